Context: an optimization exercise on an open-source flow, tuned for small area and a short achievable clock period. The choices shown serve that exercise and are no tape-out recipe. Only simulation tests tie the RTL to the original design; equivalence was not proved. The runs stand in the order in which they began. Some may have run side by side, so a run need not build on the results above it, and the first need not be the original design. Some runs may be left out. An edit can pass the tests and still lose a function that they never use.

File: design/flow/config.mk
export PLATFORM = sky130hd
export DESIGN_NAME = sharedMemSys
export DESIGN_NICKNAME = sharedMemSys
export VERILOG_FILES = /design/flow/design.v
export SDC_FILE = /design/flow/constraint.sdc
export NUM_CORES = 4
export LEC_CHECK = 0
export CAP_MARGIN = 20
export CORE_MARGIN = 2
export CORE_UTILIZATION = 40
export SETUP_SLACK_MARGIN = 1.0
export SLEW_MARGIN = 20
File: design/flow/run.sh
#!/bin/bash
# synth_recipe.tcl (not shown) runs the flow's synth.tcl, then flattens the netlist and writes it again
# the make line also repeats each setting of config.mk as NAME=value (left out here)
make -C /OpenROAD-flow-scripts/flow DESIGN_CONFIG=/design/flow/config.mk WORK_HOME=/design/flow/orfs CLKGATE_MAP_FILE= SYNTH_SCRIPT=/design/flow/synth_recipe.tcl finish
File: design/flow/design.v
package memArbPkg;
  localparam int nMasters   = 4;   
  localparam int sliceLen   = 4;   
  localparam int addrW      = 6;   
  localparam int dataW      = 16;
  localparam int queueDepth = 4;   
  typedef logic [addrW-1:0]    addr_t;      
  typedef logic [dataW-1:0]    data_t;      
  typedef logic [nMasters-1:0] grant_t;     
  typedef logic [1:0]          slotCnt_t;   
  typedef enum logic [2:0] {
    idle = 3'd0,
    own0 = 3'd1,
    own1 = 3'd2,
    own2 = 3'd3,
    own3 = 3'd4
  } arbState_e;
endpackage
`timescale 1ns/1ps
module cmdQueueMaster (
  input  logic             clk,
  input  logic             rst,
  input  logic             cmdValid,
  input  logic             cmdWrite,
  input  memArbPkg::addr_t cmdAddr,
  input  memArbPkg::data_t cmdData,
  output logic             cmdFull,
  output logic             req,
  input  logic             gntMine,
  output logic             memEn,
  output logic             memWe,
  output memArbPkg::addr_t memAddr,
  output memArbPkg::data_t memWdata
);
  logic             qWrite [memArbPkg::queueDepth];
  memArbPkg::addr_t qAddr  [memArbPkg::queueDepth];
  memArbPkg::data_t qData  [memArbPkg::queueDepth];
  logic [$clog2(memArbPkg::queueDepth)-1:0] wrPtr;
  logic [$clog2(memArbPkg::queueDepth)-1:0] rdPtr;
  logic [$clog2(memArbPkg::queueDepth):0]   count;
  logic                                     push;
  logic                                     pop;
  assign cmdFull = (count == memArbPkg::queueDepth);
  assign req     = (count != '0);   
  assign push    = cmdValid && !cmdFull;   
  assign pop     = gntMine && req;
  always_ff @(posedge clk) begin
    if (push) begin
      qWrite[wrPtr] <= cmdWrite;
      qAddr[wrPtr]  <= cmdAddr;
      qData[wrPtr]  <= cmdData;
    end
  end
  always_ff @(posedge clk or negedge rst) begin
    if (!rst) begin
      wrPtr <= '0;
      rdPtr <= '0;
      count <= '0;
    end else begin
      if (push) begin
        wrPtr <= wrPtr + 1'b1;   
      end
      if (pop) begin
        rdPtr <= rdPtr + 1'b1;
      end
      case ({push, pop})
        2'b10:   count <= count + 1'b1;
        2'b01:   count <= count - 1'b1;
        default: count <= count;   
      endcase
    end
  end
  assign memEn    = pop;
  assign memWe    = pop && qWrite[rdPtr];
  assign memAddr  = qAddr[rdPtr];
  assign memWdata = qData[rdPtr];
endmodule
`timescale 1ns/1ps
module sliceArbiter (
  input  logic                          clk,
  input  logic                          rst,
  input  logic [memArbPkg::nMasters-1:0] req,
  output memArbPkg::grant_t             gnt
);
  logic [2:0]           state;   
  logic [2:0]           nextState;
  memArbPkg::slotCnt_t  cnt;
  logic                 sliceEnd;
  logic                 clrCnt;
  logic [$clog2(memArbPkg::nMasters)-1:0] ownerIdx;
  function automatic logic [2:0] pickOwner(
    input int unsigned                    start,
    input logic [memArbPkg::nMasters-1:0] reqV
  );
    logic [2:0]           sel;
    int unsigned          idx;
    logic                 found;
    sel   = memArbPkg::idle;
    found = 1'b0;
    for (int off = 0; off < memArbPkg::nMasters; off++) begin
      idx = (start + off) % memArbPkg::nMasters;
      if (!found && reqV[idx]) begin
        sel   = 3'(idx + 1);   
        found = 1'b1;
      end
    end
    pickOwner = sel;
  endfunction
  assign ownerIdx = ($clog2(memArbPkg::nMasters))'(state - 3'd1);   
  assign sliceEnd = (cnt == memArbPkg::slotCnt_t'(memArbPkg::sliceLen - 1));
  assign clrCnt   = (state == memArbPkg::idle) || sliceEnd;
  always_ff @(posedge clk or negedge rst) begin
    if (!rst) begin
      cnt <= '0;
    end else if (clrCnt) begin
      cnt <= '0;   
    end else begin
      cnt <= cnt + 2'd1;
    end
  end
  always_comb begin
    nextState = state;
    if (state == memArbPkg::idle) begin
      nextState = pickOwner(0, req);   
    end else if (sliceEnd) begin
      nextState = pickOwner((int'(ownerIdx) + 1) % memArbPkg::nMasters, req);
    end
  end
  always_ff @(posedge clk or negedge rst) begin
    if (!rst) begin
      state <= memArbPkg::idle;
    end else begin
      state <= nextState;
    end
  end
  always_comb begin
    for (int i = 0; i < memArbPkg::nMasters; i++) begin
      gnt[i] = (state == 3'(i + 1));
    end
  end
endmodule
`timescale 1ns/1ps
module sharedRam (
  input  logic                           clk,
  input  logic                           rst,
  input  memArbPkg::grant_t              gnt,
  input  logic [memArbPkg::nMasters-1:0] memEn,
  input  logic [memArbPkg::nMasters-1:0] memWe,
  input  logic [memArbPkg::nMasters*memArbPkg::addrW-1:0] memAddr,    
  input  logic [memArbPkg::nMasters*memArbPkg::dataW-1:0] memWdata,   
  output logic [memArbPkg::nMasters-1:0] rdValid,
  output memArbPkg::data_t               rdData
);
  memArbPkg::data_t mem [2**memArbPkg::addrW];
  logic             selEn;
  logic             selWe;
  memArbPkg::addr_t selAddr;
  memArbPkg::data_t selWdata;
  always_comb begin
    selEn    = 1'b0;
    selWe    = 1'b0;
    selAddr  = '0;
    selWdata = '0;
    for (int i = 0; i < memArbPkg::nMasters; i++) begin
      selEn    = selEn | (gnt[i] & memEn[i]);
      selWe    = selWe | (gnt[i] & memWe[i]);
      selAddr  = selAddr | (memAddr[i*memArbPkg::addrW +: memArbPkg::addrW] & {memArbPkg::addrW{gnt[i]}});
      selWdata = selWdata | (memWdata[i*memArbPkg::dataW +: memArbPkg::dataW] & {memArbPkg::dataW{gnt[i]}});
    end
  end
  always_ff @(posedge clk) begin
    if (selEn) begin
      if (selWe) begin
        mem[selAddr] <= selWdata;
      end else begin
        rdData <= mem[selAddr];   
      end
    end
  end
  always_ff @(posedge clk or negedge rst) begin
    if (!rst) begin
      rdValid <= '0;
    end else if (selEn && !selWe) begin
      rdValid <= gnt;
    end else begin
      rdValid <= '0;
    end
  end
endmodule
`timescale 1ns/1ps
module sharedMemSys (
  input  logic                           clk,
  input  logic                           rst,
  input  logic [memArbPkg::nMasters-1:0] cmdValid,
  input  logic [memArbPkg::nMasters-1:0] cmdWrite,
  input  logic [memArbPkg::nMasters*memArbPkg::addrW-1:0] cmdAddr,   
  input  logic [memArbPkg::nMasters*memArbPkg::dataW-1:0] cmdData,   
  output logic [memArbPkg::nMasters-1:0] cmdFull,
  output logic [memArbPkg::nMasters-1:0] rdValid,
  output memArbPkg::data_t               rdData,
  output memArbPkg::grant_t              gnt
);
  logic [memArbPkg::nMasters-1:0] req;
  logic [memArbPkg::nMasters-1:0] memEn;
  logic [memArbPkg::nMasters-1:0] memWe;
  logic [memArbPkg::nMasters*memArbPkg::addrW-1:0] memAddr;    
  logic [memArbPkg::nMasters*memArbPkg::dataW-1:0] memWdata;   
  for (genvar i = 0; i < memArbPkg::nMasters; i++) begin : gMaster
    cmdQueueMaster queueMaster (
      .clk      (clk),
      .rst      (rst),
      .cmdValid (cmdValid[i]),
      .cmdWrite (cmdWrite[i]),
      .cmdAddr  (cmdAddr[i*memArbPkg::addrW +: memArbPkg::addrW]),
      .cmdData  (cmdData[i*memArbPkg::dataW +: memArbPkg::dataW]),
      .cmdFull  (cmdFull[i]),
      .req      (req[i]),
      .gntMine  (gnt[i]),   
      .memEn    (memEn[i]),
      .memWe    (memWe[i]),
      .memAddr  (memAddr[i*memArbPkg::addrW +: memArbPkg::addrW]),
      .memWdata (memWdata[i*memArbPkg::dataW +: memArbPkg::dataW])
    );
  end
  sliceArbiter arbiter (
    .clk (clk),
    .rst (rst),
    .req (req),
    .gnt (gnt)
  );
  sharedRam ram (
    .clk      (clk),
    .rst      (rst),
    .gnt      (gnt),
    .memEn    (memEn),
    .memWe    (memWe),
    .memAddr  (memAddr),
    .memWdata (memWdata),
    .rdValid  (rdValid),
    .rdData   (rdData)
  );
endmodule
File: design/flow/constraint.sdc
create_clock -name core_clock -period 4.0 [get_ports {clk}]
set_input_delay 0.8000 -clock core_clock [delete_from_list [all_inputs] [get_ports {clk}]]
set_output_delay 0.8000 -clock core_clock [all_outputs]
set_load 0.01 [all_outputs]
==> results of run 1 <==
[Yosys cell counts (19+ instances only)]
| cell | number |
|---|---|
| buf_1 | 29 |
| nand4_1 | 544 |
| clkbuf_1 | 110 |
| a221oi_1 | 20 |
| nand2_1 | 45 |
| a22o_1 | 19 |
| mux2i_1 | 360 |
| ha_1 | 27 |
| a221o_1 | 19 |
| buf_2 | 85 |
| o21ai_0 | 21 |
| dfrtp_1 | 37 |
| o22ai_1 | 59 |
| edfxtp_1 | 1408 |
| buf_4 | 27 |
| a21oi_1 | 109 |
| a22oi_1 | 23 |
| mux4_2 | 95 |
| mux2_2 | 25 |
| inv_1 | 32 |
| nor2_1 | 84 |
[logic make-up after synthesis]
family / after synthesis
mux: 483
fa+ha+maj: 31
flops: 1445
xor+xnor: 24
compound gates: 305
buf+inv: 303
simple gates: 760
[state kept, by name, indices dropped and copies added, names as in the netlist, 3 cells and up]
register,count
arbiter.state,3
gMaster.queueMaster.count,12
gMaster.queueMaster.qData,256
ram.mem,1024
ram.rdValid,4
gMaster.queueMaster.qAddr,96
gMaster.queueMaster.qWrite,16
gMaster.queueMaster.wrPtr,8
ram.rdData,16
gMaster.queueMaster.rdPtr,8
[layout make-up]
type | instances | area, sq um
Fill cell | 11500 | 70200
Timing Repair Buffer | 603 | 8130
Sequential cell | 1445 | 43200
Clock inverter | 72 | 596
Inverter | 35 | 151
Clock buffer | 189 | 4020
Tap cell | 1903 | 2380
Multi-Input combinational cell | 1605 | 14700
[worst reg2reg max path, stage by stage, from the launching register on]
cell       delay, ns
dfrtp_2         0.43
mux4_2          0.57
nand2_2         0.11
and4_4          0.35
buf_12          0.15
buf_6           0.10
buf_12          0.12
clkbuf_16       0.16
mux2i_1         0.23
mux2i_1         0.14
a21oi_1         0.18
o22ai_1         0.21
or4_1           0.56
[metrics by stage]
| stage | setup WS (ns) | utilization (%) |
|---|---|---|
| global route | 0.353 | 51.0 |
| global placement | -0.0565 | 43.9 |
| floorplan | 0.919 | - |
| finish | 0.444 | 51.0 |
| CTS | 0.489 | 48.5 |
| detailed placement | -0.0978 | 43.9 |
[layer usage]
layer | GRT usage [%] | wire length (um) | up-vias
li1 | - | - | 14800
met1 | 29.7 | 68500 | 17800
met2 | 32.6 | 77700 | 1648
met3 | 3.76 | 13600 | 281
met4 | 6.74 | 5430 | 20
met5 | 0 | 175 | -
[how the worst max path moves through the flow]
| stage | from | to | slack (ns) | depth (start not counted) |
|---|---|---|---|---|
| floorplan | gMaster[3].queueMaster.rdPtr[0] | ram.mem[0][10] | 0.92 | 5 |
| global placement | gMaster[1].queueMaster.rdPtr[0] | ram.rdData[8] | -0.06 | 10 |
| detailed placement | gMaster[1].queueMaster.rdPtr[0] | ram.rdData[8] | -0.1 | 10 |
| CTS | gMaster[0].queueMaster.rdPtr[0] | ram.rdData[8] | 0.49 | 11 |
| global route | gMaster[0].queueMaster.rdPtr[0] | ram.rdData[0] | 0.35 | 12 |
| finish | gMaster[0].queueMaster.rdPtr[0] | ram.rdData[11] | 0.44 | 12 |
[repair_timing]
item / 4_1_cts / 5_1_grt
setup buffers: 67 / 142
gates resized for setup: 135 / 323
gates cloned: 19 / 40
pin swaps: 32 / 89
setup endpoints to repair: 1699 / 1266
==> results.ini, run 1 <==
[setup_path]
reg2reg_from = gMaster[0].queueMaster.rdPtr[0]
cpPeakStageDelay_ns = 0.57
cp_slowest_cell = mux4_2
path_cells = mux4_2 -> nand2_2 -> and4_4 -> buf_12 -> buf_6 -> buf_12 -> clkbuf_16 -> mux2i_1 -> mux2i_1 -> a21oi_1 -> o22ai_1 -> or4_1
r2r_slack_ns = 0.44
crit_arrival_ns = 4.07
critical_path.top_delay_family = simple AND/OR/NAND/NOR gates
r2r-end = ram.rdData[11]
crit_fanout = 5
crit_type = reg -> reg
critPathBufInv = 4
startpoint_type = register
ff2ff_path_depth = 12
end_kind = register
worst_ep_required_time_ns = 4.51

[layout]
synthToLayoutAreaGrowth_pct = 26.6
finalInstanceArea_sq_mm = 0.0732
nets = 3970
final_cells = 5852
drive_above_1_share_pct = 26.9
layout_common_cells = edfxtp_1 (1408), nand4_1 (544), mux2i_1 (344), buf_4 (208), clkbuf_16 (190)
final_common_cell = edfxtp_1
antenna_cells = 0

[synthesis]
ys_top_cells_by_area = edfxtp_1 (73%), mux2i_1 (6.2%), nand4_1 (5.9%)
synthArstFlopShare_pct = 2.56
netlist_instances = 3351
syn_nets = 3480
synthXorXnorAreaFrac_pct = 0.363
synth_compound_area_share_pct = 3.48
synth_top_area_cell = edfxtp_1
yosysTopAreaCellShare_pct = 73.1
synth_ff_type = edfxtp_1
syn_avg_cell_area_sq_um = 17.3
ys_types = 62
synth_edf_count = 1408
synthAdderAreaFrac_pct = 0.723
synth_comb_area_leader = multiplexers
yosys.area_share.simple_pct = 7.71
seq_area_frac_synth_pct = 74.7
synth_mux_area_share_pct = 10.5
syn_area_sq_mm = 0.0578
yosys_warnings = 3
ys_ff_latch = 1445

[sta]
worst_pin_slew_ns = 0.958
rsz0062_at_grt = true
hold_viol = 0
max_freq_mhz = 281
holdWs_ns = 0.0240
setup_viol = 0
slew_headroom_pct = 36.1
period_minus_slack_ns = 3.56
drv_slew = 0
fin_setup_tns_ns = 0
skew_ns = 0.0422
finalCritPeriodShare_pct = 88.9

[detailed_routing]
vias = 34600
viasPerCell = 5.91
ant_nets = 0
drtIter0Drc = 4243
first_pass_iters = 5
drc = 0
avgRoutedWirePerCell_um = 28.3
wl_um = 165000

[place]
io_buffers = 125
dp_cells = 5323
gp_congestion = 0.837
hpwl_um = 89300
placed_area_sq_mm = 0.0630

[worst_hold_path]
min_path_type = in -> async

[global_routing]
grt_pass1_wl_um = 226000
antenna_found_initial = 13
grt_pass1_vias = 32200
grtUsageTotal_pct = 20.9
grt_max_degree = 84
overflow = 0

[floorplan]
die_h_um = 384
core_area_sq_mm = 0.143
die_x_um = 384
initial_utilization_pct = 40.3
pin_count = 126
rows = 139
dieArea_sq_mm = 0.148

[run_status]
status = no timing/DRC/antenna violations

[clock_network]
clk_latency_ns = 0.79
cts.root.buffer_cell = clkbuf_16
cts_buffers = 151
clk_path_buf_depth = 3
cts_tree = done
clkSinkCount = 1445
htreeDepth = 4
cts_hold_buffers = 0
clk_pin_slew_ns = 0.06

[job]
cap_violations = 0

Power of run 1 is not shown: the default activity estimate is doubtful for this run.
==> inputs of run 2 (changes only) <==
==> design/flow/design.v (replaced) <==
package memArbPkg;
  localparam int nMasters   = 4;   
  localparam int sliceLen   = 4;   
  localparam int addrW      = 6;   
  localparam int dataW      = 16;
  localparam int queueDepth = 4;   
  typedef logic [addrW-1:0]    addr_t;      
  typedef logic [dataW-1:0]    data_t;      
  typedef logic [nMasters-1:0] grant_t;     
  typedef logic [1:0]          slotCnt_t;   
  typedef enum logic [2:0] {
    idle = 3'd0,
    own0 = 3'd1,
    own1 = 3'd2,
    own2 = 3'd3,
    own3 = 3'd4
  } arbState_e;
endpackage
`timescale 1ns/1ps
module cmdQueueMaster (
  input  logic             clk,
  input  logic             rst,
  input  logic             cmdValid,
  input  logic             cmdWrite,
  input  memArbPkg::addr_t cmdAddr,
  input  memArbPkg::data_t cmdData,
  input  logic             pop,         
  output logic             cmdFull,
  output logic             req,         
  output logic             nextReq,     
  output logic             nextWrite,   
  output memArbPkg::addr_t nextAddr,
  output memArbPkg::data_t nextData
);
  logic             qWrite [memArbPkg::queueDepth];
  memArbPkg::addr_t qAddr  [memArbPkg::queueDepth];
  memArbPkg::data_t qData  [memArbPkg::queueDepth];
  logic [1:0] wrPtr;
  logic [1:0] rdPtr;
  logic [2:0] count;   
  logic       push;
  logic [1:0] nextRd;
  logic       bypass;
  assign cmdFull = count[2];
  assign req     = (count != 3'd0);
  assign push    = cmdValid && !count[2];
  always_ff @(posedge clk) begin
    if (push) begin
      qWrite[wrPtr] <= cmdWrite;
      qAddr[wrPtr]  <= cmdAddr;
      qData[wrPtr]  <= cmdData;
    end
  end
  always_ff @(posedge clk or negedge rst) begin
    if (!rst) begin
      wrPtr <= '0;
      rdPtr <= '0;
      count <= '0;
    end else begin
      if (push) wrPtr <= wrPtr + 2'd1;
      if (pop)  rdPtr <= rdPtr + 2'd1;
      case ({push, pop})
        2'b10:   count <= count + 3'd1;
        2'b01:   count <= count - 3'd1;
        default: count <= count;
      endcase
    end
  end
  assign nextRd  = rdPtr + {1'b0, pop};
  assign bypass  = (count == {2'b00, pop});
  assign nextReq = !bypass || push;
  always_comb begin
    if (bypass) begin
      nextWrite = cmdWrite;
      nextAddr  = cmdAddr;
      nextData  = cmdData;
    end else begin
      nextWrite = qWrite[nextRd];
      nextAddr  = qAddr[nextRd];
      nextData  = qData[nextRd];
    end
  end
endmodule
`timescale 1ns/1ps
module sliceArbiter (
  input  logic                           clk,
  input  logic                           rst,
  input  logic [memArbPkg::nMasters-1:0] req,
  output memArbPkg::grant_t              gnt,
  output memArbPkg::grant_t              nextGnt
);
  memArbPkg::slotCnt_t cnt;
  logic                idle;
  logic                sliceEnd;
  assign idle     = (gnt == '0);
  assign sliceEnd = (cnt == 2'd3);
  always_comb begin
    nextGnt = gnt;
    if (idle) begin
      casez (req)
        4'b???1: nextGnt = 4'b0001;
        4'b??10: nextGnt = 4'b0010;
        4'b?100: nextGnt = 4'b0100;
        4'b1000: nextGnt = 4'b1000;
        default: nextGnt = 4'b0000;
      endcase
    end else if (sliceEnd) begin
      nextGnt = '0;
      for (int o = 0; o < 4; o++) begin
        if (gnt[o]) begin
          for (int k = 3; k >= 0; k--) begin
            if (req[(o + 1 + k) % 4]) nextGnt = 4'(1 << ((o + 1 + k) % 4));
          end
        end
      end
    end
  end
  always_ff @(posedge clk or negedge rst) begin
    if (!rst) begin
      gnt <= '0;
      cnt <= '0;
    end else begin
      gnt <= nextGnt;
      cnt <= (idle || sliceEnd) ? 2'd0 : cnt + 2'd1;
    end
  end
endmodule
`timescale 1ns/1ps
module sharedRam (
  input  logic                           clk,
  input  logic                           rst,
  input  memArbPkg::grant_t              gnt,
  input  logic                           issValid,
  input  logic                           issWrite,
  input  memArbPkg::addr_t               issAddr,
  input  memArbPkg::data_t               issData,
  output logic [memArbPkg::nMasters-1:0] rdValid,
  output memArbPkg::data_t               rdData
);
  memArbPkg::data_t mem [2**memArbPkg::addrW];
  always_ff @(posedge clk) begin
    if (issValid && issWrite) begin
      mem[issAddr] <= issData;
    end
  end
  always_ff @(posedge clk) begin
    rdData <= mem[issAddr];
  end
  always_ff @(posedge clk or negedge rst) begin
    if (!rst) begin
      rdValid <= '0;
    end else begin
      rdValid <= (issValid && !issWrite) ? gnt : '0;
    end
  end
endmodule
`timescale 1ns/1ps
module sharedMemSys (
  input  logic                           clk,
  input  logic                           rst,
  input  logic [memArbPkg::nMasters-1:0] cmdValid,
  input  logic [memArbPkg::nMasters-1:0] cmdWrite,
  input  logic [memArbPkg::nMasters*memArbPkg::addrW-1:0] cmdAddr,   
  input  logic [memArbPkg::nMasters*memArbPkg::dataW-1:0] cmdData,   
  output logic [memArbPkg::nMasters-1:0] cmdFull,
  output logic [memArbPkg::nMasters-1:0] rdValid,
  output memArbPkg::data_t               rdData,
  output memArbPkg::grant_t              gnt
);
  localparam int NM = memArbPkg::nMasters;
  localparam int AW = memArbPkg::addrW;
  localparam int DW = memArbPkg::dataW;
  logic [NM-1:0]    req;
  logic [NM-1:0]    nextReq;
  logic [NM-1:0]    nextWrite;
  logic [NM*AW-1:0] nextAddr;
  logic [NM*DW-1:0] nextData;
  memArbPkg::grant_t nextGnt;
  logic             issValid;
  logic             issWrite;
  memArbPkg::addr_t issAddr;
  memArbPkg::data_t issData;
  for (genvar i = 0; i < NM; i++) begin : gMaster
    cmdQueueMaster queueMaster (
      .clk       (clk),
      .rst       (rst),
      .cmdValid  (cmdValid[i]),
      .cmdWrite  (cmdWrite[i]),
      .cmdAddr   (cmdAddr[i*AW +: AW]),
      .cmdData   (cmdData[i*DW +: DW]),
      .pop       (issValid && gnt[i]),
      .cmdFull   (cmdFull[i]),
      .req       (req[i]),
      .nextReq   (nextReq[i]),
      .nextWrite (nextWrite[i]),
      .nextAddr  (nextAddr[i*AW +: AW]),
      .nextData  (nextData[i*DW +: DW])
    );
  end
  sliceArbiter arbiter (
    .clk     (clk),
    .rst     (rst),
    .req     (req),
    .gnt     (gnt),
    .nextGnt (nextGnt)
  );
  logic             selWrite;
  memArbPkg::addr_t selAddr;
  memArbPkg::data_t selData;
  always_comb begin
    selWrite = 1'b0;
    selAddr  = '0;
    selData  = '0;
    for (int i = 0; i < NM; i++) begin
      selWrite = selWrite | (nextWrite[i] & nextGnt[i]);
      selAddr  = selAddr | (nextAddr[i*AW +: AW] & {AW{nextGnt[i]}});
      selData  = selData | (nextData[i*DW +: DW] & {DW{nextGnt[i]}});
    end
  end
  always_ff @(posedge clk or negedge rst) begin
    if (!rst) begin
      issValid <= 1'b0;
    end else begin
      issValid <= |(nextGnt & nextReq);
    end
  end
  always_ff @(posedge clk) begin
    issWrite <= selWrite;
    issAddr  <= selAddr;
    issData  <= selData;
  end
  sharedRam ram (
    .clk      (clk),
    .rst      (rst),
    .gnt      (gnt),
    .issValid (issValid),
    .issWrite (issWrite),
    .issAddr  (issAddr),
    .issData  (issData),
    .rdValid  (rdValid),
    .rdData   (rdData)
  );
endmodule
--- a/design/flow/config.mk
+++ b/design/flow/config.mk
@@ -8,5 +8,5 @@
 export CAP_MARGIN = 20
 export CORE_MARGIN = 2
-export CORE_UTILIZATION = 40
-export SETUP_SLACK_MARGIN = 1.0
+export CORE_UTILIZATION = 55
+export SETUP_SLACK_MARGIN = 1.8
 export SLEW_MARGIN = 20
==> run 2 against run 1 <==
Net effect:
- flip-flop and latch count grew 25
- first-iteration DRC count increased by 12%
- via count down 2.3%
- global-route usage up 13 points
==> results.ini, run 2 <==
[floorplan]
initial_utilization_pct = 55.6  ; +15 points
rows = 118  ; -15%
die_x_um = 328  ; -15%
core_area_sq_mm = 0.104  ; -28%
dieArea_sq_mm = 0.108  ; -27%
die_h_um = 328  ; -15%
pin_count = 126  ; unchanged

[worst_hold_path]
min_path_type = reg -> reg
min_delay_path_depth = 1

[synthesis]
synth_edf_count = 1392  ; -1.1%
synth_top_area_cell = edfxtp_1
synthArstFlopShare_pct = 2.65  ; +0.093 points
yosys_warnings = 4  ; +1
synth_most_common_cell = edfxtp_1
ys_types = 72  ; +16%
syn_area_sq_mm = 0.0578  ; about the same
synth_ff_type = edfxtp_1
ys_ff_latch = 1470  ; +1.7%
yosysTopAreaCellShare_pct = 72.3  ; -0.80 points
seq_area_frac_synth_pct = 75.3  ; +0.63 points
syn_avg_cell_area_sq_um = 19.0  ; +9.9%
syn_nets = 3174  ; -8.8%
ys_top_cells_by_area = edfxtp_1 (72%), mux4_2 (7.5%), mux2_2 (2.9%)
netlist_instances = 3047  ; -9.1%
synthTopCellsByCount = edfxtp_1 (1392), mux4_2 (193), mux2_2 (148)

[layout]
final_core_util_pct = 70.1  ; +19 points
layout_common_cells = edfxtp_1 (1392), buf_4 (236), mux4_2 (193), clkbuf_16 (164), buf_12 (108)
largest_register_ffs = 1024  ; unchanged
synthToLayoutAreaGrowth_pct = 26.1
final_common_cell = edfxtp_1
reg_top3 = ram.mem (1024), gMaster.queueMaster.qData (256), gMaster.queueMaster.qAddr (96)
finalInstanceArea_sq_mm = 0.0729  ; -0.45%
nets = 3700  ; -6.8%
fill_cells = 6509  ; -43%
largest-register = ram.mem
drive_above_1_share_pct = 37.0  ; +10 points

[clock_network]
cts_buffers = 151  ; unchanged
clkSinkCount = 1470  ; +1.7%
cts_tree = done
clk_path_buf_depth = 3  ; unchanged
clk_pin_slew_ns = 0.06  ; about the same
cts.root.buffer_cell = clkbuf_16
htreeDepth = 4  ; unchanged
clk_latency_ns = 0.76  ; -0.03 ns

[detailed_routing]
drc = 0  ; unchanged
ant_nets = 0  ; unchanged
drtIter0Drc = 4749  ; +12%
wl_um = 181000  ; +9.3%
vias = 33800  ; -2.3%
viasPerCell = 6.67  ; +13%
first_pass_iters = 9  ; +4
avgRoutedWirePerCell_um = 35.6  ; +26%

[sta]
max_freq_mhz = 382  ; +36%
worst_pin_slew_ns = 1.10  ; +0.144 ns
rsz0062_at_grt = true
hold_viol = 0  ; unchanged
fin_setup_tns_ns = 0  ; unchanged
slew_headroom_pct = 26.5  ; -9.6 points
setup_viol = 0  ; unchanged
finalCritPeriodShare_pct = 65.4  ; -23 points
skew_ns = 0.0176  ; -0.0246 ns
drv_slew = 0  ; unchanged
period_minus_slack_ns = 2.62  ; -0.939 ns

[global_routing]
overflow = 0  ; unchanged
grt_pass1_vias = 33700  ; +4.4%
grt_max_degree = 65  ; -23%
antenna_found_initial = 13  ; unchanged
grtUsageTotal_pct = 33.5  ; +13 points
grt_pass1_wl_um = 252000  ; +12%

[place]
hpwl_um = 106000  ; +18%
placed_area_sq_mm = 0.0619  ; -1.9%
io_buffers = 125  ; unchanged
gp_congestion = 0.959  ; +15%

[setup_path]
crit_type = reg -> reg
crit_arrival_ns = 3.24  ; -0.83 ns
crit_fanout = 5  ; unchanged
startpoint_type = register
end_kind = register
ff2ff_path_depth = 7  ; -5
worst_ep_required_time_ns = 4.62  ; +0.11 ns

[job]
cap_violations = 0  ; unchanged

[run_status]
status = no timing/DRC/antenna violations

[run 2: cell count changes after synthesis, moves of 28 or more]
cell,previous run,this run
nand2_1,45,73
mux4_2,95,193
a22oi_1,23,70
o21ai_0,21,114
a221oi_1,20,86
dfxtp_1,0,39
mux2_2,25,148
a21oi_1,109,34
mux2i_1,360,113
nand4_1,544,9
[run 2: metrics by stage]
| stage | instances | setup slack (ns) | hold WS [ns] |
|---|---|---|---|
| after floorplan | 3047 | 1.54 | 0.415 |
| after global routing | 5069 | 1.39 | 0.468 |
| after global placement | 4517 | 0.765 | 0.431 |
| final | 5074 | 1.38 | 0.447 |
| after CTS | 5018 | 1.42 | 0.448 |
| after detailed placement | 4517 | 0.734 | 0.441 |
[run 2: final cells by class]
| type | instances | area, sq um | share of cell area, % |
|---|---|---|---|
| Clock buffer | 199 | 4100 | 5.63 |
| Sequential cell | 1470 | 43600 | 59.8 |
| Tap cell | 1380 | 1730 | 2.37 |
| Inverter | 35 | 154 | 0.211 |
| Timing Repair Buffer | 573 | 7220 | 9.90 |
| Clock inverter | 70 | 624 | 0.856 |
| Antenna cell | 5 | 12.5 | 0.0172 |
| Multi-Input combinational cell | 1342 | 15400 | 21.2 |
[run 2: repair_timing]
action	4_1_cts	5_1_grt
pin swaps	111	47
setup buffers	201	42
cloned	30	9
hold buffers	1	0
endpoints found under the setup margin	1051	338
hold endpoints to repair	9	0
resized for setup	591	111
[run 2: kinds of logic (layout without fill, tap and decap cells)]
family / after synthesis / count (layout) / share of synthesized area [%]
compound gates: 528 / 528 / 6.62
xor+xnor: 28 / 28 / 0.424
fa+ha+maj: 29 / 29 / 0.680
buf+inv: 235 / 877 / 1.97
flops: 1470 / 1470 / 75.3
mux: 459 / 459 / 12.5
other cells: 0 / 5 / 0
simple gates: 298 / 298 / 2.51
[run 2: metal layers]
layer | vias to the layer above | wire length, um | global-route usage, %
met1 | 17600 | 65800 | 43.8
met4 | 8 | 10400 | 16.7
met3 | 495 | 17100 | 7.27
met5 | - | 42 | 0
li1 | 13700 | - | -
met2 | 2037 | 87400 | 53.6
[run 2: worst max-delay path, cell delays in order (launching register included)]
cell	delay, ns
dfxtp_4	0.45
buf_12	0.14
buf_12	0.11
mux2_4	0.29
a221o_1	0.36
a222oi_1	0.52
o2bb2ai_1	0.13
or4_1	0.48
[run 2: path summary, 6_finish.rpt]
kind                                 from                              end  slack (ns)
setup / recovery               issAddr[1]                    ram.rdData[2]        1.38
hold / removal             arbiter.cnt[0]                   arbiter.cnt[0]        0.45
setup reg to reg               issAddr[1]                    ram.rdData[2]        1.38
hold reg to reg            arbiter.cnt[0]                   arbiter.cnt[0]        0.45
max in group asynchronous             rst  gMaster[0].queueMaster.count[2]        2.66
min in group asynchronous             rst                   ram.rdValid[1]        0.53
Power of run 2 is not shown: the default activity estimate is doubtful for this run.
==> inputs of run 3 (changes only) <==
--- a/design/flow/design.v
+++ b/design/flow/design.v
@@ -29,7 +29,6 @@
   output logic             req,         
   output logic             nextReq,     
-  output logic             nextWrite,   
-  output memArbPkg::addr_t nextAddr,
-  output memArbPkg::data_t nextData
+  output logic [4:0]       nextSel,     
+  output logic [4*23-1:0]  entries      
 );
   logic             qWrite [memArbPkg::queueDepth];
@@ -71,13 +70,9 @@
   assign nextReq = !bypass || push;
   always_comb begin
-    if (bypass) begin
-      nextWrite = cmdWrite;
-      nextAddr  = cmdAddr;
-      nextData  = cmdData;
-    end else begin
-      nextWrite = qWrite[nextRd];
-      nextAddr  = qAddr[nextRd];
-      nextData  = qData[nextRd];
-    end
+    for (int k = 0; k < 4; k++) begin
+      nextSel[k] = !bypass && (nextRd == 2'(k));
+      entries[k*23 +: 23] = {qWrite[k], qAddr[k], qData[k]};
+    end
+    nextSel[4] = bypass;
   end
 endmodule
@@ -131,19 +126,41 @@
   input  logic                           rst,
   input  memArbPkg::grant_t              gnt,
-  input  logic                           issValid,
-  input  logic                           issWrite,
-  input  memArbPkg::addr_t               issAddr,
-  input  memArbPkg::data_t               issData,
+  input  logic                           phase,      
+  input  logic                           issRead,    
+  input  logic                           issWe,      
+  input  logic                           issWeDup,   
+  input  logic [7:0]                     issHi,      
+  input  logic [7:0]                     issLo,      
+  input  memArbPkg::data_t               issDataX,   
   output logic [memArbPkg::nMasters-1:0] rdValid,
   output memArbPkg::data_t               rdData
 );
-  memArbPkg::data_t mem [2**memArbPkg::addrW];
-  always_ff @(posedge clk) begin
-    if (issValid && issWrite) begin
-      mem[issAddr] <= issData;
-    end
-  end
-  always_ff @(posedge clk) begin
-    rdData <= mem[issAddr];
+  localparam int NW = 2**memArbPkg::addrW;
+  localparam int DW = memArbPkg::dataW;
+  logic [NW-1:0][DW-1:0] mem;       
+  logic [NW-1:0]         wordSel;
+  logic [NW-1:0]         wordWe;
+  logic [NW-1:0]         wordHold;
+  logic [DW-1:0]         rdWord;
+  always_comb begin
+    for (int w = 0; w < NW; w++) begin
+      wordSel[w]  = issHi[w/8] && issLo[w%8];
+      wordWe[w]   = issHi[w/8] && issLo[w%8] && issWe;
+      wordHold[w] = !(issHi[w/8] && issLo[w%8] && issWeDup);
+    end
+  end
+  always_ff @(posedge clk) begin
+    for (int w = 0; w < NW; w++) begin
+      mem[w] <= ~((mem[w] | {DW{wordWe[w]}}) & ({DW{wordHold[w]}} | issDataX));
+    end
+  end
+  always_comb begin
+    rdWord = '0;
+    for (int w = 0; w < NW; w++) begin
+      rdWord = rdWord | (mem[w] & {DW{wordSel[w]}});
+    end
+  end
+  always_ff @(posedge clk) begin
+    rdData <= rdWord ^ {DW{phase}};
   end
   always_ff @(posedge clk or negedge rst) begin
@@ -151,5 +168,5 @@
       rdValid <= '0;
     end else begin
-      rdValid <= (issValid && !issWrite) ? gnt : '0;
+      rdValid <= issRead ? gnt : '0;
     end
   end
@@ -173,12 +190,15 @@
   logic [NM-1:0]    req;
   logic [NM-1:0]    nextReq;
-  logic [NM-1:0]    nextWrite;
-  logic [NM*AW-1:0] nextAddr;
-  logic [NM*DW-1:0] nextData;
+  logic [5*NM-1:0]    nextSel;
+  logic [4*23*NM-1:0] entries;
   memArbPkg::grant_t nextGnt;
   logic             issValid;
-  logic             issWrite;
-  memArbPkg::addr_t issAddr;
-  memArbPkg::data_t issData;
+  logic             issRead;
+  logic             issWe;
+  logic             issWeDup;
+  logic [7:0]       issHi;
+  logic [7:0]       issLo;
+  memArbPkg::data_t issDataX;
+  logic             phase;
   for (genvar i = 0; i < NM; i++) begin : gMaster
     cmdQueueMaster queueMaster (
@@ -193,7 +213,6 @@
       .req       (req[i]),
       .nextReq   (nextReq[i]),
-      .nextWrite (nextWrite[i]),
-      .nextAddr  (nextAddr[i*AW +: AW]),
-      .nextData  (nextData[i*DW +: DW])
+      .nextSel   (nextSel[5*i +: 5]),
+      .entries   (entries[4*23*i +: 4*23])
     );
   end
@@ -205,28 +224,47 @@
     .nextGnt (nextGnt)
   );
-  logic             selWrite;
-  memArbPkg::addr_t selAddr;
-  memArbPkg::data_t selData;
-  always_comb begin
-    selWrite = 1'b0;
-    selAddr  = '0;
-    selData  = '0;
+  logic [22:0] sel;
+  always_comb begin
+    sel = '0;
     for (int i = 0; i < NM; i++) begin
-      selWrite = selWrite | (nextWrite[i] & nextGnt[i]);
-      selAddr  = selAddr | (nextAddr[i*AW +: AW] & {AW{nextGnt[i]}});
-      selData  = selData | (nextData[i*DW +: DW] & {DW{nextGnt[i]}});
-    end
-  end
+      for (int k = 0; k < 4; k++) begin
+        sel = sel | (entries[(4*i+k)*23 +: 23] & {23{nextGnt[i] & nextSel[5*i+k]}});
+      end
+      sel = sel | ({cmdWrite[i], cmdAddr[i*AW +: AW], cmdData[i*DW +: DW]} & {23{nextGnt[i] & nextSel[5*i+4]}});
+    end
+  end
+  logic nextValid;
+  logic [NM-1:0] nextWr;   
+  always_comb begin
+    for (int i = 0; i < NM; i++) begin
+      nextWr[i] = 1'b0;
+      for (int k = 0; k < 4; k++) begin
+        nextWr[i] = nextWr[i] | (nextSel[5*i+k] & entries[(4*i+k)*23 + 22]);
+      end
+      nextWr[i] = nextWr[i] | (nextSel[5*i+4] & cmdWrite[i]);
+    end
+  end
+  assign nextValid = |(nextGnt & nextReq);
   always_ff @(posedge clk or negedge rst) begin
     if (!rst) begin
       issValid <= 1'b0;
-    end else begin
-      issValid <= |(nextGnt & nextReq);
-    end
-  end
-  always_ff @(posedge clk) begin
-    issWrite <= selWrite;
-    issAddr  <= selAddr;
-    issData  <= selData;
+      issRead  <= 1'b0;
+      issWe    <= 1'b0;
+      issWeDup <= 1'b0;
+      phase    <= 1'b0;
+    end else begin
+      issValid <= nextValid;
+      issRead  <= nextValid && !sel[22];
+      issWe    <= nextValid && sel[22];
+      issWeDup <= |(nextGnt & nextReq & nextWr);
+      phase    <= !phase;
+    end
+  end
+  always_ff @(posedge clk) begin
+    for (int k = 0; k < 8; k++) begin
+      issHi[k] <= (sel[21:19] == 3'(k));
+      issLo[k] <= (sel[18:16] == 3'(k));
+    end
+    issDataX <= sel[15:0] ^ {16{!phase}};   
   end
   sharedRam ram (
@@ -234,8 +272,11 @@
     .rst      (rst),
     .gnt      (gnt),
-    .issValid (issValid),
-    .issWrite (issWrite),
-    .issAddr  (issAddr),
-    .issData  (issData),
+    .phase    (phase),
+    .issRead  (issRead),
+    .issWe    (issWe),
+    .issWeDup (issWeDup),
+    .issHi    (issHi),
+    .issLo    (issLo),
+    .issDataX (issDataX),
     .rdValid  (rdValid),
     .rdData   (rdData)
--- a/design/flow/config.mk
+++ b/design/flow/config.mk
@@ -8,5 +8,6 @@
 export CAP_MARGIN = 20
 export CORE_MARGIN = 2
-export CORE_UTILIZATION = 55
+export CORE_UTILIZATION = 65
 export SETUP_SLACK_MARGIN = 1.8
 export SLEW_MARGIN = 20
+export TNS_END_PERCENT = 5
==> run 3 against run 2 <==
Net effect:
- via count is 50% higher
- global-route usage up 27 points
- cell area decreased by 12%
- highest routed layer unchanged
==> results.ini, run 3 <==
[global_routing]
grt_pass1_vias = 46200  ; +37%
overflow = 0  ; unchanged
grt_max_degree = 65  ; unchanged
grt_pass1_wl_um = 356000  ; +41%
antenna_found_initial = 32  ; +19
grtUsageTotal_pct = 60.5  ; +27 points

[clock_network]
cts_tree = done
clk_latency_ns = 0.80  ; +0.04 ns
clkSinkCount = 1483  ; +0.88%
htreeDepth = 4  ; unchanged
cts.root.buffer_cell = clkbuf_16
clk_path_buf_depth = 3  ; unchanged
cts_buffers = 146  ; -3.3%
cts_hold_buffers = 0  ; -1
clk_pin_slew_ns = 0.06  ; about the same

[layout]
largest-register = ram.mem
drive_above_1_share_pct = 21.1  ; -16 points
largest_register_ffs = 1024  ; unchanged
finalInstanceArea_sq_mm = 0.0641  ; -12%
regArea_sq_mm = 0.0337  ; -23%
final_common_cell = dfxtp_1
nets = 4797  ; +30%
final_cells = 5876  ; +16%
layout_common_cells = dfxtp_1 (1040), o22ai_1 (1033), buf_4 (399), edfxtp_1 (368), a22o_1 (259)
reg_top3 = ram.mem (1024), gMaster.queueMaster.qData (256), gMaster.queueMaster.qAddr (96)
multi_input_area_sq_mm = 0.0191  ; +24%
fill_cells = 4994  ; -23%
synthToLayoutAreaGrowth_pct = 20.1

[synthesis]
ys_types = 74  ; +2.8%
syn_avg_cell_area_sq_um = 12.0  ; -37%
ys_top_cells_by_area = dfxtp_1 (40%), edfxtp_1 (21%), o22ai_1 (12%)
yosys_warnings = 4  ; unchanged
ys_ff_latch = 1483  ; +0.88%
synth_edf_count = 368  ; -74%
syn_area_sq_mm = 0.0534  ; -7.6%
synth_top_area_cell = dfxtp_1
syn_nets = 4588  ; +45%
seq_area_frac_synth_pct = 62.9  ; -12 points
synthTopCellsByCount = dfxtp_1 (1072), o22ai_1 (1039), clkbuf_1 (465)
netlist_instances = 4461  ; +46%
synth_most_common_cell = dfxtp_1
yosysTopAreaCellShare_pct = 40.2  ; -32 points
synth_ff_type = dfxtp_1
synthArstFlopShare_pct = 2.90  ; +0.25 points

[setup_path]
end_kind = register
critical_path.top_delay_family = multiplexers
r2r_slack_ns = 0.49  ; -0.89 ns
path_cells = nand2_4 -> inv_4 -> ha_4 -> buf_12 -> buf_16 -> mux4_2 -> mux2_4 -> a222oi_1 -> buf_4 -> nand3_2 -> xnor2_1
cp_slowest_cell = a222oi_1
startpoint_type = register
crit_fanout = 8  ; +3
cpPeakStageDelay_ns = 0.86  ; +0.34 ns
critPathBufInv = 4  ; +2
ff2ff_path_depth = 11  ; +4
reg2reg_from = arbiter.gnt[1]
crit_arrival_ns = 4.16  ; +0.92 ns
worst_ep_required_time_ns = 4.66  ; +0.04 ns
crit_type = reg -> reg
r2r-end = issDataX[1]

[detailed_routing]
drtIter0Drc = 12200  ; +160%
viasPerCell = 8.62  ; +29%
vias = 50600  ; +50%
ant_nets = 0  ; unchanged
drc = 0  ; unchanged
wl_um = 265000  ; +47%
first_pass_iters = 17  ; +8
avgRoutedWirePerCell_um = 45.1  ; +27%

[sta]
rsz0062_at_grt = true
period_minus_slack_ns = 3.51  ; +0.889 ns
setup_viol = 0  ; unchanged
max_freq_mhz = 285  ; -25%
worst_pin_slew_ns = 1.35  ; +0.243 ns
drv_slew = 0  ; unchanged
layout_setup_ws_ns = 0.495  ; -0.889 ns
hold_viol = 0  ; unchanged
skew_ns = 0.0424  ; +0.0248 ns
slew_headroom_pct = 10.3  ; -16 points
finalCritPeriodShare_pct = 87.6  ; +22 points
fin_setup_tns_ns = 0  ; unchanged

[job]
cap_violations = 0  ; unchanged

[place]
io_buffers = 125  ; unchanged
hpwl_um = 157000  ; +49%
placed_area_sq_mm = 0.0568  ; -8.2%
dpl_worst_slack_ns = 0.309  ; -0.424 ns
dp_cells = 5482  ; +21%
gp_congestion = 1.13  ; +18%

[floorplan]
dieArea_sq_mm = 0.0845  ; -22%
initial_utilization_pct = 65.4  ; +9.7 points
core_area_sq_mm = 0.0817  ; -21%
die_x_um = 291  ; -11%
die_h_um = 291  ; -11%
pin_count = 126  ; unchanged
rows = 105  ; -11%

[worst_hold_path]
min_path_type = in -> async

[run_status]
status = no timing/DRC/antenna violations

==> run 3: changes by cell type in the layout (fill, tap and decap cells not counted), moves of 57 or more <==
cell	change
dfxtp_1	+1033
edfxtp_1	-1024
o22ai_1	+993
a22o_1	+247
buf_4	+163
a221oi_1	+153
mux4_2	-137
mux2_2	-96
buf_12	-90
nand2_1	+71
nand4_1	+63
nor2_4	-59
and2_4	+57
and3_1	+57
==> run 3: cells by family (layout without fill, tap and decap cells) <==
kind of cell,count (synthesis),after routing,share of synthesized area [%]
buf+inv,557,875,4.00
compound gates,1696,1696,22.6
fa+ha+maj,29,29,0.736
flops,1483,1483,62.9
other cells,0,25,0
xor+xnor,62,63,1.02
simple gates,516,517,5.23
mux,118,118,3.55
==> run 3: worst register-to-register path: cells and delay by family, from the launching register on <==
kind	cells	cell delay, ns
compound gates	1	0.86
xor+xnor	1	0.13
fa+ha+maj	1	0.28
buf+inv	4	0.58
flops	1	0.47
mux	2	0.87
simple gates	2	0.19
==> run 3: routing by layer <==
metal / vias to the layer above / track usage [%] / wire [um]
li1: 18200 / - / -
met1: 24100 / 68.3 / 80600
met2: 6199 / 79.9 / 102000
met3: 2145 / 35.4 / 49300
met4: 32 / 54.0 / 32700
met5: - / 1.76 / 629
==> run 3: worst max path at each step <==
stage / start / endpoint / slack, ns / cells past startpoint
finish: arbiter.gnt[1] / issDataX[1] / 0.49 / 11
global route: arbiter.gnt[1] / issDataX[1] / 0.55 / 11
CTS: issValid / issHi[3] / 0.90 / 9
detailed placement: issHi[7] / ram.rdData[15] / 0.31 / 8
global placement: issHi[7] / ram.rdData[15] / 0.27 / 8
floorplan: arbiter.gnt[1] / issHi[6] / 1.11 / 11
==> run 3: layout make-up <==
cell class	count	share of cell area, %
inverters	37	0.220
well taps	1070	2.09
clock buffers	226	6.76
diodes	25	0.0975
flip-flops and latches	1483	52.5
clock inverters	33	0.560
multi-input cells	2423	29.8
repair buffers	579	7.95
==> run 3: per-stage QoR <==
stage / util, % / hold slack (ns)
floorplan: - / 0.410
global placement: 69.5 / 0.417
detailed placement: 69.5 / 0.426
CTS: 77.6 / 0.0379
global route: 78.4 / 0.0434
finish: 78.5 / 0.0178
==> run 3: repair_timing <==
item	CTS	global route
setup buffers	68	37
cloned	2	1
pin swaps	63	19
gates resized for setup	335	70
endpoints found under the setup margin	779	474
Power of run 3 is not shown: the default activity estimate is doubtful for this run.
==> inputs of run 4 (changes only) <==
--- a/design/flow/design.v
+++ b/design/flow/design.v
@@ -29,24 +29,23 @@
   output logic             req,         
   output logic             nextReq,     
-  output logic [4:0]       nextSel,     
-  output logic [4*23-1:0]  entries      
-);
-  logic             qWrite [memArbPkg::queueDepth];
-  memArbPkg::addr_t qAddr  [memArbPkg::queueDepth];
-  memArbPkg::data_t qData  [memArbPkg::queueDepth];
+  output logic             nextWrite,   
+  output memArbPkg::addr_t nextAddr,
+  output memArbPkg::data_t nextData
+);
+  localparam int CW = 1 + memArbPkg::addrW + memArbPkg::dataW;   
+  logic [CW-1:0] q [4];
   logic [1:0] wrPtr;
-  logic [1:0] rdPtr;
-  logic [2:0] count;   
+  logic [3:0] rdOne;    
+  logic [4:0] level;    
   logic       push;
-  logic [1:0] nextRd;
   logic       bypass;
-  assign cmdFull = count[2];
-  assign req     = (count != 3'd0);
-  assign push    = cmdValid && !count[2];
+  logic [4:0] src;      
+  logic [CW-1:0] head;
+  assign cmdFull = level[4];
+  assign req     = !level[0];
+  assign push    = cmdValid && !level[4];
   always_ff @(posedge clk) begin
     if (push) begin
-      qWrite[wrPtr] <= cmdWrite;
-      qAddr[wrPtr]  <= cmdAddr;
-      qData[wrPtr]  <= cmdData;
+      q[wrPtr] <= {cmdWrite, cmdAddr, cmdData};
     end
   end
@@ -54,26 +53,29 @@
     if (!rst) begin
       wrPtr <= '0;
-      rdPtr <= '0;
-      count <= '0;
+      rdOne <= 4'b0001;
+      level <= 5'b00001;
     end else begin
       if (push) wrPtr <= wrPtr + 2'd1;
-      if (pop)  rdPtr <= rdPtr + 2'd1;
+      if (pop)  rdOne <= {rdOne[2:0], rdOne[3]};
       case ({push, pop})
-        2'b10:   count <= count + 3'd1;
-        2'b01:   count <= count - 3'd1;
-        default: count <= count;
+        2'b10:   level <= {level[3:0], 1'b0};
+        2'b01:   level <= {1'b0, level[4:1]};
+        default: level <= level;
       endcase
     end
   end
-  assign nextRd  = rdPtr + {1'b0, pop};
-  assign bypass  = (count == {2'b00, pop});
+  assign bypass  = level[0] || (level[1] && pop);
   assign nextReq = !bypass || push;
   always_comb begin
     for (int k = 0; k < 4; k++) begin
-      nextSel[k] = !bypass && (nextRd == 2'(k));
-      entries[k*23 +: 23] = {qWrite[k], qAddr[k], qData[k]};
-    end
-    nextSel[4] = bypass;
-  end
+      src[k] = !bypass && (pop ? rdOne[(k + 3) % 4] : rdOne[k]);
+    end
+    src[4] = bypass;
+    head = {cmdWrite, cmdAddr, cmdData} & {CW{src[4]}};
+    for (int k = 0; k < 4; k++) begin
+      head = head | (q[k] & {CW{src[k]}});
+    end
+  end
+  assign {nextWrite, nextAddr, nextData} = head;
 endmodule
 `timescale 1ns/1ps
@@ -125,12 +127,11 @@
   input  logic                           clk,
   input  logic                           rst,
-  input  memArbPkg::grant_t              gnt,
-  input  logic                           phase,      
-  input  logic                           issRead,    
+  input  logic [memArbPkg::nMasters-1:0] issPop,     
+  input  logic                           issWrite,   
   input  logic                           issWe,      
   input  logic                           issWeDup,   
   input  logic [7:0]                     issHi,      
   input  logic [7:0]                     issLo,      
-  input  memArbPkg::data_t               issDataX,   
+  input  memArbPkg::data_t               issData,
   output logic [memArbPkg::nMasters-1:0] rdValid,
   output memArbPkg::data_t               rdData
@@ -138,9 +139,18 @@
   localparam int NW = 2**memArbPkg::addrW;
   localparam int DW = memArbPkg::dataW;
+  logic                  phase;     
   logic [NW-1:0][DW-1:0] mem;       
   logic [NW-1:0]         wordSel;
   logic [NW-1:0]         wordWe;
   logic [NW-1:0]         wordHold;
+  logic [DW-1:0]         wrBits;
   logic [DW-1:0]         rdWord;
+  always_ff @(posedge clk or negedge rst) begin
+    if (!rst) begin
+      phase <= 1'b0;
+    end else begin
+      phase <= !phase;
+    end
+  end
   always_comb begin
     for (int w = 0; w < NW; w++) begin
@@ -150,7 +160,8 @@
     end
   end
+  assign wrBits = issData ^ {DW{phase}};
   always_ff @(posedge clk) begin
     for (int w = 0; w < NW; w++) begin
-      mem[w] <= ~((mem[w] | {DW{wordWe[w]}}) & ({DW{wordHold[w]}} | issDataX));
+      mem[w] <= ~((mem[w] | {DW{wordWe[w]}}) & ({DW{wordHold[w]}} | wrBits));
     end
   end
@@ -168,5 +179,5 @@
       rdValid <= '0;
     end else begin
-      rdValid <= issRead ? gnt : '0;
+      rdValid <= issPop & {memArbPkg::nMasters{!issWrite}};
     end
   end
@@ -188,17 +199,17 @@
   localparam int AW = memArbPkg::addrW;
   localparam int DW = memArbPkg::dataW;
-  logic [NM-1:0]    req;
-  logic [NM-1:0]    nextReq;
-  logic [5*NM-1:0]    nextSel;
-  logic [4*23*NM-1:0] entries;
+  logic [NM-1:0]     req;
+  logic [NM-1:0]     nextReq;
+  logic [NM-1:0]     nextWrite;
+  logic [NM*AW-1:0]  nextAddr;
+  logic [NM*DW-1:0]  nextData;
   memArbPkg::grant_t nextGnt;
-  logic             issValid;
-  logic             issRead;
+  logic [NM-1:0]    issPop;     
+  logic             issWrite;
   logic             issWe;
   logic             issWeDup;
   logic [7:0]       issHi;
   logic [7:0]       issLo;
-  memArbPkg::data_t issDataX;
-  logic             phase;
+  memArbPkg::data_t issData;
   for (genvar i = 0; i < NM; i++) begin : gMaster
     cmdQueueMaster queueMaster (
@@ -209,10 +220,11 @@
       .cmdAddr   (cmdAddr[i*AW +: AW]),
       .cmdData   (cmdData[i*DW +: DW]),
-      .pop       (issValid && gnt[i]),
+      .pop       (issPop[i]),
       .cmdFull   (cmdFull[i]),
       .req       (req[i]),
       .nextReq   (nextReq[i]),
-      .nextSel   (nextSel[5*i +: 5]),
-      .entries   (entries[4*23*i +: 4*23])
+      .nextWrite (nextWrite[i]),
+      .nextAddr  (nextAddr[i*AW +: AW]),
+      .nextData  (nextData[i*DW +: DW])
     );
   end
@@ -224,59 +236,48 @@
     .nextGnt (nextGnt)
   );
-  logic [22:0] sel;
-  always_comb begin
-    sel = '0;
+  logic             selWrite;
+  memArbPkg::addr_t selAddr;
+  memArbPkg::data_t selData;
+  logic [NM-1:0]    nextPop;
+  always_comb begin
+    selWrite = 1'b0;
+    selAddr  = '0;
+    selData  = '0;
     for (int i = 0; i < NM; i++) begin
-      for (int k = 0; k < 4; k++) begin
-        sel = sel | (entries[(4*i+k)*23 +: 23] & {23{nextGnt[i] & nextSel[5*i+k]}});
-      end
-      sel = sel | ({cmdWrite[i], cmdAddr[i*AW +: AW], cmdData[i*DW +: DW]} & {23{nextGnt[i] & nextSel[5*i+4]}});
-    end
-  end
-  logic nextValid;
-  logic [NM-1:0] nextWr;   
-  always_comb begin
-    for (int i = 0; i < NM; i++) begin
-      nextWr[i] = 1'b0;
-      for (int k = 0; k < 4; k++) begin
-        nextWr[i] = nextWr[i] | (nextSel[5*i+k] & entries[(4*i+k)*23 + 22]);
-      end
-      nextWr[i] = nextWr[i] | (nextSel[5*i+4] & cmdWrite[i]);
-    end
-  end
-  assign nextValid = |(nextGnt & nextReq);
-  always_ff @(posedge clk or negedge rst) begin
-    if (!rst) begin
-      issValid <= 1'b0;
-      issRead  <= 1'b0;
+      selWrite = selWrite | (nextWrite[i] & nextGnt[i]);
+      selAddr  = selAddr | (nextAddr[i*AW +: AW] & {AW{nextGnt[i]}});
+      selData  = selData | (nextData[i*DW +: DW] & {DW{nextGnt[i]}});
+    end
+  end
+  assign nextPop = nextGnt & nextReq;
+  always_ff @(posedge clk or negedge rst) begin
+    if (!rst) begin
+      issPop   <= '0;
       issWe    <= 1'b0;
       issWeDup <= 1'b0;
-      phase    <= 1'b0;
-    end else begin
-      issValid <= nextValid;
-      issRead  <= nextValid && !sel[22];
-      issWe    <= nextValid && sel[22];
-      issWeDup <= |(nextGnt & nextReq & nextWr);
-      phase    <= !phase;
-    end
-  end
-  always_ff @(posedge clk) begin
+    end else begin
+      issPop   <= nextPop;
+      issWe    <= (|nextPop) && selWrite;
+      issWeDup <= |(nextPop & nextWrite);   
+    end
+  end
+  always_ff @(posedge clk) begin
+    issWrite <= selWrite;
     for (int k = 0; k < 8; k++) begin
-      issHi[k] <= (sel[21:19] == 3'(k));
-      issLo[k] <= (sel[18:16] == 3'(k));
-    end
-    issDataX <= sel[15:0] ^ {16{!phase}};   
+      issHi[k] <= (selAddr[5:3] == 3'(k));
+      issLo[k] <= (selAddr[2:0] == 3'(k));
+    end
+    issData <= selData;
   end
   sharedRam ram (
     .clk      (clk),
     .rst      (rst),
-    .gnt      (gnt),
-    .phase    (phase),
-    .issRead  (issRead),
+    .issPop   (issPop),
+    .issWrite (issWrite),
     .issWe    (issWe),
     .issWeDup (issWeDup),
     .issHi    (issHi),
     .issLo    (issLo),
-    .issDataX (issDataX),
+    .issData  (issData),
     .rdValid  (rdValid),
     .rdData   (rdData)
==> design/flow/flow/run.sh (new file) <==
#!/bin/bash
# standard layout, with port buffers of a plain buffer cell instead of the
# delay-type buffer buffer_ports picks on its own
set -euo pipefail
bash standard.sh "BUFFER_PORTS_ARGS=-buffer_cell sky130_fd_sc_hd__buf_2" finish > make_finish.log 2>&1
==> design/flow/standard.sh (new file) <==
#!/bin/bash
# synth_recipe.tcl (not shown) runs the flow's synth.tcl, then flattens the netlist and writes it again
# the make line also repeats each setting of config.mk as NAME=value (left out here)
make -C /OpenROAD-flow-scripts/flow DESIGN_CONFIG=/design/flow/config.mk WORK_HOME=/design/flow/orfs CLKGATE_MAP_FILE= SYNTH_SCRIPT=/design/flow/synth_recipe.tcl "${@:-finish}"
--- a/design/flow/config.mk
+++ b/design/flow/config.mk
@@ -8,5 +8,5 @@
 export CAP_MARGIN = 20
 export CORE_MARGIN = 2
-export CORE_UTILIZATION = 65
+export CORE_UTILIZATION = 55
 export SETUP_SLACK_MARGIN = 1.8
 export SLEW_MARGIN = 20
removed: design/flow/run.sh
==> run 4 against run 3 <==
Net effect:
- critical path depth down 4
- wire length down 1.1%
- sequential share of layout area down 0.29 points
- critical path type unchanged
- highest routed layer unchanged
- global-route usage down 9.4 points
==> results.ini, run 4 <==
[run_status]
status = no timing/DRC/antenna violations

[place]
gp_congestion = 1.13  ; about the same
hpwl_um = 153000  ; -3.1%
io_buffers = 125  ; unchanged

[layout]
fill_cells = 7281  ; +46%
largest_register_ffs = 1024  ; unchanged
largest-register = ram.mem
reg_top3 = ram.mem (1024), gMaster.queueMaster.q (368), gMaster.queueMaster.level (20)
regArea_sq_mm = 0.0342  ; +1.4%
final_common_cell = o22ai_1
nets = 5047  ; +5.2%
synthToLayoutAreaGrowth_pct = 21.8
layout_common_cells = o22ai_1 (1081), dfxtp_1 (1057), a22oi_1 (383), edfxtp_1 (368), buf_4 (290)
multi_input_area_sq_mm = 0.0190  ; -0.63%
drive_above_1_share_pct = 21.4  ; +0.27 points

[floorplan]
pin_count = 126  ; unchanged
die_x_um = 316  ; +8.9%
dieArea_sq_mm = 0.100  ; +19%
rows = 114  ; +8.6%
initial_utilization_pct = 55.5  ; -9.8 points
die_h_um = 316  ; +8.9%
core_area_sq_mm = 0.0967  ; +18%

[synthesis]
synth_most_common_cell = o22ai_1
synth_comb_area_leader = compound AO/OA/AOI/OAI gates
ys_types = 64  ; -14%
seq_area_frac_synth_pct = 63.4  ; +0.55 points
synth_ff_type = dfxtp_1
ys_ff_latch = 1502  ; +1.3%
synth_compound_area_share_pct = 24.7  ; +2.1 points
syn_area_sq_mm = 0.0537  ; +0.55%
synthArstFlopShare_pct = 4.06  ; +1.2 points
synthTopCellsByCount = o22ai_1 (1085), dfxtp_1 (1073), clkbuf_1 (443)
synthXorXnorAreaFrac_pct = 0.587  ; -0.43 points
syn_avg_cell_area_sq_um = 11.3  ; -5.7%
syn_nets = 4877  ; +6.3%
netlist_instances = 4758  ; +6.7%
synth_mux_area_share_pct = 0.266  ; -3.3 points
synthAdderAreaFrac_pct = 0.489  ; -0.25 points
yosys.area_share.simple_pct = 6.22  ; +1.0 points
synth_top_area_cell = dfxtp_1
yosys_warnings = 4  ; unchanged
yosysTopAreaCellShare_pct = 40.0  ; -0.18 points
synth_edf_count = 368  ; unchanged
ys_top_cells_by_area = dfxtp_1 (40%), edfxtp_1 (21%), o22ai_1 (13%)

[sta]
max_freq_mhz = 339  ; +19%
setup_viol = 0  ; unchanged
fin_setup_tns_ns = 0  ; unchanged
drv_slew = 0  ; unchanged
rsz0062_at_grt = true
slew_headroom_pct = 13.3  ; +3.0 points
period_minus_slack_ns = 2.95  ; -0.555 ns
hold_viol = 0  ; unchanged
worst_pin_slew_ns = 1.30  ; -0.0445 ns
skew_ns = 0.0264  ; -0.0160 ns
finalCritPeriodShare_pct = 73.8  ; -14 points

[global_routing]
grt_pass1_wl_um = 356000  ; about the same
grtUsageTotal_pct = 51.1  ; -9.4 points
grt_max_degree = 65  ; unchanged
grt_pass1_vias = 44900  ; -2.9%
antenna_found_initial = 24  ; -25%
overflow = 0  ; unchanged

[clock_network]
clk_path_buf_depth = 3  ; unchanged
cts_buffers = 153  ; +4.8%
htreeDepth = 4  ; unchanged
clkSinkCount = 1502  ; +1.3%
cts_tree = done
clk_latency_ns = 0.78  ; -0.02 ns
cts.root.buffer_cell = clkbuf_16
clk_pin_slew_ns = 0.06  ; about the same
cts_hold_buffers = 0  ; unchanged

[detailed_routing]
drc = 0  ; unchanged
vias = 49800  ; -1.6%
viasPerCell = 7.86  ; -8.8%
wl_um = 262000  ; -1.1%
drtIter0Drc = 10800  ; -12%
avgRoutedWirePerCell_um = 41.3  ; -8.4%
ant_nets = 0  ; unchanged
first_pass_iters = 12  ; -5

[setup_path]
cpPeakStageDelay_ns = 0.99  ; +0.13 ns
crit_type = reg -> reg
startpoint_type = register
critical_path.top_delay_family = compound AO/OA/AOI/OAI gates
path_cells = buf_12 -> buf_8 -> a222oi_1 -> o22ai_1 -> nor2_1 -> nand4_1 -> xnor2_2
crit_arrival_ns = 3.61  ; -0.55 ns
cp_slowest_cell = a222oi_1
worst_ep_required_time_ns = 4.66  ; about the same
crit_fanout = 23  ; +15
end_kind = register
critPathBufInv = 2  ; -2

[worst_hold_path]
min_path_type = in -> async

[job]
cap_violations = 0  ; unchanged

==> run 4: cell types whose count changed after synthesis, moves of 36 or more <==
cell and change:
o22ai_1 +46, nand4_1 -36, mux2i_1 -37, a22o_1 -241, a21oi_1 +152, a222oi_1 +130
mux4_2 -56, buf_1 +38, nand3_1 +121, a221oi_1 -263, a22oi_1 +400, and2_1 -65
==> run 4: logic make-up (layout without fill, tap and decap cells) <==
family	count (synthesis)	count (layout)
AOI/OAI and AO/OA	1961	1962
muxes	14	14
DFF	1502	1502
adders and majority gates	21	21
buffers and inverters	590	870
xor gates and xnor gates	36	36
and+or+nand+nor	634	634
other	0	26
==> run 4: layout make-up <==
class,count,area share [%]
flip-flops and latches,1502,52.2
multi-input cells,2667,29.1
repair buffers,569,8.62
clock buffers,235,6.84
well taps,1276,2.44
clock inverters,31,0.476
inverters,35,0.253
diodes,26,0.0995
==> run 4: metrics by stage <==
| step | cell area, sq um | util, % | cells | setup slack, ns | hold WS (ns) |
|---|---|---|---|---|---|
| after floorplan | 53700 | - | 4758 | 1.79 | 0.404 |
| after global placement | 55800 | 57.7 | 5792 | 0.977 | 0.415 |
| after detailed placement | 55800 | 57.7 | 5792 | 1.01 | 0.421 |
| after CTS | 63900 | 66.0 | 6227 | 1.47 | 0.204 |
| after global routing | 65400 | 67.6 | 6320 | 1.34 | 0.225 |
| final | 65400 | 67.6 | 6341 | 1.05 | 0.163 |
==> run 4: worst reg2reg max path, stage by stage (launching register included) <==
cell,delay (ns)
dfxtp_4,0.36
buf_12,0.17
buf_8,0.19
a222oi_1,1.00
o22ai_1,0.30
nor2_1,0.28
nand4_1,0.22
xnor2_2,0.32
==> run 4: routing by layer <==
layer | vias up | part of all wire [%] | track usage, %
li1 | 19300 | - | -
met1 | 24100 | 33 | 59.7
met2 | 4949 | 40 | 70.1
met3 | 1481 | 15 | 23.9
met4 | 16 | 11 | 43.7
met5 | - | 0.20 | 3.84
==> run 4: worst paths after layout <==
kind | cells after the start | startpoint | to | slack, ns
max | 7 | issHi[1] | ram.rdData[15] | 1.05
min | 1 | rst | ram.rdValid[0] | 0.16
max reg2reg | 7 | issHi[1] | ram.rdData[15] | 1.05
min reg2reg | 1 | ram.mem[493] | ram.mem[493] | 0.43
max in group asynchronous | 1 | rst | issWe | 3.02
min in group core_clock | 1 | cmdData[8] | gMaster[0].queueMaster.q[1][8] | 0.27
==> run 4: timing repair <==
item | in CTS | in global routing
pin swaps | 87 | 95
endpoints found under the hold margin | 0 | 0
setup buffers | 162 | 81
gates cloned | 7 | 6
setup endpoints to repair | 1074 | 983
resized for setup | 249 | 145
Power of run 4 is not shown: the default activity estimate is doubtful for this run.
==> inputs of run 5 (changes only) <==
--- a/design/flow/design.v
+++ b/design/flow/design.v
@@ -26,6 +26,6 @@
   input  memArbPkg::data_t cmdData,
   input  logic             pop,         
+  input  logic             nextPop,     
   output logic             cmdFull,
-  output logic             req,         
   output logic             nextReq,     
   output logic             nextWrite,   
@@ -35,14 +35,16 @@
   localparam int CW = 1 + memArbPkg::addrW + memArbPkg::dataW;   
   logic [CW-1:0] q [4];
-  logic [1:0] wrPtr;
-  logic [3:0] rdOne;    
-  logic [4:0] level;    
-  logic       push;
-  logic       bypass;
-  logic [4:0] src;      
+  logic [1:0]    wrPtr;
+  logic [3:0]    rdOne;     
+  logic [4:0]    level;     
+  logic [4:0]    src;       
+  logic          push;
+  logic [3:0]    rdOneNext;
+  logic [4:0]    levelNext;
+  logic          bypassNext;
   logic [CW-1:0] head;
   assign cmdFull = level[4];
-  assign req     = !level[0];
   assign push    = cmdValid && !level[4];
+  assign nextReq = !src[4] || push;
   always_ff @(posedge clk) begin
     if (push) begin
@@ -50,4 +52,13 @@
     end
   end
+  always_comb begin
+    rdOneNext = pop ? {rdOne[2:0], rdOne[3]} : rdOne;
+    case ({push, pop})
+      2'b10:   levelNext = {level[3:0], 1'b0};
+      2'b01:   levelNext = {1'b0, level[4:1]};
+      default: levelNext = level;
+    endcase
+    bypassNext = levelNext[0] || (levelNext[1] && nextPop);
+  end
   always_ff @(posedge clk or negedge rst) begin
     if (!rst) begin
@@ -55,21 +66,16 @@
       rdOne <= 4'b0001;
       level <= 5'b00001;
+      src   <= 5'b10000;
     end else begin
       if (push) wrPtr <= wrPtr + 2'd1;
-      if (pop)  rdOne <= {rdOne[2:0], rdOne[3]};
-      case ({push, pop})
-        2'b10:   level <= {level[3:0], 1'b0};
-        2'b01:   level <= {1'b0, level[4:1]};
-        default: level <= level;
-      endcase
+      rdOne <= rdOneNext;
+      level <= levelNext;
+      for (int k = 0; k < 4; k++) begin
+        src[k] <= !bypassNext && (nextPop ? rdOneNext[(k + 3) % 4] : rdOneNext[k]);
+      end
+      src[4] <= bypassNext;
     end
   end
-  assign bypass  = level[0] || (level[1] && pop);
-  assign nextReq = !bypass || push;
   always_comb begin
-    for (int k = 0; k < 4; k++) begin
-      src[k] = !bypass && (pop ? rdOne[(k + 3) % 4] : rdOne[k]);
-    end
-    src[4] = bypass;
     head = {cmdWrite, cmdAddr, cmdData} & {CW{src[4]}};
     for (int k = 0; k < 4; k++) begin
@@ -83,29 +89,30 @@
   input  logic                           clk,
   input  logic                           rst,
-  input  logic [memArbPkg::nMasters-1:0] req,
-  output memArbPkg::grant_t              gnt,
-  output memArbPkg::grant_t              nextGnt
+  input  logic [memArbPkg::nMasters-1:0] nextReq,    
+  output memArbPkg::grant_t              gnt,        
+  output memArbPkg::grant_t              gntAhead    
 );
-  memArbPkg::slotCnt_t cnt;
+  memArbPkg::slotCnt_t cntAhead;   
+  memArbPkg::grant_t   pick;
   logic                idle;
   logic                sliceEnd;
-  assign idle     = (gnt == '0);
-  assign sliceEnd = (cnt == 2'd3);
+  assign idle     = (gntAhead == '0);
+  assign sliceEnd = (cntAhead == 2'd3);
   always_comb begin
-    nextGnt = gnt;
+    pick = gntAhead;
     if (idle) begin
-      casez (req)
-        4'b???1: nextGnt = 4'b0001;
-        4'b??10: nextGnt = 4'b0010;
-        4'b?100: nextGnt = 4'b0100;
-        4'b1000: nextGnt = 4'b1000;
-        default: nextGnt = 4'b0000;
+      casez (nextReq)
+        4'b???1: pick = 4'b0001;
+        4'b??10: pick = 4'b0010;
+        4'b?100: pick = 4'b0100;
+        4'b1000: pick = 4'b1000;
+        default: pick = 4'b0000;
       endcase
     end else if (sliceEnd) begin
-      nextGnt = '0;
+      pick = '0;
       for (int o = 0; o < 4; o++) begin
-        if (gnt[o]) begin
+        if (gntAhead[o]) begin
           for (int k = 3; k >= 0; k--) begin
-            if (req[(o + 1 + k) % 4]) nextGnt = 4'(1 << ((o + 1 + k) % 4));
+            if (nextReq[(o + 1 + k) % 4]) pick = 4'(1 << ((o + 1 + k) % 4));
           end
         end
@@ -115,9 +122,11 @@
   always_ff @(posedge clk or negedge rst) begin
     if (!rst) begin
-      gnt <= '0;
-      cnt <= '0;
+      gnt      <= '0;
+      gntAhead <= '0;
+      cntAhead <= '0;
     end else begin
-      gnt <= nextGnt;
-      cnt <= (idle || sliceEnd) ? 2'd0 : cnt + 2'd1;
+      gnt      <= gntAhead;
+      gntAhead <= pick;
+      cntAhead <= (idle || sliceEnd) ? 2'd0 : cntAhead + 2'd1;
     end
   end
@@ -145,5 +154,5 @@
   logic [NW-1:0]         wordHold;
   logic [DW-1:0]         wrBits;
-  logic [DW-1:0]         rdWord;
+  logic [DW-1:0]         rdWord;    
   always_ff @(posedge clk or negedge rst) begin
     if (!rst) begin
@@ -153,10 +162,8 @@
     end
   end
-  always_comb begin
-    for (int w = 0; w < NW; w++) begin
-      wordSel[w]  = issHi[w/8] && issLo[w%8];
-      wordWe[w]   = issHi[w/8] && issLo[w%8] && issWe;
-      wordHold[w] = !(issHi[w/8] && issLo[w%8] && issWeDup);
-    end
+  for (genvar w = 0; w < NW; w++) begin : gWord
+    ramAnd2  uSel  (.a(issHi[w/8]), .b(issLo[w%8]), .y(wordSel[w]));
+    ramAnd3  uWe   (.a(issHi[w/8]), .b(issLo[w%8]), .c(issWe), .y(wordWe[w]));
+    ramNand3 uHold (.a(issHi[w/8]), .b(issLo[w%8]), .c(issWeDup), .y(wordHold[w]));
   end
   assign wrBits = issData ^ {DW{phase}};
@@ -166,9 +173,19 @@
     end
   end
-  always_comb begin
-    rdWord = '0;
-    for (int w = 0; w < NW; w++) begin
-      rdWord = rdWord | (mem[w] & {DW{wordSel[w]}});
+  for (genvar b = 0; b < DW; b++) begin : gRead
+    logic [NW/2-1:0] pairN;   
+    logic [NW/8-1:0] oct;     
+    logic [NW/16-1:0] hexN;   
+    for (genvar k = 0; k < NW/2; k++) begin : gPair
+      ramAoi22 u (.a0(mem[2*k][b]), .s0(wordSel[2*k]), .a1(mem[2*k+1][b]), .s1(wordSel[2*k+1]),
+                  .y(pairN[k]));
+    end
+    for (genvar k = 0; k < NW/8; k++) begin : gOct
+      ramNand4 u (.a(pairN[4*k]), .b(pairN[4*k+1]), .c(pairN[4*k+2]), .d(pairN[4*k+3]), .y(oct[k]));
+    end
+    for (genvar k = 0; k < NW/16; k++) begin : gHex
+      ramNor2 u (.a(oct[2*k]), .b(oct[2*k+1]), .y(hexN[k]));
     end
+    ramNand4 uAll (.a(hexN[0]), .b(hexN[1]), .c(hexN[2]), .d(hexN[3]), .y(rdWord[b]));
   end
   always_ff @(posedge clk) begin
@@ -183,4 +200,22 @@
   end
 endmodule
+module ramAnd2 (input logic a, input logic b, output logic y);
+  assign y = a & b;
+endmodule
+module ramAnd3 (input logic a, input logic b, input logic c, output logic y);
+  assign y = a & b & c;
+endmodule
+module ramNand3 (input logic a, input logic b, input logic c, output logic y);
+  assign y = !(a & b & c);
+endmodule
+module ramAoi22 (input logic a0, input logic s0, input logic a1, input logic s1, output logic y);
+  assign y = !((a0 & s0) | (a1 & s1));
+endmodule
+module ramNand4 (input logic a, input logic b, input logic c, input logic d, output logic y);
+  assign y = !(a & b & c & d);
+endmodule
+module ramNor2 (input logic a, input logic b, output logic y);
+  assign y = !(a | b);
+endmodule
 `timescale 1ns/1ps
 module sharedMemSys (
@@ -199,10 +234,10 @@
   localparam int AW = memArbPkg::addrW;
   localparam int DW = memArbPkg::dataW;
-  logic [NM-1:0]     req;
   logic [NM-1:0]     nextReq;
   logic [NM-1:0]     nextWrite;
   logic [NM*AW-1:0]  nextAddr;
   logic [NM*DW-1:0]  nextData;
-  memArbPkg::grant_t nextGnt;
+  memArbPkg::grant_t nextGnt;   
+  logic [NM-1:0]     nextPop;   
   logic [NM-1:0]    issPop;     
   logic             issWrite;
@@ -221,6 +256,6 @@
       .cmdData   (cmdData[i*DW +: DW]),
       .pop       (issPop[i]),
+      .nextPop   (nextPop[i]),
       .cmdFull   (cmdFull[i]),
-      .req       (req[i]),
       .nextReq   (nextReq[i]),
       .nextWrite (nextWrite[i]),
@@ -230,14 +265,13 @@
   end
   sliceArbiter arbiter (
-    .clk     (clk),
-    .rst     (rst),
-    .req     (req),
-    .gnt     (gnt),
-    .nextGnt (nextGnt)
+    .clk      (clk),
+    .rst      (rst),
+    .nextReq  (nextReq),
+    .gnt      (gnt),
+    .gntAhead (nextGnt)
   );
   logic             selWrite;
   memArbPkg::addr_t selAddr;
   memArbPkg::data_t selData;
-  logic [NM-1:0]    nextPop;
   always_comb begin
     selWrite = 1'b0;
--- a/design/flow/config.mk
+++ b/design/flow/config.mk
@@ -8,6 +8,9 @@
 export CAP_MARGIN = 20
 export CORE_MARGIN = 2
-export CORE_UTILIZATION = 55
-export SETUP_SLACK_MARGIN = 1.8
+export CORE_UTILIZATION = 50
+export CTS_CLUSTER_DIAMETER = 100
+export CTS_CLUSTER_SIZE = 30
+export SETUP_SLACK_MARGIN = 1.9
 export SLEW_MARGIN = 20
-export TNS_END_PERCENT = 5
+export SYNTH_HIERARCHICAL = 1
+export TNS_END_PERCENT = 10
==> run 5 against run 4 <==
Net effect:
- fmax increased by 34%
- first-iteration DRC count decreased by 62%
- die area increased by 16%
- clock skew decreased by 0.0016 ns
- cell count decreased by 5.7%
- hold slack got worse by 0.059 ns
- non-clock buffer count decreased by 286
- critical path type unchanged
==> results.ini, run 5 <==
[layout]
final_cells = 5980  ; -5.7%
synthToLayoutAreaGrowth_pct = 7.36
final_common_cell = dfxtp_1
largest-register = ram.mem
layout_common_cells = dfxtp_1 (1059), o22ai_1 (1025), a22oi_2 (518), edfxtp_1 (368), nand4_1 (145)
largest_register_ffs = 1024  ; unchanged
reg_top3 = ram.mem (1024), gMaster.queueMaster.q (368)
drive_above_1_share_pct = 24.2  ; +2.9 points
nets = 4571  ; -9.4%

[setup_path]
crit_type = reg -> reg
crit_arrival_ns = 2.79  ; -0.82 ns
crit_fanout = 7  ; -70%
startpoint_type = register
end_kind = register
worst_ep_required_time_ns = 4.59  ; -0.07 ns

[clock_network]
clk_latency_ns = 0.72  ; -0.06 ns
cts_tree = done
cts_hold_buffers = 0  ; unchanged
clk_pin_slew_ns = 0.12  ; +0.06 ns
cts_buffers = 57  ; -63%
cts.root.buffer_cell = clkbuf_16
clk_path_buf_depth = 3  ; unchanged
clkSinkCount = 1526  ; +1.6%
htreeDepth = 2  ; -2

[synthesis]
synthArstFlopShare_pct = 5.57  ; +1.5 points
ys_types = 58  ; -9.4%
yosys_warnings = 10  ; +6
ys_top_cells_by_area = dfxtp_1 (38%), edfxtp_1 (20%), o22ai_1 (11%)
synth_edf_count = 368  ; unchanged
seq_area_frac_synth_pct = 61.3  ; -2.2 points
synth_top_area_cell = dfxtp_1
yosysTopAreaCellShare_pct = 38.0  ; -2.0 points
ys_ff_latch = 1526  ; +1.6%
syn_avg_cell_area_sq_um = 12.5  ; +11%
netlist_instances = 4520  ; -5.0%
synthTopCellsByCount = dfxtp_1 (1073), o22ai_1 (1025), a22oi_2 (512)
synth_ff_type = dfxtp_1
syn_area_sq_mm = 0.0566  ; +5.3%
syn_nets = 4643  ; -4.8%
synth_most_common_cell = dfxtp_1

[detailed_routing]
viasPerCell = 6.70  ; -15%
vias = 40100  ; -20%
drtIter0Drc = 4090  ; -62%
drc = 0  ; unchanged
ant_nets = 0  ; unchanged
wl_um = 170000  ; -35%
first_pass_iters = 6  ; -6
avgRoutedWirePerCell_um = 28.5  ; -31%

[floorplan]
initial_utilization_pct = 50.4  ; -5.2 points
die_h_um = 340  ; +7.6%
rows = 123  ; +7.9%
dieArea_sq_mm = 0.116  ; +16%
core_area_sq_mm = 0.112  ; +16%
pin_count = 126  ; unchanged
die_x_um = 340  ; +7.6%

[sta]
max_freq_mhz = 455  ; +34%
slew_headroom_pct = 34.5  ; +21 points
finalCritPeriodShare_pct = 54.9  ; -19 points
hold_viol = 0  ; unchanged
setup_viol = 0  ; unchanged
fin_setup_tns_ns = 0  ; unchanged
rsz0062_at_grt = true
drv_slew = 0  ; unchanged
period_minus_slack_ns = 2.20  ; -0.753 ns
skew_ns = 0.0248  ; -0.00160 ns
worst_pin_slew_ns = 0.981  ; -0.320 ns

[worst_hold_path]
min_path_type = in -> async

[global_routing]
overflow = 0  ; unchanged
antenna_found_initial = 17  ; -29%
grt_pass1_wl_um = 252000  ; -29%
grtUsageTotal_pct = 28.3  ; -23 points
grt_pass1_vias = 37800  ; -16%
grt_max_degree = 65  ; unchanged

[place]
dp_cells = 5829  ; +0.64%
io_buffers = 125  ; unchanged
gp_congestion = 0.839  ; -26%
hpwl_um = 106000  ; -30%

[job]
cap_violations = 0  ; unchanged

[run_status]
status = no timing/DRC/antenna violations

## run 5: worst paths after layout
check	from	end	slack (ns)	cells past startpoint
hold reg to reg	arbiter.cntAhead[0]	arbiter.cntAhead[0]	0.44	1
hold / removal	rst	gMaster[0].queueMaster.rdOne[2]	0.10	1
min in group core_clock	cmdWrite[3]	gMaster[3].queueMaster.q[2][22]	0.30	1
max in group asynchronous	rst	gMaster[2].queueMaster.src[4]	3.09	2
setup reg to reg	gMaster[0].queueMaster.src[4]	issHi[5]	1.80	5
setup / recovery	gMaster[0].queueMaster.src[4]	issHi[5]	1.80	5
## run 5: final cells by class
type                       count  area [sq um]
inverter                      22          82.6
sequential                  1526         34800
timing repair buffer         283          2060
clock buffer                  79          1570
tap                         1500          1880
multi-input combinational   2558         20300
fill                        9655         51600
clock inverter                 5          47.5
antenna                        7          17.5
## run 5: cell families after synthesis
family          count (synthesis)  synth area share [%]
flops                        1526                  61.3
simple gates                  627                  5.85
xor+xnor                       36                 0.915
fa+ha+maj                      25                 0.553
buf+inv                       437                  3.80
mux                            17                 0.338
compound gates               1852                  27.3
## run 5: through the flow
| stage | hold slack (ns) | utilization, % | instance area (sq um) | setup WS [ns] |
|---|---|---|---|---|
| floorplan | 0.408 | - | 56600 | 1.99 |
| global placement | 0.425 | 51.6 | 57900 | 0.944 |
| detailed placement | 0.431 | 51.6 | 57900 | 0.920 |
| CTS | 0.0961 | 53.6 | 60200 | 1.78 |
| global route | 0.145 | 54.1 | 60700 | 1.75 |
| finish | 0.103 | 54.1 | 60700 | 1.80 |
## run 5: metal layers
layer / vias to the layer above / part of all wire, % / global-route usage, %
li1: 18000 / - / -
met1: 20400 / 44 / 40.3
met2: 1474 / 47 / 44.9
met3: 254 / 6.3 / 3.56
met4: 12 / 3.4 / 9.32
met5: - / 0.040 / 0
## run 5: per-module statistics from Yosys (local to each module, per instance)
module | copies in the design | cells inside | area [sq um]
ramAnd2 | 64 | 1 | 6.26
ramAoi22 | 512 | 1 | 12.5
cmdQueueMaster | 4 | 240 | 4070
sliceArbiter | 1 | 41 | 472
sharedRam | 1 | 2462 | 29700
sharedMemSys | 1 | 145 | 1490
ramNand4 | 144 | 1 | 6.26
ramAnd3 | 64 | 1 | 6.26
ramNor2 | 64 | 1 | 3.75
ramNand3 | 64 | 1 | 5.00
## run 5: critical path: stages (launching register included)
cell	delay, ns
dfstp_4	0.52
a222oi_1	0.35
nand2_1	0.14
a22o_4	0.29
a221o_2	0.37
nor3_4	0.39
## run 5: what timing repair did
| item | CTS | global route |
|---|---|---|
| setup buffers | 22 | 35 |
| pin swaps | 24 | 37 |
| gates cloned | 1 | 2 |
| resized for setup | 197 | 78 |
| setup endpoints to repair | 914 | 728 |
Power of run 5 is not shown: the default activity estimate is doubtful for this run.
==> inputs of run 6 (changes only) <==
--- a/design/flow/design.v
+++ b/design/flow/design.v
@@ -174,13 +174,12 @@
   end
   for (genvar b = 0; b < DW; b++) begin : gRead
-    logic [NW/2-1:0] pairN;   
-    logic [NW/8-1:0] oct;     
+    logic [NW/8-1:0]  oct;    
     logic [NW/16-1:0] hexN;   
-    for (genvar k = 0; k < NW/2; k++) begin : gPair
-      ramAoi22 u (.a0(mem[2*k][b]), .s0(wordSel[2*k]), .a1(mem[2*k+1][b]), .s1(wordSel[2*k+1]),
-                  .y(pairN[k]));
-    end
     for (genvar k = 0; k < NW/8; k++) begin : gOct
-      ramNand4 u (.a(pairN[4*k]), .b(pairN[4*k+1]), .c(pairN[4*k+2]), .d(pairN[4*k+3]), .y(oct[k]));
+      logic [7:0] bits;
+      for (genvar j = 0; j < 8; j++) begin : gBit
+        assign bits[j] = mem[8*k+j][b];
+      end
+      ramOr8 u (.a(bits), .s(wordSel[8*k +: 8]), .y(oct[k]));
     end
     for (genvar k = 0; k < NW/16; k++) begin : gHex
@@ -209,6 +208,12 @@
   assign y = !(a & b & c);
 endmodule
-module ramAoi22 (input logic a0, input logic s0, input logic a1, input logic s1, output logic y);
-  assign y = !((a0 & s0) | (a1 & s1));
+module ramOr8 (input logic [7:0] a, input logic [7:0] s, output logic y);
+  logic [3:0] pairN;   
+  always_comb begin
+    for (int k = 0; k < 4; k++) begin
+      pairN[k] = !((a[2*k] & s[2*k]) | (a[2*k+1] & s[2*k+1]));
+    end
+  end
+  assign y = !(&pairN);
 endmodule
 module ramNand4 (input logic a, input logic b, input logic c, input logic d, output logic y);
--- a/design/flow/config.mk
+++ b/design/flow/config.mk
@@ -9,6 +9,6 @@
 export CORE_MARGIN = 2
 export CORE_UTILIZATION = 50
-export CTS_CLUSTER_DIAMETER = 100
-export CTS_CLUSTER_SIZE = 30
+export CTS_CLUSTER_DIAMETER = 60
+export CTS_CLUSTER_SIZE = 24
 export SETUP_SLACK_MARGIN = 1.9
 export SLEW_MARGIN = 20
==> run 6 against run 5 <==
Net effect:
- flip-flop and latch count did not move
- fmax fell by 8.6%
- synthesized area fell by 4.5%
- first-iteration DRC count rose by 18%
- global-route usage rose by 0.78 points
- still clean on timing, DRC and antenna
- clock skew rose by 0.017 ns
- register-to-register slack got worse by 0.21 ns
==> results.ini, run 6 <==
[sta]
max_freq_mhz = 416  ; -8.6%
hold_viol = 0  ; unchanged
worst_pin_slew_ns = 1.03  ; +0.0512 ns
setup_viol = 0  ; unchanged
period_minus_slack_ns = 2.40  ; +0.206 ns
drv_slew = 0  ; unchanged
finalCritPeriodShare_pct = 60.1  ; +5.1 points
fin_setup_tns_ns = 0  ; unchanged
slew_headroom_pct = 31.2  ; -3.4 points
holdWs_ns = 0.167  ; +0.0640 ns
rsz0062_at_grt = true
skew_ns = 0.0419  ; +0.0172 ns

[detailed_routing]
first_pass_iters = 8  ; +2
viasPerCell = 6.76  ; +0.99%
avgRoutedWirePerCell_um = 28.1  ; -1.4%
drtIter0Drc = 4809  ; +18%
vias = 40300  ; +0.70%
wl_um = 168000  ; -1.6%
drc = 0  ; unchanged
ant_nets = 0  ; unchanged

[setup_path]
worst_ep_required_time_ns = 4.57  ; -0.02 ns
crit_arrival_ns = 2.97  ; +0.18 ns
crit_type = reg -> reg
startpoint_type = register
crit_start = gMaster[3].queueMaster.src[1]
r2r_slack_ns = 1.60  ; -0.21 ns
ff2ff_path_depth = 6  ; +1
crit_fanout = 23  ; +16
r2r-end = issHi[3]
worstSetupEndpoint = issHi[3]
end_kind = register
reg2reg_from = gMaster[3].queueMaster.src[1]

[clock_network]
htreeDepth = 3  ; +1
clk_pin_slew_ns = 0.09  ; -0.03 ns
clkSinkCount = 1526  ; unchanged
cts_buffers = 112  ; +96%
cts_hold_buffers = 0  ; unchanged
cts.root.buffer_cell = clkbuf_16
cts_tree = done
clk_latency_ns = 0.74  ; +0.02 ns
clk_path_buf_depth = 3  ; unchanged

[layout]
nets = 4581  ; +0.22%
final_common_cell = dfxtp_1
synthToLayoutAreaGrowth_pct = 12.1
largest_register_ffs = 1024  ; unchanged
drive_above_1_share_pct = 16.3  ; -8.0 points
reg_top3 = ram.mem (1024), gMaster.queueMaster.q (368)
layout_common_cells = dfxtp_1 (1053), o22ai_1 (1025), a22oi_1 (590), edfxtp_1 (368), nand4_1 (145)
largest-register = ram.mem

[floorplan]
dieArea_sq_mm = 0.111  ; -4.5%
rows = 120  ; -2.4%
initial_utilization_pct = 50.5  ; +0.096 points
pin_count = 126  ; unchanged
die_h_um = 333  ; -2.3%
die_x_um = 333  ; -2.3%
core_area_sq_mm = 0.107  ; -4.7%

[synthesis]
syn_area_sq_mm = 0.0540  ; -4.5%
ys_top_cells_by_area = dfxtp_1 (40%), edfxtp_1 (20%), o22ai_1 (12%)
synth_ff_type = dfxtp_1
syn_avg_cell_area_sq_um = 12.0  ; -4.5%
synth_edf_count = 368  ; unchanged
ys_ff_latch = 1526  ; unchanged
yosys_warnings = 11  ; +1
seq_area_frac_synth_pct = 64.2  ; +2.9 points
synthArstFlopShare_pct = 5.57  ; unchanged
synth_most_common_cell = dfxtp_1
yosysTopAreaCellShare_pct = 39.8  ; +1.8 points
ys_types = 57  ; -1.7%
syn_nets = 4643  ; unchanged
synth_top_area_cell = dfxtp_1
synthTopCellsByCount = dfxtp_1 (1073), o22ai_1 (1025), a22oi_1 (654)
netlist_instances = 4520  ; unchanged

[global_routing]
grt_pass1_wl_um = 247000  ; -1.9%
grt_pass1_vias = 37500  ; -0.81%
antenna_found_initial = 20  ; +3
overflow = 0  ; unchanged
grtUsageTotal_pct = 29.1  ; +0.78 points
grt_max_degree = 65  ; unchanged

[place]
gp_congestion = 0.906  ; +8.0%
io_buffers = 125  ; unchanged
hpwl_um = 104000  ; -1.8%

[worst_hold_path]
min_path_type = in -> async

[run_status]
status = no timing/DRC/antenna violations

[job]
cap_violations = 0  ; unchanged

## run 6: changes by cell type after synthesis
| cell | change |
|---|---|
| a22oi_1 | +512 |
| a22oi_2 | -512 |
## run 6: Yosys stat by module, one instance, submodules excluded
module,cells,flip-flops and latches,cell area (sq um),copies in the design
sharedRam,2462,1045,29700,1
ramNand4,1,0,6.26,16
cmdQueueMaster,240,108,4070,4
sliceArbiter,41,10,472,1
ramNor2,1,0,3.75,64
sharedMemSys,145,39,1490,1
ramOr8,5,0,36.3,128
ramAnd3,1,0,6.26,64
ramAnd2,1,0,6.26,64
ramNand3,1,0,5.00,64
## run 6: metrics by stage
stage                     cells  util [%]  worst slack [ns]  instance area [sq um]
after floorplan            4520         -              1.99                  54000
after detailed placement   5702      51.4             0.812                  55100
final                      5963      56.6              1.60                  60600
after global routing       5960      56.6              1.52                  60600
after global placement     5702      51.4             0.623                  55000
after CTS                  5934      56.0              1.66                  60000
## run 6: layout make-up
type / count / area, sq um
multi-input cells: 2558 / 18100
well taps: 1403 / 1760
diodes: 7 / 17.5
repair buffers: 238 / 1850
flip-flops and latches: 1526 / 34800
clock buffers: 125 / 3030
inverters: 22 / 82.6
clock inverters: 84 / 980
fillers: 8982 / 46500
## run 6: critical path: stages (launching register included)
cell and delay [ns]:
dfrtp_1 0.74, a22oi_1 0.29, nand2_1 0.08, a22o_1 0.26, a221o_2 0.37, buf_4 0.16
nor3_4 0.33
## run 6: worst min path at each step
stage	to	slack, ns
2_1_floorplan	arbiter.cntAhead[0]	0.41
3_3_place_gp	arbiter.cntAhead[0]	0.43
3_5_place_dp	arbiter.cntAhead[0]	0.43
4_1_cts	ram.rdValid[0]	0.17
5_1_grt	arbiter.gnt[1]	0.21
6_report	arbiter.gnt[1]	0.17
## run 6: logic make-up after synthesis
| kind of cell | share of synthesized area, % |
|---|---|
| multiplexers | 0.354 |
| AO/OA/AOI/OAI | 23.8 |
| XOR/XNOR | 0.959 |
| adder cells (fa/ha/maj) | 0.579 |
| buffers and inverters | 3.98 |
| AND/OR/NAND/NOR | 6.13 |
| flip-flops | 64.2 |
## run 6: what timing repair did
item,4_1_cts,5_1_grt
setup endpoints to repair,1061,616
pin swaps,47,32
gates cloned,1,2
gates resized for setup,238,108
setup buffers,22,20
## run 6: layer usage
metal  GRT usage (%)  up-vias  share of wire (%)
li1                -    18100                  -
met1            41.2    20200                 43
met2            45.2     1721                 46
met3            4.90      289                7.3
met4            10.1       20                4.0
met5               0        -              0.075
Power of run 6 is not shown: the default activity estimate is doubtful for this run.
==> inputs of run 7 (changes only) <==
--- a/design/flow/design.v
+++ b/design/flow/design.v
@@ -162,8 +162,14 @@
     end
   end
+  logic [7:0] rowWe;
+  logic [7:0] rowWeDup;
+  for (genvar h = 0; h < 8; h++) begin : gRow
+    ramAnd2 uWe  (.a(issHi[h]), .b(issWe), .y(rowWe[h]));
+    ramAnd2 uDup (.a(issHi[h]), .b(issWeDup), .y(rowWeDup[h]));
+  end
   for (genvar w = 0; w < NW; w++) begin : gWord
     ramAnd2  uSel  (.a(issHi[w/8]), .b(issLo[w%8]), .y(wordSel[w]));
-    ramAnd3  uWe   (.a(issHi[w/8]), .b(issLo[w%8]), .c(issWe), .y(wordWe[w]));
-    ramNand3 uHold (.a(issHi[w/8]), .b(issLo[w%8]), .c(issWeDup), .y(wordHold[w]));
+    ramAnd2  uWe   (.a(rowWe[w/8]), .b(issLo[w%8]), .y(wordWe[w]));
+    ramNand2 uHold (.a(rowWeDup[w/8]), .b(issLo[w%8]), .y(wordHold[w]));
   end
   assign wrBits = issData ^ {DW{phase}};
@@ -202,9 +208,6 @@
   assign y = a & b;
 endmodule
-module ramAnd3 (input logic a, input logic b, input logic c, output logic y);
-  assign y = a & b & c;
-endmodule
-module ramNand3 (input logic a, input logic b, input logic c, output logic y);
-  assign y = !(a & b & c);
+module ramNand2 (input logic a, input logic b, output logic y);
+  assign y = !(a & b);
 endmodule
 module ramOr8 (input logic [7:0] a, input logic [7:0] s, output logic y);
@@ -276,17 +279,23 @@
     .gntAhead (nextGnt)
   );
+  localparam int CW = 1 + AW + DW;   
   logic             selWrite;
   memArbPkg::addr_t selAddr;
   memArbPkg::data_t selData;
-  always_comb begin
-    selWrite = 1'b0;
-    selAddr  = '0;
-    selData  = '0;
-    for (int i = 0; i < NM; i++) begin
-      selWrite = selWrite | (nextWrite[i] & nextGnt[i]);
-      selAddr  = selAddr | (nextAddr[i*AW +: AW] & {AW{nextGnt[i]}});
-      selData  = selData | (nextData[i*DW +: DW] & {DW{nextGnt[i]}});
+  logic [CW-1:0]    sel;
+  for (genvar c = 0; c < CW; c++) begin : gSel
+    logic [NM-1:0] bits;
+    for (genvar i = 0; i < NM; i++) begin : gBit
+      if (c == CW - 1) begin : gW
+        assign bits[i] = nextWrite[i];
+      end else if (c >= DW) begin : gA
+        assign bits[i] = nextAddr[i*AW + c - DW];
+      end else begin : gD
+        assign bits[i] = nextData[i*DW + c];
+      end
     end
+    issSel4 u (.a(bits), .g(nextGnt), .y(sel[c]));
   end
+  assign {selWrite, selAddr, selData} = sel;
   assign nextPop = nextGnt & nextReq;
   always_ff @(posedge clk or negedge rst) begin
@@ -323,2 +332,5 @@
   );
 endmodule
+module issSel4 (input logic [3:0] a, input logic [3:0] g, output logic y);
+  assign y = !(!((a[0] & g[0]) | (a[1] & g[1])) & !((a[2] & g[2]) | (a[3] & g[3])));
+endmodule
==> run 7 against run 6 <==
Net effect:
- still clean on timing, DRC and antenna
- worst setup slack improved by 0.23 ns
- critical path depth up 1
- die area hardly changed
- synthesized cell count up 0.18%
- first-iteration DRC count grew 3.0%
- clock-buffer cell count down 6
- global-route usage is 0.83 points lower
- wire length fell by 3.0%
- cell count is 0.23% lower
- sequential share of layout area up 0.58 points
- register-to-register slack gained 0.23 ns
- critical path type unchanged
- critical endpoint is now ram.rdData[15]
==> results.ini, run 7 <==
[detailed_routing]
avgRoutedWirePerCell_um = 27.3  ; -2.8%
ant_nets = 0  ; unchanged
drtIter0Drc = 4955  ; +3.0%
viasPerCell = 6.70  ; -0.89%
drc = 0  ; unchanged
vias = 39900  ; -1.1%
wl_um = 162000  ; -3.0%
first_pass_iters = 9  ; +1

[synthesis]
yosys_warnings = 11  ; unchanged
ys_top_cells_by_area = dfxtp_1 (40%), edfxtp_1 (20%), o22ai_1 (12%)
synthArstFlopShare_pct = 5.57  ; unchanged
netlist_instances = 4528  ; +0.18%
synth_comb_area_leader = compound AO/OA/AOI/OAI gates
synth_top_area_cell = dfxtp_1
synth_edf_count = 368  ; unchanged
synth_ff_type = dfxtp_1
synthXorXnorAreaFrac_pct = 0.960  ; about the same
synthAdderAreaFrac_pct = 0.579  ; about the same
syn_area_sq_mm = 0.0540  ; about the same
syn_avg_cell_area_sq_um = 11.9  ; -0.25%
yosys.area_share.simple_pct = 6.21  ; +0.088 points
seq_area_frac_synth_pct = 64.2  ; about the same
synthTopCellsByCount = dfxtp_1 (1073), o22ai_1 (1025), a22oi_1 (658)
syn_nets = 4651  ; +0.17%
synth_mux_area_share_pct = 0.355  ; about the same
ys_types = 55  ; -3.5%
synth_most_common_cell = dfxtp_1
synth_compound_area_share_pct = 23.8  ; -0.041 points
ys_ff_latch = 1526  ; unchanged
yosysTopAreaCellShare_pct = 39.8  ; about the same

[setup_path]
end_kind = register
crit_fanout = 16  ; -30%
startpoint_type = register
crit_type = reg -> reg
r2r_slack_ns = 1.83  ; +0.23 ns
worst_ep_required_time_ns = 4.60  ; +0.03 ns
crit_arrival_ns = 2.77  ; -0.20 ns
ff2ff_path_depth = 7  ; +1
reg2reg_from = issLo[1]
r2r-end = ram.rdData[15]

[layout]
synthToLayoutAreaGrowth_pct = 10.9
largest_register_ffs = 1024  ; unchanged
drive_above_1_share_pct = 14.6  ; -1.7 points
largest-register = ram.mem
final_cells = 5949  ; -0.23%
finalInstanceArea_sq_mm = 0.0599  ; -1.2%
nets = 4568  ; -0.28%
layout_common_cells = dfxtp_1 (1059), o22ai_1 (1025), a22oi_1 (610), edfxtp_1 (368), nand2_1 (206)
reg_top3 = ram.mem (1024), gMaster.queueMaster.q (368)
final_common_cell = dfxtp_1

[clock_network]
clk_latency_ns = 0.73  ; about the same
cts_buffers = 113  ; +0.89%
cts_tree = done
clk_pin_slew_ns = 0.08  ; about the same
clkSinkCount = 1526  ; unchanged
htreeDepth = 3  ; unchanged
cts_hold_buffers = 0  ; unchanged
clk_path_buf_depth = 3  ; unchanged
cts.root.buffer_cell = clkbuf_16

[global_routing]
antenna_found_initial = 22  ; +10%
globalRouteMet2Util_pct = 43.9  ; -1.3 points
grtUsageTotal_pct = 28.3  ; -0.83 points
met3_usage_pct = 4.57  ; -0.34 points
grt.busiest_layer = met2
overflow = 0  ; unchanged
grt_max_degree = 72  ; +11%
grt_pass1_wl_um = 242000  ; -2.2%
met1_usage_pct = 40.1  ; -1.1 points
grt_pass1_vias = 37600  ; +0.29%

[worst_hold_path]
min_path_type = in -> async

[sta]
layout_setup_ws_ns = 1.83  ; +0.234 ns
setup_viol = 0  ; unchanged
drv_slew = 0  ; unchanged
worst_pin_slew_ns = 1.01  ; -0.0200 ns
finalCritPeriodShare_pct = 54.3  ; -5.8 points
slew_headroom_pct = 32.5  ; +1.3 points
fin_setup_tns_ns = 0  ; unchanged
max_freq_mhz = 461  ; +11%
rsz0062_at_grt = true
skew_ns = 0.0343  ; -0.00768 ns
period_minus_slack_ns = 2.17  ; -0.234 ns
hold_viol = 0  ; unchanged

[place]
gp_congestion = 0.869  ; -4.1%
hpwl_um = 102000  ; -2.7%
placed_area_sq_mm = 0.0549  ; -0.22%
dp_cells = 5710  ; +0.14%
io_buffers = 125  ; unchanged
dpl_worst_slack_ns = 1.18  ; +0.370 ns

[floorplan]
pin_count = 126  ; unchanged
die_h_um = 333  ; about the same
initial_utilization_pct = 50.4  ; about the same
die_x_um = 333  ; about the same
rows = 120  ; unchanged
dieArea_sq_mm = 0.111  ; about the same
core_area_sq_mm = 0.107  ; unchanged

[job]
cap_violations = 0  ; unchanged

[run_status]
status = no timing/DRC/antenna violations

==> run 7: cells by family after synthesis <==
logic type / after synthesis
flip-flops: 1526
buffers and inverters: 427
AO/OA/AOI/OAI: 1850
adder cells (fa/ha/maj): 25
AND/OR/NAND/NOR: 647
multiplexers: 17
XOR/XNOR: 36
==> run 7: final cells by class <==
| cell class | instances | area, sq um |
|---|---|---|
| fill | 9051 | 47200 |
| sequential | 1526 | 34700 |
| multi-input combinational | 2578 | 17900 |
| clock buffer | 119 | 2920 |
| tap | 1403 | 1760 |
| timing repair buffer | 204 | 1350 |
| clock inverter | 92 | 1080 |
| inverter | 22 | 82.6 |
| antenna | 5 | 12.5 |
==> run 7: modules after synthesis (local to each module, per instance) <==
module | cells | times used
cmdQueueMaster | 240 | 4
issSel4 | 3 | 23
ramAnd2 | 1 | 144
ramNand2 | 1 | 64
ramNand4 | 1 | 16
ramNor2 | 1 | 64
ramOr8 | 5 | 128
sharedMemSys | 68 | 1
sharedRam | 2462 | 1
sliceArbiter | 41 | 1
==> run 7: through the flow <==
stage                     hold WS [ns]  util, %
after floorplan                  0.408        -
after global placement           0.427     51.3
after detailed placement         0.431     51.3
after CTS                        0.212     55.6
after global routing             0.274     55.9
final                            0.211     55.9
==> run 7: timing repair <==
item | 4_1_cts | 5_1_grt
cloned | 0 | 3
setup buffers | 13 | 7
pin swaps | 18 | 26
resized for setup | 189 | 75
endpoints found under the setup margin | 988 | 789
==> run 7: layer usage <==
layer	wire (um)	part of all wire, %
met1	69600	43
met2	75000	46
met3	12100	7.5
met4	5570	3.4
met5	189	0.12
==> run 7: critical path: stages (launching register included) <==
cell	delay, ns
dfxtp_2	0.43
buf_4	0.20
and2_4	0.21
a22oi_1	0.27
nand4_1	0.29
nor2_2	0.33
nand4_1	0.15
xor2_1	0.16
==> run 7: worst max-delay path by stage <==
stage / start / cells after the start / slack, ns / endpoint
finish: issLo[1] / 7 / 1.83 / ram.rdData[15]
global route: gMaster[0].queueMaster.src[4] / 5 / 1.80 / arbiter.gntAhead[1]
CTS: ram.rdData[14] / 1 / 1.77 / rdData[14]
detailed placement: issLo[3] / 6 / 1.18 / ram.rdData[12]
global placement: issLo[3] / 6 / 1.23 / ram.rdData[3]
floorplan: cmdValid[0] / 3 / 2.01 / gMaster[0].queueMaster.q[0][0]
Power of run 7 is not shown: the default activity estimate is doubtful for this run.
==> inputs of run 8 (changes only) <==
--- a/design/flow/config.mk
+++ b/design/flow/config.mk
@@ -8,7 +8,7 @@
 export CAP_MARGIN = 20
 export CORE_MARGIN = 2
-export CORE_UTILIZATION = 50
-export CTS_CLUSTER_DIAMETER = 60
-export CTS_CLUSTER_SIZE = 24
+export CORE_UTILIZATION = 60
+export CTS_CLUSTER_DIAMETER = 70
+export CTS_CLUSTER_SIZE = 30
 export SETUP_SLACK_MARGIN = 1.9
 export SLEW_MARGIN = 20
==> run 8 against run 7 <==
Net effect:
- still clean
- critical path depth is 3 lower
- die area is 16% lower
- clock skew is 0.0084 ns lower
- hold slack worse by 0.0065 ns
- worst setup slack worse by 0.025 ns
- wire length is 3.3% lower
- clock-buffer cell count is 38 lower
- register-to-register slack worse by 0.03 ns
- flip-flop and latch count stayed put
- global-route usage is 4.7 points higher
- first-iteration DRC count is 4.3% lower
- synthesized cell count stayed put
- critical endpoint is now ram.mem[525]
- largest cell class unchanged
==> results.ini, run 8 <==
[sta]
period_minus_slack_ns = 2.20  ; +0.0251 ns
finalCritPeriodShare_pct = 54.9  ; +0.63 points
rsz0062_at_grt = true
worst_pin_slew_ns = 1.03  ; +0.0140 ns
slew_headroom_pct = 31.6  ; -0.94 points
max_freq_mhz = 456  ; -1.1%
holdWs_ns = 0.205  ; -0.00652 ns
drv_slew = 0  ; unchanged
fin_setup_tns_ns = 0  ; unchanged
setup_viol = 0  ; unchanged
hold_viol = 0  ; unchanged
skew_ns = 0.0258  ; -0.00843 ns

[setup_path]
critPathBufInv = 2  ; +1
critical_path.top_delay_family = XOR/XNOR gates
crit_type = reg -> reg
path_cells = buf_12 -> xor2_4 -> buf_12 -> o22ai_1
cp_slowest_cell = xor2_4
r2r_slack_ns = 1.80  ; -0.03 ns
end_kind = register
worst_ep_required_time_ns = 4.52  ; -0.08 ns
startpoint_type = register
ff2ff_path_depth = 4  ; -3
crit_fanout = 43  ; +27
r2r-end = ram.mem[525]
cpMostUsedCell = buf_12
reg2reg_from = ram.phase
crit_arrival_ns = 2.72  ; -0.05 ns
cpPeakStageDelay_ns = 0.73  ; +0.30 ns

[clock_network]
clkSinkCount = 1526  ; unchanged
clk_path_buf_depth = 3  ; unchanged
htreeDepth = 3  ; unchanged
cts_buffers = 70  ; -38%
cts.root.buffer_cell = clkbuf_16
clk_pin_slew_ns = 0.11  ; +0.03 ns
cts_hold_buffers = 0  ; unchanged
cts_tree = done
clk_latency_ns = 0.67  ; -0.06 ns

[place]
io_buffers = 125  ; unchanged
gp_congestion = 0.894  ; +2.8%
hpwl_um = 98300  ; -3.2%

[synthesis]
synthTopCellsByCount = dfxtp_1 (1073), o22ai_1 (1025), a22oi_1 (658)
synthArstFlopShare_pct = 5.57  ; unchanged
netlist_instances = 4528  ; unchanged
syn_avg_cell_area_sq_um = 11.9  ; unchanged
synth_most_common_cell = dfxtp_1
synth_top_area_cell = dfxtp_1
syn_nets = 4651  ; unchanged
synth_edf_count = 368  ; unchanged
synth_ff_type = dfxtp_1
seq_area_frac_synth_pct = 64.2  ; unchanged
syn_area_sq_mm = 0.0540  ; unchanged
ys_types = 55  ; unchanged
yosysTopAreaCellShare_pct = 39.8  ; unchanged
ys_ff_latch = 1526  ; unchanged
yosys_warnings = 11  ; unchanged
ys_top_cells_by_area = dfxtp_1 (40%), edfxtp_1 (20%), o22ai_1 (12%)

[global_routing]
grt_pass1_wl_um = 235000  ; -2.6%
antenna_found_initial = 19  ; -14%
grt_pass1_vias = 36600  ; -2.5%
grtUsageTotal_pct = 33.0  ; +4.7 points
grt_max_degree = 66  ; -8.3%
overflow = 0  ; unchanged

[detailed_routing]
first_pass_iters = 9  ; unchanged
avgRoutedWirePerCell_um = 27.9  ; +2.2%
ant_nets = 0  ; unchanged
drc = 0  ; unchanged
drtIter0Drc = 4741  ; -4.3%
viasPerCell = 6.99  ; +4.3%
vias = 39400  ; -1.2%
wl_um = 157000  ; -3.3%

[floorplan]
die_h_um = 304  ; -8.6%
dieArea_sq_mm = 0.0924  ; -16%
rows = 110  ; -8.3%
pin_count = 126  ; unchanged
die_x_um = 304  ; -8.6%
core_area_sq_mm = 0.0896  ; -16%
initial_utilization_pct = 60.2  ; +9.8 points

[layout]
largest_register_ffs = 1024  ; unchanged
reg_top3 = ram.mem (1024), gMaster.queueMaster.q (368)
synthToLayoutAreaGrowth_pct = 7.19
layout_common_cells = dfxtp_1 (1065), o22ai_1 (1025), a22oi_1 (623), edfxtp_1 (368), nand2_1 (208)
final_common_cell = dfxtp_1
largest-register = ram.mem
final_core_util_pct = 64.6  ; +8.7 points
nets = 4525  ; -0.94%
drive_above_1_share_pct = 12.4  ; -2.2 points

[job]
cap_violations = 0  ; unchanged

[worst_hold_path]
min_path_type = in -> async

[run_status]
status = no timing/DRC/antenna violations

run 8: cell counts after synthesis:
No cell type changed its count.
run 8: Yosys stat by module (local to each module, per instance), excerpt:
module          cell area, sq um  times used  cells inside
cmdQueueMaster              4070           4           240
issSel4                     18.8          23             3
ramAnd2                     6.26         144             1
ramNand2                    3.75          64             1
ramNand4                    6.26          16             1
ramOr8                      36.3         128             5
sharedMemSys                 995           1            68
sharedRam                  29700           1          2462
sliceArbiter                 472           1            41
run 8: what timing repair did:
item | in CTS | in global routing
cloned | 1 | 0
setup buffers | 7 | 13
pin swaps | 20 | 9
resized for setup | 182 | 61
setup endpoints to repair | 962 | 699
run 8: how the worst max path moves through the flow:
stage                        startpoint  cells after the start  slack, ns                             end
after floorplan             cmdValid[0]                      3       2.01  gMaster[0].queueMaster.q[0][0]
after global placement         issLo[0]                      6       1.16                   ram.rdData[1]
after detailed placement       issLo[0]                      6       1.15                   ram.rdData[1]
after CTS                 ram.rdData[1]                      1       1.80                       rdData[1]
after global routing          ram.phase                      5       1.75                     ram.mem[62]
final                         ram.phase                      4       1.80                    ram.mem[525]
run 8: worst register-to-register path, stage by stage, from the launching register on:
cell,delay [ns]
dfrtp_4,0.59
buf_12,0.19
xor2_4,0.73
buf_12,0.31
o22ai_1,0.24
run 8: routing by layer:
layer | up-vias | wire length, um | global-route usage (%)
met1 | 19700 | 66800 | 46.6
met3 | 266 | 11700 | 5.28
met5 | - | 126 | 0
met4 | 20 | 6310 | 12.8
met2 | 1604 | 72300 | 51.3
li1 | 17800 | - | -
run 8: cell families (layout without fill, tap and decap cells):
| kind of cell | Yosys count | after routing | synth area share [%] |
|---|---|---|---|
| simple gates | 647 | 647 | 6.21 |
| mux | 17 | 17 | 0.355 |
| buf+inv | 427 | 349 | 3.88 |
| xor+xnor | 36 | 37 | 0.960 |
| other cells | 0 | 6 | 0 |
| flops | 1526 | 1526 | 64.2 |
| compound gates | 1850 | 1850 | 23.8 |
| fa+ha+maj | 25 | 25 | 0.579 |
run 8: cell type report:
type,instances,area (sq um)
timing repair buffer,206,1320
sequential,1526,34700
antenna,6,15.0
clock buffer,81,1900
inverter,22,82.6
multi-input combinational,2576,17800
fill,7030,31700
clock inverter,40,522
tap,1176,1470
run 8: stage by stage:
stage	std cells	worst slack [ns]	instance area (sq um)
after floorplan	4528	2.01	54000
after global placement	5485	1.16	54700
after detailed placement	5485	1.15	54700
after CTS	5614	1.80	57600
after global routing	5631	1.75	57900
final	5633	1.80	57900
Power of run 8 is not shown: the default activity estimate is doubtful for this run.
==> inputs of run 9 (changes only) <==
--- a/design/flow/design.v
+++ b/design/flow/design.v
@@ -139,5 +139,4 @@
   input  logic                           issWrite,   
   input  logic                           issWe,      
-  input  logic                           issWeDup,   
   input  logic [7:0]                     issHi,      
   input  logic [7:0]                     issLo,      
@@ -163,13 +162,11 @@
   end
   logic [7:0] rowWe;
-  logic [7:0] rowWeDup;
   for (genvar h = 0; h < 8; h++) begin : gRow
     ramAnd2 uWe  (.a(issHi[h]), .b(issWe), .y(rowWe[h]));
-    ramAnd2 uDup (.a(issHi[h]), .b(issWeDup), .y(rowWeDup[h]));
   end
   for (genvar w = 0; w < NW; w++) begin : gWord
     ramAnd2  uSel  (.a(issHi[w/8]), .b(issLo[w%8]), .y(wordSel[w]));
     ramAnd2  uWe   (.a(rowWe[w/8]), .b(issLo[w%8]), .y(wordWe[w]));
-    ramNand2 uHold (.a(rowWeDup[w/8]), .b(issLo[w%8]), .y(wordHold[w]));
+    ramNand2 uHold (.a(rowWe[w/8]), .b(issLo[w%8]), .y(wordHold[w]));
   end
   assign wrBits = issData ^ {DW{phase}};
@@ -251,5 +248,4 @@
   logic             issWrite;
   logic             issWe;
-  logic             issWeDup;
   logic [7:0]       issHi;
   logic [7:0]       issLo;
@@ -303,9 +299,7 @@
       issPop   <= '0;
       issWe    <= 1'b0;
-      issWeDup <= 1'b0;
     end else begin
       issPop   <= nextPop;
-      issWe    <= (|nextPop) && selWrite;
-      issWeDup <= |(nextPop & nextWrite);   
+      issWe    <= |(nextPop & nextWrite);
     end
   end
@@ -324,5 +318,4 @@
     .issWrite (issWrite),
     .issWe    (issWe),
-    .issWeDup (issWeDup),
     .issHi    (issHi),
     .issLo    (issLo),
==> run 9 against run 8 <==
Net effect:
- synthesized cell count shrank 0.24%
- synthesized area shrank 0.16%
- hold slack lost 0.0097 ns
- largest cell class unchanged
- highest routed layer unchanged
==> results.ini, run 9 <==
[sta]
hold_viol = 0  ; unchanged
max_freq_mhz = 454  ; -0.37%
rsz0062_at_grt = true
setup_viol = 0  ; unchanged
worst_pin_slew_ns = 1.01  ; -0.0187 ns
fin_setup_tns_ns = 0  ; unchanged
finalCritPeriodShare_pct = 55.1  ; +0.20 points
drv_slew = 0  ; unchanged
layout_setup_ws_ns = 1.80  ; -0.00811 ns
skew_ns = 0.0340  ; +0.00816 ns
slew_headroom_pct = 32.8  ; +1.2 points
period_minus_slack_ns = 2.20  ; +0.00811 ns

[synthesis]
ys_top_cells_by_area = dfxtp_1 (40%), edfxtp_1 (21%), o22ai_1 (12%)
synth_edf_count = 368  ; unchanged
ys_types = 54  ; -1.8%
yosys_warnings = 11  ; unchanged
netlist_instances = 4517  ; -0.24%
yosysTopAreaCellShare_pct = 39.9  ; +0.062 points
seq_area_frac_synth_pct = 64.3  ; about the same
synth_top_area_cell = dfxtp_1
synthTopCellsByCount = dfxtp_1 (1073), o22ai_1 (1025), a22oi_1 (658)
synthArstFlopShare_pct = 5.51  ; -0.062 points
ys_ff_latch = 1525  ; -0.066%
syn_avg_cell_area_sq_um = 11.9  ; about the same
synth_most_common_cell = dfxtp_1
synth_ff_type = dfxtp_1
syn_area_sq_mm = 0.0539  ; -0.16%
syn_nets = 4640  ; -0.24%

[setup_path]
critPathBufInv = 1  ; -1
crit_arrival_ns = 2.74  ; +0.02 ns
end_kind = register
startpoint_type = register
crit_type = reg -> reg
cpPeakStageDelay_ns = 0.43  ; -0.30 ns
worst_ep_required_time_ns = 4.54  ; +0.02 ns
critical_path.top_delay_family = simple AND/OR/NAND/NOR gates
cpMostUsedCell = nand4_1
path_cells = buf_4 -> and2_2 -> a22oi_1 -> nand4_1 -> nor2_2 -> nand4_1 -> xor2_1
cp_slowest_cell = dfxtp_2
crit_fanout = 16  ; -63%

[global_routing]
grtUsageTotal_pct = 31.8  ; -1.1 points
antenna_found_initial = 18  ; -1
overflow = 0  ; unchanged
grt_pass1_wl_um = 229000  ; -2.5%
grt_pass1_vias = 36900  ; +0.65%
grt_max_degree = 65  ; -1.5%

[layout]
final_common_cell = dfxtp_1
synthToLayoutAreaGrowth_pct = 7.09  ; about the same
largest_register_ffs = 1024  ; unchanged
drive_above_1_share_pct = 12.9  ; +0.48 points
layout_common_cells = dfxtp_1 (1066), o22ai_1 (1025), a22oi_1 (622), edfxtp_1 (368), nand2_1 (198)
nets = 4503  ; -0.49%
reg_top3 = ram.mem (1024), gMaster.queueMaster.q (368)
largest-register = ram.mem

[worst_hold_path]
min_path_type = in -> async

[detailed_routing]
viasPerCell = 6.97  ; -0.33%
vias = 39100  ; -0.86%
first_pass_iters = 7  ; -2
drtIter0Drc = 4590  ; -3.2%
ant_nets = 0  ; unchanged
avgRoutedWirePerCell_um = 27.2  ; -2.5%
drc = 0  ; unchanged
wl_um = 152000  ; -3.0%

[place]
gp_congestion = 0.908  ; +1.6%
io_buffers = 125  ; unchanged
dpl_worst_slack_ns = 1.44  ; +0.283 ns
hpwl_um = 95000  ; -3.4%

[clock_network]
clk_path_buf_depth = 3  ; unchanged
cts_tree = done
htreeDepth = 3  ; unchanged
clkSinkCount = 1525  ; -0.066%
cts_hold_buffers = 0  ; unchanged
cts.root.buffer_cell = clkbuf_16
clk_latency_ns = 0.66  ; about the same
cts_buffers = 69  ; -1.4%
clk_pin_slew_ns = 0.11  ; about the same

[job]
cap_violations = 0  ; unchanged

[floorplan]
dieArea_sq_mm = 0.0922  ; -0.15%
die_h_um = 304  ; about the same
initial_utilization_pct = 60.8  ; +0.55 points
core_area_sq_mm = 0.0886  ; -1.1%
rows = 109  ; -0.91%
die_x_um = 304  ; about the same
pin_count = 126  ; unchanged

[run_status]
status = no timing/DRC/antenna violations

## run 9: cell count changes after synthesis
cell	change
o41a_1	-1
and3_1	-2
nand2_1	-1
and3b_2	+3
dfrtp_1	-1
and2_1	-6
and2_4	-2
nor2_1	-1
and3b_1	-2
and3_2	+2
## run 9: what timing repair did
action / CTS / global route
setup endpoints to repair: 1058 / 1044
pin swaps: 26 / 6
cloned: 2 / 0
resized for setup: 198 / 48
setup buffers: 5 / 2
## run 9: metrics by stage
| stage | hold WS [ns] | std cells | util [%] | cell area, sq um |
|---|---|---|---|---|
| 6_report | 0.195 | 5603 | 65.1 | 57700 |
| 2_1_floorplan | 0.408 | 4517 | - | 53900 |
| 4_1_cts | 0.228 | 5594 | 64.9 | 57600 |
| 3_5_place_dp | 0.425 | 5465 | 61.6 | 54600 |
| 3_3_place_gp | 0.427 | 5465 | 61.6 | 54600 |
| 5_1_grt | 0.260 | 5600 | 65.1 | 57700 |
## run 9: worst reg2reg max path: stages (launching register included)
cell and delay, ns:
dfxtp_2 0.43, buf_4 0.26, and2_2 0.34, a22oi_1 0.42, nand4_1 0.17, nor2_2 0.19, nand4_1 0.13, xor2_1 0.16
## run 9: kinds of logic after synthesis
| logic type | Yosys count | share of synthesized area [%] |
|---|---|---|
| AO/OA/AOI/OAI | 1849 | 23.8 |
| multiplexers | 17 | 0.355 |
| flip-flops | 1525 | 64.3 |
| AND/OR/NAND/NOR | 638 | 6.14 |
| buffers and inverters | 427 | 3.89 |
| adder cells (fa/ha/maj) | 25 | 0.580 |
| XOR/XNOR | 36 | 0.961 |
## run 9: final timing paths
kind / start / to / slack [ns] / cells after the start
setup reg to reg: issLo[5] / ram.rdData[13] / 1.80 / 7
hold reg to reg: arbiter.cntAhead[0] / arbiter.cntAhead[0] / 0.44 / 1
min in group core_clock: cmdAddr[8] / gMaster[1].queueMaster.q[0][18] / 0.37 / 1
hold / removal: rst / gMaster[3].queueMaster.level[4] / 0.20 / 1
max in group asynchronous: rst / gMaster[2].queueMaster.level[0] / 2.93 / 2
setup / recovery: issLo[5] / ram.rdData[13] / 1.80 / 7
## run 9: final cells by class
class | count | area [sq um]
Clock inverter | 32 | 468
Multi-Input combinational cell | 2567 | 17800
Inverter | 22 | 82.6
Sequential cell | 1525 | 34700
Tap cell | 1165 | 1460
Clock buffer | 90 | 1960
Antenna cell | 7 | 17.5
Fill cell | 6975 | 30900
Timing Repair Buffer | 195 | 1280
## run 9: layer usage
metal | track usage, % | part of all wire (%)
met5 | 0 | 0.087
met2 | 49.4 | 46
met1 | 45.9 | 43
met3 | 4.77 | 7.7
met4 | 11.1 | 3.5
## run 9: per-module statistics from Yosys, one instance, submodules excluded, a selection
module	cells	area, sq um	copies in the design
ramOr8	5	36.3	128
ramNand2	1	3.75	64
ramNor2	1	3.75	64
cmdQueueMaster	240	4070	4
issSel4	3	18.8	23
sliceArbiter	41	472	1
sharedRam	2462	29700	1
Power of run 9 is not shown: the default activity estimate is doubtful for this run.
==> inputs of run 10 (changes only) <==
--- a/design/flow/config.mk
+++ b/design/flow/config.mk
@@ -8,5 +8,5 @@
 export CAP_MARGIN = 20
 export CORE_MARGIN = 2
-export CORE_UTILIZATION = 60
+export CORE_UTILIZATION = 70
 export CTS_CLUSTER_DIAMETER = 70
 export CTS_CLUSTER_SIZE = 30
==> run 10 against run 9 <==
Net effect:
- still clean
- clock skew shrank 0.0097 ns
- utilization grew 9.8 points
- fmax shrank 3.2%
- non-clock buffer count shrank 1
- critical path depth shrank 1
- flip-flop and latch count is the same
- cell area shrank 1.3%
- clock-buffer cell count shrank 9
- largest cell class unchanged
==> results.ini, run 10 <==
[setup_path]
worst_ep_required_time_ns = 4.57  ; +0.03 ns
ff2ff_path_depth = 6  ; -1
crit_start = issHi[2]
end_kind = register
startpoint_type = register
crit_arrival_ns = 2.85  ; +0.11 ns
crit_type = reg -> reg
crit_fanout = 16  ; unchanged
r2r-end = ram.rdData[10]
r2r_slack_ns = 1.72  ; -0.07 ns
reg2reg_from = issHi[2]

[floorplan]
pin_count = 126  ; unchanged
initial_utilization_pct = 70.8  ; +10 points
dieArea_sq_mm = 0.0792  ; -14%
rows = 101  ; -7.3%
die_x_um = 281  ; -7.3%
die_h_um = 281  ; -7.3%
core_area_sq_mm = 0.0761  ; -14%

[synthesis]
synth_edf_count = 368  ; unchanged
ys_top_cells_by_area = dfxtp_1 (40%), edfxtp_1 (21%), o22ai_1 (12%)
synth_most_common_cell = dfxtp_1
ys_ff_latch = 1525  ; unchanged
syn_avg_cell_area_sq_um = 11.9  ; unchanged
netlist_instances = 4517  ; unchanged
yosysTopAreaCellShare_pct = 39.9  ; unchanged
ys_types = 54  ; unchanged
syn_area_sq_mm = 0.0539  ; unchanged
synth_top_area_cell = dfxtp_1
synthTopCellsByCount = dfxtp_1 (1073), o22ai_1 (1025), a22oi_1 (658)
syn_nets = 4640  ; unchanged
synth_ff_type = dfxtp_1
yosys_warnings = 11  ; unchanged
seq_area_frac_synth_pct = 64.3  ; unchanged
synthArstFlopShare_pct = 5.51  ; unchanged

[place]
hpwl_um = 96300  ; +1.3%
gp_congestion = 0.924  ; +1.8%
io_buffers = 125  ; unchanged

[clock_network]
clk_path_buf_depth = 3  ; unchanged
cts_tree = done
htreeDepth = 2  ; -1
cts_buffers = 59  ; -14%
clkSinkCount = 1525  ; unchanged
cts.root.buffer_cell = clkbuf_16
clk_latency_ns = 0.69  ; +0.03 ns
clk_pin_slew_ns = 0.11  ; about the same
cts_hold_buffers = 0  ; unchanged

[layout]
fill_cells = 5205  ; -25%
layout_common_cells = dfxtp_1 (1064), o22ai_1 (1025), a22oi_1 (626), edfxtp_1 (368), nand2_1 (205)
final_common_cell = dfxtp_1
largest_register_ffs = 1024  ; unchanged
synthToLayoutAreaGrowth_pct = 5.68
drive_above_1_share_pct = 12.1  ; -0.88 points
nets = 4493  ; -0.22%
largest-register = ram.mem
reg_top3 = ram.mem (1024), gMaster.queueMaster.q (368)

[sta]
hold_viol = 0  ; unchanged
finalCritPeriodShare_pct = 56.9  ; +1.8 points
period_minus_slack_ns = 2.28  ; +0.0737 ns
fin_setup_tns_ns = 0  ; unchanged
drv_slew = 0  ; unchanged
max_freq_mhz = 439  ; -3.2%
holdWs_ns = 0.147  ; -0.0486 ns
setup_viol = 0  ; unchanged
rsz0062_at_grt = true
slew_headroom_pct = 22.9  ; -9.9 points
skew_ns = 0.0243  ; -0.00971 ns
worst_pin_slew_ns = 1.16  ; +0.149 ns

[detailed_routing]
ant_nets = 0  ; unchanged
wl_um = 154000  ; +1.2%
drc = 0  ; unchanged
avgRoutedWirePerCell_um = 28.3  ; +4.1%
drtIter0Drc = 6035  ; +31%
first_pass_iters = 6  ; -1
viasPerCell = 7.44  ; +6.7%
vias = 40500  ; +3.7%

[global_routing]
overflow = 0  ; unchanged
grt_pass1_vias = 37200  ; +0.94%
antenna_found_initial = 12  ; -6
grtUsageTotal_pct = 37.8  ; +5.9 points
grt_pass1_wl_um = 230000  ; +0.18%
grt_max_degree = 65  ; unchanged

[run_status]
status = no timing/DRC/antenna violations

[job]
cap_violations = 0  ; unchanged

[worst_hold_path]
min_path_type = in -> async

## run 10: cell counts after synthesis
Identical to the previous run, type by type.
## run 10: metal layers
metal / track usage [%] / part of all wire, % / vias up
li1: - / - / 17700
met1: 53.7 / 39 / 19900
met2: 56.9 / 45 / 2514
met3: 7.18 / 11 / 359
met4: 16.6 / 4.6 / 8
met5: 0 / 0.030 / -
## run 10: modules after synthesis, one instance, submodules excluded, excerpt
module / cells / flip-flops and latches / times used / cell area [sq um]
sharedRam: 2462 / 1045 / 1 / 29700
ramNand2: 1 / 0 / 64 / 3.75
cmdQueueMaster: 240 / 108 / 4 / 4070
issSel4: 3 / 0 / 23 / 18.8
sliceArbiter: 41 / 10 / 1 / 472
sharedMemSys: 65 / 38 / 1 / 961
ramNor2: 1 / 0 / 64 / 3.75
ramAnd2: 1 / 0 / 136 / 6.26
ramOr8: 5 / 0 / 128 / 36.3
## run 10: repair_timing
item / CTS / global route
pin swaps: 18 / 11
endpoints found under the hold margin: 0 / 0
gates resized for setup: 168 / 67
cloned: 2 / 1
setup endpoints to repair: 1085 / 1092
setup buffers: 9 / 6
## run 10: worst max-delay path by stage
stage	to	slack, ns	cells after the start
2_1_floorplan	gMaster[0].queueMaster.q[0][0]	2.01	3
3_3_place_gp	ram.rdData[1]	1.27	7
3_5_place_dp	ram.rdData[14]	1.24	7
4_1_cts	ram.mem[74]	1.84	3
5_1_grt	ram.mem[153]	1.75	3
6_report	ram.rdData[10]	1.72	6
## run 10: stage by stage
| stage | utilization, % | std cells | worst slack [ns] | cell area [sq um] |
|---|---|---|---|---|
| 4_1_cts | 74.5 | 5429 | 1.84 | 56700 |
| 6_report | 74.9 | 5445 | 1.72 | 57000 |
| 2_1_floorplan | - | 4517 | 2.01 | 53900 |
| 5_1_grt | 74.9 | 5443 | 1.75 | 57000 |
| 3_3_place_gp | 71.4 | 5321 | 1.27 | 54300 |
| 3_5_place_dp | 71.4 | 5321 | 1.24 | 54300 |
## run 10: cell type report
| type | count | area, sq um | share of cell area (%) |
|---|---|---|---|
| sequential | 1525 | 34700 | 61.0 |
| multi-input combinational | 2568 | 17800 | 31.2 |
| clock buffer | 81 | 1660 | 2.91 |
| tap | 1030 | 1290 | 2.26 |
| timing repair buffer | 194 | 1240 | 2.19 |
| clock inverter | 16 | 180 | 0.316 |
| inverter | 22 | 82.6 | 0.145 |
| antenna | 9 | 22.5 | 0.0395 |
## run 10: cell families (layout without fill, tap and decap cells)
family	after synthesis	count (layout)	share of synthesized area, %
AO/OA/AOI/OAI	1849	1849	23.8
flip-flops	1525	1525	64.3
AND/OR/NAND/NOR	638	638	6.14
buffers and inverters	427	313	3.89
XOR/XNOR	36	39	0.961
adder cells (fa/ha/maj)	25	25	0.580
multiplexers	17	17	0.355
other	0	9	0
## run 10: worst max-delay path: stages, from the launching register on
cell and delay [ns]:
dfxtp_1 0.48, and2_2 0.39, a22oi_1 0.38, nand4_1 0.29, nor2_2 0.31, nand4_1 0.14
xor2_1 0.16
Power of run 10 is not shown: the default activity estimate is doubtful for this run.
==> inputs of run 11 (changes only) <==
--- a/design/flow/design.v
+++ b/design/flow/design.v
@@ -141,5 +141,6 @@
   input  logic [7:0]                     issHi,      
   input  logic [7:0]                     issLo,      
-  input  memArbPkg::data_t               issData,
+  input  logic                           phase,      
+  input  memArbPkg::data_t               issDataX,   
   output logic [memArbPkg::nMasters-1:0] rdValid,
   output memArbPkg::data_t               rdData
@@ -147,5 +148,4 @@
   localparam int NW = 2**memArbPkg::addrW;
   localparam int DW = memArbPkg::dataW;
-  logic                  phase;     
   logic [NW-1:0][DW-1:0] mem;       
   logic [NW-1:0]         wordSel;
@@ -154,11 +154,4 @@
   logic [DW-1:0]         wrBits;
   logic [DW-1:0]         rdWord;    
-  always_ff @(posedge clk or negedge rst) begin
-    if (!rst) begin
-      phase <= 1'b0;
-    end else begin
-      phase <= !phase;
-    end
-  end
   logic [7:0] rowWe;
   for (genvar h = 0; h < 8; h++) begin : gRow
@@ -170,5 +163,5 @@
     ramNand2 uHold (.a(rowWe[w/8]), .b(issLo[w%8]), .y(wordHold[w]));
   end
-  assign wrBits = issData ^ {DW{phase}};
+  assign wrBits = issDataX;
   always_ff @(posedge clk) begin
     for (int w = 0; w < NW; w++) begin
@@ -250,5 +243,6 @@
   logic [7:0]       issHi;
   logic [7:0]       issLo;
-  memArbPkg::data_t issData;
+  memArbPkg::data_t issDataX;   
+  logic             phase;      
   for (genvar i = 0; i < NM; i++) begin : gMaster
     cmdQueueMaster queueMaster (
@@ -299,5 +293,7 @@
       issPop   <= '0;
       issWe    <= 1'b0;
+      phase    <= 1'b0;
     end else begin
+      phase    <= !phase;
       issPop   <= nextPop;
       issWe    <= |(nextPop & nextWrite);
@@ -310,5 +306,5 @@
       issLo[k] <= (selAddr[2:0] == 3'(k));
     end
-    issData <= selData;
+    issDataX <= selData ^ {DW{!phase}};
   end
   sharedRam ram (
@@ -320,5 +316,6 @@
     .issHi    (issHi),
     .issLo    (issLo),
-    .issData  (issData),
+    .phase    (phase),
+    .issDataX (issDataX),
     .rdValid  (rdValid),
     .rdData   (rdData)
--- a/design/flow/config.mk
+++ b/design/flow/config.mk
@@ -8,5 +8,5 @@
 export CAP_MARGIN = 20
 export CORE_MARGIN = 2
-export CORE_UTILIZATION = 70
+export CORE_UTILIZATION = 60
 export CTS_CLUSTER_DIAMETER = 70
 export CTS_CLUSTER_SIZE = 30
==> run 11 against run 10 <==
Net effect:
- still clean on timing, DRC and antenna
- cell count increased by 3.5%
- wire length increased by 5.6%
- worst setup slack improved by 0.055 ns
- critical path depth unchanged
- hold slack improved by 0.021 ns
==> results.ini, run 11 <==
[synthesis]
synth_edf_count = 368  ; unchanged
yosysTopAreaCellShare_pct = 38.5  ; -1.4 points
syn_nets = 4656  ; +0.34%
synth_top_area_cell = dfxtp_1
netlist_instances = 4533  ; +0.35%
seq_area_frac_synth_pct = 62.0  ; -2.3 points
ys_top_cells_by_area = dfxtp_1 (38%), edfxtp_1 (20%), o22ai_1 (10%)
synthTopCellsByCount = dfxtp_1 (1073), o22ai_1 (891), a22oi_1 (658)
syn_avg_cell_area_sq_um = 12.3  ; +3.3%
yosys_warnings = 11  ; unchanged
synth_most_common_cell = dfxtp_1
synth_ff_type = dfxtp_1
ys_ff_latch = 1525  ; unchanged
synthArstFlopShare_pct = 5.51  ; unchanged
syn_area_sq_mm = 0.0559  ; +3.6%
ys_types = 52  ; -3.7%

[worst_hold_path]
min_path_type = in -> async

[sta]
max_freq_mhz = 450  ; +2.5%
finalCritPeriodShare_pct = 55.5  ; -1.4 points
slew_headroom_pct = 21.2  ; -1.8 points
setup_viol = 0  ; unchanged
fin_setup_tns_ns = 0  ; unchanged
skew_ns = 0.0341  ; +0.00986 ns
rsz0062_at_grt = true
worst_pin_slew_ns = 1.18  ; +0.0263 ns
drv_slew = 0  ; unchanged
holdWs_ns = 0.168  ; +0.0210 ns
period_minus_slack_ns = 2.22  ; -0.0551 ns
hold_viol = 0  ; unchanged

[layout]
layout_common_cells = dfxtp_1 (1048), o22ai_1 (891), a22oi_1 (607), edfxtp_1 (368), nand2_1 (196)
largest-register = ram.mem
largest_register_ffs = 1024  ; unchanged
reg_top3 = ram.mem (1024), gMaster.queueMaster.q (368)
synthToLayoutAreaGrowth_pct = 4.05
final_common_cell = dfxtp_1
nets = 4468  ; -0.56%
drive_above_1_share_pct = 16.1  ; +4.0 points

[setup_path]
cpMostUsedCell = nand4_1
crit_start = issHi[7]
cpPeakStageDelay_ns = 0.48  ; about the same
reg2reg_from = issHi[7]
crit_type = reg -> reg
ff2ff_path_depth = 6  ; unchanged
crit_arrival_ns = 2.76  ; -0.09 ns
startpoint_type = register
crit_fanout = 16  ; unchanged
end_kind = register
critPathBufInv = 0  ; unchanged
cp_slowest_cell = dfxtp_1
worst_ep_required_time_ns = 4.53  ; -0.04 ns
path_depth = 6  ; unchanged
path_cells = and2_4 -> a22oi_1 -> nand4_1 -> nor2_1 -> nand4_1 -> xor2_1
critical_path.top_delay_family = simple AND/OR/NAND/NOR gates

[global_routing]
grt_pass1_wl_um = 241000  ; +5.0%
grtUsageTotal_pct = 33.2  ; -4.5 points
grt_pass1_vias = 36500  ; -1.9%
antenna_found_initial = 6  ; -6
overflow = 0  ; unchanged
grt_max_degree = 85  ; +31%

[detailed_routing]
wl_um = 163000  ; +5.6%
viasPerCell = 6.98  ; -6.1%
drc = 0  ; unchanged
vias = 39400  ; -2.8%
drtIter0Drc = 5553  ; -8.0%
ant_nets = 0  ; unchanged
avgRoutedWirePerCell_um = 28.9  ; +2.0%
first_pass_iters = 7  ; +1

[clock_network]
cts_tree = done
clk_pin_slew_ns = 0.11  ; about the same
clk_latency_ns = 0.69  ; about the same
htreeDepth = 3  ; +1
clkSinkCount = 1525  ; unchanged
cts_hold_buffers = 0  ; unchanged
cts_buffers = 68  ; +15%
clk_path_buf_depth = 3  ; unchanged
cts.root.buffer_cell = clkbuf_16

[place]
hpwl_um = 101000  ; +5.0%
gp_congestion = 0.910  ; -1.5%
io_buffers = 125  ; unchanged

[floorplan]
initial_utilization_pct = 60.7  ; -10 points
die_h_um = 309  ; +9.8%
core_area_sq_mm = 0.0919  ; +21%
dieArea_sq_mm = 0.0955  ; +21%
rows = 111  ; +9.9%
die_x_um = 309  ; +9.8%
pin_count = 126  ; unchanged

[job]
cap_violations = 0  ; unchanged

[run_status]
status = no timing/DRC/antenna violations

run 11: changes by cell type after synthesis, sizes merged:
cell	before	now
xor2	32	16
buf	232	243
clkbuf	173	178
xnor2	4	20
run 11: worst paths after layout:
kind,to,slack (ns)
min in group core_clock,gMaster[3].queueMaster.q[3][1],0.34
worst max-delay path,ram.rdData[7],1.78
worst min register to register,arbiter.cntAhead[0],0.44
max in group asynchronous,gMaster[0].queueMaster.src[2],3.22
worst min-delay path,gMaster[3].queueMaster.wrPtr[1],0.17
worst max register to register,ram.rdData[7],1.78
run 11: Yosys stat by module (local to each module, per instance):
module / cells / times used / area, sq um
sharedRam: 2458 / 1 / 31400
cmdQueueMaster: 240 / 4 / 4070
sharedMemSys: 85 / 1 / 1150
sliceArbiter: 41 / 1 / 472
ramOr8: 5 / 128 / 36.3
issSel4: 3 / 23 / 18.8
ramAnd2: 1 / 136 / 6.26
ramNand4: 1 / 16 / 6.26
ramNand2: 1 / 64 / 3.75
ramNor2: 1 / 64 / 3.75
run 11: logic make-up after synthesis:
| kind of cell | count (synthesis) | synth area share (%) |
|---|---|---|
| buffers and inverters | 443 | 6.13 |
| XOR/XNOR | 36 | 0.565 |
| flip-flops | 1525 | 62.0 |
| AO/OA/AOI/OAI | 1849 | 24.5 |
| adder cells (fa/ha/maj) | 25 | 0.560 |
| AND/OR/NAND/NOR | 638 | 5.91 |
| multiplexers | 17 | 0.343 |
run 11: per-layer routing:
metal / global-route usage (%) / wire length (um) / up-vias
li1: - / - / 17600
met1: 48.4 / 69800 / 19500
met2: 50.3 / 73100 / 1965
met3: 4.47 / 12800 / 306
met4: 13.3 / 7090 / 8
met5: 0 / 46 / -
run 11: layout make-up:
| cell class | instances | area [sq um] |
|---|---|---|
| antenna | 1 | 2.50 |
| clock buffer | 85 | 1940 |
| clock inverter | 32 | 400 |
| fill | 7273 | 33800 |
| inverter | 22 | 82.6 |
| multi-input combinational | 2565 | 18400 |
| sequential | 1525 | 34800 |
| tap | 1243 | 1560 |
| timing repair buffer | 163 | 945 |
run 11: timing repair:
action | 4_1_cts | 5_1_grt
setup buffers | 0 | 0
setup endpoints to repair | 1093 | 866
gates resized for setup | 251 | 44
pin swaps | 27 | 4
run 11: per-stage QoR:
stage / setup slack (ns) / instances / util, % / area (sq um)
finish: 1.78 / 5636 / 63.2 / 58100
global placement: 1.38 / 5517 / 59.9 / 55000
CTS: 1.77 / 5634 / 63.1 / 58000
detailed placement: 1.35 / 5517 / 59.9 / 55000
global route: 1.74 / 5636 / 63.2 / 58100
floorplan: 2.01 / 4533 / - / 55900
Power of run 11 is not shown: the default activity estimate is doubtful for this run.
==> inputs of run 12 (changes only) <==
==> design/flow/flow/run.sh (replaced) <==
#!/bin/bash
# standard layout, with port buffers of a plain buffer cell instead of the
# delay-type buffer buffer_ports picks on its own, and timing repair free to
# change a cell's drive strength (not only within its footprint)
set -euo pipefail
bash standard.sh "BUFFER_PORTS_ARGS=-buffer_cell sky130_fd_sc_hd__buf_2" MATCH_CELL_FOOTPRINT=0 finish > make_finish.log 2>&1
--- a/design/flow/config.mk
+++ b/design/flow/config.mk
@@ -11,6 +11,6 @@
 export CTS_CLUSTER_DIAMETER = 70
 export CTS_CLUSTER_SIZE = 30
-export SETUP_SLACK_MARGIN = 1.9
+export SETUP_SLACK_MARGIN = 2.1
 export SLEW_MARGIN = 20
 export SYNTH_HIERARCHICAL = 1
-export TNS_END_PERCENT = 10
+export TNS_END_PERCENT = 100
==> run 12 against run 11 <==
Net effect:
- die area did not move
- flip-flop and latch count stayed put
- cell count increased by 1.8%
- wire length rose by 4.2%
- first-iteration DRC count shrank 0.34%
- synthesized area did not move
- fmax increased by 5.3%
- worst setup slack better by 0.11 ns
==> results.ini, run 12 <==
[sta]
drv_slew = 0  ; unchanged
rsz0062_at_grt = true
period_minus_slack_ns = 2.11  ; -0.113 ns
worst_pin_slew_ns = 1.19  ; +0.00968 ns
skew_ns = 0.0316  ; -0.00257 ns
max_freq_mhz = 474  ; +5.3%
setup_viol = 0  ; unchanged
slew_headroom_pct = 20.5  ; -0.64 points
finalCritPeriodShare_pct = 52.7  ; -2.8 points
fin_setup_tns_ns = 0  ; unchanged
hold_viol = 0  ; unchanged

[layout]
largest-register = ram.mem
synthToLayoutAreaGrowth_pct = 8.54
nets = 4562  ; +2.1%
final_common_cell = dfxtp_1
layout_common_cells = dfxtp_1 (1027), o22ai_1 (891), a22oi_1 (477), edfxtp_1 (368), a22oi_2 (181)
drive_above_1_share_pct = 24.3  ; +8.2 points
largest_register_ffs = 1024  ; unchanged
reg_top3 = ram.mem (1024), gMaster.queueMaster.q (368)

[setup_path]
path_depth = 8  ; +2
critPathBufInv = 2  ; +2
crit_start = issLo[2]
ff2ff_path_depth = 8  ; +2
crit_type = reg -> reg
crit_arrival_ns = 2.66  ; -0.10 ns
crit_fanout = 8  ; -8
startpoint_type = register
end_kind = register
cpPeakStageDelay_ns = 0.42  ; -0.06 ns
cpMostUsedCell = nand4_1
path_cells = buf_12 -> and2_4 -> buf_4 -> a22oi_2 -> nand4_1 -> nor2_4 -> nand4_1 -> xor2_1
cp_slowest_cell = dfxtp_4
reg2reg_from = issLo[2]
worst_ep_required_time_ns = 4.55  ; +0.02 ns
critical_path.top_delay_family = simple AND/OR/NAND/NOR gates

[synthesis]
syn_area_sq_mm = 0.0559  ; unchanged
synth_compound_area_share_pct = 24.5  ; unchanged
ys_top_cells_by_area = dfxtp_1 (38%), edfxtp_1 (20%), o22ai_1 (10%)
synth_mux_area_share_pct = 0.343  ; unchanged
synth_most_common_cell = dfxtp_1
syn_avg_cell_area_sq_um = 12.3  ; unchanged
seq_area_frac_synth_pct = 62.0  ; unchanged
ys_types = 52  ; unchanged
synth_ff_type = dfxtp_1
synth_edf_count = 368  ; unchanged
yosysTopAreaCellShare_pct = 38.5  ; unchanged
syn_nets = 4656  ; unchanged
synthXorXnorAreaFrac_pct = 0.565  ; unchanged
yosys.area_share.simple_pct = 5.91  ; unchanged
synthAdderAreaFrac_pct = 0.560  ; unchanged
synth_top_area_cell = dfxtp_1
synthArstFlopShare_pct = 5.51  ; unchanged
synth_comb_area_leader = compound AO/OA/AOI/OAI gates
ys_ff_latch = 1525  ; unchanged
netlist_instances = 4533  ; unchanged
yosys_warnings = 11  ; unchanged
synthTopCellsByCount = dfxtp_1 (1073), o22ai_1 (891), a22oi_1 (658)

[floorplan]
die_h_um = 309  ; unchanged
pin_count = 126  ; unchanged
rows = 111  ; unchanged
core_area_sq_mm = 0.0919  ; unchanged
initial_utilization_pct = 60.7  ; unchanged
dieArea_sq_mm = 0.0955  ; unchanged
die_x_um = 309  ; unchanged

[global_routing]
antenna_found_initial = 5  ; -1
grt_max_degree = 65  ; -24%
grt_pass1_wl_um = 246000  ; +1.9%
grt_pass1_vias = 37200  ; +1.9%
overflow = 0  ; unchanged
grtUsageTotal_pct = 34.3  ; +1.0 points

[place]
io_buffers = 125  ; unchanged
gp_congestion = 0.894  ; -1.8%
hpwl_um = 102000  ; +0.81%

[detailed_routing]
drc = 0  ; unchanged
wl_um = 170000  ; +4.2%
viasPerCell = 6.95  ; -0.43%
drtIter0Drc = 5534  ; -0.34%
first_pass_iters = 7  ; unchanged
ant_nets = 0  ; unchanged
avgRoutedWirePerCell_um = 29.6  ; +2.4%
vias = 39900  ; +1.3%

[clock_network]
cts.root.buffer_cell = clkbuf_16
clk_path_buf_depth = 3  ; unchanged
htreeDepth = 3  ; unchanged
cts_hold_buffers = 0  ; unchanged
clk_latency_ns = 0.69  ; about the same
cts_tree = done
clkSinkCount = 1525  ; unchanged
clk_pin_slew_ns = 0.11  ; about the same
cts_buffers = 70  ; +2.9%

[job]
cap_violations = 0  ; unchanged

[run_status]
status = no timing/DRC/antenna violations

[worst_hold_path]
min_path_type = in -> async

[run 12: per-module statistics from Yosys, one instance, submodules excluded]
module	copies in the design	flops+latches	area, sq um	cells
cmdQueueMaster	4	108	4070	240
ramAnd2	136	0	6.26	1
ramNand4	16	0	6.26	1
ramNand2	64	0	3.75	1
sliceArbiter	1	10	472	41
sharedRam	1	1044	31400	2458
sharedMemSys	1	39	1150	85
ramOr8	128	0	36.3	5
ramNor2	64	0	3.75	1
issSel4	23	0	18.8	3
[run 12: worst reg2reg max path: stages, from the launching register on]
cell and delay (ns):
dfxtp_4 0.42, buf_12 0.18, and2_4 0.19, buf_4 0.16, a22oi_2 0.17, nand4_1 0.32
nor2_4 0.27, nand4_1 0.13, xor2_1 0.16
[run 12: metrics by stage]
stage                     instances  hold WS (ns)  util, %  setup WS [ns]  area, sq um
after floorplan                4533         0.408        -           2.11        55900
after global placement         5510         0.426     59.8          0.883        55000
after detailed placement       5510         0.424     59.8          0.916        55000
after CTS                      5682         0.201     64.8           1.89        59600
after global routing           5732         0.250     65.9           1.87        60600
final                          5736         0.175     65.9           1.89        60600
[run 12: cells by family (layout without fill, tap and decap cells)]
| family | count (synthesis) | count (layout) |
|---|---|---|
| other cells | 0 | 5 |
| simple gates | 638 | 652 |
| compound gates | 1849 | 1849 |
| fa+ha+maj | 25 | 25 |
| xor+xnor | 36 | 36 |
| mux | 17 | 17 |
| flops | 1525 | 1525 |
| buf+inv | 443 | 384 |
[run 12: final timing paths]
kind                       slack (ns)                               to
min in group core_clock          0.35  gMaster[0].queueMaster.q[0][11]
max in group asynchronous        2.96    gMaster[2].queueMaster.src[4]
setup reg to reg                 1.89                    ram.rdData[2]
hold reg to reg                  0.44              arbiter.cntAhead[0]
setup / recovery                 1.89                    ram.rdData[2]
hold / removal                   0.18                   arbiter.gnt[2]
[run 12: timing repair]
item,in CTS,in global routing
gates resized for setup,610,136
setup buffers,39,42
endpoints found under the setup margin,1207,1125
gates cloned,12,7
pin swaps,147,129
[run 12: final cells by class]
cell class                 instances  area [sq um]
clock buffer                      83          1900
tap                             1243          1560
inverter                          22          82.6
antenna                            5          12.5
timing repair buffer             241          2060
sequential                      1525         34900
fill                            7041         31300
clock inverter                    38           419
multi-input combinational       2579         19700
[run 12: per-layer routing]
layer / GRT usage, % / part of all wire (%) / vias to the layer above
met3: 5.89 / 8.2 / 325
li1: - / - / 17800
met4: 13.9 / 4.6 / 4
met1: 48.8 / 42 / 19800
met2: 52.2 / 45 / 1963
met5: 0 / 0.012 / -
Power of run 12 is not shown: the default activity estimate is doubtful for this run.
==> inputs of run 13 (changes only) <==
--- a/design/flow/config.mk
+++ b/design/flow/config.mk
@@ -11,6 +11,6 @@
 export CTS_CLUSTER_DIAMETER = 70
 export CTS_CLUSTER_SIZE = 30
-export SETUP_SLACK_MARGIN = 2.1
+export SETUP_SLACK_MARGIN = 2.0
 export SLEW_MARGIN = 20
 export SYNTH_HIERARCHICAL = 1
-export TNS_END_PERCENT = 100
+export TNS_END_PERCENT = 50
==> run 13 against run 12 <==
Net effect:
- still clean
- cell count down 0.77%
- sequential share of layout area up 0.96 points
- flip-flop and latch count did not move
- critical endpoint is now ram.rdData[11]
- largest cell class unchanged
==> results.ini, run 13 <==
[synthesis]
synth_ff_type = dfxtp_1
syn_area_sq_mm = 0.0559  ; unchanged
synth_most_common_cell = dfxtp_1
ys_ff_latch = 1525  ; unchanged
synth_comb_area_leader = compound AO/OA/AOI/OAI gates
syn_nets = 4656  ; unchanged
netlist_instances = 4533  ; unchanged
ys_types = 52  ; unchanged
seq_area_frac_synth_pct = 62.0  ; unchanged
synth_edf_count = 368  ; unchanged
yosys_warnings = 11  ; unchanged
yosysTopAreaCellShare_pct = 38.5  ; unchanged
yosys.area_share.simple_pct = 5.91  ; unchanged
synth_compound_area_share_pct = 24.5  ; unchanged
synthTopCellsByCount = dfxtp_1 (1073), o22ai_1 (891), a22oi_1 (658)
synth_top_area_cell = dfxtp_1
synthXorXnorAreaFrac_pct = 0.565  ; unchanged
syn_avg_cell_area_sq_um = 12.3  ; unchanged
synthAdderAreaFrac_pct = 0.560  ; unchanged
synthArstFlopShare_pct = 5.51  ; unchanged
synth_mux_area_share_pct = 0.343  ; unchanged
ys_top_cells_by_area = dfxtp_1 (38%), edfxtp_1 (20%), o22ai_1 (10%)

[setup_path]
worst_ep_required_time_ns = 4.54  ; about the same
end_kind = register
startpoint_type = register
crit_fanout = 8  ; unchanged
crit_type = reg -> reg
crit_arrival_ns = 2.63  ; -0.03 ns

[sta]
skew_ns = 0.0351  ; +0.00355 ns
finalCritPeriodShare_pct = 52.4  ; -0.30 points
setup_viol = 0  ; unchanged
drv_slew = 0  ; unchanged
worst_pin_slew_ns = 1.17  ; -0.0230 ns
hold_viol = 0  ; unchanged
slew_headroom_pct = 22.1  ; +1.5 points
rsz0062_at_grt = true
period_minus_slack_ns = 2.10  ; -0.0121 ns
max_freq_mhz = 477  ; +0.58%
fin_setup_tns_ns = 0  ; unchanged

[layout]
synthToLayoutAreaGrowth_pct = 6.71
nets = 4522  ; -0.88%
layout_common_cells = dfxtp_1 (1028), o22ai_1 (891), a22oi_1 (509), edfxtp_1 (368), nand2_1 (181)
largest-register = ram.mem
largest_register_ffs = 1024  ; unchanged
reg_top3 = ram.mem (1024), gMaster.queueMaster.q (368)
drive_above_1_share_pct = 21.3  ; -2.9 points
final_common_cell = dfxtp_1

[floorplan]
core_area_sq_mm = 0.0919  ; unchanged
die_x_um = 309  ; unchanged
rows = 111  ; unchanged
dieArea_sq_mm = 0.0955  ; unchanged
initial_utilization_pct = 60.7  ; unchanged
die_h_um = 309  ; unchanged
pin_count = 126  ; unchanged

[global_routing]
grt_pass1_vias = 36600  ; -1.6%
grt_max_degree = 85  ; +31%
grt_pass1_wl_um = 244000  ; -0.95%
grtUsageTotal_pct = 33.5  ; -0.74 points
overflow = 0  ; unchanged
antenna_found_initial = 7  ; +2

[clock_network]
clk_path_buf_depth = 3  ; unchanged
cts_buffers = 68  ; -2.9%
clk_latency_ns = 0.69  ; about the same
clk_pin_slew_ns = 0.11  ; about the same
clkSinkCount = 1525  ; unchanged
cts_hold_buffers = 0  ; unchanged
cts_tree = done
cts.root.buffer_cell = clkbuf_16
htreeDepth = 3  ; unchanged

[detailed_routing]
viasPerCell = 6.98  ; +0.43%
wl_um = 166000  ; -2.2%
ant_nets = 0  ; unchanged
first_pass_iters = 9  ; +2
drc = 0  ; unchanged
avgRoutedWirePerCell_um = 29.1  ; -1.5%
drtIter0Drc = 5453  ; -1.5%
vias = 39800  ; -0.34%

[place]
io_buffers = 125  ; unchanged
hpwl_um = 101000  ; -0.81%
gp_congestion = 0.910  ; +1.8%

[worst_hold_path]
min_path_type = in -> async

[run_status]
status = no timing/DRC/antenna violations

[job]
cap_violations = 0  ; unchanged

## run 13: cell counts after synthesis
No cell type changed its count.
## run 13: final cells by class
cell class | count | area (sq um)
Antenna cell | 3 | 7.51
Clock buffer | 85 | 1940
Clock inverter | 32 | 400
Fill cell | 7129 | 32300
Inverter | 22 | 82.6
Multi-Input combinational cell | 2578 | 19300
Sequential cell | 1525 | 34800
Tap cell | 1243 | 1560
Timing Repair Buffer | 204 | 1490
## run 13: Yosys stat by module, one instance, submodules excluded
module	cells inside	cell area, sq um	flops+latches
cmdQueueMaster	240	4070	108
issSel4	3	18.8	0
ramAnd2	1	6.26	0
ramNand2	1	3.75	0
ramNand4	1	6.26	0
ramNor2	1	3.75	0
ramOr8	5	36.3	0
sharedMemSys	85	1150	39
sharedRam	2458	31400	1044
sliceArbiter	41	472	10
## run 13: repair_timing
action	CTS	global route
gates cloned	5	9
endpoints found under the setup margin	1120	372
setup buffers	19	21
pin swaps	63	109
resized for setup	389	208
## run 13: worst max-delay path, stage by stage (launching register included)
cell and delay (ns):
dfxtp_4 0.41, buf_6 0.14, and2_4 0.18, buf_8 0.16, a22oi_2 0.22, nand4_1 0.29
nor2_2 0.27, nand4_1 0.13, xor2_1 0.15
## run 13: worst paths after layout
path,end,cells past startpoint,start,slack (ns)
max,ram.rdData[11],8,issLo[3],1.90
min,gMaster[3].queueMaster.wrPtr[1],1,rst,0.17
max reg2reg,ram.rdData[11],8,issLo[3],1.90
min reg2reg,arbiter.cntAhead[0],1,arbiter.cntAhead[0],0.44
max in group asynchronous,gMaster[0].queueMaster.src[3],1,rst,3.22
min in group core_clock,gMaster[3].queueMaster.q[0][16],1,cmdAddr[18],0.35
## run 13: cell families after synthesis
group,after synthesis
multiplexers,17
adder cells (fa/ha/maj),25
XOR/XNOR,36
flip-flops,1525
buffers and inverters,443
AO/OA/AOI/OAI,1849
AND/OR/NAND/NOR,638
## run 13: per-stage QoR
stage	utilization (%)	hold slack, ns	setup WS (ns)	cells	instance area (sq um)
finish	64.8	0.171	1.90	5692	59600
global route	64.8	0.227	1.86	5690	59600
CTS	63.6	0.312	1.84	5658	58500
detailed placement	59.9	0.428	1.35	5517	55000
global placement	59.9	0.428	1.38	5517	55000
floorplan	-	0.408	2.01	4533	55900
## run 13: metal layers
layer	GRT usage (%)	share of wire, %	vias up
li1	-	-	17700
met1	48.8	43	19700
met2	50.9	45	1981
met3	4.32	7.7	311
met4	13.7	4.3	8
met5	0	0.028	-
Power of run 13 is not shown: the default activity estimate is doubtful for this run.
==> inputs of run 14 (changes only) <==
--- a/design/flow/config.mk
+++ b/design/flow/config.mk
@@ -11,6 +11,6 @@
 export CTS_CLUSTER_DIAMETER = 70
 export CTS_CLUSTER_SIZE = 30
-export SETUP_SLACK_MARGIN = 2.0
+export SETUP_SLACK_MARGIN = 2.25
 export SLEW_MARGIN = 20
 export SYNTH_HIERARCHICAL = 1
-export TNS_END_PERCENT = 50
+export TNS_END_PERCENT = 100
==> run 14 against run 13 <==
Net effect:
- first-iteration DRC count is 11% higher
- largest cell class unchanged
- hold slack worse by 0.075 ns
- wire length rose by 5.9%
- flip-flop and latch count did not move
- fmax fell by 2.1%
- clock-buffer cell count fell by 6
- sequential share of layout area shrank 1.4 points
- global-route usage rose by 2.1 points
- die area did not move
- cell area up 2.6%
- register-to-register slack lost 0.05 ns
- cell count grew 1.2%
- still clean
==> results.ini, run 14 <==
[run_status]
status = no timing/DRC/antenna violations

[setup_path]
end_kind = register
crit_fanout = 8  ; unchanged
startpoint_type = register
ff2ff_path_depth = 8  ; unchanged
worst_ep_required_time_ns = 4.54  ; about the same
crit_arrival_ns = 2.68  ; +0.05 ns
crit_type = reg -> reg

[synthesis]
synthTopCellsByCount = dfxtp_1 (1073), o22ai_1 (891), a22oi_1 (658)
synth_ff_type = dfxtp_1
ys_top_cells_by_area = dfxtp_1 (38%), edfxtp_1 (20%), o22ai_1 (10%)
synth_top_area_cell = dfxtp_1
ys_types = 52  ; unchanged
syn_area_sq_mm = 0.0559  ; unchanged
netlist_instances = 4533  ; unchanged
syn_nets = 4656  ; unchanged
seq_area_frac_synth_pct = 62.0  ; unchanged
synthArstFlopShare_pct = 5.51  ; unchanged
synth_most_common_cell = dfxtp_1
yosys_warnings = 11  ; unchanged
ys_ff_latch = 1525  ; unchanged
syn_avg_cell_area_sq_um = 12.3  ; unchanged
synth_edf_count = 368  ; unchanged
yosysTopAreaCellShare_pct = 38.5  ; unchanged

[sta]
drv_slew = 0  ; unchanged
worst_pin_slew_ns = 1.18  ; +0.0106 ns
fin_setup_tns_ns = 0  ; unchanged
period_minus_slack_ns = 2.14  ; +0.0456 ns
holdWs_ns = 0.0966  ; -0.0747 ns
slew_headroom_pct = 21.4  ; -0.71 points
finalCritPeriodShare_pct = 53.6  ; +1.1 points
rsz0062_at_grt = true
max_freq_mhz = 467  ; -2.1%
setup_viol = 0  ; unchanged
hold_viol = 0  ; unchanged
skew_ns = 0.0302  ; -0.00495 ns

[clock_network]
cts_buffers = 71  ; +4.4%
clk_path_buf_depth = 3  ; unchanged
clk_latency_ns = 0.68  ; about the same
htreeDepth = 3  ; unchanged
clk_pin_slew_ns = 0.11  ; about the same
cts_tree = done
cts.root.buffer_cell = clkbuf_16
clkSinkCount = 1525  ; unchanged

[place]
gp_congestion = 0.933  ; +2.5%
io_buffers = 125  ; unchanged
dp_cells = 5506  ; -0.20%
hpwl_um = 104000  ; +2.5%

[global_routing]
grt_max_degree = 78  ; -8.2%
overflow = 0  ; unchanged
grt_pass1_wl_um = 255000  ; +4.8%
antenna_found_initial = 8  ; +1
grt_pass1_vias = 37900  ; +3.5%
grtUsageTotal_pct = 35.6  ; +2.1 points

[detailed_routing]
drc = 0  ; unchanged
drtIter0Drc = 6056  ; +11%
wl_um = 176000  ; +5.9%
avgRoutedWirePerCell_um = 30.5  ; +4.6%
viasPerCell = 7.07  ; +1.1%
first_pass_iters = 8  ; -1
vias = 40700  ; +2.4%
ant_nets = 0  ; unchanged

[worst_hold_path]
min_path_type = in -> async

[layout]
layout_common_cells = dfxtp_1 (1025), o22ai_1 (891), a22oi_1 (463), edfxtp_1 (368), a22oi_2 (195)
largest-register = ram.mem
nets = 4589  ; +1.5%
fill_cells = 6953  ; -2.5%
synthToLayoutAreaGrowth_pct = 9.46
reg_top3 = ram.mem (1024), gMaster.queueMaster.q (368)
drive_above_1_share_pct = 25.4  ; +4.1 points
final_common_cell = dfxtp_1
final_cells = 5763  ; +1.2%
largest_register_ffs = 1024  ; unchanged

[floorplan]
die_x_um = 309  ; unchanged
pin_count = 126  ; unchanged
dieArea_sq_mm = 0.0955  ; unchanged
rows = 111  ; unchanged
die_h_um = 309  ; unchanged
initial_utilization_pct = 60.7  ; unchanged
core_area_sq_mm = 0.0919  ; unchanged

[job]
cap_violations = 0  ; unchanged

==> run 14: path summary, 6_finish.rpt <==
kind                                      from                        endpoint  slack (ns)
max in group asynchronous                  rst   gMaster[1].queueMaster.src[2]        3.15
min reg2reg                arbiter.cntAhead[0]             arbiter.cntAhead[0]        0.44
min                                        rst                  ram.rdValid[3]         0.1
max                                   issLo[3]                   ram.rdData[3]        1.86
min in group core_clock            cmdData[17]  gMaster[1].queueMaster.q[0][1]        0.34
max reg2reg                           issLo[3]                   ram.rdData[3]        1.86
==> run 14: final cells by class <==
class,count,area [sq um],area share (%)
sequential,1525,34900,57.1
multi-input combinational,2581,19900,32.6
timing repair buffer,265,2200,3.60
clock buffer,79,1880,3.07
tap,1243,1560,2.54
clock inverter,45,573,0.937
inverter,22,92.6,0.151
antenna,3,7.51,0.0123
==> run 14: metal layers <==
metal	up-vias	routed length, um	share of wire, %	GRT usage [%]
met3	402	15300	8.7	5.75
li1	17900	-	-	-
met1	20200	72500	41	50.6
met2	2261	79000	45	54.1
met4	4	8950	5.1	15.8
met5	-	21	0.012	0
==> run 14: logic make-up (layout without fill, tap and decap cells) <==
logic type	after synthesis	in the layout	share of synthesized area (%)
AOI/OAI and AO/OA	1849	1849	24.5
DFF	1525	1525	62.0
and+or+nand+nor	638	654	5.91
buffers and inverters	443	411	6.13
xor gates and xnor gates	36	36	0.565
adders and majority gates	25	25	0.560
muxes	17	17	0.343
other	0	3	0
==> run 14: what timing repair did <==
action,CTS,global route
hold buffers,0,0
gates cloned,11,7
pin swaps,134,171
resized for setup,637,179
setup endpoints to repair,1129,1017
hold endpoints to repair,0,0
setup buffers,76,35
==> run 14: Yosys stat by module, one instance, submodules excluded, a selection <==
| module | cells | cell area [sq um] | copies in the design |
|---|---|---|---|
| sharedRam | 2458 | 31400 | 1 |
| cmdQueueMaster | 240 | 4070 | 4 |
| sharedMemSys | 85 | 1150 | 1 |
| sliceArbiter | 41 | 472 | 1 |
| ramOr8 | 5 | 36.3 | 128 |
| ramNand4 | 1 | 6.26 | 16 |
| ramAnd2 | 1 | 6.26 | 136 |
| ramNor2 | 1 | 3.75 | 64 |
==> run 14: critical path: stages, from the launching register on <==
cell,delay [ns]
dfxtp_4,0.38
buf_12,0.15
and2_4,0.15
buf_8,0.14
a22oi_2,0.23
nand4_1,0.38
nor2_4,0.29
nand4_1,0.12
xor2_1,0.15
==> run 14: per-stage QoR <==
step                      setup slack [ns]  cell area [sq um]  util, %
after CTS                             1.93              60100     65.4
final                                 1.86              61100     66.5
after detailed placement             0.641              55100     59.9
after global routing                  1.86              61100     66.5
after floorplan                       2.21              56000        -
after global placement               0.639              55100     59.9
Power of run 14 is not shown: the default activity estimate is doubtful for this run.
==> inputs of run 15 (changes only) <==
--- a/design/flow/config.mk
+++ b/design/flow/config.mk
@@ -11,6 +11,6 @@
 export CTS_CLUSTER_DIAMETER = 70
 export CTS_CLUSTER_SIZE = 30
-export SETUP_SLACK_MARGIN = 2.25
+export SETUP_SLACK_MARGIN = 1.95
 export SLEW_MARGIN = 20
 export SYNTH_HIERARCHICAL = 1
-export TNS_END_PERCENT = 100
+export TNS_END_PERCENT = 30
==> run 15 against run 14 <==
Net effect:
- hold slack better by 0.076 ns
- synthesized cell count stayed put
- clock-buffer cell count grew 6
- cell count shrank 1.9%
- sequential share of layout area increased by 2.6 points
- highest routed layer unchanged
- wire length down 7.2%
- die area did not move
- largest cell class unchanged
- worst setup slack got worse by 0.033 ns
- non-clock buffer count fell by 88
- utilization shrank 3.1 points
- still clean on timing, DRC and antenna
==> results.ini, run 15 <==
[detailed_routing]
first_pass_iters = 10  ; +2
wl_um = 163000  ; -7.2%
drc = 0  ; unchanged
vias = 39500  ; -3.0%
drtIter0Drc = 5488  ; -9.4%
avgRoutedWirePerCell_um = 28.9  ; -5.3%
viasPerCell = 6.99  ; -1.1%
ant_nets = 0  ; unchanged

[sta]
worst_pin_slew_ns = 1.18  ; +0.00310 ns
hold_viol = 0  ; unchanged
skew_ns = 0.0302  ; +0.0000570 ns
slew_headroom_pct = 21.1  ; -0.21 points
drv_slew = 0  ; unchanged
max_freq_mhz = 460  ; -1.5%
setup_viol = 0  ; unchanged
finalCritPeriodShare_pct = 54.4  ; +0.81 points
rsz0062_at_grt = true
period_minus_slack_ns = 2.18  ; +0.0326 ns
fin_setup_tns_ns = 0  ; unchanged
layout_setup_ws_ns = 1.82  ; -0.0326 ns

[floorplan]
rows = 111  ; unchanged
core_area_sq_mm = 0.0919  ; unchanged
initial_utilization_pct = 60.7  ; unchanged
pin_count = 126  ; unchanged
dieArea_sq_mm = 0.0955  ; unchanged
die_x_um = 309  ; unchanged
die_h_um = 309  ; unchanged

[setup_path]
worstSetupEndpoint = issDataX[9]
crit_fanout = 14  ; +6
cpPeakStageDelay_ns = 0.56  ; +0.18 ns
worst_ep_required_time_ns = 4.54  ; about the same
end_kind = register
r2r-end = issDataX[9]
cpMostUsedCell = nand2_1
ff2ff_path_depth = 6  ; -2
cp_slowest_cell = a22oi_1
startpoint_type = register
crit_arrival_ns = 2.72  ; +0.04 ns
reg2reg_from = gMaster[2].queueMaster.src[2]
crit_start = gMaster[2].queueMaster.src[2]
path_cells = buf_4 -> a222oi_1 -> nand2_1 -> a22oi_1 -> nand2_1 -> xnor2_1
r2r_slack_ns = 1.82  ; -0.03 ns
crit_type = reg -> reg

[clock_network]
clk_path_buf_depth = 3  ; unchanged
clk_pin_slew_ns = 0.11  ; about the same
clkSinkCount = 1525  ; unchanged
cts_hold_buffers = 0  ; unchanged
clk_latency_ns = 0.69  ; about the same
cts_tree = done
cts.root.buffer_cell = clkbuf_16
htreeDepth = 3  ; unchanged
cts_buffers = 68  ; -4.2%

[synthesis]
syn_nets = 4656  ; unchanged
seq_area_frac_synth_pct = 62.0  ; unchanged
ys_types = 52  ; unchanged
ys_ff_latch = 1525  ; unchanged
synth_most_common_cell = dfxtp_1
netlist_instances = 4533  ; unchanged
yosys_warnings = 11  ; unchanged
syn_area_sq_mm = 0.0559  ; unchanged
synth_ff_type = dfxtp_1
syn_avg_cell_area_sq_um = 12.3  ; unchanged
synthArstFlopShare_pct = 5.51  ; unchanged
yosysTopAreaCellShare_pct = 38.5  ; unchanged
synth_top_area_cell = dfxtp_1
synth_edf_count = 368  ; unchanged
synthTopCellsByCount = dfxtp_1 (1073), o22ai_1 (891), a22oi_1 (658)
ys_top_cells_by_area = dfxtp_1 (38%), edfxtp_1 (20%), o22ai_1 (10%)

[layout]
synthToLayoutAreaGrowth_pct = 4.39
regArea_sq_mm = 0.0348  ; -0.37%
multi_input_area_sq_mm = 0.0185  ; -7.4%
final_common_cell = dfxtp_1
largest_register_ffs = 1024  ; unchanged
final_cells = 5651  ; -1.9%
drive_above_1_share_pct = 17.2  ; -8.3 points
nets = 4482  ; -2.3%
fill_cells = 7272  ; +4.6%
finalInstanceArea_sq_mm = 0.0583  ; -4.6%
reg_top3 = ram.mem (1024), gMaster.queueMaster.q (368)
largest-register = ram.mem
layout_common_cells = dfxtp_1 (1047), o22ai_1 (891), a22oi_1 (616), edfxtp_1 (368), nand2_1 (179)

[place]
placed_area_sq_mm = 0.0550  ; about the same
hpwl_um = 101000  ; -2.4%
gp_congestion = 0.910  ; -2.4%
io_buffers = 125  ; unchanged
dpl_worst_slack_ns = 1.35  ; +0.711 ns
dp_cells = 5517  ; +0.20%

[global_routing]
overflow = 0  ; unchanged
antenna_found_initial = 8  ; unchanged
grtUsageTotal_pct = 33.4  ; -2.3 points
grt_max_degree = 85  ; +9.0%
grt_pass1_vias = 36500  ; -3.6%
grt_pass1_wl_um = 242000  ; -5.1%

[job]
cap_violations = 0  ; unchanged

[run_status]
status = no timing/DRC/antenna violations

[worst_hold_path]
min_path_type = in -> async

-- run 15: logic make-up (layout without fill, tap and decap cells) --
family,Yosys count,count (layout),synth area share [%]
xor+xnor,36,36,0.565
mux,17,17,0.343
other cells,0,2,0
fa+ha+maj,25,25,0.560
flops,1525,1525,62.0
simple gates,638,638,5.91
buf+inv,443,316,6.13
compound gates,1849,1849,24.5
-- run 15: worst min path at each step --
stage / slack [ns] / cells past startpoint / end
after floorplan: 0.41 / 1 / arbiter.cntAhead[0]
after global placement: 0.43 / 1 / arbiter.cntAhead[0]
after detailed placement: 0.43 / 1 / arbiter.cntAhead[0]
after CTS: 0.31 / 1 / gMaster[3].queueMaster.q[3][1]
after global routing: 0.23 / 1 / gMaster[3].queueMaster.level[1]
final: 0.17 / 1 / gMaster[3].queueMaster.level[1]
-- run 15: worst max-delay path, delay by kind of cell (launching register included) --
kind	cells	cell delay, ns
buffers and inverters	1	0.23
AO/OA/AOI/OAI	2	0.87
flip-flops	1	0.51
XOR/XNOR	1	0.15
AND/OR/NAND/NOR	2	0.28
-- run 15: repair_timing --
action	4_1_cts	5_1_grt
resized for setup	313	28
setup buffers	14	0
setup endpoints to repair	1113	398
pin swaps	33	0
-- run 15: layout make-up --
cell class	instances	area share, %
flip-flops and latches	1525	59.6
repair buffers	177	1.85
inverters	22	0.142
multi-input cells	2565	31.7
clock inverters	32	0.687
well taps	1243	2.67
clock buffers	85	3.33
diodes	2	0.00858
-- run 15: stage by stage --
step / utilization, % / hold slack (ns)
after floorplan: - / 0.408
after global placement: 59.9 / 0.428
after detailed placement: 59.9 / 0.428
after CTS: 63.3 / 0.312
after global routing: 63.4 / 0.227
final: 63.4 / 0.173
-- run 15: metal layers --
| metal | GRT usage (%) | part of all wire (%) | vias up |
|---|---|---|---|
| met3 | 4.43 | 7.4 | 295 |
| met5 | 0 | 0.025 | - |
| met4 | 12.8 | 4.1 | 8 |
| met1 | 48.7 | 43 | 19600 |
| li1 | - | - | 17700 |
| met2 | 50.7 | 45 | 1954 |
-- run 15: per-module statistics from Yosys, one instance, submodules excluded --
module,flops+latches,cells
ramNor2,0,1
ramOr8,0,5
issSel4,0,3
sliceArbiter,10,41
cmdQueueMaster,108,240
sharedRam,1044,2458
sharedMemSys,39,85
ramAnd2,0,1
ramNand2,0,1
ramNand4,0,1
Power of run 15 is not shown: the default activity estimate is doubtful for this run.
==> inputs of run 16 (changes only) <==
--- a/design/flow/config.mk
+++ b/design/flow/config.mk
@@ -8,9 +8,9 @@
 export CAP_MARGIN = 20
 export CORE_MARGIN = 2
-export CORE_UTILIZATION = 60
+export CORE_UTILIZATION = 64
 export CTS_CLUSTER_DIAMETER = 70
 export CTS_CLUSTER_SIZE = 30
-export SETUP_SLACK_MARGIN = 1.95
+export SETUP_SLACK_MARGIN = 2.0
 export SLEW_MARGIN = 20
 export SYNTH_HIERARCHICAL = 1
-export TNS_END_PERCENT = 30
+export TNS_END_PERCENT = 50
==> run 16 against run 15 <==
Net effect:
- still clean on timing, DRC and antenna
- via count increased by 1.6%
- register-to-register slack better by 0.08 ns
- flip-flop and latch count stayed put
- wire length is 0.24% higher
- fmax rose by 4.0%
- clock skew increased by 0.014 ns
- utilization rose by 5.0 points
- worst setup slack gained 0.083 ns
- hold slack better by 0.074 ns
- sequential share of layout area fell by 0.84 points
- first-iteration DRC count grew 8.6%
- highest routed layer unchanged
==> results.ini, run 16 <==
[setup_path]
r2r_slack_ns = 1.91  ; +0.08 ns
critPathBufInv = 1  ; unchanged
cpPeakStageDelay_ns = 0.48  ; -0.08 ns
end_kind = output port
reg2reg_from = gMaster[3].queueMaster.src[2]
critical_path.top_delay_family = flip-flops
crit_arrival_ns = 1.29  ; -1.43 ns
path_depth = 1  ; -5
ff2ff_path_depth = 6  ; unchanged
path_cells = buf_6
crit_fanout = 3  ; -11
crit_type = reg -> out
worst_ep_required_time_ns = 3.20  ; -1.34 ns
cp_slowest_cell = dfrtp_2
startpoint_type = register
r2r-end = issDataX[12]

[layout]
multi_input_area_sq_mm = 0.0192  ; +4.1%
finalInstanceArea_sq_mm = 0.0592  ; +1.6%
regArea_sq_mm = 0.0348  ; +0.18%
synthToLayoutAreaGrowth_pct = 6.07
drive_above_1_share_pct = 21.1  ; +3.9 points
largest_register_ffs = 1024  ; unchanged
largest-register = ram.mem
reg_top3 = ram.mem (1024), gMaster.queueMaster.q (368)
layout_common_cells = dfxtp_1 (1033), o22ai_1 (891), a22oi_1 (507), edfxtp_1 (368), nand2_1 (163)
fill_cells = 6409  ; -12%
nets = 4517  ; +0.78%
final_core_util_pct = 68.4  ; +5.0 points
final_common_cell = dfxtp_1

[detailed_routing]
viasPerCell = 7.16  ; +2.4%
vias = 40100  ; +1.6%
avgRoutedWirePerCell_um = 29.2  ; +1.1%
first_pass_iters = 9  ; -1
drc = 0  ; unchanged
drtIter0Drc = 5962  ; +8.6%
wl_um = 164000  ; +0.24%
ant_nets = 0  ; unchanged

[sta]
drv_slew = 0  ; unchanged
layout_setup_ws_ns = 1.91  ; +0.0827 ns
finalCritPeriodShare_pct = 52.3  ; -2.1 points
slew_headroom_pct = 20.4  ; -0.75 points
max_freq_mhz = 478  ; +4.0%
rsz0062_at_grt = true
fin_setup_tns_ns = 0  ; unchanged
skew_ns = 0.0446  ; +0.0144 ns
period_minus_slack_ns = 2.09  ; -0.0827 ns
setup_viol = 0  ; unchanged
worst_pin_slew_ns = 1.19  ; +0.0112 ns
hold_viol = 0  ; unchanged

[synthesis]
syn_avg_cell_area_sq_um = 12.3  ; unchanged
synthArstFlopShare_pct = 5.51  ; unchanged
syn_area_sq_mm = 0.0559  ; unchanged
synth_top_area_cell = dfxtp_1
syn_nets = 4656  ; unchanged
ys_types = 52  ; unchanged
seq_area_frac_synth_pct = 62.0  ; unchanged
synth_ff_type = dfxtp_1
ys_top_cells_by_area = dfxtp_1 (38%), edfxtp_1 (20%), o22ai_1 (10%)
yosysTopAreaCellShare_pct = 38.5  ; unchanged
netlist_instances = 4533  ; unchanged
yosys_warnings = 11  ; unchanged
synth_most_common_cell = dfxtp_1
ys_ff_latch = 1525  ; unchanged
synth_edf_count = 368  ; unchanged
synthTopCellsByCount = dfxtp_1 (1073), o22ai_1 (891), a22oi_1 (658)

[global_routing]
antenna_found_initial = 12  ; +4
grt_max_degree = 68  ; -20%
grt_pass1_vias = 37300  ; +2.0%
grtUsageTotal_pct = 35.0  ; +1.7 points
grt_pass1_wl_um = 240000  ; -0.81%
overflow = 0  ; unchanged

[run_status]
status = no timing/DRC/antenna violations

[floorplan]
rows = 108  ; -2.7%
die_h_um = 299  ; -3.1%
dieArea_sq_mm = 0.0896  ; -6.2%
pin_count = 126  ; unchanged
die_x_um = 299  ; -3.1%
initial_utilization_pct = 64.5  ; +3.7 points
core_area_sq_mm = 0.0866  ; -5.8%

[clock_network]
cts_hold_buffers = 0  ; unchanged
clk_latency_ns = 0.68  ; about the same
cts_buffers = 67  ; -1.5%
htreeDepth = 3  ; unchanged
clkSinkCount = 1525  ; unchanged
clk_path_buf_depth = 3  ; unchanged
clk_pin_slew_ns = 0.11  ; about the same
cts.root.buffer_cell = clkbuf_16
cts_tree = done

[job]
cap_violations = 0  ; unchanged

[place]
gp_congestion = 0.949  ; +4.2%
io_buffers = 125  ; unchanged
hpwl_um = 101000  ; -0.24%
placed_area_sq_mm = 0.0550  ; about the same
dpl_worst_slack_ns = 1.34  ; -0.0152 ns

[worst_hold_path]
min_path_type = in -> async

## run 16: cell counts after synthesis
No cell type changed its count.
## run 16: worst max path at each step
stage / from / to / slack [ns]
finish: gMaster[2].queueMaster.level[4] / cmdFull[2] / 1.91
global route: gMaster[2].queueMaster.level[4] / cmdFull[2] / 1.88
CTS: gMaster[2].queueMaster.level[4] / cmdFull[2] / 1.86
detailed placement: cmdAddr[0] / issLo[4] / 1.34
global placement: cmdAddr[0] / issLo[4] / 1.40
floorplan: cmdValid[0] / gMaster[0].queueMaster.q[0][0] / 2.01
## run 16: modules after synthesis, one instance, submodules excluded
module,copies in the design,cells inside
sharedRam,1,2458
ramNor2,64,1
sharedMemSys,1,85
ramNand4,16,1
sliceArbiter,1,41
ramAnd2,136,1
cmdQueueMaster,4,240
ramOr8,128,5
issSel4,23,3
ramNand2,64,1
## run 16: metrics by stage
step | cells | hold WS (ns)
after floorplan | 4533 | 0.408
after CTS | 5559 | 0.264
after global placement | 5433 | 0.430
after global routing | 5602 | 0.315
final | 5603 | 0.246
after detailed placement | 5434 | 0.427
## run 16: what timing repair did
action / CTS / global route
gates resized for setup: 371 / 195
endpoints found under the setup margin: 1102 / 763
setup buffers: 8 / 24
cloned: 1 / 13
pin swaps: 39 / 87
## run 16: layout make-up
type,count,share of cell area [%]
antenna,7,0.0296
clock buffer,92,3.30
clock inverter,24,0.422
inverter,22,0.139
multi-input combinational,2577,32.5
sequential,1525,58.8
tap,1155,2.44
timing repair buffer,201,2.41
## run 16: cell families after synthesis
family	count (synthesis)	synth area share, %
AOI/OAI and AO/OA	1849	24.5
xor gates and xnor gates	36	0.565
adders and majority gates	25	0.560
buffers and inverters	443	6.13
DFF	1525	62.0
muxes	17	0.343
and+or+nand+nor	638	5.91
## run 16: layer usage
layer / up-vias / global-route usage [%] / part of all wire (%)
met5: - / 0 / 0.037
met4: 12 / 14.7 / 4.9
met3: 352 / 4.91 / 8.6
met2: 2200 / 53.2 / 45
met1: 19800 / 50.8 / 41
li1: 17700 / - / -
Power of run 16 is not shown: the default activity estimate is doubtful for this run.
==> inputs of run 17 (changes only) <==
--- a/design/flow/config.mk
+++ b/design/flow/config.mk
@@ -11,6 +11,6 @@
 export CTS_CLUSTER_DIAMETER = 70
 export CTS_CLUSTER_SIZE = 30
-export SETUP_SLACK_MARGIN = 2.0
+export SETUP_SLACK_MARGIN = 1.95
 export SLEW_MARGIN = 20
 export SYNTH_HIERARCHICAL = 1
-export TNS_END_PERCENT = 50
+export TNS_END_PERCENT = 30
==> run 17 against run 16 <==
Net effect:
- critical endpoint is now rdData[12]
- register-to-register slack lost 0.07 ns
- hold slack lost 0.014 ns
- cell count shrank 0.46%
- global-route usage shrank 0.10 points
- utilization shrank 1.0 points
- largest cell class unchanged
- die area is the same
==> results.ini, run 17 <==
[place]
gp_congestion = 0.949  ; unchanged
dpl_worst_slack_ns = 1.34  ; unchanged
hpwl_um = 101000  ; unchanged
io_buffers = 125  ; unchanged

[detailed_routing]
wl_um = 162000  ; -1.1%
first_pass_iters = 10  ; +1
avgRoutedWirePerCell_um = 29.0  ; -0.63%
drc = 0  ; unchanged
drtIter0Drc = 5908  ; -0.91%
viasPerCell = 7.15  ; about the same
ant_nets = 0  ; unchanged
vias = 39900  ; -0.54%

[clock_network]
clk_path_buf_depth = 3  ; unchanged
htreeDepth = 3  ; unchanged
clk_latency_ns = 0.68  ; about the same
clk_pin_slew_ns = 0.11  ; about the same
cts_tree = done
cts.root.buffer_cell = clkbuf_16
clkSinkCount = 1525  ; unchanged
cts_buffers = 67  ; unchanged

[worst_hold_path]
min_path_type = in -> async

[synthesis]
ys_ff_latch = 1525  ; unchanged
synth_most_common_cell = dfxtp_1
synthArstFlopShare_pct = 5.51  ; unchanged
netlist_instances = 4533  ; unchanged
synth_edf_count = 368  ; unchanged
syn_area_sq_mm = 0.0559  ; unchanged
syn_nets = 4656  ; unchanged
synthTopCellsByCount = dfxtp_1 (1073), o22ai_1 (891), a22oi_1 (658)
yosys_warnings = 11  ; unchanged
ys_top_cells_by_area = dfxtp_1 (38%), edfxtp_1 (20%), o22ai_1 (10%)
yosysTopAreaCellShare_pct = 38.5  ; unchanged
syn_avg_cell_area_sq_um = 12.3  ; unchanged
ys_types = 52  ; unchanged
synth_top_area_cell = dfxtp_1
synth_ff_type = dfxtp_1
seq_area_frac_synth_pct = 62.0  ; unchanged

[sta]
finalCritPeriodShare_pct = 54.6  ; +2.3 points
period_minus_slack_ns = 2.18  ; +0.0916 ns
layout_setup_ws_ns = 1.82  ; -0.0916 ns
fin_setup_tns_ns = 0  ; unchanged
setup_viol = 0  ; unchanged
skew_ns = 0.0362  ; -0.00843 ns
rsz0062_at_grt = true
worst_pin_slew_ns = 1.19  ; -0.00808 ns
drv_slew = 0  ; unchanged
hold_viol = 0  ; unchanged
slew_headroom_pct = 20.9  ; +0.54 points
max_freq_mhz = 458  ; -4.2%

[setup_path]
crit_arrival_ns = 1.38  ; +0.09 ns
crit_fanout = 1  ; -2
path_cells = buf_2
end_kind = output port
critical_path.top_delay_family = flip-flops
worst_ep_required_time_ns = 3.20  ; about the same
startpoint_type = register
cpPeakStageDelay_ns = 0.52  ; +0.04 ns
crit_type = reg -> out
critPathBufInv = 1  ; unchanged
cp_slowest_cell = dfxtp_1

[global_routing]
grt_max_degree = 68  ; unchanged
grt_pass1_vias = 37200  ; -0.11%
grtUsageTotal_pct = 34.9  ; -0.10 points
antenna_found_initial = 12  ; unchanged
grt_pass1_wl_um = 239000  ; -0.36%
overflow = 0  ; unchanged

[floorplan]
dieArea_sq_mm = 0.0896  ; unchanged
pin_count = 126  ; unchanged
initial_utilization_pct = 64.5  ; unchanged
die_h_um = 299  ; unchanged
die_x_um = 299  ; unchanged
core_area_sq_mm = 0.0866  ; unchanged
rows = 108  ; unchanged

[layout]
largest-register = ram.mem
final_common_cell = dfxtp_1
synthToLayoutAreaGrowth_pct = 4.52
layout_common_cells = dfxtp_1 (1044), o22ai_1 (891), a22oi_1 (569), edfxtp_1 (368), nand2_1 (195)
largest_register_ffs = 1024  ; unchanged
reg_top3 = ram.mem (1024), gMaster.queueMaster.q (368)
nets = 4490  ; -0.60%
drive_above_1_share_pct = 17.8  ; -3.3 points

[job]
cap_violations = 0  ; unchanged

[run_status]
status = no timing/DRC/antenna violations

## run 17: cell counts after synthesis
No cell type changed its count.
## run 17: layout make-up
class	instances	area, sq um
flip-flops and latches	1525	34800
clock buffers	92	1950
diodes	8	20.0
inverters	22	82.6
repair buffers	183	1150
well taps	1155	1450
fillers	6527	28200
clock inverters	24	250
multi-input cells	2568	18700
## run 17: metal layers
layer,track usage (%),routed length (um)
met4,15.0,7690
met1,50.5,66700
met3,5.01,14300
met5,0,48
met2,52.9,73000
## run 17: modules after synthesis (local to each module, per instance)
module          cells inside  flops+latches  times used
ramOr8                     5              0         128
ramAnd2                    1              0         136
sliceArbiter              41             10           1
cmdQueueMaster           240            108           4
ramNand4                   1              0          16
sharedRam               2458           1044           1
sharedMemSys              85             39           1
ramNor2                    1              0          64
ramNand2                   1              0          64
issSel4                    3              0          23
## run 17: what timing repair did
item                        CTS  global route
setup endpoints to repair  1090           638
resized for setup           306            85
gates cloned                  0             4
pin swaps                    33            35
setup buffers                 0            15
hold endpoints to repair      0             0
hold buffers                  0             0
## run 17: final timing paths
| kind | cells after the start | endpoint | slack (ns) | start |
|---|---|---|---|---|
| setup / recovery | 1 | rdData[12] | 1.82 | ram.rdData[12] |
| hold / removal | 1 | gMaster[3].queueMaster.wrPtr[1] | 0.23 | rst |
| setup reg to reg | 3 | ram.mem[210] | 1.84 | issWe |
| hold reg to reg | 1 | arbiter.cntAhead[0] | 0.44 | arbiter.cntAhead[0] |
| max in group asynchronous | 2 | gMaster[2].queueMaster.rdOne[0] | 2.90 | rst |
| min in group core_clock | 1 | gMaster[1].queueMaster.q[1][15] | 0.36 | cmdData[31] |
## run 17: cell families after synthesis
logic type,after synthesis,share of synthesized area (%)
AOI/OAI and AO/OA,1849,24.5
xor gates and xnor gates,36,0.565
adders and majority gates,25,0.560
buffers and inverters,443,6.13
DFF,1525,62.0
muxes,17,0.343
and+or+nand+nor,638,5.91
## run 17: stage by stage
stage               hold slack (ns)  area (sq um)  util (%)  cells
floorplan                     0.408         55900         -   4533
global placement              0.430         55000      63.4   5433
detailed placement            0.427         55000      63.5   5434
CTS                           0.264         57900      66.8   5550
global route                  0.314         58400      67.4   5575
finish                        0.232         58400      67.4   5577
Power of run 17 is not shown: the default activity estimate is doubtful for this run.
==> inputs of run 18 (changes only) <==
--- a/design/flow/config.mk
+++ b/design/flow/config.mk
@@ -8,5 +8,5 @@
 export CAP_MARGIN = 20
 export CORE_MARGIN = 2
-export CORE_UTILIZATION = 64
+export CORE_UTILIZATION = 62
 export CTS_CLUSTER_DIAMETER = 70
 export CTS_CLUSTER_SIZE = 30
@@ -14,3 +14,3 @@
 export SLEW_MARGIN = 20
 export SYNTH_HIERARCHICAL = 1
-export TNS_END_PERCENT = 30
+export TNS_END_PERCENT = 20
==> run 18 against run 17 <==
Net effect:
- clock-buffer cell count fell by 11
- first-iteration DRC count fell by 1.4%
- wire length fell by 1.4%
- hold slack got worse by 0.043 ns
- sequential share of layout area barely moved
- worst setup slack got worse by 0.058 ns
- synthesized cell count did not move
- global-route usage fell by 1.4 points
- fmax fell by 2.6%
- critical endpoint is now ram.rdData[7]
- register-to-register slack got worse by 0.08 ns
- via count fell by 0.99%
- utilization fell by 2.2 points
==> results.ini, run 18 <==
[clock_network]
cts.root.buffer_cell = clkbuf_16
clk_pin_slew_ns = 0.11  ; about the same
clkSinkCount = 1525  ; unchanged
cts_buffers = 69  ; +3.0%
clk_latency_ns = 0.69  ; about the same
htreeDepth = 3  ; unchanged
cts_tree = done
clk_path_buf_depth = 3  ; unchanged
cts_hold_buffers = 0  ; unchanged

[synthesis]
syn_nets = 4656  ; unchanged
yosys.area_share.simple_pct = 5.91  ; unchanged
synth_top_area_cell = dfxtp_1
ys_types = 52  ; unchanged
synthArstFlopShare_pct = 5.51  ; unchanged
synth_comb_area_leader = compound AO/OA/AOI/OAI gates
synth_compound_area_share_pct = 24.5  ; unchanged
seq_area_frac_synth_pct = 62.0  ; unchanged
ys_ff_latch = 1525  ; unchanged
netlist_instances = 4533  ; unchanged
synthTopCellsByCount = dfxtp_1 (1073), o22ai_1 (891), a22oi_1 (658)
synthAdderAreaFrac_pct = 0.560  ; unchanged
synth_ff_type = dfxtp_1
synth_edf_count = 368  ; unchanged
syn_area_sq_mm = 0.0559  ; unchanged
syn_avg_cell_area_sq_um = 12.3  ; unchanged
synthXorXnorAreaFrac_pct = 0.565  ; unchanged
ys_top_cells_by_area = dfxtp_1 (38%), edfxtp_1 (20%), o22ai_1 (10%)
yosysTopAreaCellShare_pct = 38.5  ; unchanged
yosys_warnings = 11  ; unchanged
synth_mux_area_share_pct = 0.343  ; unchanged
synth_most_common_cell = dfxtp_1

[setup_path]
crit_fanout = 16  ; +15
worst_ep_required_time_ns = 4.54  ; +1.34 ns
end_kind = register
crit_arrival_ns = 2.78  ; +1.40 ns
startpoint_type = register
crit_type = reg -> reg

[floorplan]
initial_utilization_pct = 62.3  ; -2.1 points
die_x_um = 304  ; +1.6%
rows = 110  ; +1.9%
core_area_sq_mm = 0.0896  ; +3.4%
die_h_um = 304  ; +1.6%
dieArea_sq_mm = 0.0925  ; +3.2%
pin_count = 126  ; unchanged

[run_status]
status = no timing/DRC/antenna violations

[detailed_routing]
viasPerCell = 7.07  ; -1.2%
vias = 39500  ; -0.99%
first_pass_iters = 10  ; unchanged
drc = 0  ; unchanged
drtIter0Drc = 5824  ; -1.4%
ant_nets = 0  ; unchanged
avgRoutedWirePerCell_um = 28.5  ; -1.6%
wl_um = 159000  ; -1.4%

[global_routing]
grt.busiest_layer = met2
grt_pass1_vias = 37100  ; -0.27%
met1_usage_pct = 48.5  ; -2.1 points
grt_pass1_wl_um = 240000  ; +0.13%
overflow = 0  ; unchanged
met3_usage_pct = 4.83  ; -0.18 points
grt_max_degree = 66  ; -2.9%
globalRouteMet2Util_pct = 51.2  ; -1.7 points
grtUsageTotal_pct = 33.5  ; -1.4 points
antenna_found_initial = 15  ; +3

[sta]
layout_setup_ws_ns = 1.76  ; -0.0581 ns
drv_slew = 0  ; unchanged
hold_viol = 0  ; unchanged
max_freq_mhz = 446  ; -2.6%
period_minus_slack_ns = 2.24  ; +0.0581 ns
worst_pin_slew_ns = 1.17  ; -0.0128 ns
setup_viol = 0  ; unchanged
fin_setup_tns_ns = 0  ; unchanged
finalCritPeriodShare_pct = 56.1  ; +1.5 points
rsz0062_at_grt = true
skew_ns = 0.0303  ; -0.00594 ns
slew_headroom_pct = 21.8  ; +0.86 points

[place]
io_buffers = 125  ; unchanged
dp_cells = 5451  ; +0.31%
gp_congestion = 0.893  ; -5.9%
dpl_worst_slack_ns = 1.12  ; -0.213 ns
hpwl_um = 98700  ; -2.1%

[layout]
nets = 4481  ; -0.20%
largest-register = ram.mem
final_cells = 5588  ; +0.20%
final_common_cell = dfxtp_1
final_core_util_pct = 65.2  ; -2.2 points
largest_register_ffs = 1024  ; unchanged
drive_above_1_share_pct = 17.6  ; -0.17 points
layout_common_cells = dfxtp_1 (1045), o22ai_1 (891), a22oi_1 (601), edfxtp_1 (368), nand2_1 (164)
synthToLayoutAreaGrowth_pct = 4.55  ; about the same
reg_top3 = ram.mem (1024), gMaster.queueMaster.q (368)

[worst_hold_path]
min_path_type = in -> async

[job]
cap_violations = 0  ; unchanged

## run 18: cell counts after synthesis
Identical to the previous run, type by type.
## run 18: kinds of logic after synthesis
| logic type | count (synthesis) |
|---|---|
| multiplexers | 17 |
| flip-flops | 1525 |
| AO/OA/AOI/OAI | 1849 |
| AND/OR/NAND/NOR | 638 |
| adder cells (fa/ha/maj) | 25 |
| XOR/XNOR | 36 |
| buffers and inverters | 443 |
## run 18: layer usage
metal	share of wire (%)	vias up
met5	0.044	-
met4	4.2	12
met3	8.3	313
met2	45	1943
met1	42	19600
li1	-	17700
## run 18: layout make-up
cell class              count  area (sq um)
flip-flops and latches   1525         34800
fillers                  6849         31200
multi-input cells        2566         18600
clock buffers              81          1880
well taps                1176          1470
repair buffers            174          1050
clock inverters            38           551
inverters                  22          82.6
diodes                      6          15.0
## run 18: what timing repair did
action                     4_1_cts  5_1_grt
setup endpoints to repair     1091      942
pin swaps                       39        0
setup buffers                   10        0
cloned                           1        0
resized for setup              301       54
## run 18: per-stage QoR
stage	hold slack (ns)	cell area, sq um
finish	0.189	58400
global route	0.258	58400
CTS	0.207	58200
detailed placement	0.427	55000
global placement	0.425	55000
floorplan	0.408	55900
## run 18: critical path: stages, from the launching register on
cell	delay, ns
dfxtp_4	0.42
buf_12	0.16
and2_4	0.21
a22oi_1	0.38
nand4_1	0.31
nor2_2	0.32
nand4_1	0.14
xor2_1	0.16
## run 18: final timing paths
check | start | endpoint | slack [ns] | cells past startpoint
hold / removal | rst | gMaster[3].queueMaster.wrPtr[1] | 0.19 | 1
setup reg to reg | issLo[0] | ram.rdData[7] | 1.76 | 7
hold reg to reg | arbiter.cntAhead[0] | arbiter.cntAhead[0] | 0.45 | 1
min in group core_clock | cmdData[54] | gMaster[3].queueMaster.q[3][6] | 0.35 | 1
setup / recovery | issLo[0] | ram.rdData[7] | 1.76 | 7
max in group asynchronous | rst | gMaster[0].queueMaster.src[4] | 2.92 | 2
## run 18: Yosys stat by module, one instance, submodules excluded, a selection
module        flops+latches  cells
sharedRam              1044   2458
sharedMemSys             39     85
ramOr8                    0      5
ramAnd2                   0      1
ramNand4                  0      1
ramNor2                   0      1
Power of run 18 is not shown: the default activity estimate is doubtful for this run.
==> inputs of run 19 (changes only) <==
--- a/design/flow/config.mk
+++ b/design/flow/config.mk
@@ -8,9 +8,9 @@
 export CAP_MARGIN = 20
 export CORE_MARGIN = 2
-export CORE_UTILIZATION = 62
+export CORE_UTILIZATION = 64
 export CTS_CLUSTER_DIAMETER = 70
 export CTS_CLUSTER_SIZE = 30
-export SETUP_SLACK_MARGIN = 1.95
+export SETUP_SLACK_MARGIN = 2.05
 export SLEW_MARGIN = 20
 export SYNTH_HIERARCHICAL = 1
-export TNS_END_PERCENT = 20
+export TNS_END_PERCENT = 50
==> run 19 against run 18 <==
Net effect:
- critical path depth unchanged
- hold slack improved by 0.025 ns
- synthesized area unchanged
- first-iteration DRC count increased by 5.9%
- sequential share of layout area decreased by 1.7 points
- non-clock buffer count increased by 95
- synthesized cell count unchanged
- via count increased by 4.0%
- global-route usage increased by 2.7 points
- critical path type unchanged
==> results.ini, run 19 <==
[synthesis]
ys_top_cells_by_area = dfxtp_1 (38%), edfxtp_1 (20%), o22ai_1 (10%)
synth_top_area_cell = dfxtp_1
yosysTopAreaCellShare_pct = 38.5  ; unchanged
ys_types = 52  ; unchanged
netlist_instances = 4533  ; unchanged
seq_area_frac_synth_pct = 62.0  ; unchanged
synthArstFlopShare_pct = 5.51  ; unchanged
ys_ff_latch = 1525  ; unchanged
synthTopCellsByCount = dfxtp_1 (1073), o22ai_1 (891), a22oi_1 (658)
synth_most_common_cell = dfxtp_1
synth_ff_type = dfxtp_1
syn_avg_cell_area_sq_um = 12.3  ; unchanged
synth_edf_count = 368  ; unchanged
syn_nets = 4656  ; unchanged
syn_area_sq_mm = 0.0559  ; unchanged
yosys_warnings = 11  ; unchanged

[setup_path]
end_kind = register
r2r_slack_ns = 1.85  ; +0.09 ns
worst_ep_required_time_ns = 4.52  ; -0.02 ns
path_cells = buf_12 -> and2_4 -> a22oi_2 -> nand4_1 -> nor2_4 -> nand4_1 -> xor2_1
startpoint_type = register
critical_path.top_delay_family = simple AND/OR/NAND/NOR gates
crit_type = reg -> reg
critPathBufInv = 1  ; unchanged
cp_slowest_cell = dfxtp_4
crit_fanout = 8  ; -8
cpMostUsedCell = nand4_1
cpPeakStageDelay_ns = 0.43  ; about the same
crit_arrival_ns = 2.67  ; -0.11 ns

[clock_network]
cts_buffers = 67  ; -2.9%
clkSinkCount = 1525  ; unchanged
htreeDepth = 3  ; unchanged
cts_tree = done
cts_hold_buffers = 0  ; unchanged
clk_pin_slew_ns = 0.11  ; about the same
clk_path_buf_depth = 3  ; unchanged
cts.root.buffer_cell = clkbuf_16
clk_latency_ns = 0.68  ; about the same

[detailed_routing]
wl_met1_um = 68600  ; +1.9%
wl_met2_um = 77000  ; +6.8%
wl_um = 170000  ; +6.9%
viasPerCell = 7.24  ; +2.5%
route.met3.wl_um = 17000  ; +28%
top_layer_used = met5
drtIter0Drc = 6165  ; +5.9%
vias = 41100  ; +4.0%
drc = 0  ; unchanged
first_pass_iters = 9  ; -1
avgRoutedWirePerCell_um = 30.1  ; +5.4%
ant_nets = 0  ; unchanged

[place]
io_buffers = 125  ; unchanged
placed_area_sq_mm = 0.0549  ; -0.10%
gp_congestion = 0.912  ; +2.1%
hpwl_um = 101000  ; +2.5%

[global_routing]
overflow = 0  ; unchanged
antenna_found_initial = 12  ; -3
grt_pass1_wl_um = 248000  ; +3.4%
grt_max_degree = 65  ; -1.5%
grt_pass1_vias = 38100  ; +2.5%
grtUsageTotal_pct = 36.2  ; +2.7 points

[layout]
finalInstanceArea_sq_mm = 0.0603  ; +3.2%
largest_register_ffs = 1024  ; unchanged
reg_top3 = ram.mem (1024), gMaster.queueMaster.q (368)
largest-register = ram.mem
drive_above_1_share_pct = 23.5  ; +5.9 points
layout_common_cells = dfxtp_1 (1028), o22ai_1 (891), a22oi_1 (499), edfxtp_1 (368), a22oi_2 (159)
synthToLayoutAreaGrowth_pct = 7.90
final_common_cell = dfxtp_1
nets = 4588  ; +2.4%
fill_cells = 6226  ; -9.1%

[sta]
rsz0062_at_grt = true
holdWs_ns = 0.214  ; +0.0252 ns
skew_ns = 0.0399  ; +0.00966 ns
fin_setup_tns_ns = 0  ; unchanged
slew_headroom_pct = 17.4  ; -4.4 points
finalCritPeriodShare_pct = 53.8  ; -2.2 points
drv_slew = 0  ; unchanged
worst_pin_slew_ns = 1.24  ; +0.0658 ns
max_freq_mhz = 465  ; +4.2%
period_minus_slack_ns = 2.15  ; -0.0894 ns
hold_viol = 0  ; unchanged
setup_viol = 0  ; unchanged

[worst_hold_path]
min_path_type = in -> async

[floorplan]
initial_utilization_pct = 64.5  ; +2.1 points
core_area_sq_mm = 0.0866  ; -3.3%
dieArea_sq_mm = 0.0896  ; -3.1%
die_x_um = 299  ; -1.6%
die_h_um = 299  ; -1.6%
pin_count = 126  ; unchanged
rows = 108  ; -1.8%

[job]
cap_violations = 0  ; unchanged

[run_status]
status = no timing/DRC/antenna violations

[run 19: cell counts after synthesis]
No cell type changed its count.
[run 19: layout make-up]
| type | count | area [sq um] | area share [%] |
|---|---|---|---|
| well taps | 1155 | 1450 | 2.40 |
| clock inverters | 28 | 349 | 0.579 |
| flip-flops and latches | 1525 | 34900 | 57.8 |
| multi-input cells | 2580 | 19500 | 32.4 |
| repair buffers | 269 | 2140 | 3.56 |
| diodes | 5 | 12.5 | 0.0208 |
| clock buffers | 85 | 1880 | 3.12 |
| inverters | 22 | 82.6 | 0.137 |
[run 19: through the flow]
stage               worst slack, ns  cells  util (%)
floorplan                      2.01   4533         -
detailed placement            0.987   5423      63.4
global route                   1.89   5668      69.6
finish                         1.85   5669      69.6
CTS                            1.88   5605      68.2
global placement              0.973   5423      63.4
[run 19: worst paths after layout]
path                                      from                         endpoint  cells after the start
max                                   issLo[0]                   ram.rdData[14]                      7
min                                        rst  gMaster[3].queueMaster.wrPtr[0]                      1
max reg2reg                           issLo[0]                   ram.rdData[14]                      7
min reg2reg                arbiter.cntAhead[0]              arbiter.cntAhead[0]                      1
max in group asynchronous                  rst  gMaster[0].queueMaster.level[0]                      2
min in group core_clock            cmdData[10]  gMaster[0].queueMaster.q[1][10]                      1
[run 19: per-module statistics from Yosys (local to each module, per instance), excerpt]
| module | flops+latches | area [sq um] |
|---|---|---|
| sharedRam | 1044 | 31400 |
| cmdQueueMaster | 108 | 4070 |
| sliceArbiter | 10 | 472 |
| ramOr8 | 0 | 36.3 |
| issSel4 | 0 | 18.8 |
| ramAnd2 | 0 | 6.26 |
| ramNand2 | 0 | 3.75 |
| ramNor2 | 0 | 3.75 |
[run 19: layer usage]
metal  vias to the layer above  track usage [%]
met2                      2621             54.0
met4                        14             16.5
met5                         -                0
li1                      17900                -
met3                       377             6.29
met1                     20200             51.9
[run 19: worst reg2reg max path, delay by kind of cell, from the launching register on]
family	cells	cell delay (ns)
compound gates	1	0.27
xor+xnor	1	0.18
buf+inv	1	0.17
flops	1	0.43
simple gates	4	0.95
[run 19: kinds of logic after synthesis]
family / count (synthesis) / synth area share (%)
and+or+nand+nor: 638 / 5.91
DFF: 1525 / 62.0
AOI/OAI and AO/OA: 1849 / 24.5
xor gates and xnor gates: 36 / 0.565
buffers and inverters: 443 / 6.13
adders and majority gates: 25 / 0.560
muxes: 17 / 0.343
[run 19: timing repair]
action | in CTS | in global routing
pin swaps | 114 | 118
setup endpoints to repair | 1185 | 616
gates cloned | 13 | 6
setup buffers | 56 | 53
resized for setup | 486 | 190
hold endpoints to repair | 0 | 0
Power of run 19 is not shown: the default activity estimate is doubtful for this run.
==> inputs of run 20 (changes only) <==
--- a/design/flow/config.mk
+++ b/design/flow/config.mk
@@ -8,9 +8,9 @@
 export CAP_MARGIN = 20
 export CORE_MARGIN = 2
-export CORE_UTILIZATION = 64
+export CORE_UTILIZATION = 60
 export CTS_CLUSTER_DIAMETER = 70
 export CTS_CLUSTER_SIZE = 30
-export SETUP_SLACK_MARGIN = 2.05
+export SETUP_SLACK_MARGIN = 2.0
 export SLEW_MARGIN = 20
 export SYNTH_HIERARCHICAL = 1
-export TNS_END_PERCENT = 50
+export TNS_END_PERCENT = 40
==> run 20 against run 19 <==
Net effect:
- non-clock buffer count fell by 68
- cell count rose by 0.32%
- register-to-register slack improved by 0.07 ns
- highest routed layer unchanged
- synthesized cell count did not move
==> results.ini, run 20 <==
[setup_path]
r2r_slack_ns = 1.92  ; +0.07 ns
end_kind = output port
crit_type = reg -> out
crit_arrival_ns = 1.28  ; -1.39 ns
critPathBufInv = 1  ; unchanged
worst_ep_required_time_ns = 3.20  ; -1.32 ns
cp_slowest_cell = dfrtp_1
crit_fanout = 1  ; -7
path_cells = buf_2
startpoint_type = register
ff2ff_path_depth = 8  ; +1
path_depth = 1  ; -6
cpPeakStageDelay_ns = 0.44  ; about the same
critical_path.top_delay_family = flip-flops

[synthesis]
seq_area_frac_synth_pct = 62.0  ; unchanged
synth_top_area_cell = dfxtp_1
synth_ff_type = dfxtp_1
netlist_instances = 4533  ; unchanged
yosysTopAreaCellShare_pct = 38.5  ; unchanged
ys_ff_latch = 1525  ; unchanged
synthArstFlopShare_pct = 5.51  ; unchanged
syn_area_sq_mm = 0.0559  ; unchanged
syn_avg_cell_area_sq_um = 12.3  ; unchanged
ys_types = 52  ; unchanged
ys_top_cells_by_area = dfxtp_1 (38%), edfxtp_1 (20%), o22ai_1 (10%)
synth_edf_count = 368  ; unchanged
syn_nets = 4656  ; unchanged
synthTopCellsByCount = dfxtp_1 (1073), o22ai_1 (891), a22oi_1 (658)
yosys_warnings = 11  ; unchanged
synth_most_common_cell = dfxtp_1

[clock_network]
cts_tree = done
clkSinkCount = 1525  ; unchanged
cts.root.buffer_cell = clkbuf_16
cts_hold_buffers = 0  ; unchanged
clk_latency_ns = 0.69  ; about the same
htreeDepth = 3  ; unchanged
clk_pin_slew_ns = 0.11  ; about the same
clk_path_buf_depth = 3  ; unchanged
cts_buffers = 68  ; +1.5%

[layout]
layout_common_cells = dfxtp_1 (1032), o22ai_1 (891), a22oi_1 (521), edfxtp_1 (368), nand2_1 (181)
nets = 4517  ; -1.5%
drive_above_1_share_pct = 20.9  ; -2.7 points
synthToLayoutAreaGrowth_pct = 6.48
final_common_cell = dfxtp_1
final_core_util_pct = 64.7  ; -4.9 points
reg_top3 = ram.mem (1024), gMaster.queueMaster.q (368)
largest_register_ffs = 1024  ; unchanged
largest-register = ram.mem

[floorplan]
rows = 111  ; +2.8%
initial_utilization_pct = 60.7  ; -3.7 points
die_h_um = 309  ; +3.2%
die_x_um = 309  ; +3.2%
core_area_sq_mm = 0.0919  ; +6.1%
pin_count = 126  ; unchanged
dieArea_sq_mm = 0.0955  ; +6.6%

[sta]
hold_viol = 0  ; unchanged
rsz0062_at_grt = true
finalCritPeriodShare_pct = 52.1  ; -1.8 points
layout_setup_ws_ns = 1.92  ; +0.0704 ns
fin_setup_tns_ns = 0  ; unchanged
setup_viol = 0  ; unchanged
max_freq_mhz = 480  ; +3.4%
worst_pin_slew_ns = 1.18  ; -0.0568 ns
slew_headroom_pct = 21.2  ; +3.8 points
period_minus_slack_ns = 2.08  ; -0.0705 ns
holdWs_ns = 0.161  ; -0.0533 ns
skew_ns = 0.0345  ; -0.00539 ns
drv_slew = 0  ; unchanged

[global_routing]
antenna_found_initial = 7  ; -5
grt_pass1_wl_um = 244000  ; -1.8%
overflow = 0  ; unchanged
grtUsageTotal_pct = 33.5  ; -2.7 points
grt_pass1_vias = 36600  ; -3.8%
grt_max_degree = 85  ; +31%

[place]
io_buffers = 125  ; unchanged
hpwl_um = 101000  ; about the same
gp_congestion = 0.910  ; -0.23%
dpl_worst_slack_ns = 1.35  ; +0.365 ns

[detailed_routing]
drtIter0Drc = 5472  ; -11%
wl_um = 165000  ; -2.9%
first_pass_iters = 8  ; -1
drc = 0  ; unchanged
avgRoutedWirePerCell_um = 29.1  ; -3.2%
vias = 39700  ; -3.3%
ant_nets = 0  ; unchanged
viasPerCell = 6.98  ; -3.6%

[run_status]
status = no timing/DRC/antenna violations

[job]
cap_violations = 0  ; unchanged

[worst_hold_path]
min_path_type = in -> async

run 20: cell count changes in the layout (fill, tap and decap cells not counted), moves of 7 or more:
cell	before	now
buf_6	38	22
nand2_2	59	29
buf_4	99	58
and2_2	100	74
nor2_4	32	21
a22oi_1	499	521
and2_1	8	24
a22oi_2	159	137
nand2_1	149	181
nor2_1	22	15
dfrtp_2	12	19
nor2_2	19	37
run 20: what timing repair did:
action | 4_1_cts | 5_1_grt
endpoints found under the setup margin | 1120 | 376
setup buffers | 19 | 18
pin swaps | 62 | 97
hold endpoints to repair | 0 | 0
gates resized for setup | 384 | 186
cloned | 5 | 7
run 20: routing by layer:
layer | track usage [%] | vias up | wire length (um)
met1 | 48.8 | 19500 | 69900
met5 | 0 | - | 46
met2 | 51.0 | 2084 | 74600
li1 | - | 17700 | -
met3 | 4.32 | 314 | 13600
met4 | 13.5 | 8 | 7340
run 20: layout make-up:
class                      count  area [sq um]
inverter                      22          82.6
multi-input combinational   2576         19200
tap                         1243          1560
clock buffer                  85          1940
clock inverter                32           400
fill                        7144         32500
sequential                  1525         34800
timing repair buffer         201          1450
antenna                        3          7.51
run 20: modules after synthesis (local to each module, per instance), excerpt:
module | cell area (sq um) | flops+latches
ramNor2 | 3.75 | 0
sharedRam | 31400 | 1044
cmdQueueMaster | 4070 | 108
ramNand2 | 3.75 | 0
ramNand4 | 6.26 | 0
ramAnd2 | 6.26 | 0
ramOr8 | 36.3 | 0
run 20: through the flow:
step,cells,area [sq um]
after global routing,5685,59500
after detailed placement,5517,55000
after floorplan,4533,55900
after global placement,5517,55000
final,5687,59500
after CTS,5658,58500
run 20: cell families (layout without fill, tap and decap cells):
family                     count (synthesis)  count (layout)  synth area share [%]
AOI/OAI and AO/OA                       1849            1849                  24.5
other                                      0               3                     0
muxes                                     17              17                 0.343
buffers and inverters                    443             340                  6.13
DFF                                     1525            1525                  62.0
adders and majority gates                 25              25                 0.560
xor gates and xnor gates                  36              36                 0.565
and+or+nand+nor                          638             649                  5.91
run 20: path summary, 6_finish.rpt:
check / startpoint / endpoint
setup reg to reg: issLo[3] / ram.rdData[7]
min in group core_clock: cmdData[49] / gMaster[3].queueMaster.q[2][1]
max in group asynchronous: rst / gMaster[0].queueMaster.src[3]
hold reg to reg: arbiter.cntAhead[0] / arbiter.cntAhead[0]
setup / recovery: ram.rdValid[2] / rdValid[2]
hold / removal: rst / gMaster[3].queueMaster.wrPtr[1]
Power of run 20 is not shown: the default activity estimate is doubtful for this run.

-- static timing again, ports no longer ideal --
Ports are ideal in the flow. The routed layouts listed here were re-timed in OpenROAD. Step 1, drivers: a clkbuf_16 drives clk and a buf_2 each remaining input, both assumed. Step 2 also shifts input and output timing later by t, the mid clock arrival at the registers, as if the neighbouring blocks saw the same clock. Slacks: ideal / step 1 / step 2; pairs: ideal / step 1.
run	shift t [ns]	slack for setup (ns)	hold WS [ns]	slew at the worst register clock pin (ns)	pins driven straight from the clock port
run 1	0.851	0.444 / 0.444 / 0.444	0.024 / 0.005 / 0.436	0.07 / 0.07	1
run 2	0.824	1.383 / 1.383 / 1.133	0.447 / 0.447 / 0.447	0.06 / 0.06	1
run 3	0.859	0.495 / 0.495 / 0.495	0.018 / -0.038 / 0.436	0.07 / 0.07	1
run 4	0.839	1.050 / 1.050 / 1.050	0.163 / 0.112 / 0.434	0.07 / 0.07	1
run 5	0.793	1.802 / 1.756 / 1.371	0.103 / 0.046 / 0.442	0.12 / 0.12	1
run 6	0.784	1.596 / 1.596 / 1.189	0.167 / 0.145 / 0.437	0.10 / 0.10	1
run 7	0.788	1.830 / 1.779 / 1.601	0.211 / 0.163 / 0.440	0.10 / 0.10	1
run 8	0.726	1.805 / 1.742 / 1.568	0.205 / 0.157 / 0.441	0.12 / 0.12	1
run 9	0.721	1.797 / 1.797 / 1.589	0.195 / 0.143 / 0.439	0.12 / 0.12	1
run 10	0.756	1.723 / 1.723 / 1.538	0.147 / 0.096 / 0.448	0.12 / 0.12	1
run 11	0.747	1.778 / 1.778 / 1.553	0.168 / 0.164 / 0.441	0.12 / 0.12	1
run 12	0.749	1.891 / 1.831 / 1.557	0.175 / 0.128 / 0.443	0.12 / 0.12	1
run 13	0.748	1.903 / 1.844 / 1.671	0.171 / 0.168 / 0.440	0.12 / 0.12	1
run 14	0.750	1.857 / 1.857 / 1.474	0.097 / 0.058 / 0.441	0.11 / 0.11	1
run 15	0.747	1.825 / 1.787 / 1.583	0.173 / 0.173 / 0.442	0.12 / 0.12	1
run 16	0.736	1.908 / 1.834 / 1.596	0.246 / 0.198 / 0.445	0.12 / 0.12	1
run 17	0.734	1.816 / 1.741 / 1.567	0.232 / 0.183 / 0.444	0.12 / 0.12	1
run 18	0.746	1.758 / 1.758 / 1.599	0.189 / 0.186 / 0.450	0.11 / 0.11	1
run 19	0.726	1.847 / 1.814 / 1.532	0.214 / 0.168 / 0.449	0.12 / 0.12	1
run 20	0.750	1.918 / 1.840 / 1.641	0.161 / 0.157 / 0.446	0.12 / 0.12	1
After both steps setup and hold are still met in every run listed. The setup slack of run 5, which loses most, moves by -0.046 ns with the drivers and by -0.431 ns with both steps.
